Source: an optimization exercise on an open RTL-to-GDS flow (aim: small area and a short achievable clock period). Production flows keep margins and buffers that such runs may drop.
Where RTL was checked, it was by simulation tests only, not by an equivalence proof against the original.
Order is by start time. A run may have started before the one above it ended, and the first run may already hold edits.
The series may have gaps, and a smaller design here may also do less where the tests do not look.
Function not checked in runs 2 and 3: the RTL went through the layout flow alone.
Power figures rest on the tool's default switching activity, not on a simulated workload.

==> flow/design.v <==
package csr_arch_pkg;
  typedef logic [32-1:0] csr_word_t;
  typedef enum logic [1:0] {
    PRIV_U = 2'd0,
    PRIV_S = 2'd1,
    PRIV_M = 2'd3
  } priv_t;
  typedef enum logic [12-1:0] {
    CSR_SSTATUS  = 12'h100,
    CSR_SIE      = 12'h104,
    CSR_STVEC    = 12'h105,
    CSR_SSCRATCH = 12'h140,
    CSR_SEPC     = 12'h141,
    CSR_SCAUSE   = 12'h142,
    CSR_STVAL    = 12'h143,
    CSR_SIP      = 12'h144,
    CSR_MSTATUS  = 12'h300,
    CSR_MISA     = 12'h301,
    CSR_MEDELEG  = 12'h302,
    CSR_MIE      = 12'h304,
    CSR_MTVEC    = 12'h305,
    CSR_MSCRATCH = 12'h340,
    CSR_MEPC     = 12'h341,
    CSR_MCAUSE   = 12'h342,
    CSR_MTVAL    = 12'h343,
    CSR_MIP      = 12'h344
  } csr_addr_t;
  typedef enum logic [3:0] {
    EXC_INSTR_MISALIGN = 4'd0,
    EXC_ILLEGAL_INSTR  = 4'd2,
    EXC_BREAKPOINT     = 4'd3,
    EXC_LOAD_MISALIGN  = 4'd4,
    EXC_LOAD_FAULT     = 4'd5,
    EXC_STORE_MISALIGN = 4'd6,
    EXC_STORE_FAULT    = 4'd7,
    EXC_ECALL_U        = 4'd8,
    EXC_ECALL_S        = 4'd9,
    EXC_ECALL_M        = 4'd11
  } exc_cause_t;
  typedef enum logic [3:0] {
    IRQ_SSI = 4'd1,
    IRQ_MSI = 4'd3,
    IRQ_STI = 4'd5,
    IRQ_MTI = 4'd7,
    IRQ_SEI = 4'd9,
    IRQ_MEI = 4'd11
  } irq_cause_t;
endpackage
package csr_bus_pkg;
  typedef enum logic [1:0] {
    CSR_RW = 2'd0,
    CSR_RS = 2'd1,
    CSR_RC = 2'd2
  } csr_op_t;
  typedef struct packed {
    csr_op_t   op;
    logic [11:0] addr;
    logic [31:0]wdata;
  } csr_req_t;
  typedef struct packed {
    logic [31:0]rdata;
    logic      illegal;
  } csr_rsp_t;
  typedef enum logic [1:0] {
    TRAP_NONE = 2'd0,
    TRAP_EXC  = 2'd1,
    TRAP_MRET = 2'd2,
    TRAP_SRET = 2'd3
  } trap_kind_t;
  typedef struct packed {
    trap_kind_t kind;
    logic [3:0] cause;
    logic [31:0] pc;
    logic [31:0] tval;
  } trap_evt_t;
  typedef enum logic [1:0] {
    WR_IDLE      = 2'd0,
    WR_CSR_WRITE = 2'd1,
    WR_ENTER     = 2'd2,
    WR_RETURN    = 2'd3
  } wr_kind_t;
  typedef struct packed {
    wr_kind_t  kind;
    logic [11:0] addr;
    logic [31:0]data;
    logic [31:0]cause;
    logic [31:0]epc;
    logic [31:0]tval;
    logic [1:0] target;
  } bank_wr_t;
endpackage
module csr_access (
  input  logic                    clk,
  input  logic                    rst_n,
  input  logic                    req_valid,
  input  csr_bus_pkg::csr_req_t   req,
  output logic                    req_ready,
  input  logic                    grant_instr,
  input  csr_arch_pkg::csr_word_t bank_rdata,
  input  csr_arch_pkg::priv_t     priv,
  output csr_arch_pkg::csr_addr_t rd_addr,
  output csr_bus_pkg::bank_wr_t   wr_req,
  output logic                    rsp_valid,
  output csr_bus_pkg::csr_rsp_t   rsp
);
  logic      known;
  logic      illegal;
  logic      xfer;
  csr_arch_pkg::csr_word_t new_val;
  always_comb begin
    case (req.addr)
      csr_arch_pkg::CSR_SSTATUS, csr_arch_pkg::CSR_SIE, csr_arch_pkg::CSR_STVEC, csr_arch_pkg::CSR_SSCRATCH,
      csr_arch_pkg::CSR_SEPC, csr_arch_pkg::CSR_SCAUSE, csr_arch_pkg::CSR_STVAL, csr_arch_pkg::CSR_SIP,
      csr_arch_pkg::CSR_MSTATUS, csr_arch_pkg::CSR_MISA, csr_arch_pkg::CSR_MEDELEG, csr_arch_pkg::CSR_MIE, csr_arch_pkg::CSR_MTVEC,
      csr_arch_pkg::CSR_MSCRATCH, csr_arch_pkg::CSR_MEPC, csr_arch_pkg::CSR_MCAUSE, csr_arch_pkg::CSR_MTVAL, csr_arch_pkg::CSR_MIP: known = 1'b1;
      default: known = 1'b0;
    endcase
  end
  assign illegal = !known || (req.addr[9:8] > priv);
  always_comb begin
    case (req.op)
      csr_bus_pkg::CSR_RW:  new_val = req.wdata;
      csr_bus_pkg::CSR_RS:  new_val = bank_rdata | req.wdata;
      csr_bus_pkg::CSR_RC:  new_val = bank_rdata & ~req.wdata;
      default: new_val = bank_rdata;
    endcase
  end
  assign req_ready = grant_instr;
  assign xfer      = req_valid && req_ready;
  assign rd_addr   = csr_arch_pkg::csr_addr_t'(req.addr);
  always_comb begin
    wr_req        = '0;
    wr_req.addr   = req.addr;
    wr_req.data   = new_val;
    wr_req.target = priv;
    if (req_valid && !illegal && (req.addr != csr_arch_pkg::CSR_MISA)) begin
      wr_req.kind = csr_bus_pkg::WR_CSR_WRITE;
    end
  end
  always_ff @(posedge clk or negedge rst_n) begin
    if (!rst_n) begin
      rsp_valid <= 1'b0;
    end else begin
      rsp_valid <= xfer;
    end
  end
  always_ff @(posedge clk) begin
    if (xfer) begin
      rsp.rdata   <= illegal ? '0 : bank_rdata;
      rsp.illegal <= illegal;
    end
  end
endmodule
module irq_ctrl (
  input  csr_arch_pkg::csr_word_t  mip,
  input  csr_arch_pkg::csr_word_t  mie,
  input  csr_arch_pkg::csr_word_t  mstatus,
  input  csr_arch_pkg::priv_t      priv,
  output logic                     irq_take,
  output csr_arch_pkg::irq_cause_t irq_cause
);
  csr_arch_pkg::csr_word_t pend;
  assign pend = mip & mie & (32'h0000_0888 | 32'h0000_0222);
  always_comb begin
    if (pend[csr_arch_pkg::IRQ_MEI]) begin
      irq_cause = csr_arch_pkg::IRQ_MEI;
    end else if (pend[csr_arch_pkg::IRQ_MSI]) begin
      irq_cause = csr_arch_pkg::IRQ_MSI;
    end else if (pend[csr_arch_pkg::IRQ_MTI]) begin
      irq_cause = csr_arch_pkg::IRQ_MTI;
    end else if (pend[csr_arch_pkg::IRQ_SEI]) begin
      irq_cause = csr_arch_pkg::IRQ_SEI;
    end else if (pend[csr_arch_pkg::IRQ_SSI]) begin
      irq_cause = csr_arch_pkg::IRQ_SSI;
    end else begin
      irq_cause = csr_arch_pkg::IRQ_STI;
    end
  end
  assign irq_take = (|pend) && ((priv != csr_arch_pkg::PRIV_M) || mstatus[3]);
endmodule
module trap_ctrl (
  input  logic                     clk,
  input  logic                     rst_n,
  input  csr_bus_pkg::trap_evt_t   evt,
  input  logic                     irq_take,
  input  csr_arch_pkg::irq_cause_t irq_cause,
  input  csr_arch_pkg::priv_t      priv,
  input  csr_arch_pkg::csr_word_t  mstatus,
  input  csr_arch_pkg::csr_word_t  medeleg,
  input  csr_arch_pkg::csr_word_t  mtvec,
  input  csr_arch_pkg::csr_word_t  stvec,
  input  csr_arch_pkg::csr_word_t  mepc,
  input  csr_arch_pkg::csr_word_t  sepc,
  output csr_bus_pkg::bank_wr_t    trap_req,
  output logic                     redirect_valid,
  output csr_arch_pkg::csr_word_t  redirect_pc
);
  logic      to_s;
  csr_arch_pkg::csr_word_t tvec_sel;
  csr_arch_pkg::csr_word_t tvec_base;
  csr_arch_pkg::csr_word_t target_pc;
  assign to_s = (evt.kind == csr_bus_pkg::TRAP_EXC) && (priv != csr_arch_pkg::PRIV_M) && medeleg[evt.cause];
  assign tvec_sel  = to_s ? stvec : mtvec;
  assign tvec_base = {tvec_sel[32-1:2], 2'b00};
  always_comb begin
    trap_req     = '0;
    trap_req.epc = evt.pc;
    target_pc    = tvec_base;
    case (evt.kind)
      csr_bus_pkg::TRAP_EXC: begin
        trap_req.kind   = csr_bus_pkg::WR_ENTER;
        trap_req.addr   = to_s ? csr_arch_pkg::CSR_SEPC : csr_arch_pkg::CSR_MEPC;
        trap_req.cause  = {{(32-4){1'b0}}, evt.cause};
        trap_req.tval   = evt.tval;
        trap_req.target = to_s ? csr_arch_pkg::PRIV_S : csr_arch_pkg::PRIV_M;
      end
      csr_bus_pkg::TRAP_MRET: begin
        trap_req.kind   = csr_bus_pkg::WR_RETURN;
        trap_req.addr   = csr_arch_pkg::CSR_MEPC;
        trap_req.target = csr_arch_pkg::priv_t'(mstatus[11 +: 2]);
        target_pc       = mepc;
      end
      csr_bus_pkg::TRAP_SRET: begin
        trap_req.kind   = csr_bus_pkg::WR_RETURN;
        trap_req.addr   = csr_arch_pkg::CSR_SEPC;
        trap_req.target = csr_arch_pkg::priv_t'({1'b0, mstatus[8]});
        target_pc       = sepc;
      end
      default: begin
        if (irq_take) begin
          trap_req.kind   = csr_bus_pkg::WR_ENTER;
          trap_req.addr   = csr_arch_pkg::CSR_MEPC;
          trap_req.cause  = {1'b1, {(32-5){1'b0}}, irq_cause};
          trap_req.target = csr_arch_pkg::PRIV_M;
          if (mtvec[0]) begin
            target_pc = tvec_base + {{(32-6){1'b0}}, irq_cause, 2'b00};
          end
        end
      end
    endcase
    trap_req.data = target_pc;
  end
  always_ff @(posedge clk or negedge rst_n) begin
    if (!rst_n) begin
      redirect_valid <= 1'b0;
    end else begin
      redirect_valid <= (trap_req.kind != csr_bus_pkg::WR_IDLE);
    end
  end
  always_ff @(posedge clk) begin
    if (trap_req.kind != csr_bus_pkg::WR_IDLE) begin
      redirect_pc <= target_pc;
    end
  end
endmodule
module csr_write_arbiter (
  input  csr_bus_pkg::bank_wr_t trap_req,
  input  csr_bus_pkg::bank_wr_t instr_req,
  output logic                  grant_instr,
  output csr_bus_pkg::bank_wr_t bank_wr
);
  assign grant_instr = (trap_req.kind == csr_bus_pkg::WR_IDLE);
  assign bank_wr     = grant_instr ? instr_req : trap_req;
endmodule
module csr_bank (
  input  logic                    clk,
  input  logic                    rst_n,
  input  csr_bus_pkg::bank_wr_t   bank_wr,
  input  csr_arch_pkg::csr_addr_t rd_addr,
  output csr_arch_pkg::csr_word_t rdata,
  output csr_arch_pkg::priv_t     priv,
  output csr_arch_pkg::csr_word_t mstatus,
  output csr_arch_pkg::csr_word_t medeleg,
  output csr_arch_pkg::csr_word_t mie,
  output csr_arch_pkg::csr_word_t mip,
  output csr_arch_pkg::csr_word_t mtvec,
  output csr_arch_pkg::csr_word_t stvec,
  output csr_arch_pkg::csr_word_t mepc,
  output csr_arch_pkg::csr_word_t sepc
);
  localparam csr_arch_pkg::csr_word_t SSTATUS_MASK = (csr_arch_pkg::csr_word_t'(1) << 1)
                                     | (csr_arch_pkg::csr_word_t'(1) << 5)
                                     | (csr_arch_pkg::csr_word_t'(1) << 8);
  csr_arch_pkg::csr_word_t mscratch;
  csr_arch_pkg::csr_word_t mcause;
  csr_arch_pkg::csr_word_t mtval;
  csr_arch_pkg::csr_word_t sscratch;
  csr_arch_pkg::csr_word_t scause;
  csr_arch_pkg::csr_word_t stval;
  csr_arch_pkg::csr_word_t mstatus_nx;
  csr_arch_pkg::priv_t     priv_nx;
  logic      s_level;
  assign s_level = (bank_wr.addr == csr_arch_pkg::CSR_SEPC);
  always_comb begin
    mstatus_nx = mstatus;
    priv_nx    = priv;
    case (bank_wr.kind)
      csr_bus_pkg::WR_ENTER: begin
        priv_nx = csr_arch_pkg::priv_t'(bank_wr.target);
        if (s_level) begin
          mstatus_nx[8]  = priv[0];
          mstatus_nx[5] = mstatus[1];
          mstatus_nx[1]  = 1'b0;
        end else begin
          mstatus_nx[11 +: 2] = priv;
          mstatus_nx[7]        = mstatus[3];
          mstatus_nx[3]         = 1'b0;
        end
      end
      csr_bus_pkg::WR_RETURN: begin
        priv_nx = csr_arch_pkg::priv_t'(bank_wr.target);
        if (s_level) begin
          mstatus_nx[1]  = mstatus[5];
          mstatus_nx[5] = 1'b1;
          mstatus_nx[8]  = 1'b0;
        end else begin
          mstatus_nx[3]         = mstatus[7];
          mstatus_nx[7]        = 1'b1;
          mstatus_nx[11 +: 2] = csr_arch_pkg::PRIV_U;
        end
      end
      csr_bus_pkg::WR_CSR_WRITE: begin
        if (bank_wr.addr == csr_arch_pkg::CSR_MSTATUS) begin
          mstatus_nx = bank_wr.data;
          if (bank_wr.data[11 +: 2] == 2'b10) begin
            mstatus_nx[11 +: 2] = csr_arch_pkg::PRIV_U;
          end
        end else if (bank_wr.addr == csr_arch_pkg::CSR_SSTATUS) begin
          mstatus_nx = (mstatus & ~SSTATUS_MASK) | (bank_wr.data & SSTATUS_MASK);
        end
      end
      default: mstatus_nx = mstatus;
    endcase
  end
  always_ff @(posedge clk or negedge rst_n) begin
    if (!rst_n) begin
      mstatus <= '0;
      priv    <= csr_arch_pkg::PRIV_M;
    end else begin
      mstatus <= mstatus_nx;
      priv    <= priv_nx;
    end
  end
  always_ff @(posedge clk or negedge rst_n) begin
    if (!rst_n) begin
      medeleg  <= '0;
      mie      <= '0;
      mip      <= '0;
      mtvec    <= '0;
      mscratch <= '0;
      mepc     <= '0;
      mcause   <= '0;
      mtval    <= '0;
      stvec    <= '0;
      sscratch <= '0;
      sepc     <= '0;
      scause   <= '0;
      stval    <= '0;
    end else if (bank_wr.kind == csr_bus_pkg::WR_ENTER) begin
      if (s_level) begin
        sepc   <= bank_wr.epc;
        scause <= bank_wr.cause;
        stval  <= bank_wr.tval;
      end else begin
        mepc   <= bank_wr.epc;
        mcause <= bank_wr.cause;
        mtval  <= bank_wr.tval;
      end
    end else if (bank_wr.kind == csr_bus_pkg::WR_CSR_WRITE) begin
      case (bank_wr.addr)
        csr_arch_pkg::CSR_MEDELEG:  medeleg  <= bank_wr.data;
        csr_arch_pkg::CSR_MIE:      mie      <= bank_wr.data;
        csr_arch_pkg::CSR_MIP:      mip      <= bank_wr.data;
        csr_arch_pkg::CSR_MTVEC:    mtvec    <= bank_wr.data;
        csr_arch_pkg::CSR_MSCRATCH: mscratch <= bank_wr.data;
        csr_arch_pkg::CSR_MEPC:     mepc     <= bank_wr.data;
        csr_arch_pkg::CSR_MCAUSE:   mcause   <= bank_wr.data;
        csr_arch_pkg::CSR_MTVAL:    mtval    <= bank_wr.data;
        csr_arch_pkg::CSR_STVEC:    stvec    <= bank_wr.data;
        csr_arch_pkg::CSR_SSCRATCH: sscratch <= bank_wr.data;
        csr_arch_pkg::CSR_SEPC:     sepc     <= bank_wr.data;
        csr_arch_pkg::CSR_SCAUSE:   scause   <= bank_wr.data;
        csr_arch_pkg::CSR_STVAL:    stval    <= bank_wr.data;
        csr_arch_pkg::CSR_SIE: mie <= (mie & ~32'h0000_0222) | (bank_wr.data & 32'h0000_0222);
        csr_arch_pkg::CSR_SIP: mip <= (mip & ~32'h0000_0222) | (bank_wr.data & 32'h0000_0222);
        default: mscratch <= mscratch;
      endcase
    end
  end
  always_comb begin
    case (rd_addr)
      csr_arch_pkg::CSR_SSTATUS:  rdata = mstatus & SSTATUS_MASK;
      csr_arch_pkg::CSR_SIE:      rdata = mie & 32'h0000_0222;
      csr_arch_pkg::CSR_STVEC:    rdata = stvec;
      csr_arch_pkg::CSR_SSCRATCH: rdata = sscratch;
      csr_arch_pkg::CSR_SEPC:     rdata = sepc;
      csr_arch_pkg::CSR_SCAUSE:   rdata = scause;
      csr_arch_pkg::CSR_STVAL:    rdata = stval;
      csr_arch_pkg::CSR_SIP:      rdata = mip & 32'h0000_0222;
      csr_arch_pkg::CSR_MSTATUS:  rdata = mstatus;
      csr_arch_pkg::CSR_MISA:     rdata = 32'h4014_0100;
      csr_arch_pkg::CSR_MEDELEG:  rdata = medeleg;
      csr_arch_pkg::CSR_MIE:      rdata = mie;
      csr_arch_pkg::CSR_MTVEC:    rdata = mtvec;
      csr_arch_pkg::CSR_MSCRATCH: rdata = mscratch;
      csr_arch_pkg::CSR_MEPC:     rdata = mepc;
      csr_arch_pkg::CSR_MCAUSE:   rdata = mcause;
      csr_arch_pkg::CSR_MTVAL:    rdata = mtval;
      csr_arch_pkg::CSR_MIP:      rdata = mip;
      default:      rdata = '0;
    endcase
  end
endmodule
module csr_unit (
  input  logic        clk,
  input  logic        rst_n,
  input  logic        req_valid,
  output logic        req_ready,
  input  logic [1:0]  req_op,
  input  logic [11:0] req_addr,
  input  logic [31:0] req_wdata,
  output logic        rsp_valid,
  output logic [31:0] rsp_rdata,
  output logic        rsp_illegal,
  input  logic [1:0]  evt_kind,
  input  logic [3:0]  evt_cause,
  input  logic [31:0] evt_pc,
  input  logic [31:0] evt_tval,
  output logic        redirect_valid,
  output logic [31:0] redirect_pc,
  output logic [1:0]  priv,
  output logic        machine_interrupt
);
  csr_bus_pkg::bank_wr_t   instr_req;
  csr_bus_pkg::bank_wr_t   trap_req;
  csr_bus_pkg::bank_wr_t   bank_wr;
  logic       grant_instr;
  csr_arch_pkg::csr_addr_t  rd_addr;
  csr_arch_pkg::csr_word_t  rdata;
  csr_arch_pkg::csr_word_t  mstatus;
  csr_arch_pkg::csr_word_t  medeleg;
  csr_arch_pkg::csr_word_t  mie;
  csr_arch_pkg::csr_word_t  mip;
  csr_arch_pkg::csr_word_t  mtvec;
  csr_arch_pkg::csr_word_t  stvec;
  csr_arch_pkg::csr_word_t  mepc;
  csr_arch_pkg::csr_word_t  sepc;
  csr_arch_pkg::irq_cause_t irq_cause;
  csr_bus_pkg::csr_req_t   req;
  csr_bus_pkg::csr_rsp_t   rsp;
  csr_bus_pkg::trap_evt_t  evt;
  csr_arch_pkg::priv_t      priv_q;
  assign req         = {req_op, req_addr, req_wdata};
  assign evt         = {evt_kind, evt_cause, evt_pc, evt_tval};
  assign rsp_rdata   = rsp.rdata;
  assign rsp_illegal = rsp.illegal;
  assign priv        = priv_q;
  csr_access u_access (
    .clk         (clk),
    .rst_n       (rst_n),
    .req_valid   (req_valid),
    .req         (req),
    .req_ready   (req_ready),
    .grant_instr (grant_instr),
    .bank_rdata  (rdata),
    .priv        (priv_q),
    .rd_addr     (rd_addr),
    .wr_req      (instr_req),
    .rsp_valid   (rsp_valid),
    .rsp         (rsp)
  );
  irq_ctrl u_irq (
    .mip       (mip),
    .mie       (mie),
    .mstatus   (mstatus),
    .priv      (priv_q),
    .irq_take  (machine_interrupt),
    .irq_cause (irq_cause)
  );
  trap_ctrl u_trap (
    .clk            (clk),
    .rst_n          (rst_n),
    .evt            (evt),
    .irq_take       (machine_interrupt),
    .irq_cause      (irq_cause),
    .priv           (priv_q),
    .mstatus        (mstatus),
    .medeleg        (medeleg),
    .mtvec          (mtvec),
    .stvec          (stvec),
    .mepc           (mepc),
    .sepc           (sepc),
    .trap_req       (trap_req),
    .redirect_valid (redirect_valid),
    .redirect_pc    (redirect_pc)
  );
  csr_write_arbiter u_arb (
    .trap_req    (trap_req),
    .instr_req   (instr_req),
    .grant_instr (grant_instr),
    .bank_wr     (bank_wr)
  );
  csr_bank u_bank (
    .clk     (clk),
    .rst_n   (rst_n),
    .bank_wr (bank_wr),
    .rd_addr (rd_addr),
    .rdata   (rdata),
    .priv    (priv_q),
    .mstatus (mstatus),
    .medeleg (medeleg),
    .mie     (mie),
    .mip     (mip),
    .mtvec   (mtvec),
    .stvec   (stvec),
    .mepc    (mepc),
    .sepc    (sepc)
  );
endmodule
==> flow/run.sh <==
#!/bin/bash
# synth_recipe.tcl (not shown) runs the flow's synth.tcl, then flattens the netlist and writes it again
# the make line also repeats each setting of config.mk as NAME=value (left out here)
make -C /OpenROAD-flow-scripts/flow DESIGN_CONFIG=/design/flow/config.mk WORK_HOME=/design/flow/orfs CLKGATE_MAP_FILE= SYNTH_SCRIPT=/design/flow/synth_recipe.tcl finish
==> flow/constraint.sdc <==
create_clock -name core_clock -period 5.0 [get_ports {clk}]
set_input_delay 1.0000 -clock core_clock [delete_from_list [all_inputs] [get_ports {clk}]]
set_output_delay 1.0000 -clock core_clock [all_outputs]
set_load 0.01 [all_outputs]
==> flow/config.mk <==
export PLATFORM = sky130hd
export DESIGN_NAME = csr_unit
export DESIGN_NICKNAME = csr_unit
export VERILOG_FILES = /design/flow/design.v
export SDC_FILE = /design/flow/constraint.sdc
export NUM_CORES = 4
export LEC_CHECK = 0
export CAP_MARGIN = 20
export CORE_MARGIN = 2
export CORE_UTILIZATION = 40
export SETUP_SLACK_MARGIN = 0.2
export SLEW_MARGIN = 20
==> results of run 1 <==
## cell type report
class                           count  area [µm²]  area share, %
Antenna cell                        5       12.51        0.03626
Clock buffer                       88        1848          5.356
Clock inverter                     21       262.8         0.7615
Inverter                           45       168.9         0.4895
Multi-Input combinational cell   2055       12690          36.77
Sequential cell                   517       13270          38.45
Tap cell                          873        1092          3.166
Timing Repair Buffer              556        5167          14.98
## metrics by stage
step | power (mW) | cell area, µm² | hold WS (ns) | setup TNS (ns) | cells
final | 11.81 | 34500 | 0.4544 | 0 | 4160
after global routing | 12.16 | 34490 | 0.5015 | 0 | 4155
after CTS | 11.75 | 34440 | 0.4802 | 0 | 4154
after detailed placement | 7.060 | 32330 | 0.4666 | -22.12 | 4045
after global placement | 7.006 | 32330 | 0.4578 | -16.26 | 4045
after floorplan | 5.888 | 26960 | 0.4418 | 0 | 2840
## worst register-to-register path: stages (launching register included)
cell,delay [ns]
dfrtp_1,0.49
mux2i_1,0.15
a2111oi_2,0.42
nand3_1,0.17
buf_4,0.22
nand3_1,0.11
nand2_1,0.06
ha_1,0.31
nor2b_2,0.18
o31ai_4,0.46
nor3_4,0.07
buf_4,0.17
nand2_1,0.07
nor3_1,0.05
a41oi_1,0.40
mux2_2,0.40
a31oi_2,0.13
buf_4,0.18
mux2_2,0.15
## registers in the layout, indices dropped and copies added (netlist names)
name and count:
u_access.rsp 33, u_bank.mcause 32, u_bank.medeleg 32, u_bank.mepc 32, u_bank.mie 32, u_bank.mip 32, u_bank.mscratch 32, u_bank.mstatus 32
u_bank.mtval 32, u_bank.mtvec 32, u_bank.scause 32, u_bank.sepc 32, u_bank.sscratch 32, u_bank.stval 32, u_bank.stvec 32, u_trap.redirect_pc 32
u_bank.priv 2, u_access.rsp_valid 1, u_trap.redirect_valid 1
## worst paths after layout
kind | startpoint | end | slack, ns | cells past startpoint
min in group core_clock | u_bank.sscratch[23] | u_bank.sscratch[23] | 0.48 | 2
worst min register to register | u_bank.sscratch[23] | u_bank.sscratch[23] | 0.48 | 2
worst max-delay path | req_addr[2] | u_bank.mepc[12] | 0.43 | 14
worst max register to register | u_bank.medeleg[0] | u_bank.mtvec[28] | 0.75 | 18
worst min-delay path | rst_n | u_bank.sepc[6] | 0.45 | 1
max in group asynchronous | rst_n | u_bank.mscratch[30] | 3.34 | 2
## power by group
part	total (mW)	internal [mW]	switching, mW
clock	4.73	2.80	1.92
combinational	2.00	0.762	1.24
sequential	5.08	4.71	0.372
total	11.8	8.28	3.53
## cell families after synthesis
logic type                 Yosys count  share of synthesized area [%]
and+or+nand+nor                    916                          15.79
buffers and inverters              268                          4.386
adders and majority gates            6                         0.3070
muxes                              188                          7.572
DFF                                517                          49.31
AOI/OAI and AO/OA                  920                          21.82
xor gates and xnor gates            25                         0.8140
## repair_timing
action                     CTS  global route
setup buffers                0             1
pin swaps                    0             1
setup endpoints to repair    8            71
hold buffers                 0             0
resized for setup            1             4
hold endpoints to repair     0             0
## synth_stat cells (18+ instances only)
cell	instances	share of area, %
a22o_1	23	0.75
a32oi_1	20	0.65
a22oi_1	65	1.8
mux2_2	94	3.9
clkbuf_1	115	1.6
a21boi_0	25	0.70
inv_1	44	0.61
a31oi_1	37	0.86
a221oi_1	22	0.72
nor2b_1	18	0.42
nor3_1	47	0.87
o21ai_0	368	6.8
and3_1	27	0.63
nor2_1	140	2.0
mux2i_1	91	3.4
nand2_1	496	6.9
a21oi_1	134	2.5
edfxtp_1	65	7.3
o21ai_1	30	0.56
buf_2	82	1.5
dfrtp_1	450	42
nand3_1	60	1.1
## metal layers
layer / share of wire [%] / vias up / GRT usage [%]
met5: 0 / - / 0
met4: 3.7 / 0 / 13.70
met3: 13 / 250 / 13.37
met2: 40 / 1740 / 55.40
met1: 44 / 13253 / 60.13
li1: - / 11167 / -
==> flow_summary.ini, run 1 <==
[outcome]
outcome = no timing/DRC/antenna violations

[logic_synthesis]
yosysSeqAreaShare_pct = 49.31
synthCells = 2840
yosysUniqueCellTypes = 109
synthArstFlopShare_pct = 87.43
ys_ff_latch = 517
synth_edf_count = 65
yosys_warnings = 4
syn_area_um2 = 26900
synth.avg_cell_area_um2 = 9.472
synth_ff_type = dfrtp_1
syn_nets = 2965

[global_routing]
grt_pass1_wl_mm = 198.3
grt_pass1_vias = 24881
grt_use_total_pct = 40.69
grt_overflow_total = 0
antenna_found_initial = 5
grt_max_degree = 117

[die]
die_h_um = 263.3
dieArea_um2 = 69340
core-area_um2 = 66920
die_w_um = 263.3
ios = 190
core.rowCount = 95
initial_core_util_pct = 40.20

[clock_network]
cts_buffer_depth = 3
root_buffer = clkbuf_16
htree_levels = 2
cts_tree = done
clk_latency_ns = 0.65
clock-sinks = 517
path_clk_slew_ns = 0.06
cts_buffers = 59

[place]
port_buffers = 189
dp_slack_ns = -0.5593
gp_congestion = 1.022
hpwl_mm = 107.1

[timing]
max_freq_ghz = 0.2190
timing.final.ws_setup_ns = 0.4337
slew_headroom_pct = 25.21
worstMarginPinSlew_ns = 1.116
skew_ns = 0.01855
setup_violations = 0
post-route-min-period_ns = 4.566
hold_violations = 0
slew_viol_final = 0
rsz0062_at_grt = no
period_share_pct = 91.33

[detailed_routing]
drcViolationCount = 0
drtAntennaViolNets = 0
finalWirelength_mm = 142.3
routedWlPerCell_um = 34.21
firstDrtPassIters = 6
drtIter0Drc = 3557
vias_per_cell = 6.349
num_vias = 26410

[setup_path]
slowest_delay_ns = 0.67
cp.required_ns = 5.52
cp.arrival_ns = 5.09
path_buf_inv = 5
path_cells = clkdlybuf4s50_1, nor4b_2, buf_4, and3_1, buf_4, buf_4, a22o_1, nor4_1, buf_4, a21oi_1, o211ai_2, nor2_1, a21oi_1, o21ai_0
critPathMaxFanout = 6
cpMaxStageDelayCell = clkdlybuf4s50_1
crit_path_frequent_cell = buf_4
cpLargestDelayFamily = buffers and inverters
end_kind = register
criticalPathCategory = in -> reg
critPathLaunchType = primary input

[final_layout]
drive_gt1_share_pct = 20.17
syn2layout_area_growth_pct = 28.27
final_common_cell = nand2_1
final_cell_mix = nand2_1, dfrtp_1, o21ai_0
finalCoreUtilization_pct = 51.56
fillCellCount = 6160
nets = 3359

[flow_run]
max-cap-violations = 0

[power_and_ir_drop]
ir_worst_vdd_mv = 0.2772
p_leak_nw = 14.65
power_density_nw_per_um2 = 342.3

[hold_path]
worstHoldPathType = in -> async
==> inputs of run 2 (changes only) <==
==> flow/design.v (replaced) <==
module csr_unit (
  input  logic        clk,
  input  logic        rst_n,
  input  logic        req_valid,
  output logic        req_ready,
  input  logic [1:0]  req_op,
  input  logic [11:0] req_addr,
  input  logic [31:0] req_wdata,
  output logic        rsp_valid,
  output logic [31:0] rsp_rdata,
  output logic        rsp_illegal,
  input  logic [1:0]  evt_kind,
  input  logic [3:0]  evt_cause,
  input  logic [31:0] evt_pc,
  input  logic [31:0] evt_tval,
  output logic        redirect_valid,
  output logic [31:0] redirect_pc,
  output logic [1:0]  priv,
  output logic        machine_interrupt
);
  localparam logic [31:0] MISA = 32'h4014_0100;
  logic [31:0] mstatus, mie, mip;
  logic [31:0] medeleg_r, mtvec_r, mscratch_r, mepc_r, mcause_r, mtval_r;
  logic [31:0] stvec_r, sscratch_r, sepc_r, scause_r, stval_r;
  logic        v_medeleg, v_mtvec, v_mscratch, v_mepc, v_mcause, v_mtval;
  logic        v_stvec, v_sscratch, v_sepc, v_scause, v_stval;
  logic [31:0] medeleg, mtvec, mscratch, mepc, mcause, mtval;
  logic [31:0] stvec, sscratch, sepc, scause, stval;
  assign medeleg  = medeleg_r  & {32{v_medeleg}};
  assign mtvec    = mtvec_r    & {32{v_mtvec}};
  assign mscratch = mscratch_r & {32{v_mscratch}};
  assign mepc     = mepc_r     & {32{v_mepc}};
  assign mcause   = mcause_r   & {32{v_mcause}};
  assign mtval    = mtval_r    & {32{v_mtval}};
  assign stvec    = stvec_r    & {32{v_stvec}};
  assign sscratch = sscratch_r & {32{v_sscratch}};
  assign sepc     = sepc_r     & {32{v_sepc}};
  assign scause   = scause_r   & {32{v_scause}};
  assign stval    = stval_r    & {32{v_stval}};
  logic [1:0]  priv_q;
  logic [31:0] rdata_q;
  logic        illegal_q;
  assign priv = priv_q;
  logic [5:0] pend;    
  logic [3:0] icause;
  assign pend = {mip[11] & mie[11], mip[3] & mie[3], mip[7] & mie[7],
                 mip[9] & mie[9], mip[1] & mie[1], mip[5] & mie[5]};
  always_comb begin
    if      (pend[5]) icause = 4'd11;
    else if (pend[4]) icause = 4'd3;
    else if (pend[3]) icause = 4'd7;
    else if (pend[2]) icause = 4'd9;
    else if (pend[1]) icause = 4'd1;
    else              icause = 4'd5;
  end
  logic mint_q;
  assign machine_interrupt = mint_q;
  logic exc, mret, sret, irq, trap, to_s, ent_s, ent_m;
  assign exc   = (evt_kind == 2'd1);
  assign mret  = (evt_kind == 2'd2);
  assign sret  = (evt_kind == 2'd3);
  assign irq   = (evt_kind == 2'd0) && machine_interrupt;
  assign trap  = (evt_kind != 2'd0) || machine_interrupt;
  assign to_s  = exc && (priv_q != 2'b11) && medeleg[evt_cause];
  assign ent_s = to_s;
  assign ent_m = (exc && !to_s) || irq;
  logic ok_s, ok_m;
  logic s_sstatus, s_sie, s_stvec, s_sscratch, s_sepc, s_scause, s_stval, s_sip;
  logic s_mstatus, s_misa, s_medeleg, s_mie, s_mtvec, s_mscratch, s_mepc, s_mcause, s_mtval, s_mip;
  logic legal, xfer;
  assign ok_s = (priv_q != 2'b00);
  assign ok_m = (priv_q == 2'b11);
  assign s_sstatus  = ok_s && (req_addr == 12'h100);
  assign s_sie      = ok_s && (req_addr == 12'h104);
  assign s_stvec    = ok_s && (req_addr == 12'h105);
  assign s_sscratch = ok_s && (req_addr == 12'h140);
  assign s_sepc     = ok_s && (req_addr == 12'h141);
  assign s_scause   = ok_s && (req_addr == 12'h142);
  assign s_stval    = ok_s && (req_addr == 12'h143);
  assign s_sip      = ok_s && (req_addr == 12'h144);
  assign s_mstatus  = ok_m && (req_addr == 12'h300);
  assign s_misa     = ok_m && (req_addr == 12'h301);
  assign s_medeleg  = ok_m && (req_addr == 12'h302);
  assign s_mie      = ok_m && (req_addr == 12'h304);
  assign s_mtvec    = ok_m && (req_addr == 12'h305);
  assign s_mscratch = ok_m && (req_addr == 12'h340);
  assign s_mepc     = ok_m && (req_addr == 12'h341);
  assign s_mcause   = ok_m && (req_addr == 12'h342);
  assign s_mtval    = ok_m && (req_addr == 12'h343);
  assign s_mip      = ok_m && (req_addr == 12'h344);
  assign legal = s_sstatus | s_sie | s_stvec | s_sscratch | s_sepc | s_scause | s_stval | s_sip |
                 s_mstatus | s_misa | s_medeleg | s_mie | s_mtvec | s_mscratch | s_mepc |
                 s_mcause | s_mtval | s_mip;
  assign req_ready = !trap;
  assign xfer      = req_valid && !trap;
  logic [31:0] rdata;
  assign rdata = ({32{s_sstatus}}  & (mstatus & 32'h0000_0122)) |
                 ({32{s_sie}}      & (mie & 32'h0000_0222)) |
                 ({32{s_stvec}}    & stvec) |
                 ({32{s_sscratch}} & sscratch) |
                 ({32{s_sepc}}     & sepc) |
                 ({32{s_scause}}   & scause) |
                 ({32{s_stval}}    & stval) |
                 ({32{s_sip}}      & (mip & 32'h0000_0222)) |
                 ({32{s_mstatus}}  & mstatus) |
                 ({32{s_misa}}     & MISA) |
                 ({32{s_medeleg}}  & medeleg) |
                 ({32{s_mie}}      & mie) |
                 ({32{s_mtvec}}    & mtvec) |
                 ({32{s_mscratch}} & mscratch) |
                 ({32{s_mepc}}     & mepc) |
                 ({32{s_mcause}}   & mcause) |
                 ({32{s_mtval}}    & mtval) |
                 ({32{s_mip}}      & mip);
  logic [31:0] keep, set, nv;
  assign keep = {32{req_op[0]}} | ({32{req_op[1]}} & ~req_wdata);
  assign set  = {32{!req_op[1]}} & req_wdata;
  assign nv   = (rdata & keep) | set;
  logic w_sstatus, w_sie, w_stvec, w_sscratch, w_sepc, w_scause, w_stval, w_sip;
  logic w_mstatus, w_medeleg, w_mie, w_mtvec, w_mscratch, w_mepc, w_mcause, w_mtval, w_mip;
  assign w_sstatus  = xfer && s_sstatus;
  assign w_sie      = xfer && s_sie;
  assign w_stvec    = xfer && s_stvec;
  assign w_sscratch = xfer && s_sscratch;
  assign w_sepc     = xfer && s_sepc;
  assign w_scause   = xfer && s_scause;
  assign w_stval    = xfer && s_stval;
  assign w_sip      = xfer && s_sip;
  assign w_mstatus  = xfer && s_mstatus;
  assign w_medeleg  = xfer && s_medeleg;
  assign w_mie      = xfer && s_mie;
  assign w_mtvec    = xfer && s_mtvec;
  assign w_mscratch = xfer && s_mscratch;
  assign w_mepc     = xfer && s_mepc;
  assign w_mcause   = xfer && s_mcause;
  assign w_mtval    = xfer && s_mtval;
  assign w_mip      = xfer && s_mip;
  logic [31:0] mstatus_n;
  always_comb begin
    mstatus_n = mstatus;
    if (ent_s) begin
      mstatus_n[8] = priv_q[0];
      mstatus_n[5] = mstatus[1];
      mstatus_n[1] = 1'b0;
    end else if (ent_m) begin
      mstatus_n[12:11] = priv_q;
      mstatus_n[7]     = mstatus[3];
      mstatus_n[3]     = 1'b0;
    end else if (mret) begin
      mstatus_n[3]     = mstatus[7];
      mstatus_n[7]     = 1'b1;
      mstatus_n[12:11] = 2'b00;
    end else if (sret) begin
      mstatus_n[1] = mstatus[5];
      mstatus_n[5] = 1'b1;
      mstatus_n[8] = 1'b0;
    end else if (w_mstatus) begin
      mstatus_n = nv;
      if (nv[12:11] == 2'b10) mstatus_n[12:11] = 2'b00;
    end else if (w_sstatus) begin
      mstatus_n[1] = nv[1];
      mstatus_n[5] = nv[5];
      mstatus_n[8] = nv[8];
    end
  end
  logic [1:0] priv_n;
  always_comb begin
    priv_n = priv_q;
    if (ent_s)     priv_n = 2'b01;
    else if (ent_m) priv_n = 2'b11;
    else if (mret) priv_n = mstatus[12:11];
    else if (sret) priv_n = {1'b0, mstatus[8]};
  end
  logic [31:0] mie_n, mip_n;
  always_comb begin
    mie_n = mie;
    if (w_mie)      mie_n = nv;
    else if (w_sie) mie_n = (mie & ~32'h0000_0222) | (nv & 32'h0000_0222);
    mip_n = mip;
    if (w_mip)      mip_n = nv;
    else if (w_sip) mip_n = (mip & ~32'h0000_0222) | (nv & 32'h0000_0222);
  end
  logic [31:0] pend_n;
  logic        mint_n;
  assign pend_n = mip_n & mie_n & 32'h0000_0aaa;
  assign mint_n = (|pend_n) && ((priv_n != 2'b11) || mstatus_n[3]);
  always_ff @(posedge clk or negedge rst_n) begin
    if (!rst_n) begin
      mstatus <= '0;
      priv_q  <= 2'b11;
      mint_q  <= 1'b0;
    end else begin
      mstatus <= mstatus_n;
      priv_q  <= priv_n;
      mint_q  <= mint_n;
    end
  end
  always_ff @(posedge clk or negedge rst_n) begin
    if (!rst_n) begin
      mie <= '0;
      mip <= '0;
    end else begin
      mie <= mie_n;
      mip <= mip_n;
    end
  end
  always_ff @(posedge clk or negedge rst_n) begin
    if (!rst_n) begin
      v_medeleg  <= 1'b0;
      v_mtvec    <= 1'b0;
      v_mscratch <= 1'b0;
      v_mepc     <= 1'b0;
      v_mcause   <= 1'b0;
      v_mtval    <= 1'b0;
      v_stvec    <= 1'b0;
      v_sscratch <= 1'b0;
      v_sepc     <= 1'b0;
      v_scause   <= 1'b0;
      v_stval    <= 1'b0;
    end else begin
      if (w_medeleg)           v_medeleg  <= 1'b1;
      if (w_mtvec)             v_mtvec    <= 1'b1;
      if (w_mscratch)          v_mscratch <= 1'b1;
      if (ent_m || w_mepc)     v_mepc     <= 1'b1;
      if (ent_m || w_mcause)   v_mcause   <= 1'b1;
      if (ent_m || w_mtval)    v_mtval    <= 1'b1;
      if (w_stvec)             v_stvec    <= 1'b1;
      if (w_sscratch)          v_sscratch <= 1'b1;
      if (ent_s || w_sepc)     v_sepc     <= 1'b1;
      if (ent_s || w_scause)   v_scause   <= 1'b1;
      if (ent_s || w_stval)    v_stval    <= 1'b1;
    end
  end
  always_ff @(posedge clk) begin
    if (w_medeleg)  medeleg_r  <= nv;
    if (w_mtvec)    mtvec_r    <= nv;
    if (w_mscratch) mscratch_r <= nv;
    if (w_stvec)    stvec_r    <= nv;
    if (w_sscratch) sscratch_r <= nv;
    if (ent_m) begin
      mepc_r   <= evt_pc;
      mcause_r <= evt_kind[0] ? {28'd0, evt_cause} : {1'b1, 27'd0, icause};
      mtval_r  <= evt_kind[0] ? evt_tval : 32'd0;
    end else begin
      if (w_mepc)   mepc_r   <= nv;
      if (w_mcause) mcause_r <= nv;
      if (w_mtval)  mtval_r  <= nv;
    end
    if (ent_s) begin
      sepc_r   <= evt_pc;
      scause_r <= {28'd0, evt_cause};
      stval_r  <= evt_tval;
    end else begin
      if (w_sepc)   sepc_r   <= nv;
      if (w_scause) scause_r <= nv;
      if (w_stval)  stval_r  <= nv;
    end
  end
  always_ff @(posedge clk or negedge rst_n) begin
    if (!rst_n) begin
      rsp_valid      <= 1'b0;
      redirect_valid <= 1'b0;
    end else begin
      rsp_valid      <= xfer;
      redirect_valid <= trap;
    end
  end
  always_ff @(posedge clk) begin
    rdata_q   <= rdata;
    illegal_q <= !legal;
    redirect_pc <= target;
  end
  assign rsp_rdata   = rdata_q;
  assign rsp_illegal = illegal_q;
  logic [31:0] tbase, target;
  assign tbase = ent_s ? {stvec[31:2], 2'b00} : {mtvec[31:2], 2'b00};
  always_comb begin
    if (ent_s || (ent_m && !(irq && mtvec[0]))) target = tbase;
    else if (ent_m) target = tbase + {26'd0, icause, 2'b00};
    else if (mret)  target = mepc;
    else            target = sepc;
  end
endmodule
==> flow_summary.ini, run 2 <==
[clock_network]
cts_buffer_depth = 3
cts_buffers = 57
clk_latency_ns = 0.66
cts_setup_buffers = 0
path_clk_slew_ns = 0.07
ctsResizeCount = 0
htree_levels = 2
clock-sinks = 529
cts_tree = done
root_buffer = clkbuf_16
holdBufCountCts = 0

[logic_synthesis]
synth_ff_type = edfxtp_1
yosysSeqAreaShare_pct = 57.50
yosysUniqueCellTypes = 98
ys_top_cells_by_count = edfxtp_1, nor2_1, a21oi_1
syn_area_um2 = 25040
synth_edf_count = 324
synthArstFlopShare_pct = 21.17
synth.avg_cell_area_um2 = 10.27
synth_top_cell_by_area = edfxtp_1
ys_ff_latch = 529
synthCells = 2437
yosysMostFrequentCell = edfxtp_1
syn_nets = 2560
synth.area.top_cells = edfxtp_1, dfrtp_1, dfxtp_1, a21oi_1, nor2_1
yosys.area.top_type_share_pct = 38.86
yosys_warnings = 1

[final_layout]
fin_cells = 3678
drive_gt1_share_pct = 16.58
syn2layout_area_growth_pct = 27.05
nets = 2910
final_area_um2 = 31810
final_cell_mix = edfxtp_1, nor2_1, buf_4
final_common_cell = edfxtp_1

[place]
gp_congestion = 1.020
hpwl_mm = 87.70
post_dp_cell_area_um2 = 29980
port_buffers = 189
dpl.cell_count = 3565
dp_slack_ns = -0.1891

[global_routing]
grtUsageMet3_pct = 11.29
grt_use_total_pct = 37.05
top_usage_layer = met2
grt_pass1_vias = 21800
use_met2_pct = 53.98
antenna_found_initial = 12
grt_pass1_wl_mm = 167.0
grt_overflow_total = 0
use_met1_pct = 52.39
grt_max_degree = 59

[setup_path]
reg2reg_from = medeleg_r[15]
cp.required_ns = 5.54
r2r_cells = 15
path_cells = clkdlybuf4s50_1, or4b_1, nor2_1, buf_4, and3_1, a22oi_1, a41o_1, and2_1, inv_1, mux2i_1, a31oi_1
slowest_delay_ns = 0.68
cp.arrival_ns = 5.20
r2r-end = redirect_pc[15]
critPathLaunchType = primary input
end_kind = register
criticalPathCategory = in -> reg
reg2reg_slack_ns = 0.86
cpMaxStageDelayCell = clkdlybuf4s50_1
critPathMaxFanout = 9

[detailed_routing]
vias_per_cell = 6.455
drtIter0Drc = 3754
drtAntennaViolNets = 0
finalWirelength_mm = 121.0
routedWlPerCell_um = 32.90
firstDrtPassIters = 10
drcViolationCount = 0
num_vias = 23742

[die]
core-area_um2 = 61830
die_h_um = 254.2
ios = 190
dieArea_um2 = 64620
core.rowCount = 91
die_w_um = 254.2
initial_core_util_pct = 40.50

[power_and_ir_drop]
power_density_nw_per_um2 = 316.0
ir_worst_vdd_mv = 0.3341
p_leak_nw = 12.35

[timing]
worstMarginPinSlew_ns = 1.256
setup_violations = 0
whs_ns = 0.3907
timing.final.ws_setup_ns = 0.3438
period_share_pct = 93.12
slew_viol_final = 0
slew_headroom_pct = 15.37
rsz0062_at_grt = no
hold_violations = 0
max_freq_ghz = 0.2148
post-route-min-period_ns = 4.656
skew_ns = 0.03549

[hold_path]
worstHoldPathType = in -> async

[outcome]
outcome = no timing/DRC/antenna violations

[flow_run]
max-cap-violations = 0
-- run 2: metal layers --
layer,routed length (µm),up-vias,part of all wire (%)
met4,4352,12,3.6
met3,17440,268,14
li1,-,9858,-
met1,48040,11733,40
met2,51100,1871,42
met5,72,-,0.060
-- run 2: cell families (layout without fill, tap and decap cells) --
| group | after synthesis | in the layout | share of synthesized area (%) |
|---|---|---|---|
| AO/OA/AOI/OAI | 735 | 735 | 19.97 |
| XOR/XNOR | 3 | 3 | 0.1050 |
| adder cells (fa/ha/maj) | 6 | 6 | 0.3098 |
| buffers and inverters | 283 | 681 | 4.592 |
| flip-flops | 529 | 529 | 57.50 |
| multiplexers | 47 | 47 | 1.979 |
| other | 0 | 6 | 0 |
| AND/OR/NAND/NOR | 834 | 834 | 15.55 |
-- run 2: cell type report --
type                            count  area, µm²
Clock inverter                     31      305.3
Clock buffer                       76       1518
Multi-Input combinational cell   1625       9714
Inverter                           99      371.6
Antenna cell                        6      15.01
Timing Repair Buffer              475       4444
Tap cell                          837       1047
Fill cell                        5569      30010
Sequential cell                   529      14400
-- run 2: worst max path at each step --
stage / start / to / slack, ns
global placement: evt_cause[0] / redirect_pc[15] / -0.12
CTS: evt_cause[0] / redirect_pc[15] / 0.44
detailed placement: evt_cause[0] / redirect_pc[15] / -0.19
global route: evt_cause[0] / redirect_pc[15] / 0.21
finish: req_addr[6] / mstatus[7] / 0.34
floorplan: evt_kind[0] / mtval_r[0] / 0.06
-- run 2: stage by stage --
| stage | TNS, ns | power (mW) | util, % |
|---|---|---|---|
| 3_3_place_gp | -0.1215 | 5.856 | 48.48 |
| 5_1_grt | 0 | 10.27 | 51.43 |
| 2_1_floorplan | 0 | 5.270 | - |
| 3_5_place_dp | -0.3344 | 5.864 | 48.48 |
| 4_1_cts | 0 | 10.04 | 51.43 |
| 6_report | 0 | 10.05 | 51.46 |
-- run 2: worst max-delay path: cells and delay by family --
kind / cells / cell delay (ns)
simple gates: 4 / 1.92
mux: 1 / 0.14
compound gates: 3 / 0.72
buf+inv: 3 / 1.39
-- run 2: power by group --
part | internal, mW | total [mW] | switching [mW]
Clock | 2.35 | 4.24 | 1.89
Sequential | 4.76 | 4.82 | 0.0589
Combinational | 0.373 | 0.992 | 0.619
==> inputs of run 3 (changes only) <==
--- a/flow/design.v
+++ b/flow/design.v
@@ -273,11 +273,17 @@
   assign rsp_rdata   = rdata_q;
   assign rsp_illegal = illegal_q;
-  logic [31:0] tbase, target;
-  assign tbase = ent_s ? {stvec[31:2], 2'b00} : {mtvec[31:2], 2'b00};
-  always_comb begin
-    if (ent_s || (ent_m && !(irq && mtvec[0]))) target = tbase;
-    else if (ent_m) target = tbase + {26'd0, icause, 2'b00};
-    else if (mret)  target = mepc;
-    else            target = sepc;
-  end
+  logic [29:0] vt;
+  logic        t_m, t_v, t_s, t_me, t_se;
+  logic [31:0] target;
+  assign vt   = mtvec[31:2] + {26'd0, icause};
+  assign t_v  = (evt_kind == 2'd0) && mtvec[0];
+  assign t_m  = ((evt_kind == 2'd0) && !mtvec[0]) || (exc && !to_s);
+  assign t_s  = exc && to_s;
+  assign t_me = mret;
+  assign t_se = sret;
+  assign target = ({32{t_m}}  & {mtvec[31:2], 2'b00}) |
+                  ({32{t_v}}  & {vt, 2'b00}) |
+                  ({32{t_s}}  & {stvec[31:2], 2'b00}) |
+                  ({32{t_me}} & mepc) |
+                  ({32{t_se}} & sepc);
 endmodule
--- a/flow/config.mk
+++ b/flow/config.mk
@@ -9,4 +9,4 @@
 export CORE_MARGIN = 2
 export CORE_UTILIZATION = 40
-export SETUP_SLACK_MARGIN = 0.2
+export SETUP_SLACK_MARGIN = 2.5
 export SLEW_MARGIN = 20
==> flow_summary.ini, run 3 <==
[global_routing]
grt_use_total_pct = 42.26
grt_pass1_vias = 24634
grt_pass1_wl_mm = 188.0
grt_max_degree = 106
antenna_found_initial = 15
grt_overflow_total = 0

[timing]
slew_viol_final = 0
rsz0062_at_grt = yes
slew_headroom_pct = 14.91
setup_violations = 0
worstMarginPinSlew_ns = 1.263
period_share_pct = 68.31
max_freq_ghz = 0.2928
post-route-min-period_ns = 3.415
timing.final.ws_setup_ns = 1.585
tns_ns = 0
skew_ns = 0.02905
hold_violations = 0

[setup_path]
critPathLaunchType = register
cp.required_ns = 5.52
slowest_delay_ns = 0.55
end_kind = register
cpMaxStageDelayCell = dfrtp_2
path_buf_inv = 3
criticalPathCategory = reg -> reg
path_cells = buf_12, nand2_1, nor2_2, nor4b_2, buf_4, nand4_1, nor2_2, xnor2_1, o221ai_1, buf_4
cpLargestDelayFamily = simple AND/OR/NAND/NOR gates
critPathMaxFanout = 21
cp.arrival_ns = 3.94

[power_and_ir_drop]
p_sw_share_pct = 25.13
combPwrFrac_pct = 12.2
power_density_nw_per_um2 = 258.5
pwr-share-clk_pct = 42.7
seq_power_share_pct = 45.1
ir_worst_vdd_mv = 0.2798
power.switching_mw = 2.654
p_int_mw = 7.905
p_leak_nw = 16.74

[detailed_routing]
num_vias = 27255
finalWirelength_mm = 143.4
drtIter0Drc = 4407
routedWlPerCell_um = 36.33
wl_met3_mm = 24.83
drcViolationCount = 0
drtAntennaViolNets = 0
wl_met2_mm = 56.98
vias_per_cell = 6.907
wl_met1_mm = 48.76
firstDrtPassIters = 9
topRoutingLayerUsed = met5

[clock_network]
clk_latency_ns = 0.65
root_buffer = clkbuf_16
path_clk_slew_ns = 0.07
htree_levels = 2
cts_tree = done
clock-sinks = 529
cts_buffers = 56
cts_buffer_depth = 3
holdBufCountCts = 0

[logic_synthesis]
synth_edf_count = 324
syn_nets = 2444
synth_top_cell_by_area = edfxtp_1
synth.avg_cell_area_um2 = 10.66
yosysUniqueCellTypes = 95
synthArstFlopShare_pct = 21.17
ys_top_cells_by_count = edfxtp_1, nor2_1, nand2_1
yosys_warnings = 1
synthCells = 2321
ys_ff_latch = 529
syn_area_um2 = 24740
yosysSeqAreaShare_pct = 58.19
synth.area.top_cells = edfxtp_1, dfrtp_1, dfxtp_1, nor2_1, a21oi_1
synth_ff_type = edfxtp_1
yosys.area.top_type_share_pct = 39.33
yosysMostFrequentCell = edfxtp_1

[die]
initial_core_util_pct = 40.31
die_w_um = 252.7
core.rowCount = 91
dieArea_um2 = 63850
ios = 190
core-area_um2 = 61370
die_h_um = 252.7

[final_layout]
finalCoreUtilization_pct = 66.55
syn2layout_area_growth_pct = 65.10
nets = 3221
final_cell_mix = edfxtp_1, buf_4, buf_6
fillCellCount = 4293
drive_gt1_share_pct = 45.93
final_common_cell = edfxtp_1

[place]
hpwl_mm = 80.65
port_buffers = 189
dp_slack_ns = 0.2283
gp_congestion = 1.026

[outcome]
outcome = no timing/DRC/antenna violations

[flow_run]
max-cap-violations = 0

[hold_path]
worstHoldPathType = in -> async
==> run 3: changes by cell type in the layout (fill, tap and decap cells not counted), sizes merged, moves of 12 or more <==
| cell | delta |
|---|---|
| a222oi | +12 |
| buf | +419 |
| clkdlybuf4s50 | -86 |
| and3 | -12 |
| a31oi | -17 |
| a21oi | -41 |
| mux2i | -29 |
| dlygate4sd2 | +19 |
| nor2 | -27 |
| mux2 | +19 |
| dlymetal6s2s | +45 |
| a22oi | -17 |
| o21ai | +19 |
==> run 3: timing repair <==
| action | CTS | global route |
|---|---|---|
| setup endpoints to repair | 869 | 806 |
| cloned | 52 | 4 |
| setup buffers | 330 | 130 |
| pin swaps | 263 | 193 |
| gates resized for setup | 926 | 390 |
==> run 3: path summary, 6_finish.rpt <==
kind,from,slack [ns],end,cells past startpoint
max in group asynchronous,rst_n,3.81,v_mtvec,2
max,v_mtvec,1.58,redirect_pc[25],10
max reg2reg,v_mtvec,1.58,redirect_pc[25],10
min in group core_clock,mstatus[14],0.49,mstatus[14],2
min,rst_n,0.18,mie[12],1
min reg2reg,mstatus[14],0.49,mstatus[14],2
==> run 3: metal layers <==
metal,vias to the layer above,GRT usage [%]
li1,10377,-
met1,13226,53.36
met2,2805,58.86
met3,831,19.06
met4,16,25.88
met5,-,0.4633
==> run 3: area by class of cell <==
cell class,instances,area [µm²],share of cell area [%]
diodes,10,25.02,0.06127
clock buffers,79,1642,4.019
clock inverters,27,335.3,0.8210
inverters,92,395.4,0.9680
multi-input cells,1542,12790,31.32
flip-flops and latches,529,14410,35.28
well taps,790,988.4,2.420
repair buffers,877,10260,25.11
==> run 3: cell families (layout without fill, tap and decap cells) <==
logic type                 Yosys count  in the layout  synth area share, %
and+or+nand+nor                    795            800                15.79
AOI/OAI and AO/OA                  677            687                19.06
DFF                                529            529                58.19
buffers and inverters              265           1075                4.365
muxes                               40             40                1.967
xor gates and xnor gates            10             10               0.3541
adders and majority gates            5              5               0.2731
other                                0             10                    0
==> run 3: per-stage QoR <==
step / hold slack, ns / std cells / power (mW) / cell area (µm²)
2_1_floorplan: 0.4397 / 2321 / 5.154 / 25270
3_3_place_gp: 0.4579 / 3314 / 5.587 / 29020
3_5_place_dp: 0.4637 / 3314 / 5.595 / 29020
4_1_cts: 0.1774 / 3802 / 10.36 / 38120
5_1_grt: 0.1722 / 3936 / 10.72 / 40820
6_report: 0.1836 / 3946 / 10.56 / 40840
==> run 3: power by group through the flow <==
stage	Combinational [mW]	Clock (mW)	Sequential, mW
finish	1.29	4.51	4.76
global route	1.29	4.67	4.76
CTS	1.11	4.49	4.76
detailed placement	0.745	0	4.85
global placement	0.737	0	4.85
floorplan	0.320	0	4.83
==> inputs of run 4 (changes only) <==
==> flow/design.v (replaced) <==
module csr_unit (
  input  logic        clk,
  input  logic        rst_n,
  input  logic        req_valid,
  output logic        req_ready,
  input  logic [1:0]  req_op,
  input  logic [11:0] req_addr,
  input  logic [31:0] req_wdata,
  output logic        rsp_valid,
  output logic [31:0] rsp_rdata,
  output logic        rsp_illegal,
  input  logic [1:0]  evt_kind,
  input  logic [3:0]  evt_cause,
  input  logic [31:0] evt_pc,
  input  logic [31:0] evt_tval,
  output logic        redirect_valid,
  output logic [31:0] redirect_pc,
  output logic [1:0]  priv,
  output logic        machine_interrupt
);
  localparam logic [31:0] MISA  = 32'h4014_0100;
  localparam logic [31:0] MS_K  = 32'h0000_19aa;
  localparam logic [31:0] S_INT = 32'h0000_0222;
  logic [31:0] mstatus_k, mie_k, mip_k;         
  logic [31:0] mstatus_r, mie_r, mip_r;         
  logic        v_mstatus, v_mie, v_mip;
  logic [31:0] medeleg_r, mtvec_r, mscratch_r, mepc_r, mcause_r, mtval_r;
  logic [31:0] stvec_r, sscratch_r, sepc_r, scause_r, stval_r;
  logic        v_medeleg, v_mtvec, v_mscratch, v_mepc, v_mcause, v_mtval;
  logic        v_stvec, v_sscratch, v_sepc, v_scause, v_stval;
  logic [1:0]  priv_q;
  logic        mint_q;
  logic [31:0] mstatus, mie, mip;
  logic [31:0] medeleg, mtvec, mscratch, mepc, mcause, mtval;
  logic [31:0] stvec, sscratch, sepc, scause, stval;
  assign mstatus  = (mstatus_k & MS_K)  | (mstatus_r & ~MS_K  & {32{v_mstatus}});
  assign mie      = (mie_k     & S_INT) | (mie_r     & ~S_INT & {32{v_mie}});
  assign mip      = (mip_k     & S_INT) | (mip_r     & ~S_INT & {32{v_mip}});
  assign medeleg  = medeleg_r  & {32{v_medeleg}};
  assign mtvec    = mtvec_r    & {32{v_mtvec}};
  assign mscratch = mscratch_r & {32{v_mscratch}};
  assign mepc     = mepc_r     & {32{v_mepc}};
  assign mcause   = mcause_r   & {32{v_mcause}};
  assign mtval    = mtval_r    & {32{v_mtval}};
  assign stvec    = stvec_r    & {32{v_stvec}};
  assign sscratch = sscratch_r & {32{v_sscratch}};
  assign sepc     = sepc_r     & {32{v_sepc}};
  assign scause   = scause_r   & {32{v_scause}};
  assign stval    = stval_r    & {32{v_stval}};
  assign priv              = priv_q;
  assign machine_interrupt = mint_q;
  logic [3:0] icause, icause_n;
  logic exc, mret, sret, irq, trap, to_s, ent_s, ent_m;
  assign exc   = (evt_kind == 2'd1);
  assign mret  = (evt_kind == 2'd2);
  assign sret  = (evt_kind == 2'd3);
  assign irq   = (evt_kind == 2'd0) && mint_q;
  assign trap  = (evt_kind != 2'd0) || mint_q;
  assign to_s  = exc && (priv_q != 2'b11) && medeleg[evt_cause];
  assign ent_s = to_s;
  assign ent_m = (exc && !to_s) || irq;
  logic ok_s, ok_m;
  logic s_sstatus, s_sie, s_stvec, s_sscratch, s_sepc, s_scause, s_stval, s_sip;
  logic s_mstatus, s_misa, s_medeleg, s_mie, s_mtvec, s_mscratch, s_mepc, s_mcause, s_mtval, s_mip;
  logic legal, xfer;
  assign ok_s = (priv_q != 2'b00);
  assign ok_m = (priv_q == 2'b11);
  assign s_sstatus  = ok_s && (req_addr == 12'h100);
  assign s_sie      = ok_s && (req_addr == 12'h104);
  assign s_stvec    = ok_s && (req_addr == 12'h105);
  assign s_sscratch = ok_s && (req_addr == 12'h140);
  assign s_sepc     = ok_s && (req_addr == 12'h141);
  assign s_scause   = ok_s && (req_addr == 12'h142);
  assign s_stval    = ok_s && (req_addr == 12'h143);
  assign s_sip      = ok_s && (req_addr == 12'h144);
  assign s_mstatus  = ok_m && (req_addr == 12'h300);
  assign s_misa     = ok_m && (req_addr == 12'h301);
  assign s_medeleg  = ok_m && (req_addr == 12'h302);
  assign s_mie      = ok_m && (req_addr == 12'h304);
  assign s_mtvec    = ok_m && (req_addr == 12'h305);
  assign s_mscratch = ok_m && (req_addr == 12'h340);
  assign s_mepc     = ok_m && (req_addr == 12'h341);
  assign s_mcause   = ok_m && (req_addr == 12'h342);
  assign s_mtval    = ok_m && (req_addr == 12'h343);
  assign s_mip      = ok_m && (req_addr == 12'h344);
  assign legal = s_sstatus | s_sie | s_stvec | s_sscratch | s_sepc | s_scause | s_stval | s_sip |
                 s_mstatus | s_misa | s_medeleg | s_mie | s_mtvec | s_mscratch | s_mepc |
                 s_mcause | s_mtval | s_mip;
  assign req_ready = !trap;
  assign xfer      = req_valid && !trap;
  logic [31:0] rdata;
  assign rdata = ({32{s_sstatus}}  & (mstatus & 32'h0000_0122)) |
                 ({32{s_sie}}      & (mie & S_INT)) |
                 ({32{s_stvec}}    & stvec) |
                 ({32{s_sscratch}} & sscratch) |
                 ({32{s_sepc}}     & sepc) |
                 ({32{s_scause}}   & scause) |
                 ({32{s_stval}}    & stval) |
                 ({32{s_sip}}      & (mip & S_INT)) |
                 ({32{s_mstatus}}  & mstatus) |
                 ({32{s_misa}}     & MISA) |
                 ({32{s_medeleg}}  & medeleg) |
                 ({32{s_mie}}      & mie) |
                 ({32{s_mtvec}}    & mtvec) |
                 ({32{s_mscratch}} & mscratch) |
                 ({32{s_mepc}}     & mepc) |
                 ({32{s_mcause}}   & mcause) |
                 ({32{s_mtval}}    & mtval) |
                 ({32{s_mip}}      & mip);
  logic [31:0] act, set;
  assign act = {32{req_op == 2'd0}} | ({32{req_op[0] ^ req_op[1]}} & req_wdata);
  assign set = {32{!req_op[1]}} & req_wdata;
  logic w_sstatus, w_sie, w_stvec, w_sscratch, w_sepc, w_scause, w_stval, w_sip;
  logic w_mstatus, w_medeleg, w_mie, w_mtvec, w_mscratch, w_mepc, w_mcause, w_mtval, w_mip;
  assign w_sstatus  = xfer && s_sstatus;
  assign w_sie      = xfer && s_sie;
  assign w_stvec    = xfer && s_stvec;
  assign w_sscratch = xfer && s_sscratch;
  assign w_sepc     = xfer && s_sepc;
  assign w_scause   = xfer && s_scause;
  assign w_stval    = xfer && s_stval;
  assign w_sip      = xfer && s_sip;
  assign w_mstatus  = xfer && s_mstatus;
  assign w_medeleg  = xfer && s_medeleg;
  assign w_mie      = xfer && s_mie;
  assign w_mtvec    = xfer && s_mtvec;
  assign w_mscratch = xfer && s_mscratch;
  assign w_mepc     = xfer && s_mepc;
  assign w_mcause   = xfer && s_mcause;
  assign w_mtval    = xfer && s_mtval;
  assign w_mip      = xfer && s_mip;
  logic [31:0] ms_w;    
  always_comb begin
    ms_w = (mstatus & ~act) | (set & act);
    if (ms_w[12:11] == 2'b10) ms_w[12:11] = 2'b00;
  end
  logic [31:0] mstatus_n;
  always_comb begin
    mstatus_n = mstatus_k;
    if (ent_s) begin
      mstatus_n[8] = priv_q[0];
      mstatus_n[5] = mstatus_k[1];
      mstatus_n[1] = 1'b0;
    end else if (ent_m) begin
      mstatus_n[12:11] = priv_q;
      mstatus_n[7]     = mstatus_k[3];
      mstatus_n[3]     = 1'b0;
    end else if (mret) begin
      mstatus_n[3]     = mstatus_k[7];
      mstatus_n[7]     = 1'b1;
      mstatus_n[12:11] = 2'b00;
    end else if (sret) begin
      mstatus_n[1] = mstatus_k[5];
      mstatus_n[5] = 1'b1;
      mstatus_n[8] = 1'b0;
    end else if (w_mstatus) begin
      mstatus_n = ms_w;
    end else if (w_sstatus) begin
      mstatus_n[1] = ms_w[1];
      mstatus_n[5] = ms_w[5];
      mstatus_n[8] = ms_w[8];
    end
  end
  logic [1:0] priv_n;
  always_comb begin
    priv_n = priv_q;
    if (ent_s)      priv_n = 2'b01;
    else if (ent_m) priv_n = 2'b11;
    else if (mret)  priv_n = mstatus_k[12:11];
    else if (sret)  priv_n = {1'b0, mstatus_k[8]};
  end
  logic [31:0] mie_n, mip_n;
  always_comb begin
    mie_n = mie;
    if (w_mie)      mie_n = (mie & ~act) | (set & act);
    else if (w_sie) mie_n = (mie & ~(act & S_INT)) | (set & act & S_INT);
    mip_n = mip;
    if (w_mip)      mip_n = (mip & ~act) | (set & act);
    else if (w_sip) mip_n = (mip & ~(act & S_INT)) | (set & act & S_INT);
  end
  logic [31:0] pend_n;
  logic        mint_n;
  assign pend_n = mip_n & mie_n & 32'h0000_0aaa;
  assign mint_n = (|pend_n) && ((priv_n != 2'b11) || mstatus_n[3]);
  always_comb begin
    if      (pend_n[11]) icause_n = 4'd11;
    else if (pend_n[3])  icause_n = 4'd3;
    else if (pend_n[7])  icause_n = 4'd7;
    else if (pend_n[9])  icause_n = 4'd9;
    else if (pend_n[1])  icause_n = 4'd1;
    else                 icause_n = 4'd5;
  end
  always_ff @(posedge clk or negedge rst_n) begin
    if (!rst_n) begin
      mstatus_k <= '0;
      mie_k     <= '0;
      mip_k     <= '0;
      priv_q    <= 2'b11;
      mint_q    <= 1'b0;
      icause    <= 4'd5;
    end else begin
      mstatus_k <= mstatus_n & MS_K;
      mie_k     <= mie_n & S_INT;
      mip_k     <= mip_n & S_INT;
      priv_q    <= priv_n;
      mint_q    <= mint_n;
      icause    <= icause_n;
    end
  end
  always_ff @(posedge clk or negedge rst_n) begin
    if (!rst_n) begin
      v_mstatus  <= 1'b0;
      v_mie      <= 1'b0;
      v_mip      <= 1'b0;
      v_medeleg  <= 1'b0;
      v_mtvec    <= 1'b0;
      v_mscratch <= 1'b0;
      v_mepc     <= 1'b0;
      v_mcause   <= 1'b0;
      v_mtval    <= 1'b0;
      v_stvec    <= 1'b0;
      v_sscratch <= 1'b0;
      v_sepc     <= 1'b0;
      v_scause   <= 1'b0;
      v_stval    <= 1'b0;
    end else begin
      if (w_mstatus)         v_mstatus  <= 1'b1;
      if (w_mie)             v_mie      <= 1'b1;
      if (w_mip)             v_mip      <= 1'b1;
      if (w_medeleg)         v_medeleg  <= 1'b1;
      if (w_mtvec)           v_mtvec    <= 1'b1;
      if (w_mscratch)        v_mscratch <= 1'b1;
      if (ent_m || w_mepc)   v_mepc     <= 1'b1;
      if (ent_m || w_mcause) v_mcause   <= 1'b1;
      if (ent_m || w_mtval)  v_mtval    <= 1'b1;
      if (w_stvec)           v_stvec    <= 1'b1;
      if (w_sscratch)        v_sscratch <= 1'b1;
      if (ent_s || w_sepc)   v_sepc     <= 1'b1;
      if (ent_s || w_scause) v_scause   <= 1'b1;
      if (ent_s || w_stval)  v_stval    <= 1'b1;
    end
  end
  always_ff @(posedge clk) begin
    for (int i = 0; i < 32; i++) begin
      if (!MS_K[i] && w_mstatus && (act[i] || !v_mstatus)) mstatus_r[i] <= set[i];
      if (!S_INT[i] && w_mie && (act[i] || !v_mie))        mie_r[i]     <= set[i];
      if (!S_INT[i] && w_mip && (act[i] || !v_mip))        mip_r[i]     <= set[i];
      if (w_medeleg  && (act[i] || !v_medeleg))  medeleg_r[i]  <= set[i];
      if (w_mtvec    && (act[i] || !v_mtvec))    mtvec_r[i]    <= set[i];
      if (w_mscratch && (act[i] || !v_mscratch)) mscratch_r[i] <= set[i];
      if (w_stvec    && (act[i] || !v_stvec))    stvec_r[i]    <= set[i];
      if (w_sscratch && (act[i] || !v_sscratch)) sscratch_r[i] <= set[i];
    end
    if (ent_m) begin
      mepc_r   <= evt_pc;
      mcause_r <= evt_kind[0] ? {28'd0, evt_cause} : {1'b1, 27'd0, icause};
      mtval_r  <= evt_kind[0] ? evt_tval : 32'd0;
    end else begin
      for (int i = 0; i < 32; i++) begin
        if (w_mepc   && (act[i] || !v_mepc))   mepc_r[i]   <= set[i];
        if (w_mcause && (act[i] || !v_mcause)) mcause_r[i] <= set[i];
        if (w_mtval  && (act[i] || !v_mtval))  mtval_r[i]  <= set[i];
      end
    end
    if (ent_s) begin
      sepc_r   <= evt_pc;
      scause_r <= {28'd0, evt_cause};
      stval_r  <= evt_tval;
    end else begin
      for (int i = 0; i < 32; i++) begin
        if (w_sepc   && (act[i] || !v_sepc))   sepc_r[i]   <= set[i];
        if (w_scause && (act[i] || !v_scause)) scause_r[i] <= set[i];
        if (w_stval  && (act[i] || !v_stval))  stval_r[i]  <= set[i];
      end
    end
  end
  logic [31:0] target;
  always_ff @(posedge clk or negedge rst_n) begin
    if (!rst_n) begin
      rsp_valid      <= 1'b0;
      redirect_valid <= 1'b0;
    end else begin
      rsp_valid      <= xfer;
      redirect_valid <= trap;
    end
  end
  always_ff @(posedge clk) begin
    rsp_rdata   <= rdata;
    rsp_illegal <= !legal;
    redirect_pc <= target;
  end
  logic [29:0] vt;
  logic [4:0]  vt_lo;
  logic [25:0] vt_hi1;
  logic        t_m, t_v, t_s;
  assign vt_lo  = {1'b0, mtvec[5:2]} + {1'b0, icause};
  assign vt_hi1 = mtvec[31:6] + 26'd1;
  assign vt     = {vt_lo[4] ? vt_hi1 : mtvec[31:6], vt_lo[3:0]};
  assign t_v    = (evt_kind == 2'd0) && mtvec[0];
  assign t_m    = ((evt_kind == 2'd0) && !mtvec[0]) || (exc && !to_s);
  assign t_s    = exc && to_s;
  assign target = ({32{t_m}}  & {mtvec[31:2], 2'b00}) |
                  ({32{t_v}}  & {vt, 2'b00}) |
                  ({32{t_s}}  & {stvec[31:2], 2'b00}) |
                  ({32{mret}} & mepc) |
                  ({32{sret}} & sepc);
endmodule
--- a/flow/config.mk
+++ b/flow/config.mk
@@ -6,4 +6,5 @@
 export NUM_CORES = 4
 export LEC_CHECK = 0
+export ABC_AREA = 1
 export CAP_MARGIN = 20
 export CORE_MARGIN = 2
==> flow_summary.ini, run 4 <==
[outcome]
outcome = no timing/DRC/antenna violations

[setup_path]
cp.required_ns = 5.52
critPathLaunchType = register
slowest_delay_ns = 0.57
critPathMaxFanout = 6
cpLargestDelayFamily = simple AND/OR/NAND/NOR gates
path_cells = buf_12, buf_6, nand2_4, inv_4, ha_4, nand2_4, nand2_8, buf_6, nand3_4, nor2_4, inv_2, nor2_4, nand2_2, xor2_1, nand2_1, nand3_2
cp.arrival_ns = 3.17
criticalPathCategory = reg -> reg
reg2reg_slack_ns = 2.35
end_kind = register
path_buf_inv = 5
cpMaxStageDelayCell = dfrtp_4

[logic_synthesis]
yosysUniqueCellTypes = 56
synth_edf_count = 407
synth.area.top_cells = edfxtp_1, nand2_1, dfxtp_1, o21ai_0, a21oi_1
synthArstFlopShare_pct = 6.542
yosysSeqAreaShare_pct = 53.53
syn_area_um2 = 27950
ys_top_cells_by_count = nand2_1, edfxtp_1, nor2_1
synth_ff_type = edfxtp_1
ys_ff_latch = 535
syn_nets = 3377
synthCells = 3252
yosys.area.top_type_share_pct = 43.72
yosys_warnings = 1
yosysMostFrequentCell = nand2_1
synth.avg_cell_area_um2 = 8.596
synth_top_cell_by_area = edfxtp_1

[detailed_routing]
routedWlPerCell_um = 29.88
finalWirelength_mm = 133.9
drcViolationCount = 0
vias_per_cell = 6.183
num_vias = 27713
drtIter0Drc = 4943
drtAntennaViolNets = 0
firstDrtPassIters = 6

[power_and_ir_drop]
power_mw = 10.86
p_leak_nw = 14.68
ir_worst_vdd_mv = 0.2875
power_density_nw_per_um2 = 307.3

[timing]
max_freq_ghz = 0.3768
tns_ns = 0
skew_ns = 0.01809
post-route-min-period_ns = 2.654
slew_headroom_pct = 24.31
timing.final.ws_setup_ns = 2.346
worstMarginPinSlew_ns = 1.135
slew_viol_final = 0
setup_violations = 0
hold_violations = 0
period_share_pct = 53.07
rsz0062_at_grt = yes

[clock_network]
holdBufCountCts = 0
cts_tree = done
path_clk_slew_ns = 0.06
htree_levels = 2
root_buffer = clkbuf_16
clk_latency_ns = 0.64
cts_buffers = 58
cts_buffer_depth = 3
clock-sinks = 535

[final_layout]
syn2layout_area_growth_pct = 26.40
nets = 3624
final_area_um2 = 35330
drive_gt1_share_pct = 17.65
final_common_cell = nand2_1
finalCoreUtilization_pct = 51.25
final_cell_mix = nand2_1, edfxtp_1, nor2_1

[die]
initial_core_util_pct = 40.54
core-area_um2 = 68950
die_w_um = 268.4
core.rowCount = 96
dieArea_um2 = 72010
die_h_um = 268.4
ios = 190

[global_routing]
antenna_found_initial = 6
grt_max_degree = 86
grt_overflow_total = 0
grt_pass1_vias = 25237
grt_use_total_pct = 36.41
grt_pass1_wl_mm = 185.3

[hold_path]
worstHoldPathType = in -> async

[place]
post_dp_cell_area_um2 = 30930
gp_congestion = 0.9794
hpwl_mm = 83.01
port_buffers = 189
dp_slack_ns = 0.8881

[flow_run]
max-cap-violations = 0
run 4: cell types whose count changed in the layout (fill, tap and decap cells not counted), moves of 83 or more:
cell / before / now
a21oi_1: 70 / 269
edfxtp_1: 324 / 407
o21ai_0: 57 / 238
nand3_1: 74 / 239
buf_4: 296 / 146
a21oi_2: 126 / 13
buf_6: 236 / 27
inv_1: 49 / 226
nand2_1: 179 / 611
run 4: per-layer routing:
metal | wire length, µm | GRT usage (%)
met5 | 23 | 0
met4 | 8009 | 17.73
met3 | 21740 | 11.77
met2 | 54840 | 51.94
met1 | 49310 | 49.71
run 4: worst paths after layout:
kind / start / cells past startpoint / endpoint
worst max register to register: v_mtvec / 16 / redirect_pc[25]
worst min-delay path: rst_n / 2 / v_sepc
worst min register to register: scause_r[4] / 2 / scause_r[4]
worst max-delay path: v_mtvec / 16 / redirect_pc[25]
max in group asynchronous: rst_n / 2 / v_mtvec
min in group core_clock: scause_r[4] / 2 / scause_r[4]
run 4: where the power goes:
part / internal, mW / switching, mW
registers: 4.99 / 0.0941
logic: 0.424 / 0.898
clock network: 2.57 / 1.88
run 4: layout make-up:
type,instances,area [µm²]
sequential,535,14980
timing repair inverter,3,28.78
clock inverter,31,331.6
multi-input combinational,2205,11880
clock buffer,77,1584
antenna,4,10.01
fill,6422,33610
timing repair buffer,402,4150
inverter,294,1207
tap,931,1165
run 4: through the flow:
| stage | hold slack (ns) | instances |
|---|---|---|
| after floorplan | 0.4315 | 3252 |
| after global placement | 0.4451 | 4242 |
| after detailed placement | 0.4486 | 4242 |
| after CTS | 0.4603 | 4435 |
| after global routing | 0.4938 | 4480 |
| final | 0.4557 | 4482 |
run 4: timing repair:
action / CTS / global route
resized for setup: 280 / 139
pin swaps: 49 / 51
gates cloned: 9 / 2
setup buffers: 76 / 41
setup endpoints to repair: 721 / 525
run 4: cells by family after synthesis:
| logic type | share of synthesized area (%) |
|---|---|
| and+or+nand+nor | 21.44 |
| AOI/OAI and AO/OA | 17.04 |
| DFF | 53.53 |
| buffers and inverters | 7.632 |
| adders and majority gates | 0.2954 |
| xor gates and xnor gates | 0.06268 |
==> inputs of run 5 (changes only) <==
==> flow/flow/run.sh (new file) <==
#!/bin/bash
# The standard layout, with plain sky130_fd_sc_hd__buf_2 cells as the
# input and output port buffers (buffer_ports otherwise picks a slow delay
# buffer). The flow's full output goes to standard.log.
set -euo pipefail
export BUFFER_PORTS_ARGS="-buffer_cell sky130_fd_sc_hd__buf_2"
bash standard.sh > standard.log 2>&1
==> flow/standard.sh (new file) <==
#!/bin/bash
# synth_recipe.tcl (not shown) runs the flow's synth.tcl, then flattens the netlist and writes it again
# the make line also repeats each setting of config.mk as NAME=value (left out here)
make -C /OpenROAD-flow-scripts/flow DESIGN_CONFIG=/design/flow/config.mk WORK_HOME=/design/flow/orfs CLKGATE_MAP_FILE= SYNTH_SCRIPT=/design/flow/synth_recipe.tcl "${@:-finish}"
removed: flow/run.sh
==> flow_summary.ini, run 5 <==
[setup_path]
end_kind = register
cp.arrival_ns = 2.98
criticalPathCategory = in -> reg
cpMaxStageDelayCell = nor2_1
critPathLaunchType = primary input
critPathMaxFanout = 22
crit_path_frequent_cell = buf_4
slowest_delay_ns = 0.93
cp.required_ns = 5.48
path_cells = buf_2, buf_4, buf_4, nor2_1, nand2_1, o21ai_0

[logic_synthesis]
synth_ff_type = edfxtp_1
ys_top_cells_by_count = nand2_1, edfxtp_1, nor2_1
synth-adder-area-share_pct = 0.2954
yosys.area_share.simple_pct = 21.44
synthCells = 3252
synthXorXnorAreaFrac_pct = 0.06267
synthMuxAreaShare_pct = 0
synth.avg_cell_area_um2 = 8.596
yosys_warnings = 1
yosys.area.top_type_share_pct = 43.72
yosysUniqueCellTypes = 56
ys_ff_latch = 535
syn_area_um2 = 27950
yosysSeqAreaShare_pct = 53.53
synth.area.top_cells = edfxtp_1, nand2_1, dfxtp_1, o21ai_0, a21oi_1
synth_comb_area_leader = simple AND/OR/NAND/NOR gates
synth_edf_count = 407
synth_compound_area_share_pct = 17.04
synthArstFlopShare_pct = 6.542
yosysMostFrequentCell = nand2_1
syn_nets = 3377
synth_top_cell_by_area = edfxtp_1

[detailed_routing]
finalWirelength_mm = 132.5
vias_per_cell = 6.244
routedWlPerCell_um = 30.04
firstDrtPassIters = 6
drcViolationCount = 0
drtAntennaViolNets = 0
drtIter0Drc = 4554
num_vias = 27549

[power_and_ir_drop]
ir_worst_vdd_mv = 0.2483
p_leak_nw = 13.89
power_mw = 10.73
power_density_nw_per_um2 = 323.7

[final_layout]
drive_gt1_share_pct = 18.94
syn2layout_area_growth_pct = 18.61
finalCoreUtilization_pct = 48.09
final_common_cell = nand2_1
nets = 3556
final_cell_mix = nand2_1, edfxtp_1, nor2_1

[global_routing]
grt_use_total_pct = 35.90
grt_pass1_wl_mm = 183.2
grt_max_degree = 91
grt_overflow_total = 0
antenna_found_initial = 11
grt_pass1_vias = 25224

[clock_network]
holdBufCountCts = 0
path_clk_slew_ns = 0.07
htree_levels = 2
cts_buffers = 58
cts_tree = done
root_buffer = clkbuf_16
cts_buffer_depth = 3
clk_latency_ns = 0.66
clock-sinks = 535

[timing]
skew_ns = 0.03927
max_freq_ghz = 0.4000
post-route-min-period_ns = 2.500
tns_ns = 0
slew_viol_final = 0
setup_violations = 0
hold_violations = 0
worstMarginPinSlew_ns = 1.170
slew_headroom_pct = 21.71
period_share_pct = 50.00
rsz0062_at_grt = yes

[die]
die_w_um = 268.4
core.rowCount = 96
die_h_um = 268.4
core-area_um2 = 68950
dieArea_um2 = 72010
initial_core_util_pct = 40.54
ios = 190

[place]
hpwl_mm = 84.12
gp_congestion = 1.009
port_buffers = 189

[outcome]
outcome = no timing/DRC/antenna violations

[flow_run]
max-cap-violations = 0

[hold_path]
worstHoldPathType = in -> async
## run 5: cell count changes in the layout (fill, tap and decap cells not counted), moves of 14 or more
cell,before,now
buf_2,3,186
buf_4,146,102
clkdlybuf4s50_1,121,0
dlygate4sd2_1,41,0
dlymetal6s2s_1,19,0
nand2_1,611,627
nand3_1,239,256
nand3_2,23,8
nor2_1,284,298
nor2_4,33,19
o21ai_0,238,254
## run 5: area by class of cell
| type | count | area (µm²) |
|---|---|---|
| fillers | 6648 | 35790 |
| flip-flops and latches | 535 | 14970 |
| multi-input cells | 2205 | 11390 |
| repair buffers | 335 | 2495 |
| clock buffers | 80 | 1624 |
| inverters | 294 | 1194 |
| well taps | 931 | 1165 |
| clock inverters | 28 | 291.5 |
| repair inverters | 2 | 17.52 |
| diodes | 2 | 5.005 |
## run 5: what timing repair did
action	CTS	global route
resized for setup	64	104
setup buffers	37	20
pin swaps	15	14
cloned	2	3
setup endpoints to repair	541	360
## run 5: cell families after synthesis
group / after synthesis
flip-flops: 535
AO/OA/AOI/OAI: 831
AND/OR/NAND/NOR: 1366
buffers and inverters: 512
adder cells (fa/ha/maj): 6
XOR/XNOR: 2
## run 5: path summary, 6_finish.rpt
kind,start,endpoint,slack [ns],depth (start not counted)
setup reg to reg,priv_q[0],rsp_rdata[0],2.50,7
hold reg to reg,scause_r[4],scause_r[4],0.46,2
min in group core_clock,scause_r[4],scause_r[4],0.46,2
max in group asynchronous,rst_n,v_medeleg,3.97,2
setup / recovery,req_op[1],sepc_r[27],2.50,6
hold / removal,rst_n,v_sepc,0.44,2
## run 5: where the power goes
part / switching [mW] / internal [mW]
combinational: 0.851 / 0.322
clock: 1.93 / 2.53
sequential: 0.114 / 4.99
## run 5: critical path: cells and delay by family
kind            cells  cell delay [ns]
simple gates        2             1.11
buf+inv             3             0.69
compound gates      1             0.14
## run 5: through the flow
step | hold WS, ns | instance area (µm²) | instances | setup WS (ns)
5_1_grt | 0.4782 | 33150 | 4410 | 2.421
2_1_floorplan | 0.4315 | 28280 | 3252 | 2.471
3_5_place_dp | 0.4511 | 29990 | 4240 | 1.323
3_3_place_gp | 0.4489 | 29990 | 4240 | 1.397
6_report | 0.4412 | 33160 | 4412 | 2.500
4_1_cts | 0.4610 | 32580 | 4387 | 2.344
## run 5: metal layers
| metal | global-route usage (%) | up-vias | wire length, µm |
|---|---|---|---|
| li1 | - | 11595 | - |
| met1 | 48.65 | 13047 | 48500 |
| met2 | 50.92 | 2405 | 54230 |
| met3 | 11.87 | 492 | 21590 |
| met4 | 18.69 | 10 | 8140 |
| met5 | 0 | - | 62 |
==> inputs of run 6 (changes only) <==
--- a/flow/design.v
+++ b/flow/design.v
@@ -241,36 +241,39 @@
     end
   end
+  logic ew_mstatus, ew_mie, ew_mip, ew_medeleg, ew_mtvec, ew_mscratch, ew_stvec, ew_sscratch;
+  logic ew_mepc, ew_mcause, ew_mtval, ew_sepc, ew_scause, ew_stval;
+  assign ew_mstatus  = w_mstatus  && !v_mstatus;
+  assign ew_mie      = w_mie      && !v_mie;
+  assign ew_mip      = w_mip      && !v_mip;
+  assign ew_medeleg  = w_medeleg  && !v_medeleg;
+  assign ew_mtvec    = w_mtvec    && !v_mtvec;
+  assign ew_mscratch = w_mscratch && !v_mscratch;
+  assign ew_stvec    = w_stvec    && !v_stvec;
+  assign ew_sscratch = w_sscratch && !v_sscratch;
+  assign ew_mepc     = ent_m || (w_mepc   && !v_mepc);
+  assign ew_mcause   = ent_m || (w_mcause && !v_mcause);
+  assign ew_mtval    = ent_m || (w_mtval  && !v_mtval);
+  assign ew_sepc     = ent_s || (w_sepc   && !v_sepc);
+  assign ew_scause   = ent_s || (w_scause && !v_scause);
+  assign ew_stval    = ent_s || (w_stval  && !v_stval);
+  logic [31:0] mcause_t, mtval_t;
+  assign mcause_t = evt_kind[0] ? {28'd0, evt_cause} : {1'b1, 27'd0, icause};
+  assign mtval_t  = evt_kind[0] ? evt_tval : 32'd0;
   always_ff @(posedge clk) begin
     for (int i = 0; i < 32; i++) begin
-      if (!MS_K[i] && w_mstatus && (act[i] || !v_mstatus)) mstatus_r[i] <= set[i];
-      if (!S_INT[i] && w_mie && (act[i] || !v_mie))        mie_r[i]     <= set[i];
-      if (!S_INT[i] && w_mip && (act[i] || !v_mip))        mip_r[i]     <= set[i];
-      if (w_medeleg  && (act[i] || !v_medeleg))  medeleg_r[i]  <= set[i];
-      if (w_mtvec    && (act[i] || !v_mtvec))    mtvec_r[i]    <= set[i];
-      if (w_mscratch && (act[i] || !v_mscratch)) mscratch_r[i] <= set[i];
-      if (w_stvec    && (act[i] || !v_stvec))    stvec_r[i]    <= set[i];
-      if (w_sscratch && (act[i] || !v_sscratch)) sscratch_r[i] <= set[i];
-    end
-    if (ent_m) begin
-      mepc_r   <= evt_pc;
-      mcause_r <= evt_kind[0] ? {28'd0, evt_cause} : {1'b1, 27'd0, icause};
-      mtval_r  <= evt_kind[0] ? evt_tval : 32'd0;
-    end else begin
-      for (int i = 0; i < 32; i++) begin
-        if (w_mepc   && (act[i] || !v_mepc))   mepc_r[i]   <= set[i];
-        if (w_mcause && (act[i] || !v_mcause)) mcause_r[i] <= set[i];
-        if (w_mtval  && (act[i] || !v_mtval))  mtval_r[i]  <= set[i];
-      end
-    end
-    if (ent_s) begin
-      sepc_r   <= evt_pc;
-      scause_r <= {28'd0, evt_cause};
-      stval_r  <= evt_tval;
-    end else begin
-      for (int i = 0; i < 32; i++) begin
-        if (w_sepc   && (act[i] || !v_sepc))   sepc_r[i]   <= set[i];
-        if (w_scause && (act[i] || !v_scause)) scause_r[i] <= set[i];
-        if (w_stval  && (act[i] || !v_stval))  stval_r[i]  <= set[i];
-      end
+      if (!MS_K[i]  && ((w_mstatus && act[i]) || ew_mstatus)) mstatus_r[i] <= set[i];
+      if (!S_INT[i] && ((w_mie && act[i]) || ew_mie))         mie_r[i]     <= set[i];
+      if (!S_INT[i] && ((w_mip && act[i]) || ew_mip))         mip_r[i]     <= set[i];
+      if ((w_medeleg  && act[i]) || ew_medeleg)  medeleg_r[i]  <= set[i];
+      if ((w_mtvec    && act[i]) || ew_mtvec)    mtvec_r[i]    <= set[i];
+      if ((w_mscratch && act[i]) || ew_mscratch) mscratch_r[i] <= set[i];
+      if ((w_stvec    && act[i]) || ew_stvec)    stvec_r[i]    <= set[i];
+      if ((w_sscratch && act[i]) || ew_sscratch) sscratch_r[i] <= set[i];
+      if ((w_mepc   && act[i]) || ew_mepc)   mepc_r[i]   <= trap ? evt_pc[i]   : set[i];
+      if ((w_mcause && act[i]) || ew_mcause) mcause_r[i] <= trap ? mcause_t[i] : set[i];
+      if ((w_mtval  && act[i]) || ew_mtval)  mtval_r[i]  <= trap ? mtval_t[i]  : set[i];
+      if ((w_sepc   && act[i]) || ew_sepc)   sepc_r[i]   <= trap ? evt_pc[i]   : set[i];
+      if ((w_scause && act[i]) || ew_scause) scause_r[i] <= trap ? ((i < 4) ? evt_cause[i % 4] : 1'b0) : set[i];
+      if ((w_stval  && act[i]) || ew_stval)  stval_r[i]  <= trap ? evt_tval[i] : set[i];
     end
   end
==> flow/flow/run.sh (replaced) <==
#!/bin/bash
# The standard layout, with plain sky130_fd_sc_hd__buf_1 cells as the
# input and output port buffers (buffer_ports otherwise picks a slow delay
# buffer); timing repair sizes them up where needed. The flow's full output
# goes to standard.log.
set -euo pipefail
export BUFFER_PORTS_ARGS="-buffer_cell sky130_fd_sc_hd__buf_1"
bash standard.sh > standard.log 2>&1
--- a/flow/config.mk
+++ b/flow/config.mk
@@ -10,4 +10,5 @@
 export CORE_MARGIN = 2
 export CORE_UTILIZATION = 40
+export CTS_BUF_LIST = sky130_fd_sc_hd__clkbuf_8
 export SETUP_SLACK_MARGIN = 2.5
 export SLEW_MARGIN = 20
==> flow_summary.ini, run 6 <==
[logic_synthesis]
yosys.area.top_type_share_pct = 49.42
yosysUniqueCellTypes = 53
yosys_warnings = 1
ys_ff_latch = 535
syn_nets = 3016
synth.area.top_cells = edfxtp_1, nand2_1, o21ai_0, a21oi_1, nand3_1
yosysSeqAreaShare_pct = 57.68
synth_top_cell_by_area = edfxtp_1
synth.avg_cell_area_um2 = 9.142
syn_area_um2 = 26430
synth_ff_type = edfxtp_1
synthCells = 2891
synthArstFlopShare_pct = 6.542
synth_edf_count = 435
ys_top_cells_by_count = nand2_1, edfxtp_1, o21ai_0
yosysMostFrequentCell = nand2_1

[power_and_ir_drop]
power_mw = 10.09
p_leak_nw = 12.35
power_density_nw_per_um2 = 322.9
ir_worst_vdd_mv = 0.1816

[detailed_routing]
firstDrtPassIters = 8
num_vias = 25249
routedWlPerCell_um = 29.25
finalWirelength_mm = 118.7
drcViolationCount = 0
drtAntennaViolNets = 0
drtIter0Drc = 3978
vias_per_cell = 6.224

[place]
hpwl_mm = 72.73
gp_congestion = 0.9820
dpl.cell_count = 3798
port_buffers = 189
dp_slack_ns = 0.8737

[timing]
max_freq_ghz = 0.3760
whs_ns = 0.4227
period_share_pct = 53.20
slew_viol_final = 0
hold_violations = 0
skew_ns = 0.03621
tns_ns = 0
slew_headroom_pct = 31.68
rsz0062_at_grt = yes
worstMarginPinSlew_ns = 1.021
post-route-min-period_ns = 2.660
timing.final.ws_setup_ns = 2.340
setup_violations = 0

[clock_network]
path_clk_slew_ns = 0.06
htree_levels = 3
clk_latency_ns = 0.75
clock-sinks = 535
cts_buffers = 92
cts_tree = done
root_buffer = clkbuf_8
holdBufCountCts = 0
cts_buffer_depth = 3

[flow_run]
max-cap-violations = 0

[setup_path]
cp.required_ns = 4.00
end_kind = primary output
critPathMaxFanout = 4
criticalPathCategory = in -> out
cp.arrival_ns = 1.66
critPathLaunchType = primary input

[global_routing]
grt_max_degree = 60
antenna_found_initial = 7
grt_overflow_total = 0
grt_pass1_wl_mm = 165.5
grt_use_total_pct = 34.15
grt_pass1_vias = 24288

[die]
core.rowCount = 94
dieArea_um2 = 68140
die_h_um = 261.0
ios = 190
core-area_um2 = 65630
die_w_um = 261.0
initial_core_util_pct = 40.27

[final_layout]
final_cell_mix = nand2_1, edfxtp_1, a21oi_1
drive_gt1_share_pct = 14.76
final_common_cell = nand2_1
fin_cells = 4057
syn2layout_area_growth_pct = 18.23
nets = 3236

[hold_path]
worstHoldPathType = in -> async

[outcome]
outcome = no timing/DRC/antenna violations
## run 6: cell count changes after synthesis, sizes merged, moves of 19 or more
cell and delta:
nand2 -119, a22o +19, nor2 -165, inv -38, o211ai -29, clkbuf +21, dfxtp -28, edfxtp +28
## run 6: timing repair
| action | 4_1_cts | 5_1_grt |
|---|---|---|
| setup buffers | 50 | 27 |
| pin swaps | 17 | 25 |
| endpoints found under the setup margin | 641 | 323 |
| resized for setup | 111 | 88 |
| gates cloned | 4 | 1 |
## run 6: per-layer routing
| layer | vias up | track usage (%) | wire, µm |
|---|---|---|---|
| li1 | 10539 | - | - |
| met1 | 12150 | 43.90 | 43460 |
| met2 | 2094 | 50.35 | 50490 |
| met3 | 462 | 10.56 | 16640 |
| met4 | 4 | 21.23 | 8033 |
| met5 | - | 0 | 25 |
## run 6: cells by family (layout without fill, tap and decap cells)
group                      count (synthesis)  in the layout  share of synthesized area, %
AOI/OAI and AO/OA                        782            782                         16.32
xor gates and xnor gates                   1              1                       0.03315
adders and majority gates                  6              6                        0.3125
buffers and inverters                    469            769                         7.305
DFF                                      535            535                         57.68
other                                      0              2                             0
and+or+nand+nor                         1098           1098                         18.35
## run 6: layout make-up
| class | count | area, µm² |
|---|---|---|
| Fill cell | 6351 | 34380 |
| Sequential cell | 535 | 15260 |
| Multi-Input combinational cell | 1887 | 9829 |
| Timing Repair Buffer | 346 | 2295 |
| Clock buffer | 105 | 1445 |
| Tap cell | 864 | 1081 |
| Inverter | 247 | 997.2 |
| Clock inverter | 69 | 316.6 |
| Timing Repair inverter | 2 | 17.52 |
| Antenna cell | 2 | 5.005 |
## run 6: stage by stage
step	util, %	instance area (µm²)
2_1_floorplan	-	26650
3_3_place_gp	42.64	27990
3_5_place_dp	42.65	27990
4_1_cts	46.79	30710
5_1_grt	47.61	31250
6_report	47.61	31250
## run 6: worst paths after layout
check / to / depth (start not counted) / slack, ns / start
max: req_ready / 6 / 2.34 / evt_kind[0]
min: v_mstatus / 1 / 0.42 / rst_n
max reg2reg: rsp_rdata[16] / 8 / 2.47 / v_medeleg
min reg2reg: mstatus_k[8] / 2 / 0.50 / mstatus_k[8]
max in group asynchronous: v_stvec / 1 / 3.80 / rst_n
min in group core_clock: mstatus_k[8] / 2 / 0.50 / mstatus_k[8]
## run 6: worst max-delay path, stage by stage
cell	delay (ns)
buf_12	0.11
nor2_4	0.17
nand2_8	0.07
buf_16	0.15
inv_16	0.05
buf_6	0.09
## run 6: where the power goes
part           total, mW  switching, mW  internal [mW]
clock network       3.91           1.97           1.93
registers           5.11         0.0827           5.03
logic               1.07          0.793          0.279
==> inputs of run 7 (changes only) <==
--- a/flow/config.mk
+++ b/flow/config.mk
@@ -11,4 +11,4 @@
 export CORE_UTILIZATION = 40
 export CTS_BUF_LIST = sky130_fd_sc_hd__clkbuf_8
-export SETUP_SLACK_MARGIN = 2.5
+export SETUP_SLACK_MARGIN = 2.4
 export SLEW_MARGIN = 20
==> flow_summary.ini, run 7 <==
[logic_synthesis]
synthCells = 2891
synth_top_cell_by_area = edfxtp_1
syn_area_um2 = 26430
yosysUniqueCellTypes = 53
yosysMostFrequentCell = nand2_1
synth.area.top_cells = edfxtp_1, nand2_1, o21ai_0, a21oi_1, nand3_1
yosys.area.top_type_share_pct = 49.42
synth_edf_count = 435
ys_ff_latch = 535
synthArstFlopShare_pct = 6.542
synth.avg_cell_area_um2 = 9.142
ys_top_cells_by_count = nand2_1, edfxtp_1, o21ai_0
yosys_warnings = 1
syn_nets = 3016
synth_ff_type = edfxtp_1
yosysSeqAreaShare_pct = 57.68

[clock_network]
cts_tree = done
root_buffer = clkbuf_8
cts_buffer_depth = 3
htree_levels = 3
cts_buffers = 92
path_clk_slew_ns = 0.06
clk_latency_ns = 0.72
holdBufCountCts = 0
clock-sinks = 535

[setup_path]
cp.arrival_ns = 1.69
end_kind = primary output
slowest_delay_ns = 0.17
path_cells = buf_12, buf_8, nor2_4, nand2_8, inv_12, buf_6
cp.required_ns = 4.00
cpMaxStageDelayCell = nor2_4
criticalPathCategory = in -> out
cpLargestDelayFamily = buffers and inverters
critPathMaxFanout = 3
path_buf_inv = 4
critPathLaunchType = primary input

[timing]
slew_viol_final = 0
tns_ns = 0
setup_violations = 0
max_freq_ghz = 0.3718
skew_ns = 0.02485
worstMarginPinSlew_ns = 1.219
hold_violations = 0
post-route-min-period_ns = 2.690
slew_headroom_pct = 18.71
period_share_pct = 53.80
rsz0062_at_grt = yes

[power_and_ir_drop]
seq_power_share_pct = 50.8
power_density_nw_per_um2 = 323.7
p_leak_nw = 12.29
p_int_mw = 7.305
p_sw_share_pct = 27.32
pwr-share-clk_pct = 39.0
combPwrFrac_pct = 10.2
power.switching_mw = 2.746
ir_worst_vdd_mv = 0.1834

[final_layout]
final_common_cell = nand2_1
syn2layout_area_growth_pct = 17.48
final_cell_mix = nand2_1, edfxtp_1, a21oi_1
nets = 3238
drive_gt1_share_pct = 13.48
fin_cells = 4057

[outcome]
outcome = no timing/DRC/antenna violations

[global_routing]
grt_overflow_total = 0
antenna_found_initial = 7
grt_pass1_wl_mm = 164.4
grt_max_degree = 67
grt_pass1_vias = 23754
grt_use_total_pct = 33.61

[place]
dpl.cell_count = 3804
hpwl_mm = 73.68
gp_congestion = 0.9953
port_buffers = 189

[die]
core.rowCount = 94
ios = 190
dieArea_um2 = 68140
die_w_um = 261.0
core-area_um2 = 65630
initial_core_util_pct = 40.27
die_h_um = 261.0

[detailed_routing]
vias_per_cell = 6.167
drtIter0Drc = 3871
drtAntennaViolNets = 0
finalWirelength_mm = 117.3
routedWlPerCell_um = 28.91
firstDrtPassIters = 9
num_vias = 25018
drcViolationCount = 0

[flow_run]
max-cap-violations = 0

[hold_path]
worstHoldPathType = in -> async
-- run 7: kinds of logic (layout without fill, tap and decap cells) --
family / after synthesis / in the layout / share of synthesized area [%]
XOR/XNOR: 1 / 1 / 0.03315
buffers and inverters: 469 / 768 / 7.305
flip-flops: 535 / 535 / 57.68
adder cells (fa/ha/maj): 6 / 6 / 0.3125
other: 0 / 2 / 0
AO/OA/AOI/OAI: 782 / 782 / 16.32
AND/OR/NAND/NOR: 1098 / 1099 / 18.35
-- run 7: worst paths after layout --
check                             start  cells past startpoint  slack, ns               to
min in group core_clock    mstatus_k[8]                      2       0.49     mstatus_k[8]
hold / removal                    rst_n                      2       0.35   redirect_valid
hold reg to reg            mstatus_k[8]                      2       0.49     mstatus_k[8]
setup / recovery            evt_kind[0]                      6       2.31        req_ready
max in group asynchronous         rst_n                      2       4.20           v_mepc
setup reg to reg                v_mtvec                     11       2.39  redirect_pc[13]
-- run 7: routing by layer --
layer / vias to the layer above / wire (µm) / track usage [%]
li1: 10545 / - / -
met1: 12008 / 43960 / 44.51
met2: 2029 / 49950 / 49.35
met3: 432 / 16740 / 10.30
met4: 4 / 6607 / 18.13
met5: - / 34 / 0
-- run 7: stage by stage --
step / instance area [µm²] / worst slack [ns] / hold WS (ns) / power, mW / util (%)
2_1_floorplan: 26480 / 2.293 / 0.4349 / 5.677 / -
6_report: 31050 / 2.310 / 0.3545 / 10.05 / 47.31
5_1_grt: 31050 / 2.288 / 0.3918 / 10.34 / 47.31
3_5_place_dp: 27950 / 0.9754 / 0.4757 / 6.098 / 42.59
4_1_cts: 30420 / 2.330 / 0.3491 / 9.987 / 46.35
3_3_place_gp: 27950 / 1.049 / 0.4671 / 6.077 / 42.59
-- run 7: final cells by class --
type | instances | area (µm²)
fill | 6370 | 34580
timing repair buffer | 348 | 2250
antenna | 2 | 5.005
timing repair inverter | 1 | 8.758
multi-input combinational | 1888 | 9672
sequential | 535 | 15260
tap | 864 | 1081
clock inverter | 63 | 290.3
clock buffer | 109 | 1500
inverter | 247 | 985.9
-- run 7: timing repair --
action / 4_1_cts / 5_1_grt
gates cloned: 1 / 2
setup buffers: 50 / 23
resized for setup: 66 / 126
setup endpoints to repair: 348 / 300
pin swaps: 15 / 12
-- run 7: power groups by stage --
stage               registers (mW)  logic (mW)  clock network, mW
floorplan                     5.18       0.494                  0
global placement              5.20       0.881                  0
detailed placement            5.20       0.900                  0
CTS                           5.11       0.940               3.94
global route                  5.12        1.08               4.14
finish                        5.11        1.02               3.92
==> inputs of run 8 (changes only) <==
--- a/flow/design.v
+++ b/flow/design.v
@@ -89,23 +89,5 @@
   assign req_ready = !trap;
   assign xfer      = req_valid && !trap;
-  logic [31:0] rdata;
-  assign rdata = ({32{s_sstatus}}  & (mstatus & 32'h0000_0122)) |
-                 ({32{s_sie}}      & (mie & S_INT)) |
-                 ({32{s_stvec}}    & stvec) |
-                 ({32{s_sscratch}} & sscratch) |
-                 ({32{s_sepc}}     & sepc) |
-                 ({32{s_scause}}   & scause) |
-                 ({32{s_stval}}    & stval) |
-                 ({32{s_sip}}      & (mip & S_INT)) |
-                 ({32{s_mstatus}}  & mstatus) |
-                 ({32{s_misa}}     & MISA) |
-                 ({32{s_medeleg}}  & medeleg) |
-                 ({32{s_mie}}      & mie) |
-                 ({32{s_mtvec}}    & mtvec) |
-                 ({32{s_mscratch}} & mscratch) |
-                 ({32{s_mepc}}     & mepc) |
-                 ({32{s_mcause}}   & mcause) |
-                 ({32{s_mtval}}    & mtval) |
-                 ({32{s_mip}}      & mip);
+  logic [31:0] out_d, out_q;
   logic [31:0] act, set;
   assign act = {32{req_op == 2'd0}} | ({32{req_op[0] ^ req_op[1]}} & req_wdata);
@@ -278,5 +260,4 @@
     end
   end
-  logic [31:0] target;
   always_ff @(posedge clk or negedge rst_n) begin
     if (!rst_n) begin
@@ -289,8 +270,9 @@
   end
   always_ff @(posedge clk) begin
-    rsp_rdata   <= rdata;
+    out_q       <= out_d;
     rsp_illegal <= !legal;
-    redirect_pc <= target;
   end
+  assign rsp_rdata   = out_q;
+  assign redirect_pc = out_q;
   logic [29:0] vt;
   logic [4:0]  vt_lo;
@@ -300,11 +282,47 @@
   assign vt_hi1 = mtvec[31:6] + 26'd1;
   assign vt     = {vt_lo[4] ? vt_hi1 : mtvec[31:6], vt_lo[3:0]};
-  assign t_v    = (evt_kind == 2'd0) && mtvec[0];
-  assign t_m    = ((evt_kind == 2'd0) && !mtvec[0]) || (exc && !to_s);
+  assign t_v    = irq && mtvec[0];
+  assign t_m    = (irq && !mtvec[0]) || (exc && !to_s);
   assign t_s    = exc && to_s;
-  assign target = ({32{t_m}}  & {mtvec[31:2], 2'b00}) |
-                  ({32{t_v}}  & {vt, 2'b00}) |
-                  ({32{t_s}}  & {stvec[31:2], 2'b00}) |
-                  ({32{mret}} & mepc) |
-                  ({32{sret}} & sepc);
+  logic r_sstatus, r_sie, r_stvec, r_sscratch, r_sepc, r_scause, r_stval, r_sip;
+  logic r_mstatus, r_misa, r_medeleg, r_mie, r_mtvec, r_mscratch, r_mepc, r_mcause, r_mtval, r_mip;
+  assign r_sstatus  = s_sstatus  && !trap;
+  assign r_sie      = s_sie      && !trap;
+  assign r_stvec    = s_stvec    && !trap;
+  assign r_sscratch = s_sscratch && !trap;
+  assign r_sepc     = s_sepc     && !trap;
+  assign r_scause   = s_scause   && !trap;
+  assign r_stval    = s_stval    && !trap;
+  assign r_sip      = s_sip      && !trap;
+  assign r_mstatus  = s_mstatus  && !trap;
+  assign r_misa     = s_misa     && !trap;
+  assign r_medeleg  = s_medeleg  && !trap;
+  assign r_mie      = s_mie      && !trap;
+  assign r_mtvec    = s_mtvec    && !trap;
+  assign r_mscratch = s_mscratch && !trap;
+  assign r_mepc     = s_mepc     && !trap;
+  assign r_mcause   = s_mcause   && !trap;
+  assign r_mtval    = s_mtval    && !trap;
+  assign r_mip      = s_mip      && !trap;
+  assign out_d = ({32{r_sstatus}}  & (mstatus & 32'h0000_0122)) |
+                 ({32{r_sie}}      & (mie & S_INT)) |
+                 ({32{r_stvec}}    & stvec) |
+                 ({32{t_s}}        & {stvec[31:2], 2'b00}) |
+                 ({32{r_sscratch}} & sscratch) |
+                 ({32{r_sepc || sret}} & sepc) |
+                 ({32{r_scause}}   & scause) |
+                 ({32{r_stval}}    & stval) |
+                 ({32{r_sip}}      & (mip & S_INT)) |
+                 ({32{r_mstatus}}  & mstatus) |
+                 ({32{r_misa}}     & MISA) |
+                 ({32{r_medeleg}}  & medeleg) |
+                 ({32{r_mie}}      & mie) |
+                 ({32{r_mtvec}}    & mtvec) |
+                 ({32{t_m}}        & {mtvec[31:2], 2'b00}) |
+                 ({32{t_v}}        & {vt, 2'b00}) |
+                 ({32{r_mscratch}} & mscratch) |
+                 ({32{r_mepc || mret}} & mepc) |
+                 ({32{r_mcause}}   & mcause) |
+                 ({32{r_mtval}}    & mtval) |
+                 ({32{r_mip}}      & mip);
 endmodule
==> flow_summary.ini, run 8 <==
[timing]
rsz0062_at_grt = yes
period_share_pct = 52.81
tns_ns = 0
slew_viol_final = 0
max_freq_ghz = 0.3787
worstMarginPinSlew_ns = 1.230
post-route-min-period_ns = 2.641
slew_headroom_pct = 17.70
setup_violations = 0
hold_violations = 0
skew_ns = 0.04036
whs_ns = 0.4565

[detailed_routing]
drtAntennaViolNets = 0
finalWirelength_mm = 106.5
drcViolationCount = 0
routedWlPerCell_um = 25.81
firstDrtPassIters = 6
num_vias = 23967
vias_per_cell = 5.812
drtIter0Drc = 3570

[global_routing]
grt_pass1_vias = 21869
grt_max_degree = 59
grt_use_total_pct = 30.69
grt_pass1_wl_mm = 150.4
antenna_found_initial = 3
grt_overflow_total = 0

[logic_synthesis]
synth.area.top_cells = edfxtp_1, nand2_1, a21oi_1, o21ai_0, nand3_1
synth_edf_count = 435
synth.avg_cell_area_um2 = 8.753
synth_comb_area_leader = simple AND/OR/NAND/NOR gates
synth_compound_area_share_pct = 12.52
yosysMostFrequentCell = nand2_1
syn_area_um2 = 26350
yosys_warnings = 1
ys_ff_latch = 503
syn_nets = 3135
yosysSeqAreaShare_pct = 55.43
yosys.area_share.simple_pct = 22.77
synthCells = 3010
synthMuxAreaShare_pct = 0
yosysUniqueCellTypes = 57
ys_top_cells_by_count = nand2_1, edfxtp_1, a21oi_1
synth_ff_type = edfxtp_1
synth-adder-area-share_pct = 0.3134
synthXorXnorAreaFrac_pct = 0.09973
synth_top_cell_by_area = edfxtp_1
yosys.area.top_type_share_pct = 49.58
synthArstFlopShare_pct = 6.958

[place]
gp_congestion = 0.9870
post_dp_cell_area_um2 = 27480
port_buffers = 189
hpwl_mm = 73.21
dpl.cell_count = 3902

[hold_path]
worstHoldPathType = reg -> reg

[setup_path]
cp.arrival_ns = 3.26
cp.required_ns = 5.62
critPathMaxFanout = 12
critPathLaunchType = primary input
criticalPathCategory = in -> reg
end_kind = register

[final_layout]
final_common_cell = nand2_1
final_cell_mix = nand2_1, edfxtp_1, inv_1
fin_cells = 4124
drive_gt1_share_pct = 13.44
final_area_um2 = 30300
nets = 3316
syn2layout_area_growth_pct = 15.02

[power_and_ir_drop]
seq_power_share_pct = 50.5
p_leak_nw = 12.34
power.switching_mw = 2.749
pwr-share-clk_pct = 37.6
power_mw = 9.640
combPwrFrac_pct = 11.8
p_int_mw = 6.892
ir_worst_vdd_mv = 0.1738
p_sw_share_pct = 28.51
power_density_nw_per_um2 = 318.1

[die]
initial_core_util_pct = 40.22
core.rowCount = 94
dieArea_um2 = 67940
core-area_um2 = 65510
ios = 190
die_w_um = 260.6
die_h_um = 260.6

[clock_network]
cts_buffers = 86
htree_levels = 3
root_buffer = clkbuf_8
clock-sinks = 503
clk_latency_ns = 0.70
holdBufCountCts = 0
cts_tree = done
path_clk_slew_ns = 0.06
cts_buffer_depth = 3

[flow_run]
max-cap-violations = 0

[outcome]
outcome = no timing/DRC/antenna violations
-- run 8: changes by cell type in the layout (fill, tap and decap cells not counted), sizes merged, moves of 12 or more --
cell,change
nand2,+122
buf,-21
nand4,+27
o21ai,-43
dfxtp,-32
inv,+36
clkbuf,-19
a31oi,-18
nor2,+80
a22o,-46
nand3,+19
nor3,-12
-- run 8: power by group through the flow --
stage,clock network (mW),logic (mW),registers (mW)
floorplan,0,0.613,4.93
global placement,0,1.01,4.96
detailed placement,0,1.02,4.96
CTS,3.64,1.07,4.88
global route,3.80,1.21,4.89
finish,3.63,1.14,4.87
-- run 8: worst paths after layout --
kind / start / endpoint / slack, ns / depth (start not counted)
setup / recovery: req_addr[2] / out_q[12] / 2.36 / 12
hold / removal: stvec_r[9] / out_q[9] / 0.46 / 2
setup reg to reg: priv_q[0] / out_q[21] / 2.45 / 14
hold reg to reg: stvec_r[9] / out_q[9] / 0.46 / 2
max in group asynchronous: rst_n / v_mtvec / 3.75 / 1
min in group asynchronous: rst_n / mstatus_k[3] / 0.49 / 1
-- run 8: worst max-delay path: stages --
cell        delay (ns)
buf_1             0.26
inv_1             0.11
nor2_1            0.15
nand2_1           0.12
nor2_2            0.29
nand3_2           0.34
clkinvlp_4        0.20
buf_12            0.15
nand3_1           0.10
nand4_1           0.34
nor2_1            0.09
nand3_1           0.09
-- run 8: logic make-up after synthesis --
logic type | after synthesis
AND/OR/NAND/NOR | 1332
buffers and inverters | 530
XOR/XNOR | 3
AO/OA/AOI/OAI | 636
flip-flops | 503
adder cells (fa/ha/maj) | 6
-- run 8: metrics by stage --
step | util (%) | setup WS, ns
2_1_floorplan | - | 2.029
3_3_place_gp | 41.94 | 0.9022
3_5_place_dp | 41.95 | 0.8547
4_1_cts | 45.17 | 2.326
5_1_grt | 46.26 | 2.393
6_report | 46.26 | 2.359
-- run 8: layout make-up --
| cell class | instances | area (µm²) |
|---|---|---|
| repair buffers | 323 | 1997 |
| clock buffers | 94 | 1294 |
| fillers | 6355 | 35210 |
| clock inverters | 62 | 320.3 |
| inverters | 295 | 1149 |
| well taps | 864 | 1081 |
| diodes | 1 | 2.502 |
| flip-flops and latches | 503 | 14610 |
| repair inverters | 2 | 17.52 |
| multi-input cells | 1980 | 9828 |
-- run 8: timing repair --
item,4_1_cts,5_1_grt
gates cloned,4,1
setup buffers,26,34
resized for setup,65,81
setup endpoints to repair,589,277
pin swaps,9,20
-- run 8: per-layer routing --
metal | routed length, µm | global-route usage, % | vias up
met5 | 31 | 0 | -
met2 | 44570 | 44.23 | 1752
met4 | 4179 | 11.27 | 4
li1 | - | - | 10559
met3 | 15130 | 9.042 | 218
met1 | 42550 | 43.60 | 11434
==> inputs of run 9 (changes only) <==
--- a/flow/design.v
+++ b/flow/design.v
@@ -252,10 +252,10 @@
       if ((w_stvec    && act[i]) || ew_stvec)    stvec_r[i]    <= set[i];
       if ((w_sscratch && act[i]) || ew_sscratch) sscratch_r[i] <= set[i];
-      if ((w_mepc   && act[i]) || ew_mepc)   mepc_r[i]   <= trap ? evt_pc[i]   : set[i];
-      if ((w_mcause && act[i]) || ew_mcause) mcause_r[i] <= trap ? mcause_t[i] : set[i];
-      if ((w_mtval  && act[i]) || ew_mtval)  mtval_r[i]  <= trap ? mtval_t[i]  : set[i];
-      if ((w_sepc   && act[i]) || ew_sepc)   sepc_r[i]   <= trap ? evt_pc[i]   : set[i];
-      if ((w_scause && act[i]) || ew_scause) scause_r[i] <= trap ? ((i < 4) ? evt_cause[i % 4] : 1'b0) : set[i];
-      if ((w_stval  && act[i]) || ew_stval)  stval_r[i]  <= trap ? evt_tval[i] : set[i];
+      if ((w_mepc   && act[i]) || ew_mepc)   mepc_r[i]   <= w_mepc ? set[i] : evt_pc[i];
+      if ((w_mcause && act[i]) || ew_mcause) mcause_r[i] <= w_mcause ? set[i] : mcause_t[i];
+      if ((w_mtval  && act[i]) || ew_mtval)  mtval_r[i]  <= w_mtval ? set[i] : mtval_t[i];
+      if ((w_sepc   && act[i]) || ew_sepc)   sepc_r[i]   <= w_sepc ? set[i] : evt_pc[i];
+      if ((w_scause && act[i]) || ew_scause) scause_r[i] <= w_scause ? set[i] : ((i < 4) ? evt_cause[i % 4] : 1'b0);
+      if ((w_stval  && act[i]) || ew_stval)  stval_r[i]  <= w_stval ? set[i] : evt_tval[i];
     end
   end
@@ -287,22 +287,22 @@
   logic r_sstatus, r_sie, r_stvec, r_sscratch, r_sepc, r_scause, r_stval, r_sip;
   logic r_mstatus, r_misa, r_medeleg, r_mie, r_mtvec, r_mscratch, r_mepc, r_mcause, r_mtval, r_mip;
-  assign r_sstatus  = s_sstatus  && !trap;
-  assign r_sie      = s_sie      && !trap;
-  assign r_stvec    = s_stvec    && !trap;
-  assign r_sscratch = s_sscratch && !trap;
-  assign r_sepc     = s_sepc     && !trap;
-  assign r_scause   = s_scause   && !trap;
-  assign r_stval    = s_stval    && !trap;
-  assign r_sip      = s_sip      && !trap;
-  assign r_mstatus  = s_mstatus  && !trap;
-  assign r_misa     = s_misa     && !trap;
-  assign r_medeleg  = s_medeleg  && !trap;
-  assign r_mie      = s_mie      && !trap;
-  assign r_mtvec    = s_mtvec    && !trap;
-  assign r_mscratch = s_mscratch && !trap;
-  assign r_mepc     = s_mepc     && !trap;
-  assign r_mcause   = s_mcause   && !trap;
-  assign r_mtval    = s_mtval    && !trap;
-  assign r_mip      = s_mip      && !trap;
+  assign r_sstatus  = s_sstatus  && xfer;
+  assign r_sie      = s_sie      && xfer;
+  assign r_stvec    = s_stvec    && xfer;
+  assign r_sscratch = s_sscratch && xfer;
+  assign r_sepc     = s_sepc     && xfer;
+  assign r_scause   = s_scause   && xfer;
+  assign r_stval    = s_stval    && xfer;
+  assign r_sip      = s_sip      && xfer;
+  assign r_mstatus  = s_mstatus  && xfer;
+  assign r_misa     = s_misa     && xfer;
+  assign r_medeleg  = s_medeleg  && xfer;
+  assign r_mie      = s_mie      && xfer;
+  assign r_mtvec    = s_mtvec    && xfer;
+  assign r_mscratch = s_mscratch && xfer;
+  assign r_mepc     = s_mepc     && xfer;
+  assign r_mcause   = s_mcause   && xfer;
+  assign r_mtval    = s_mtval    && xfer;
+  assign r_mip      = s_mip      && xfer;
   assign out_d = ({32{r_sstatus}}  & (mstatus & 32'h0000_0122)) |
                  ({32{r_sie}}      & (mie & S_INT)) |
==> flow_summary.ini, run 9 <==
[logic_synthesis]
synth.avg_cell_area_um2 = 8.526
syn_nets = 3221
yosysSeqAreaShare_pct = 55.32
ys_ff_latch = 503
synth.area.top_cells = edfxtp_1, nand2_1, o21ai_0, a21oi_1, nand3_1
ys_top_cells_by_count = nand2_1, edfxtp_1, o21ai_0
syn_area_um2 = 26400
synth_edf_count = 435
yosys_warnings = 1
synth_ff_type = edfxtp_1
yosysMostFrequentCell = nand2_1
yosys.area.top_type_share_pct = 49.49
synth_top_cell_by_area = edfxtp_1
synthArstFlopShare_pct = 6.958
yosysUniqueCellTypes = 56
synthCells = 3096

[place]
dp_slack_ns = 1.011
port_buffers = 189
gp_congestion = 0.9803
hpwl_mm = 72.91

[final_layout]
nets = 3375
syn2layout_area_growth_pct = 16.21
final_cell_mix = nand2_1, edfxtp_1, o21ai_0
drive_gt1_share_pct = 13.13
fillCellCount = 6325
final_common_cell = nand2_1

[timing]
rsz0062_at_grt = yes
max_freq_ghz = 0.3753
period_share_pct = 53.29
skew_ns = 0.03792
slew_headroom_pct = 19.80
worstMarginPinSlew_ns = 1.199
timing.final.ws_setup_ns = 2.335
tns_ns = 0
setup_violations = 0
slew_viol_final = 0
hold_violations = 0
post-route-min-period_ns = 2.665

[setup_path]
crit_path_frequent_cell = nand2_1
path_buf_inv = 5
cp.arrival_ns = 3.22
criticalPathCategory = in -> reg
slowest_delay_ns = 0.23
cp.required_ns = 5.55
cpLargestDelayFamily = simple AND/OR/NAND/NOR gates
cpMaxStageDelayCell = a21oi_1
path_cells = buf_2, inv_2, nand2_4, nor2_4, buf_12, nand2_8, nor2_4, nand2_4, nand2_1, buf_8, nand2_2, clkinv_4, nand2_1, nand2_1, a21oi_1, nand4_1
critPathLaunchType = primary input
reg2reg_slack_ns = 2.36
critPathMaxFanout = 20
end_kind = register

[clock_network]
path_clk_slew_ns = 0.07
cts_buffers = 85
htree_levels = 3
clk_latency_ns = 0.71
root_buffer = clkbuf_8
cts_buffer_depth = 3
cts_tree = done
clock-sinks = 503

[global_routing]
grt_max_degree = 98
grt_use_total_pct = 31.21
antenna_found_initial = 1
grt_pass1_vias = 22157
grt_overflow_total = 0
grt_pass1_wl_mm = 153.7

[power_and_ir_drop]
power_density_nw_per_um2 = 308.2
p_leak_nw = 12.57
power_mw = 9.454
ir_worst_vdd_mv = 0.1630

[detailed_routing]
drcViolationCount = 0
vias_per_cell = 5.878
drtAntennaViolNets = 0
routedWlPerCell_um = 25.98
firstDrtPassIters = 7
finalWirelength_mm = 108.7
num_vias = 24599
drtIter0Drc = 3751

[die]
dieArea_um2 = 68060
die_w_um = 260.9
core-area_um2 = 65510
ios = 190
core.rowCount = 94
die_h_um = 260.9
initial_core_util_pct = 40.29

[outcome]
outcome = no timing/DRC/antenna violations

[flow_run]
max-cap-violations = 0

[hold_path]
worstHoldPathType = in -> async
[run 9: cell count changes in the layout (fill, tap and decap cells not counted), moves of 18 or more]
cell     delta
nor2_1     +43
o21ai_1    +33
inv_1      -61
nand3_1    -30
buf_4      -25
nand2_1   +100
a21oi_1    -18
o21ai_0    +34
[run 9: through the flow]
| stage | instances | cell area [µm²] | util (%) | hold WS (ns) |
|---|---|---|---|---|
| 4_1_cts | 4158 | 30020 | 45.82 | 0.3662 |
| 2_1_floorplan | 3096 | 26820 | - | 0.4349 |
| 3_5_place_dp | 3958 | 27600 | 42.13 | 0.4426 |
| 5_1_grt | 4185 | 30670 | 46.82 | 0.4087 |
| 6_report | 4185 | 30670 | 46.82 | 0.3772 |
| 3_3_place_gp | 3958 | 27600 | 42.13 | 0.4395 |
[run 9: layout make-up]
class,count,area (µm²),share of cell area [%]
inverters,215,840.8,2.741
repair inverters,1,6.256,0.02039
clock inverters,70,450.4,1.468
flip-flops and latches,503,14610,47.63
well taps,864,1081,3.524
multi-input cells,2128,10360,33.76
diodes,1,2.502,0.008158
repair buffers,316,2128,6.938
clock buffers,87,1197,3.904
[run 9: path summary, 6_finish.rpt]
path                                  start   endpoint  cells after the start
worst max-delay path            evt_kind[1]  out_q[17]                     16
worst min-delay path                  rst_n   mip_k[5]                      2
worst max register to register       mint_q  out_q[17]                     13
worst min register to register   stvec_r[8]   out_q[8]                      2
max in group asynchronous             rst_n  v_medeleg                      2
min in group core_clock          stvec_r[8]   out_q[8]                      2
[run 9: kinds of logic after synthesis]
logic type / Yosys count / synth area share (%)
AOI/OAI and AO/OA: 696 / 13.50
adders and majority gates: 6 / 0.3129
buffers and inverters: 465 / 7.594
and+or+nand+nor: 1426 / 23.27
DFF: 503 / 55.32
[run 9: layer usage]
metal,part of all wire [%],wire (µm),GRT usage [%]
met1,40,43550,44.56
met2,42,45570,43.98
met3,15,15840,9.810
met4,3.5,3790,11.89
met5,0,0,0
[run 9: timing repair]
action / 4_1_cts / 5_1_grt
cloned: 1 / 2
setup buffers: 42 / 23
gates resized for setup: 75 / 107
pin swaps: 15 / 22
endpoints found under the setup margin: 380 / 293
hold buffers: 0 / 0
[run 9: power breakdown]
group	switching (mW)	leakage (nW)	total (mW)	internal, mW
logic	0.702	6.87	0.927	0.225
clock network	1.86	0.969	3.75	1.90
registers	0.0773	4.72	4.77	4.70
total	2.64	12.6	9.45	6.82
==> inputs of run 10 (changes only) <==
--- a/flow/config.mk
+++ b/flow/config.mk
@@ -11,4 +11,6 @@
 export CORE_UTILIZATION = 40
 export CTS_BUF_LIST = sky130_fd_sc_hd__clkbuf_8
+export CTS_CLUSTER_DIAMETER = 60
+export CTS_CLUSTER_SIZE = 14
 export SETUP_SLACK_MARGIN = 2.4
 export SLEW_MARGIN = 20
==> flow_summary.ini, run 10 <==
[clock_network]
clk_latency_ns = 0.70
root_buffer = clkbuf_8
path_clk_slew_ns = 0.09
cts_tree = done
holdBufCountCts = 0
htree_levels = 2
clock-sinks = 503
cts_buffer_depth = 3
cts_buffers = 45

[setup_path]
criticalPathCategory = in -> out
critPathMaxFanout = 7
cp.arrival_ns = 1.61
reg2reg_from = v_mtvec
end_kind = primary output
critPathLaunchType = primary input
cp.required_ns = 4.00
reg2reg_slack_ns = 2.42
critPathLaunch = evt_kind[1]

[place]
dpl.cell_count = 3958
hpwl_mm = 72.91
dp_slack_ns = 1.011
port_buffers = 189
gp_congestion = 0.9803

[detailed_routing]
num_vias = 24303
routedWlPerCell_um = 26.35
finalWirelength_mm = 108.1
drtAntennaViolNets = 0
firstDrtPassIters = 6
drtIter0Drc = 3992
vias_per_cell = 5.925
drcViolationCount = 0

[die]
core.rowCount = 94
die_h_um = 260.9
dieArea_um2 = 68060
core-area_um2 = 65510
ios = 190
initial_core_util_pct = 40.29
die_w_um = 260.9

[final_layout]
final_cell_mix = nand2_1, edfxtp_1, o21ai_0
nets = 3331
fillCellCount = 6423
fin_cells = 4102
syn2layout_area_growth_pct = 13.16
final_common_cell = nand2_1
drive_gt1_share_pct = 11.59

[logic_synthesis]
synth_comb_area_leader = simple AND/OR/NAND/NOR gates
yosys_warnings = 1
synth_ff_type = edfxtp_1
synth_top_cell_by_area = edfxtp_1
syn_area_um2 = 26400
synth_compound_area_share_pct = 13.50
synthMuxAreaShare_pct = 0
synthXorXnorAreaFrac_pct = 0
ys_top_cells_by_count = nand2_1, edfxtp_1, o21ai_0
synth.avg_cell_area_um2 = 8.526
synthCells = 3096
yosysMostFrequentCell = nand2_1
yosys.area.top_type_share_pct = 49.49
yosys.area_share.simple_pct = 23.27
yosysSeqAreaShare_pct = 55.32
yosysUniqueCellTypes = 56
ys_ff_latch = 503
synthArstFlopShare_pct = 6.958
synth-adder-area-share_pct = 0.3129
synth_edf_count = 435
synth.area.top_cells = edfxtp_1, nand2_1, o21ai_0, a21oi_1, nand3_1
syn_nets = 3221

[global_routing]
grt_overflow_total = 0
grt_pass1_vias = 21750
grt_max_degree = 98
antenna_found_initial = 3
grt_pass1_wl_mm = 151.8
grt_use_total_pct = 30.81

[power_and_ir_drop]
p_leak_nw = 12.11
power_mw = 8.374
ir_worst_vdd_mv = 0.1743
power_density_nw_per_um2 = 280.4

[hold_path]
worstHoldPathType = in -> async

[timing]
skew_ns = 0.02909
slew_viol_final = 0
worstMarginPinSlew_ns = 1.170
timing.final.ws_setup_ns = 2.393
tns_ns = 0
period_share_pct = 52.14
setup_violations = 0
max_freq_ghz = 0.3836
hold_violations = 0
rsz0062_at_grt = yes
whs_ns = 0.3770
post-route-min-period_ns = 2.607
slew_headroom_pct = 21.73

[outcome]
outcome = no timing/DRC/antenna violations

[flow_run]
max-cap-violations = 0
[run 10: cells by family (layout without fill, tap and decap cells)]
logic type	Yosys count	count (layout)
other cells	0	2
simple gates	1426	1426
compound gates	696	696
fa+ha+maj	6	6
buf+inv	465	605
flops	503	503
[run 10: path summary, 6_finish.rpt]
kind,to,cells after the start
worst max register to register,out_q[4],10
worst min-delay path,mstatus_k[8],2
worst min register to register,out_q[3],2
worst max-delay path,req_ready,5
max in group asynchronous,v_mtvec,2
min in group core_clock,out_q[3],2
[run 10: final cells by class]
cell class                      instances  area, µm²  area share [%]
Timing Repair inverter                  1      6.256         0.02095
Sequential cell                       503      14610           48.92
Clock buffer                           48      660.6           2.212
Inverter                              215      838.3           2.807
Tap cell                              864       1081           3.619
Clock inverter                         29      242.7          0.8127
Antenna cell                            2      5.005         0.01676
Timing Repair Buffer                  312       2078           6.958
Multi-Input combinational cell       2128      10340           34.63
[run 10: what timing repair did]
item / CTS / global route
setup buffers: 41 / 20
resized for setup: 78 / 97
setup endpoints to repair: 397 / 264
pin swaps: 15 / 17
gates cloned: 0 / 3
[run 10: per-layer routing]
metal  global-route usage, %  vias up  part of all wire (%)
li1                        -    10685                     -
met1                   44.47    11659                    40
met2                   43.32     1746                    42
met3                   9.674      213                    15
met4                   10.75        0                   3.5
met5                       0        -                     0
[run 10: stage by stage]
step	utilization (%)	area (µm²)
final	45.59	29870
after global routing	45.59	29870
after CTS	44.65	29250
after detailed placement	42.13	27600
after global placement	42.13	27600
after floorplan	-	26820
[run 10: worst max-delay path, cell delays in order]
cell	delay, ns
buf_2	0.15
inv_2	0.10
nand2_4	0.08
nor2_4	0.14
buf_2	0.15
[run 10: report_power, final]
group	internal (mW)	switching, mW	total (mW)
clock	1.11	1.58	2.68
sequential	4.69	0.0774	4.77
combinational	0.226	0.700	0.926
==> inputs of run 11 (changes only) <==
--- a/flow/design.v
+++ b/flow/design.v
@@ -30,4 +30,6 @@
   logic        v_stvec, v_sscratch, v_sepc, v_scause, v_stval;
   logic [1:0]  priv_q;
+  logic [1:0]  privn_q;   
+  assign priv_q = ~privn_q;
   logic        mint_q;
   logic [31:0] mstatus, mie, mip;
@@ -178,5 +180,5 @@
       mie_k     <= '0;
       mip_k     <= '0;
-      priv_q    <= 2'b11;
+      privn_q   <= 2'b00;
       mint_q    <= 1'b0;
       icause    <= 4'd5;
@@ -185,5 +187,5 @@
       mie_k     <= mie_n & S_INT;
       mip_k     <= mip_n & S_INT;
-      priv_q    <= priv_n;
+      privn_q   <= ~priv_n;
       mint_q    <= mint_n;
       icause    <= icause_n;
@@ -239,7 +241,8 @@
   assign ew_scause   = ent_s || (w_scause && !v_scause);
   assign ew_stval    = ent_s || (w_stval  && !v_stval);
-  logic [31:0] mcause_t, mtval_t;
-  assign mcause_t = evt_kind[0] ? {28'd0, evt_cause} : {1'b1, 27'd0, icause};
-  assign mtval_t  = evt_kind[0] ? evt_tval : 32'd0;
+  logic [31:0] epc_d, cause_d, tval_d;
+  assign epc_d   = xfer ? set : evt_pc;
+  assign cause_d = xfer ? set : (evt_kind[0] ? {28'd0, evt_cause} : {1'b1, 27'd0, icause});
+  assign tval_d  = xfer ? set : (evt_kind[0] ? evt_tval : 32'd0);
   always_ff @(posedge clk) begin
     for (int i = 0; i < 32; i++) begin
@@ -252,10 +255,10 @@
       if ((w_stvec    && act[i]) || ew_stvec)    stvec_r[i]    <= set[i];
       if ((w_sscratch && act[i]) || ew_sscratch) sscratch_r[i] <= set[i];
-      if ((w_mepc   && act[i]) || ew_mepc)   mepc_r[i]   <= w_mepc ? set[i] : evt_pc[i];
-      if ((w_mcause && act[i]) || ew_mcause) mcause_r[i] <= w_mcause ? set[i] : mcause_t[i];
-      if ((w_mtval  && act[i]) || ew_mtval)  mtval_r[i]  <= w_mtval ? set[i] : mtval_t[i];
-      if ((w_sepc   && act[i]) || ew_sepc)   sepc_r[i]   <= w_sepc ? set[i] : evt_pc[i];
-      if ((w_scause && act[i]) || ew_scause) scause_r[i] <= w_scause ? set[i] : ((i < 4) ? evt_cause[i % 4] : 1'b0);
-      if ((w_stval  && act[i]) || ew_stval)  stval_r[i]  <= w_stval ? set[i] : evt_tval[i];
+      if ((w_mepc   && act[i]) || ew_mepc)   mepc_r[i]   <= epc_d[i];
+      if ((w_mcause && act[i]) || ew_mcause) mcause_r[i] <= cause_d[i];
+      if ((w_mtval  && act[i]) || ew_mtval)  mtval_r[i]  <= tval_d[i];
+      if ((w_sepc   && act[i]) || ew_sepc)   sepc_r[i]   <= epc_d[i];
+      if ((w_scause && act[i]) || ew_scause) scause_r[i] <= cause_d[i];
+      if ((w_stval  && act[i]) || ew_stval)  stval_r[i]  <= tval_d[i];
     end
   end
@@ -307,6 +310,5 @@
   assign out_d = ({32{r_sstatus}}  & (mstatus & 32'h0000_0122)) |
                  ({32{r_sie}}      & (mie & S_INT)) |
-                 ({32{r_stvec}}    & stvec) |
-                 ({32{t_s}}        & {stvec[31:2], 2'b00}) |
+                 ({{30{r_stvec || t_s}}, {2{r_stvec}}} & stvec) |
                  ({32{r_sscratch}} & sscratch) |
                  ({32{r_sepc || sret}} & sepc) |
@@ -318,6 +320,5 @@
                  ({32{r_medeleg}}  & medeleg) |
                  ({32{r_mie}}      & mie) |
-                 ({32{r_mtvec}}    & mtvec) |
-                 ({32{t_m}}        & {mtvec[31:2], 2'b00}) |
+                 ({{30{r_mtvec || t_m}}, {2{r_mtvec}}} & mtvec) |
                  ({32{t_v}}        & {vt, 2'b00}) |
                  ({32{r_mscratch}} & mscratch) |
==> flow_summary.ini, run 11 <==
[detailed_routing]
vias_per_cell = 6.105
wl_met3_mm = 16.23
drtAntennaViolNets = 0
finalWirelength_mm = 113.0
drtIter0Drc = 4098
num_vias = 24208
routedWlPerCell_um = 28.49
topRoutingLayerUsed = met5
firstDrtPassIters = 6
wl_met1_mm = 41.90
wl_met2_mm = 47.82
drcViolationCount = 0

[final_layout]
nets = 3205
fillCellCount = 6058
final_cell_mix = nand2_1, edfxtp_1, a21oi_1
syn2layout_area_growth_pct = 15.06
drive_gt1_share_pct = 12.64
final_common_cell = nand2_1
final_area_um2 = 29530

[place]
post_dp_cell_area_um2 = 26850
gp_congestion = 0.9922
port_buffers = 189
hpwl_mm = 67.34

[logic_synthesis]
synth_edf_count = 435
synth_ff_type = edfxtp_1
yosys.area.top_type_share_pct = 50.90
synthArstFlopShare_pct = 6.958
syn_area_um2 = 25660
yosysUniqueCellTypes = 51
synthCells = 2925
yosys_warnings = 1
synth_top_cell_by_area = edfxtp_1
synth.avg_cell_area_um2 = 8.774
yosysMostFrequentCell = nand2_1
yosysSeqAreaShare_pct = 56.89
synth.area.top_cells = edfxtp_1, nand2_1, a21oi_1, nand3_1, o21ai_0
syn_nets = 3050
ys_ff_latch = 503
ys_top_cells_by_count = nand2_1, edfxtp_1, a21oi_1

[timing]
skew_ns = 0.05332
slew_viol_final = 0
rsz0062_at_grt = yes
max_freq_ghz = 0.3776
tns_ns = 0
period_share_pct = 52.97
post-route-min-period_ns = 2.648
whs_ns = 0.3536
setup_violations = 0
worstMarginPinSlew_ns = 1.176
slew_headroom_pct = 21.58
hold_violations = 0

[clock_network]
holdBufCountCts = 0
path_clk_slew_ns = 0.09
root_buffer = clkbuf_8
cts_buffers = 47
cts_tree = done
clk_latency_ns = 0.70
htree_levels = 2
cts_buffer_depth = 3
clock-sinks = 503

[setup_path]
criticalPathCategory = reg -> reg
critPathLaunch = v_mtvec
reg2reg_from = v_mtvec
cp.required_ns = 5.54
reg2reg_slack_ns = 2.35
critPathLaunchType = register
r2r-end = out_q[24]
end_kind = register
critPathMaxFanout = 7
r2r_cells = 15
crit_end = out_q[24]
cp.arrival_ns = 3.19

[power_and_ir_drop]
power_density_nw_per_um2 = 279.9
power_mw = 8.266
ir_worst_vdd_mv = 0.2190
p_leak_nw = 11.95

[global_routing]
grt_pass1_wl_mm = 156.6
antenna_found_initial = 3
grt_pass1_vias = 22472
grt_max_degree = 54
grt_use_total_pct = 32.71
grt_overflow_total = 0

[die]
ios = 190
core-area_um2 = 63200
die_h_um = 257.3
core.rowCount = 92
die_w_um = 257.3
initial_core_util_pct = 40.61
dieArea_um2 = 66200

[hold_path]
worstHoldPathType = in -> async

[flow_run]
max-cap-violations = 0

[outcome]
outcome = no timing/DRC/antenna violations
[run 11: cell types whose count changed in the layout (fill, tap and decap cells not counted), sizes merged, moves of 5 or more]
| cell | delta |
|---|---|
| a21oi | +18 |
| buf | +16 |
| clkinv | -5 |
| inv | +23 |
| nand2 | -13 |
| nand3 | +5 |
| nor2 | -49 |
| o21ai | -119 |
[run 11: worst min-delay path by stage]
stage                      startpoint   endpoint  cells after the start
after floorplan           stvec_r[10]  out_q[10]                      2
after global placement     stvec_r[8]   out_q[8]                      2
after detailed placement   stvec_r[3]   out_q[3]                      2
after CTS                       rst_n    v_stval                      2
after global routing            rst_n    v_mtvec                      2
final                           rst_n    v_mtvec                      2
[run 11: timing repair]
| action | CTS | global route |
|---|---|---|
| setup buffers | 54 | 24 |
| endpoints found under the hold margin | 0 | 0 |
| gates resized for setup | 114 | 113 |
| pin swaps | 18 | 25 |
| endpoints found under the setup margin | 413 | 274 |
| cloned | 3 | 2 |
[run 11: area by class of cell]
| type | instances | area [µm²] | area share (%) |
|---|---|---|---|
| Clock inverter | 36 | 217.7 | 0.7373 |
| Timing Repair Buffer | 329 | 2246 | 7.606 |
| Timing Repair inverter | 1 | 8.758 | 0.02966 |
| Clock buffer | 51 | 701.9 | 2.377 |
| Multi-Input combinational cell | 1971 | 9747 | 33.01 |
| Tap cell | 846 | 1059 | 3.585 |
| Sequential cell | 503 | 14610 | 49.49 |
| Antenna cell | 1 | 2.502 | 0.008475 |
| Inverter | 227 | 930.9 | 3.153 |
[run 11: routing by layer]
layer  vias up  track usage (%)
met5         -                0
met4         4            16.84
met3       392            9.171
met2      1960            48.51
met1     11653            43.70
li1      10199                -
[run 11: cell families after synthesis]
| logic type | count (synthesis) | share of synthesized area [%] |
|---|---|---|
| flops | 503 | 56.89 |
| xor+xnor | 1 | 0.03413 |
| simple gates | 1370 | 23.16 |
| buf+inv | 453 | 7.737 |
| fa+ha+maj | 6 | 0.3218 |
| mux | 1 | 0.03901 |
| compound gates | 591 | 11.81 |
[run 11: worst max-delay path, stage by stage (launching register included)]
cell	delay, ns
dfrtp_4	0.58
nand2_4	0.11
inv_4	0.05
ha_4	0.29
a21oi_2	0.08
nand2_4	0.10
clkinvlp_4	0.13
buf_12	0.16
nor2_4	0.23
nand2_4	0.13
nor2_4	0.16
nand2_2	0.07
nand3_2	0.10
nand2_1	0.07
nor2_1	0.10
nand4_1	0.13
[run 11: per-stage QoR]
step                      utilization (%)  cells  worst slack [ns]
after floorplan                         -   2925             2.405
final                               46.72   3965             2.352
after global placement              42.47   3793            0.7604
after CTS                           45.60   3937             2.319
after global routing                46.72   3965             2.322
after detailed placement            42.48   3793            0.8060
[run 11: where the power goes]
part | switching [mW] | leakage, nW | total, mW | internal [mW]
clock | 1.59 | 0.547 | 2.61 | 1.02
combinational | 0.657 | 6.69 | 0.885 | 0.228
sequential | 0.0739 | 4.72 | 4.77 | 4.70
==> inputs of run 12 (changes only) <==
--- a/flow/config.mk
+++ b/flow/config.mk
@@ -13,4 +13,4 @@
 export CTS_CLUSTER_DIAMETER = 60
 export CTS_CLUSTER_SIZE = 14
-export SETUP_SLACK_MARGIN = 2.4
+export SETUP_SLACK_MARGIN = 2.5
 export SLEW_MARGIN = 20
==> flow_summary.ini, run 12 <==
[final_layout]
final_cell_mix = nand2_1, edfxtp_1, a21oi_1
nets = 3279
finalCoreUtilization_pct = 48.98
final_common_cell = nand2_1
ff_latch_area_um2 = 14620
fin_cells = 4041
fillCellCount = 5908
drive_gt1_share_pct = 17.15
multiInputGateArea_um2 = 10120
syn2layout_area_growth_pct = 20.62

[power_and_ir_drop]
pwr-share-clk_pct = 30.9
p_int_mw = 6.029
seq_power_share_pct = 56.8
p_leak_nw = 12.57
power_density_nw_per_um2 = 271.8
power.switching_mw = 2.386
ir_worst_vdd_mv = 0.1594
combPwrFrac_pct = 12.4
p_sw_share_pct = 28.36

[setup_path]
path_buf_inv = 4
cp.required_ns = 4.00
criticalPathCategory = in -> out
critPathLaunchType = primary input
cp.arrival_ns = 1.58
slowest_delay_ns = 0.13
cpLargestDelayFamily = buffers and inverters
critPathMaxFanout = 3
crit_path_frequent_cell = buf_6
end_kind = primary output
cpMaxStageDelayCell = buf_6
path_cells = buf_1, buf_6, inv_4, nand2_4, nor2_4, buf_6

[timing]
slew_headroom_pct = 25.23
hold_violations = 0
worstMarginPinSlew_ns = 1.122
max_freq_ghz = 0.3882
skew_ns = 0.03880
rsz0062_at_grt = yes
slew_viol_final = 0
tns_ns = 0
setup_violations = 0
post-route-min-period_ns = 2.576
period_share_pct = 51.51

[clock_network]
clk_latency_ns = 0.70
htree_levels = 2
root_buffer = clkbuf_8
path_clk_slew_ns = 0.11
cts_buffers = 46
holdBufCountCts = 0
cts_buffer_depth = 3
clock-sinks = 503
cts_tree = done

[detailed_routing]
routedWlPerCell_um = 28.88
firstDrtPassIters = 6
vias_per_cell = 6.113
drtAntennaViolNets = 0
num_vias = 24702
finalWirelength_mm = 116.7
drtIter0Drc = 4142
drcViolationCount = 0

[die]
die_h_um = 257.3
die_w_um = 257.3
initial_core_util_pct = 40.61
core-area_um2 = 63200
dieArea_um2 = 66200
ios = 190
core.rowCount = 92

[place]
dpl.cell_count = 3800
gp_congestion = 0.9424
port_buffers = 189
hpwl_mm = 67.48

[logic_synthesis]
yosysSeqAreaShare_pct = 56.89
yosys_warnings = 1
yosysUniqueCellTypes = 51
synth_ff_type = edfxtp_1
synth_comb_area_leader = simple AND/OR/NAND/NOR gates
synth_top_cell_by_area = edfxtp_1
synth.area.top_cells = edfxtp_1, nand2_1, a21oi_1, nand3_1, o21ai_0
synthMuxAreaShare_pct = 0.03900
yosysMostFrequentCell = nand2_1
ys_ff_latch = 503
synthXorXnorAreaFrac_pct = 0.03413
synth-adder-area-share_pct = 0.3218
synthArstFlopShare_pct = 6.958
syn_nets = 3050
yosys.area_share.simple_pct = 23.16
synth_edf_count = 435
syn_area_um2 = 25660
ys_top_cells_by_count = nand2_1, edfxtp_1, a21oi_1
synthCells = 2925
synth_compound_area_share_pct = 11.81
synth.avg_cell_area_um2 = 8.774
yosys.area.top_type_share_pct = 50.90

[global_routing]
grt_max_degree = 43
grt_pass1_wl_mm = 158.2
grt_use_total_pct = 33.04
grt_overflow_total = 0
grt_pass1_vias = 22728
antenna_found_initial = 8

[hold_path]
worstHoldPathType = in -> async

[flow_run]
max-cap-violations = 0

[outcome]
outcome = no timing/DRC/antenna violations
==> run 12: path summary, 6_finish.rpt <==
path                              from      endpoint  slack (ns)  cells after the start
setup / recovery           evt_kind[1]     req_ready        2.42                      6
hold / removal                   rst_n  mstatus_k[1]        0.39                      2
setup reg to reg             v_medeleg     sepc_r[0]        2.44                     14
hold reg to reg             stvec_r[2]      out_q[2]        0.48                      2
max in group asynchronous        rst_n    v_mscratch        4.11                      2
min in group core_clock     stvec_r[2]      out_q[2]        0.48                      2
==> run 12: through the flow <==
step	setup slack [ns]	instance area [µm²]	hold slack [ns]	power [mW]
floorplan	2.465	26120	0.4349	5.339
global placement	0.8438	27060	0.4379	5.634
CTS	2.379	29360	0.4117	8.227
finish	2.424	30960	0.3856	8.414
detailed placement	0.8884	27070	0.4498	5.651
global route	2.382	30950	0.4164	8.585
==> run 12: cell type report <==
class,instances,share of cell area (%)
Sequential cell,503,47.22
Multi-Input combinational cell,1973,32.70
Timing Repair Buffer,401,10.49
Tap cell,846,3.419
Inverter,227,3.177
Clock buffer,48,2.134
Clock inverter,36,0.7639
Timing Repair inverter,2,0.05254
Antenna cell,5,0.04042
==> run 12: timing repair <==
action / CTS / global route
setup buffers: 67 / 61
resized for setup: 123 / 221
endpoints found under the setup margin: 427 / 303
hold endpoints to repair: 0 / 0
cloned: 12 / 12
pin swaps: 23 / 62
==> run 12: power groups by stage <==
stage | clock network (mW) | registers [mW] | logic (mW)
floorplan | 0 | 4.84 | 0.496
global placement | 0 | 4.86 | 0.770
detailed placement | 0 | 4.87 | 0.784
CTS | 2.58 | 4.77 | 0.879
global route | 2.71 | 4.79 | 1.09
finish | 2.60 | 4.78 | 1.04
==> run 12: kinds of logic (layout without fill, tap and decap cells) <==
logic type | Yosys count | after routing
buffers and inverters | 453 | 714
xor gates and xnor gates | 1 | 1
AOI/OAI and AO/OA | 591 | 591
muxes | 1 | 1
DFF | 503 | 503
other | 0 | 5
adders and majority gates | 6 | 6
and+or+nand+nor | 1370 | 1374
==> run 12: per-layer routing <==
metal	track usage, %	part of all wire, %
met5	0	0.059
met2	48.76	42
met4	18.59	7.2
met3	9.437	15
met1	43.61	36
==> inputs of run 13 (changes only) <==
--- a/flow/design.v
+++ b/flow/design.v
@@ -68,22 +68,29 @@
   assign ok_s = (priv_q != 2'b00);
   assign ok_m = (priv_q == 2'b11);
-  assign s_sstatus  = ok_s && (req_addr == 12'h100);
-  assign s_sie      = ok_s && (req_addr == 12'h104);
-  assign s_stvec    = ok_s && (req_addr == 12'h105);
-  assign s_sscratch = ok_s && (req_addr == 12'h140);
-  assign s_sepc     = ok_s && (req_addr == 12'h141);
-  assign s_scause   = ok_s && (req_addr == 12'h142);
-  assign s_stval    = ok_s && (req_addr == 12'h143);
-  assign s_sip      = ok_s && (req_addr == 12'h144);
-  assign s_mstatus  = ok_m && (req_addr == 12'h300);
-  assign s_misa     = ok_m && (req_addr == 12'h301);
-  assign s_medeleg  = ok_m && (req_addr == 12'h302);
-  assign s_mie      = ok_m && (req_addr == 12'h304);
-  assign s_mtvec    = ok_m && (req_addr == 12'h305);
-  assign s_mscratch = ok_m && (req_addr == 12'h340);
-  assign s_mepc     = ok_m && (req_addr == 12'h341);
-  assign s_mcause   = ok_m && (req_addr == 12'h342);
-  assign s_mtval    = ok_m && (req_addr == 12'h343);
-  assign s_mip      = ok_m && (req_addr == 12'h344);
+  logic a_s, a_m, a_0x, a_4x;
+  logic [5:0] a_lo;
+  assign a_s  = ok_s && (req_addr[11:8] == 4'h1);
+  assign a_m  = ok_m && (req_addr[11:8] == 4'h3);
+  assign a_0x = (req_addr[7:4] == 4'h0);
+  assign a_4x = (req_addr[7:4] == 4'h4);
+  always_comb for (int k = 0; k < 6; k++) a_lo[k] = (req_addr[3:0] == k[3:0]);
+  assign s_sstatus  = a_s && a_0x && a_lo[0];
+  assign s_sie      = a_s && a_0x && a_lo[4];
+  assign s_stvec    = a_s && a_0x && a_lo[5];
+  assign s_sscratch = a_s && a_4x && a_lo[0];
+  assign s_sepc     = a_s && a_4x && a_lo[1];
+  assign s_scause   = a_s && a_4x && a_lo[2];
+  assign s_stval    = a_s && a_4x && a_lo[3];
+  assign s_sip      = a_s && a_4x && a_lo[4];
+  assign s_mstatus  = a_m && a_0x && a_lo[0];
+  assign s_misa     = a_m && a_0x && a_lo[1];
+  assign s_medeleg  = a_m && a_0x && a_lo[2];
+  assign s_mie      = a_m && a_0x && a_lo[4];
+  assign s_mtvec    = a_m && a_0x && a_lo[5];
+  assign s_mscratch = a_m && a_4x && a_lo[0];
+  assign s_mepc     = a_m && a_4x && a_lo[1];
+  assign s_mcause   = a_m && a_4x && a_lo[2];
+  assign s_mtval    = a_m && a_4x && a_lo[3];
+  assign s_mip      = a_m && a_4x && a_lo[4];
   assign legal = s_sstatus | s_sie | s_stvec | s_sscratch | s_sepc | s_scause | s_stval | s_sip |
                  s_mstatus | s_misa | s_medeleg | s_mie | s_mtvec | s_mscratch | s_mepc |
@@ -288,24 +295,27 @@
   assign t_m    = (irq && !mtvec[0]) || (exc && !to_s);
   assign t_s    = exc && to_s;
+  logic r_s, r_m;
   logic r_sstatus, r_sie, r_stvec, r_sscratch, r_sepc, r_scause, r_stval, r_sip;
   logic r_mstatus, r_misa, r_medeleg, r_mie, r_mtvec, r_mscratch, r_mepc, r_mcause, r_mtval, r_mip;
-  assign r_sstatus  = s_sstatus  && xfer;
-  assign r_sie      = s_sie      && xfer;
-  assign r_stvec    = s_stvec    && xfer;
-  assign r_sscratch = s_sscratch && xfer;
-  assign r_sepc     = s_sepc     && xfer;
-  assign r_scause   = s_scause   && xfer;
-  assign r_stval    = s_stval    && xfer;
-  assign r_sip      = s_sip      && xfer;
-  assign r_mstatus  = s_mstatus  && xfer;
-  assign r_misa     = s_misa     && xfer;
-  assign r_medeleg  = s_medeleg  && xfer;
-  assign r_mie      = s_mie      && xfer;
-  assign r_mtvec    = s_mtvec    && xfer;
-  assign r_mscratch = s_mscratch && xfer;
-  assign r_mepc     = s_mepc     && xfer;
-  assign r_mcause   = s_mcause   && xfer;
-  assign r_mtval    = s_mtval    && xfer;
-  assign r_mip      = s_mip      && xfer;
+  assign r_s = a_s && !trap;
+  assign r_m = a_m && !trap;
+  assign r_sstatus  = r_s && a_0x && a_lo[0];
+  assign r_sie      = r_s && a_0x && a_lo[4];
+  assign r_stvec    = r_s && a_0x && a_lo[5];
+  assign r_sscratch = r_s && a_4x && a_lo[0];
+  assign r_sepc     = r_s && a_4x && a_lo[1];
+  assign r_scause   = r_s && a_4x && a_lo[2];
+  assign r_stval    = r_s && a_4x && a_lo[3];
+  assign r_sip      = r_s && a_4x && a_lo[4];
+  assign r_mstatus  = r_m && a_0x && a_lo[0];
+  assign r_misa     = r_m && a_0x && a_lo[1];
+  assign r_medeleg  = r_m && a_0x && a_lo[2];
+  assign r_mie      = r_m && a_0x && a_lo[4];
+  assign r_mtvec    = r_m && a_0x && a_lo[5];
+  assign r_mscratch = r_m && a_4x && a_lo[0];
+  assign r_mepc     = r_m && a_4x && a_lo[1];
+  assign r_mcause   = r_m && a_4x && a_lo[2];
+  assign r_mtval    = r_m && a_4x && a_lo[3];
+  assign r_mip      = r_m && a_4x && a_lo[4];
   assign out_d = ({32{r_sstatus}}  & (mstatus & 32'h0000_0122)) |
                  ({32{r_sie}}      & (mie & S_INT)) |
--- a/flow/config.mk
+++ b/flow/config.mk
@@ -13,4 +13,4 @@
 export CTS_CLUSTER_DIAMETER = 60
 export CTS_CLUSTER_SIZE = 14
-export SETUP_SLACK_MARGIN = 2.5
+export SETUP_SLACK_MARGIN = 2.4
 export SLEW_MARGIN = 20
==> flow_summary.ini, run 13 <==
[logic_synthesis]
yosys_warnings = 1
syn_nets = 3158
synth_ff_type = edfxtp_1
synthArstFlopShare_pct = 6.958
synth.avg_cell_area_um2 = 8.551
ys_top_cells_by_count = nand2_1, edfxtp_1, a21oi_1
synth.area.top_cells = edfxtp_1, nand2_1, a21oi_1, nand3_1, o21ai_0
synthCells = 3033
yosysMostFrequentCell = nand2_1
yosys.area.top_type_share_pct = 50.36
yosysUniqueCellTypes = 42
synth_top_cell_by_area = edfxtp_1
synth_edf_count = 435
yosysSeqAreaShare_pct = 56.29
syn_area_um2 = 25940
ys_ff_latch = 503

[global_routing]
grt_pass1_wl_mm = 152.0
antenna_found_initial = 4
grt_use_total_pct = 31.50
grt_max_degree = 57
grt_overflow_total = 0
grt_pass1_vias = 21845

[clock_network]
root_buffer = clkbuf_8
cts_buffers = 46
holdBufCountCts = 0
clk_latency_ns = 0.71
cts_tree = done
clock-sinks = 503
path_clk_slew_ns = 0.12
htree_levels = 2
cts_buffer_depth = 3

[final_layout]
final_cell_mix = nand2_1, edfxtp_1, a21oi_1
syn2layout_area_growth_pct = 12.46
fin_cells = 4066
nets = 3296
multiInputGateArea_um2 = 9674
fillCellCount = 6407
ff_latch_area_um2 = 14610
final_area_um2 = 29170
final_common_cell = nand2_1
drive_gt1_share_pct = 10.31

[die]
core.rowCount = 93
dieArea_um2 = 66890
ios = 190
initial_core_util_pct = 40.38
die_w_um = 258.6
die_h_um = 258.6
core-area_um2 = 64230

[timing]
skew_ns = 0.04661
period_share_pct = 53.27
rsz0062_at_grt = yes
setup_violations = 0
slew_viol_final = 0
worstMarginPinSlew_ns = 1.186
post-route-min-period_ns = 2.663
slew_headroom_pct = 20.62
whs_ns = 0.3863
hold_violations = 0
tns_ns = 0
max_freq_ghz = 0.3755

[place]
dpl.cell_count = 3927
post_dp_cell_area_um2 = 27290
gp_congestion = 0.9536
hpwl_mm = 73.23
port_buffers = 189

[hold_path]
worstHoldPathType = in -> async

[detailed_routing]
vias_per_cell = 5.948
drtAntennaViolNets = 0
routedWlPerCell_um = 26.61
drtIter0Drc = 4132
drcViolationCount = 0
finalWirelength_mm = 108.2
num_vias = 24185
firstDrtPassIters = 6

[power_and_ir_drop]
power_density_nw_per_um2 = 283.1
power_mw = 8.257
ir_worst_vdd_mv = 0.1771
p_leak_nw = 11.95

[setup_path]
reg2reg_slack_ns = 2.46
critPathLaunchType = primary input
r2r-end = stval_r[21]
criticalPathCategory = in -> reg
cp.arrival_ns = 3.05
end_kind = register
r2r_cells = 11
cp.required_ns = 5.39
critPathMaxFanout = 20
reg2reg_from = v_medeleg

[flow_run]
max-cap-violations = 0

[outcome]
outcome = no timing/DRC/antenna violations
[run 13: cell types whose count changed in the layout (fill, tap and decap cells not counted), sizes merged, moves of 12 or more]
cell and delta:
nand3 +29, nand2 +20, nand4 +12, nor2 +29, buf -68, inv +33
a21oi -18
[run 13: worst max-delay path by stage]
stage	slack, ns	depth (start not counted)	to	startpoint
global route	2.29	9	mie_r[29]	req_addr[0]
global placement	1.04	11	out_q[14]	evt_kind[1]
detailed placement	0.99	11	out_q[14]	evt_kind[1]
CTS	2.25	10	out_q[14]	privn_q[1]
floorplan	2.30	7	req_ready	evt_kind[1]
finish	2.34	9	mie_r[14]	req_addr[0]
[run 13: area by class of cell]
class | instances | area share, %
multi-input combinational | 2051 | 33.17
clock buffer | 51 | 2.406
inverter | 246 | 3.346
sequential | 503 | 50.08
timing repair buffer | 321 | 6.636
tap | 855 | 3.668
clock inverter | 35 | 0.6177
antenna | 2 | 0.01716
timing repair inverter | 2 | 0.06005
[run 13: kinds of logic (layout without fill, tap and decap cells)]
family          count (synthesis)  in the layout  synth area share (%)
simple gates                 1470           1471                 24.32
other cells                     0              2                     0
buf+inv                       480            655                 7.834
fa+ha+maj                       6              6                0.3184
flops                         503            503                 56.29
compound gates                574            574                 11.23
[run 13: critical path, stage by stage]
cell	delay, ns
buf_1	0.12
nor2_1	0.24
nand2_1	0.28
inv_4	0.24
nand3_2	0.23
nor2_4	0.29
inv_4	0.20
buf_4	0.28
a21oi_1	0.15
[run 13: power breakdown]
part / total (mW) / switching [mW] / internal, mW
clock network: 2.57 / 1.60 / 0.970
registers: 4.77 / 0.0709 / 4.70
logic: 0.915 / 0.698 / 0.218
total: 8.26 / 2.37 / 5.89
[run 13: metrics by stage]
| step | setup WS (ns) | utilization, % |
|---|---|---|
| CTS | 2.249 | 44.65 |
| detailed placement | 0.9879 | 42.49 |
| global route | 2.290 | 45.41 |
| global placement | 1.036 | 42.49 |
| floorplan | 2.297 | - |
| finish | 2.337 | 45.41 |
[run 13: routing by layer]
layer | wire length (µm) | track usage [%]
met5 | 20 | 0
met4 | 4495 | 12.46
met3 | 15660 | 9.223
met2 | 45540 | 45.08
met1 | 42480 | 44.77
[run 13: what timing repair did]
item	CTS	global route
setup buffers	25	23
pin swaps	10	13
endpoints found under the setup margin	450	334
cloned	2	1
gates resized for setup	61	79

re-timing with driven ports:
The results above use ideal ports. As a check the final layouts listed here were re-extracted and re-timed, cells and wires unchanged. Step 1, drivers: a clkbuf_16 drives clk and a buf_2 each remaining input, both assumed. Step 2 times the ports against the registers' clock, not the clock port: input delays grow and output delays shrink by t, the midpoint of the rising clock arrivals with the driver on. Three values: no drivers, after step 1, after step 2; two values: the first two.
| run | t (ns) | slack for setup (ns) | hold WS [ns] | worst setup path at the end | worst register clock-pin slew, ns |
|---|---|---|---|---|---|
| run 1 | 0.706 | 0.434 / 0.467 / -0.238 | 0.454 / 0.442 / 0.479 | input to register | 0.07 / 0.07 |
| run 2 | 0.698 | 0.344 / 0.376 / -0.322 | 0.391 / 0.358 / 0.483 | input to register | 0.07 / 0.07 |
| run 3 | 0.704 | 1.585 / 1.585 / 1.047 | 0.184 / 0.143 / 0.487 | input to register | 0.07 / 0.07 |
| run 4 | 0.699 | 2.346 / 2.346 / 1.742 | 0.456 / 0.411 / 0.460 | input to register | 0.07 / 0.07 |
| run 5 | 0.705 | 2.500 / 2.481 / 1.835 | 0.441 / 0.407 / 0.463 | input to register | 0.07 / 0.07 |
| run 6 | 0.791 | 2.340 / 2.291 / 1.724 | 0.423 / 0.395 / 0.496 | input to register | 0.08 / 0.08 |
| run 7 | 0.760 | 2.310 / 2.253 / 1.558 | 0.354 / 0.322 / 0.493 | input to register | 0.07 / 0.07 |
| run 8 | 0.738 | 2.359 / 2.343 / 1.605 | 0.456 / 0.453 / 0.456 | input to register | 0.07 / 0.07 |
| run 9 | 0.752 | 2.335 / 2.362 / 1.618 | 0.377 / 0.340 / 0.456 | input to register | 0.07 / 0.07 |
| run 10 | 0.746 | 2.393 / 2.371 / 1.705 | 0.377 / 0.340 / 0.463 | input to register | 0.10 / 0.10 |
| run 11 | 0.732 | 2.352 / 2.352 / 1.704 | 0.354 / 0.322 / 0.479 | input to register | 0.11 / 0.11 |
| run 12 | 0.744 | 2.424 / 2.399 / 1.736 | 0.386 / 0.350 / 0.481 | input to register | 0.11 / 0.11 |
| run 13 | 0.746 | 2.337 / 2.343 / 1.632 | 0.386 / 0.349 / 0.469 | input to register | 0.12 / 0.12 |
With both steps, setup timing fails in run 1 and run 2, where it was met with ideal ports. For run 8, which loses most, drivers alone change the setup slack by -0.016 ns; drivers and shift together by -0.754 ns.
